This is an optimization exercise on Yosys and OpenROAD, whose aim is small area and a short achievable clock period, not a production implementation.
At most, simulation tests tie the RTL to the original design; equivalence was not proved.
The runs stand in the order in which they began. Some may have run side by side, so a run need not build on the results above it, and the first need not be the original design.
Not every run is shown, and edits may drop behaviour that the tests do not exercise.
For runs 2 to 6, 8, 9, 11 and 16, only the layout was checked, not whether the RTL still works.
Power figures rest on the tool's default switching activity, not on a simulated workload.

[flow/config.mk]
export PLATFORM = sky130hd
export DESIGN_NAME = icap_bitstream_feeder
export DESIGN_NICKNAME = icap_bitstream_feeder
export VERILOG_FILES = /design/flow/design.v
export SDC_FILE = /design/flow/constraint.sdc
export NUM_CORES = 4
export LEC_CHECK = 0
export CAP_MARGIN = 20
export CORE_MARGIN = 2
export CORE_UTILIZATION = 40
export SLEW_MARGIN = 20
[flow/constraint.sdc]
create_clock -name core_clock -period 3.8 [get_ports {clk}]
set_input_delay 0.7600 -clock core_clock [delete_from_list [all_inputs] [get_ports {clk}]]
set_output_delay 0.7600 -clock core_clock [all_outputs]
set_load 0.01 [all_outputs]
[flow/design.v]
package pr_pkg;
  typedef enum logic [1:0] {
    IDLE  = 2'd0,
    RUN   = 2'd1,
    DRAIN = 2'd2,
    DONE  = 2'd3
  } feeder_state_e;
  localparam int DDR_LINE_BYTES = 64;
  localparam int BEATS_PER_READ = 2;
  localparam int ICAP_W         = 32;
  localparam int DDR_BEAT_W     = 256;
  localparam int WORDS_PER_BEAT = DDR_BEAT_W / ICAP_W;
  function automatic logic [ICAP_W-1:0] bit_rev_bytes(input logic [ICAP_W-1:0] w);
    for (int b = 0; b < ICAP_W / 8; b++) begin
      for (int i = 0; i < 8; i++) begin
        bit_rev_bytes[8*b+i] = w[8*b+7-i];
      end
    end
  endfunction
endpackage
module pr_beat_fifo #(
  parameter int DATA_W = 256,
  parameter int DEPTH  = 8,
  localparam int AW    = $clog2(DEPTH)
) (
  input  logic              clk,
  input  logic              rst,
  input  logic              flush_i,
  input  logic              push_i,
  input  logic              pop_i,
  input  logic [DATA_W-1:0] data_i,
  output logic [DATA_W-1:0] data_o,
  output logic [AW:0]       occ_o,
  output logic              empty_o,
  output logic              full_o
);
  localparam logic [AW:0] DEPTH_OCC = (AW+1)'(DEPTH);
  logic [DATA_W-1:0] mem_q [DEPTH];
  logic [AW-1:0]     wr_ptr_q, wr_ptr_d;
  logic [AW-1:0]     rd_ptr_q, rd_ptr_d;
  logic [AW:0]       occ_q, occ_d;
  logic              do_push, do_pop;
  assign empty_o = (occ_q == '0);
  assign full_o  = (occ_q == DEPTH_OCC);
  assign occ_o   = occ_q;
  assign do_push = push_i & ~full_o;
  assign do_pop  = pop_i & ~empty_o;
  assign data_o  = mem_q[rd_ptr_q];
  always_comb begin
    wr_ptr_d = wr_ptr_q;
    rd_ptr_d = rd_ptr_q;
    occ_d    = occ_q;
    if (do_push) wr_ptr_d = wr_ptr_q + 1'b1;
    if (do_pop)  rd_ptr_d = rd_ptr_q + 1'b1;
    case ({do_push, do_pop})
      2'b10:   occ_d = occ_q + 1'b1;
      2'b01:   occ_d = occ_q - 1'b1;
      default: occ_d = occ_q;
    endcase
    if (flush_i) begin
      wr_ptr_d = '0;
      rd_ptr_d = '0;
      occ_d    = '0;
    end
  end
  always_ff @(posedge clk or posedge rst) begin
    if (rst) begin
      wr_ptr_q <= '0;
      rd_ptr_q <= '0;
      occ_q    <= '0;
    end else begin
      wr_ptr_q <= wr_ptr_d;
      rd_ptr_q <= rd_ptr_d;
      occ_q    <= occ_d;
    end
  end
  always_ff @(posedge clk) begin
    if (do_push && !flush_i) mem_q[wr_ptr_q] <= data_i;
  end
endmodule
module icap_bitstream_feeder #(
  parameter int FIFO_DEPTH = 8,
  parameter int NUM_W      = 21,
  parameter int BIT_SWAP   = 1
) (
  input  logic                  clk,
  input  logic                  rst,
  input  logic                  i_start,
  input  logic [NUM_W-1:0]      i_num_reads,
  input  logic                  i_abort,
  output logic                  o_ddr_rd,
  input  logic [pr_pkg::DDR_BEAT_W-1:0] i_ddr_data,
  input  logic                  i_ddr_rd_data_valid,
  input  logic                  i_ddr_rd_done,
  output logic                  o_config_buff_full,
  input  logic                  i_icap_hold,
  output logic                  o_icap_csib,
  output logic                  o_icap_rdwrb,
  output logic [pr_pkg::ICAP_W-1:0]     o_icap_data,
  output logic                  o_busy,
  output logic                  o_done,
  output logic                  o_err_ovf,
  output logic [1:0]            o_dbg_state
);
  localparam int OCC_W = $clog2(FIFO_DEPTH) + 1;
  localparam logic [OCC_W-1:0] FULL_THR = OCC_W'(FIFO_DEPTH - 2);
  pr_pkg::feeder_state_e       state_q, state_d;
  logic [NUM_W-1:0]      num_q, num_d;
  logic [NUM_W-1:0]      issued_q, issued_d, issued_inc;
  logic                  ddr_rd_q, ddr_rd_d;
  logic                  err_ovf_q, err_ovf_d;
  logic [pr_pkg::DDR_BEAT_W-1:0] ser_q, ser_d;
  logic [2:0]            ser_idx_q, ser_idx_d;
  logic                  ser_vld_q, ser_vld_d;
  logic                  flush;
  logic                  push_req;
  logic                  ser_load;
  logic                  consume;
  logic                  last_word;
  logic [pr_pkg::DDR_BEAT_W-1:0] fifo_dout;
  logic [OCC_W-1:0]      fifo_occ;
  logic                  fifo_empty, fifo_full;
  logic [pr_pkg::ICAP_W-1:0]     raw_word;
  assign push_req   = i_ddr_rd_data_valid & ((state_q == pr_pkg::RUN) | (state_q == pr_pkg::DRAIN)) & ~i_abort;
  assign issued_inc = issued_q + 1'b1;
  pr_beat_fifo #(
    .DATA_W (pr_pkg::DDR_BEAT_W),
    .DEPTH  (FIFO_DEPTH)
  ) u_fifo (
    .clk     (clk),
    .rst     (rst),
    .flush_i (flush),
    .push_i  (push_req),
    .pop_i   (ser_load),
    .data_i  (i_ddr_data),
    .data_o  (fifo_dout),
    .occ_o   (fifo_occ),
    .empty_o (fifo_empty),
    .full_o  (fifo_full)
  );
  always_comb begin
    state_d   = state_q;
    num_d     = num_q;
    issued_d  = issued_q;
    ddr_rd_d  = ddr_rd_q;
    err_ovf_d = err_ovf_q;
    flush     = 1'b0;
    unique case (state_q)
      pr_pkg::IDLE: begin
        if (i_start) begin
          err_ovf_d = 1'b0;
          num_d     = i_num_reads;
          issued_d  = '0;
          if (i_num_reads != '0) begin
            state_d  = pr_pkg::RUN;
            ddr_rd_d = 1'b1;
          end else begin
            state_d = pr_pkg::DONE;
          end
        end
      end
      pr_pkg::RUN: begin
        if (i_ddr_rd_done && (issued_q != num_q)) begin
          issued_d = issued_inc;
          if (issued_inc == num_q) begin
            ddr_rd_d = 1'b0;
            state_d  = pr_pkg::DRAIN;
          end
        end
      end
      pr_pkg::DRAIN: begin
        if (fifo_empty && !ser_vld_q && !push_req) state_d = pr_pkg::DONE;
      end
      pr_pkg::DONE:    state_d = pr_pkg::IDLE;
      default: state_d = pr_pkg::IDLE;
    endcase
    if (push_req && fifo_full) err_ovf_d = 1'b1;
    if (i_abort) begin
      state_d  = pr_pkg::IDLE;
      ddr_rd_d = 1'b0;
      flush    = 1'b1;
    end
  end
  assign consume   = ser_vld_q & ~i_icap_hold;
  assign last_word = (ser_idx_q == 3'd7);
  assign ser_load  = ~fifo_empty & (~ser_vld_q | (consume & last_word)) & ~flush;
  always_comb begin
    ser_d     = ser_q;
    ser_idx_d = ser_idx_q;
    ser_vld_d = ser_vld_q;
    if (ser_load) begin
      ser_d     = fifo_dout;
      ser_idx_d = 3'd0;
      ser_vld_d = 1'b1;
    end else if (consume) begin
      ser_idx_d = ser_idx_q + 3'd1;
      if (last_word) ser_vld_d = 1'b0;
    end
    if (flush) begin
      ser_idx_d = 3'd0;
      ser_vld_d = 1'b0;
    end
  end
  always_ff @(posedge clk or posedge rst) begin
    if (rst) begin
      state_q   <= pr_pkg::IDLE;
      num_q     <= '0;
      issued_q  <= '0;
      ddr_rd_q  <= 1'b0;
      err_ovf_q <= 1'b0;
      ser_q     <= '0;
      ser_idx_q <= 3'd0;
      ser_vld_q <= 1'b0;
    end else begin
      state_q   <= state_d;
      num_q     <= num_d;
      issued_q  <= issued_d;
      ddr_rd_q  <= ddr_rd_d;
      err_ovf_q <= err_ovf_d;
      ser_q     <= ser_d;
      ser_idx_q <= ser_idx_d;
      ser_vld_q <= ser_vld_d;
    end
  end
  assign raw_word = ser_q[{ser_idx_q, 5'b0} +: pr_pkg::ICAP_W];
  always_comb begin
    o_icap_data = '0;
    if (ser_vld_q) o_icap_data = (BIT_SWAP != 0) ? pr_pkg::bit_rev_bytes(raw_word) : raw_word;
  end
  assign o_icap_csib        = ~consume;
  assign o_icap_rdwrb       = 1'b0;
  assign o_ddr_rd           = ddr_rd_q;
  assign o_config_buff_full = (fifo_occ > FULL_THR);
  assign o_busy             = (state_q == pr_pkg::RUN) | (state_q == pr_pkg::DRAIN);
  assign o_done             = (state_q == pr_pkg::DONE);
  assign o_err_ovf          = err_ovf_q;
  assign o_dbg_state        = state_q;
endmodule
[flow/run.sh]
#!/bin/bash
# synth_recipe.tcl (not shown) runs the flow's synth.tcl, then flattens the netlist and writes it again
# the make line also repeats each setting of config.mk as NAME=value (left out here)
make -C /OpenROAD-flow-scripts/flow DESIGN_CONFIG=/design/flow/config.mk WORK_HOME=/design/flow/orfs CLKGATE_MAP_FILE= SYNTH_SCRIPT=/design/flow/synth_recipe.tcl finish
==> reports/results.tsv, run 1 <==
stage	metric	value	unit
global_route	initial antenna violation count	67	
timing	Final Hold Vio Count	0	
worst_setup_path	critical path's slowest cell	dfrtp_4	
clock_tree	latest clock arrival within the worst-skew pair	0.88	ns
synthesis	asr flop ratio synth	13.4	%
worst_setup_path	CP arrival	2.94	ns
cells_and_area	most frequent cells in the layout	2048 x edfxtp_1, 576 x mux4_2, 309 x dfrtp_1	
cells_and_area	share of cells above drive strength 1	24.8	%
global_route	largest net degree at the start of global routing	253	
cells_and_area	fin area	108000	sq um
worst_setup_path	CP Cell Sequence	buf_12 > buf_4 > mux4_2 > mux2i_1 > nor2b_2 > dlygate4sd2_1	
cells_and_area	fin nets	5191	
global_route	first-pass GRT wire length	330000	microns
die	floorplan core area	227000	sq um
timing	Final min period	3.70	ns
placement	gpl congestion	0.877	
clock_tree	CTS H-tree lvls	4	
synthesis	ys flop type	edfxtp_1	
run	number of max-cap violations	0	
timing	Worst Tran Pin Value	1.25	ns
timing	hold_ws	0.525	ns
worst_setup_path	crit path capture type	output port	
die	Initial Utilization	40.1	%
cells_and_area	Multi-input gate area	20700	sq um
power_and_ir_drop	Pleak	33.8	nW
drt	DRC	0	
synthesis	yosys warns	2	
global_route	Tot GR Track Use	19.9	%
timing	Final period util	97.4	%
placement	Post-DP Area	100000	sq um
timing	Setup WS post-layout	0.0978	ns
synthesis	post-synthesis cell area	90900	sq um
worst_setup_path	crit start category	flop	
drt	Wirelength per Cell	28.5	microns
clock_tree	root buf cell	clkbuf_16	
global_route	vias in the first global route	44500	
timing	RSZ-0062 raised after global routing	no	
synthesis	Syn Area/Cell	21.0	sq um
timing	final setup fails	0	
synthesis	Mapped Cells	4336	
drt	via count	44600	
drt	1st-pass router iterations	5	
synthesis	Yosys cell types	70	
drt	Routed WL	231000	microns
placement	Place WS	0.277	ns
cells_and_area	Seq. cell area	69400	sq um
clock_tree	# clock sinks	2364	
hold_path	Hold Crit Class	flop to flop	
clock_tree	clock buffer depth	3	
placement	PortBufs	323	
status	run status	no timing/DRC/antenna violations	
clock_tree	CTS Buf Count	234	
placement	post-DP HPWL	151000	microns
clock_tree	TritonCTS clock tree	done	
timing	Final Max Slew Viols	0	
worst_setup_path	critical-path maximum fanout	5	
worst_setup_path	Crit path largest cell delay	0.50	ns
cells_and_area	Area Overhead vs Synth	18.7	%
drt	Routed Antenna Nets	0	
die	FP Rows	175	
worst_setup_path	required time worst endpoint	3.04	ns
timing	Worst Skew	0.0409	ns
global_route	total gr overflow	0	
die	# IOs	325	
timing	max_slew headroom	16.7	%
power_and_ir_drop	P per Cell Area	625	nW/um^2
die	die height	481	microns
cells_and_area	commonest non-fill, non-tap cell in the layout	edfxtp_1	
synthesis	number of synthesized register bits	2364	
worst_setup_path	Setup CP Type	flop to output port	
clock_tree	Worst-path clk slew	0.06	ns
drt	Starting DRT DRC Count	4189	
synthesis	syn nets	4632	
timing	Fmax	0.270	GHz
die	die area	231000	sq um
cells_and_area	fill count	18600	
drt	routed vias/inst	5.49	
timing	Post-Route Setup TNS	0	ns
power_and_ir_drop	peak supply drop	0.000600	V
die	die width	481	microns
synthesis	register area share after synthesis	76.3	%
synthesis	number of synthesized flops with an enable pin	2048	
-- worst max-delay path, delay by kind of cell (launching register included) --
kind                   cells  cell delay, ns
and+or+nand+nor            1            0.31
buffers and inverters      3            0.66
DFF                        1            0.50
muxes                      2            0.58
-- cells by family after synthesis --
family	after synthesis	share of synthesized area (%)
other cells	1	0.00412
mux	892	17.8
buf+inv	252	1.11
flops	2364	76.3
simple gates	433	2.18
xor+xnor	37	0.356
fa+ha+maj	12	0.165
compound gates	345	2.07
-- final timing paths --
kind                       slack (ns)        endpoint  cells after the start         start
setup / recovery                  0.1  o_icap_data[6]                      6  ser_idx_q[0]
hold / removal                   0.53      ser_q[187]                      2    ser_q[187]
setup reg to reg                 0.46      ser_q[223]                      9  ser_idx_q[1]
hold reg to reg                  0.53      ser_q[187]                      2    ser_q[187]
max in group asynchronous        2.42    ser_idx_q[0]                      3           rst
min in group asynchronous        0.57      ser_q[186]                      3           rst
-- final cells by class --
cell class                 instances  share of cell area [%]
antenna                           16                  0.0371
tap                             3009                    3.49
multi-input combinational       1720                    19.2
timing repair buffer             565                    5.79
inverter                          10                  0.0383
sequential                      2364                    64.4
clock inverter                   145                    1.31
clock buffer                     297                    5.81
-- metrics by stage --
stage,instances,total power [mW],util (%)
after detailed placement,7657,45.0,44.1
final,8126,67.4,47.6
after floorplan,4336,39.5,-
after CTS,8109,68.1,47.6
after global placement,7657,44.9,44.1
after global routing,8112,70.0,47.6
-- state kept, by name (all words and copies together), names as in the netlist --
signal and flops:
u_fifo.mem_q 2048, ser_q 256, issued_q 21, num_q 21, u_fifo.occ_q 4, ser_idx_q 3, u_fifo.rd_ptr_q 3, u_fifo.wr_ptr_q 3
state_q 2, ddr_rd_q 1, err_ovf_q 1, ser_vld_q 1
-- cell usage after synthesis, drive strengths merged (3+ instances only) --
| library cell | count | share of area, % |
|---|---|---|
| a21oi | 273 | 1.5 |
| a31oi | 5 | 0.034 |
| and3 | 4 | 0.034 |
| buf | 87 | 0.43 |
| clkbuf | 155 | 0.64 |
| dfrtp | 316 | 8.7 |
| edfxtp | 2048 | 68 |
| ha | 12 | 0.17 |
| inv | 9 | 0.037 |
| mux2 | 23 | 0.28 |
| mux2i | 293 | 3.2 |
| mux4 | 576 | 14 |
| nand2 | 27 | 0.11 |
| nand2b | 9 | 0.062 |
| nand3 | 14 | 0.096 |
| nand4 | 15 | 0.11 |
| nand4b | 4 | 0.039 |
| nor2 | 290 | 1.2 |
| nor2b | 34 | 0.23 |
| nor3 | 9 | 0.061 |
| nor4 | 8 | 0.078 |
| o21a | 4 | 0.033 |
| o21ai | 26 | 0.14 |
| o31ai | 14 | 0.12 |
| o41ai | 3 | 0.029 |
| or3 | 6 | 0.041 |
| or4 | 5 | 0.045 |
| xnor2 | 25 | 0.24 |
| xor2 | 12 | 0.12 |
-- routing by layer --
metal | GRT usage (%) | wire (microns) | vias up
met1 | 28.3 | 99000 | 23900
li1 | - | - | 18900
met3 | 4.66 | 16700 | 354
met2 | 31.0 | 109000 | 1344
met5 | 0 | 517 | -
met4 | 5.32 | 5720 | 80
-- power by group --
group	internal, mW	switching [mW]	total [mW]
logic	5.68	7.03	12.7
registers	30.1	1.70	31.8
clock network	13.0	9.95	22.9
-- what timing repair did --
| action | CTS | global route |
|---|---|---|
| hold buffers | 0 | 0 |
| gates cloned | 0 | 1 |
| setup buffers | 10 | 0 |
| resized for setup | 59 | 6 |
| setup endpoints to repair | 33 | 2 |
==> run 2, diff against run 1 <==
==> flow/design.v (replaced) <==
package pr_pkg;
  typedef enum logic [1:0] {
    IDLE  = 2'd0,
    RUN   = 2'd1,
    DRAIN = 2'd2,
    DONE  = 2'd3
  } feeder_state_e;
  localparam int DDR_LINE_BYTES = 64;
  localparam int BEATS_PER_READ = 2;
  localparam int ICAP_W         = 32;
  localparam int DDR_BEAT_W     = 256;
  localparam int WORDS_PER_BEAT = DDR_BEAT_W / ICAP_W;
  function automatic logic [ICAP_W-1:0] bit_rev_bytes(input logic [ICAP_W-1:0] w);
    for (int b = 0; b < ICAP_W / 8; b++) begin
      for (int i = 0; i < 8; i++) begin
        bit_rev_bytes[8*b+i] = w[8*b+7-i];
      end
    end
  endfunction
endpackage
module icap_bitstream_feeder #(
  parameter int FIFO_DEPTH = 8,
  parameter int NUM_W      = 21,
  parameter int BIT_SWAP   = 1
) (
  input  logic                  clk,
  input  logic                  rst,
  input  logic                  i_start,
  input  logic [NUM_W-1:0]      i_num_reads,
  input  logic                  i_abort,
  output logic                  o_ddr_rd,
  input  logic [pr_pkg::DDR_BEAT_W-1:0] i_ddr_data,
  input  logic                  i_ddr_rd_data_valid,
  input  logic                  i_ddr_rd_done,
  output logic                  o_config_buff_full,
  input  logic                  i_icap_hold,
  output logic                  o_icap_csib,
  output logic                  o_icap_rdwrb,
  output logic [pr_pkg::ICAP_W-1:0]     o_icap_data,
  output logic                  o_busy,
  output logic                  o_done,
  output logic                  o_err_ovf,
  output logic [1:0]            o_dbg_state
);
  localparam int NROW  = FIFO_DEPTH + 1;
  localparam int NWORD = pr_pkg::WORDS_PER_BEAT;
  localparam int OCC_W = $clog2(FIFO_DEPTH) + 1;
  localparam int W     = pr_pkg::ICAP_W;
  localparam logic [OCC_W-1:0] FULL_THR  = OCC_W'(FIFO_DEPTH - 2);
  localparam logic [OCC_W-1:0] DEPTH_OCC = OCC_W'(FIFO_DEPTH);
  logic [1:0]            state_q, state_d;
  logic [NUM_W-1:0]      rem_q, rem_d;
  logic                  err_ovf_q, err_ovf_d;
  logic [NROW-1:0]       head_q, head_d;
  logic [NROW-1:0]       wr_q, wr_d;
  logic [OCC_W-1:0]      occ_q, occ_d;
  logic                  ser_vld_q, ser_vld_d;
  logic [NWORD-1:0]      idx_q, idx_d;
  logic [pr_pkg::DDR_BEAT_W-1:0] mem_q [NROW];
  logic run, drain, busy;
  logic flush, push_req, do_push, fifo_empty, fifo_full;
  logic consume, last_word, ser_load, head_free, wr_en;
  logic [W-1:0] raw_word;
  assign run        = (state_q == 2'd1);
  assign drain      = (state_q == 2'd2);
  assign busy       = run | drain;
  assign flush      = i_abort;
  assign fifo_empty = (occ_q == '0);
  assign fifo_full  = (occ_q == DEPTH_OCC);
  assign push_req   = i_ddr_rd_data_valid & busy & ~i_abort;
  assign do_push    = push_req & ~fifo_full;
  assign consume    = ser_vld_q & ~i_icap_hold;
  assign last_word  = idx_q[NWORD-1];
  assign head_free  = consume & last_word;
  assign ser_load   = ~fifo_empty & (~ser_vld_q | head_free) & ~flush;
  always_comb begin
    state_d   = state_q;
    rem_d     = rem_q;
    err_ovf_d = err_ovf_q;
    case (state_q)
      2'd0: begin
        if (i_start) begin
          err_ovf_d = 1'b0;
          rem_d     = i_num_reads;
          state_d   = (i_num_reads != '0) ? 2'd1 : 2'd3;
        end
      end
      2'd1: begin
        if (i_ddr_rd_done) begin
          rem_d = rem_q - 1'b1;
          if (rem_q == NUM_W'(1)) state_d = 2'd2;
        end
      end
      2'd2: begin
        if (fifo_empty && !ser_vld_q && !push_req) state_d = 2'd3;
      end
      default: state_d = 2'd0;
    endcase
    if (push_req && fifo_full) err_ovf_d = 1'b1;
    if (i_abort) state_d = 2'd0;
  end
  always_comb begin
    occ_d     = occ_q;
    ser_vld_d = ser_vld_q;
    idx_d     = idx_q;
    head_d    = head_q;
    wr_d      = wr_q;
    if (do_push) wr_d = {wr_q[NROW-2:0], wr_q[NROW-1]};
    if (head_free) head_d = {head_q[NROW-2:0], head_q[NROW-1]};
    case ({do_push, ser_load})
      2'b10:   occ_d = occ_q + 1'b1;
      2'b01:   occ_d = occ_q - 1'b1;
      default: occ_d = occ_q;
    endcase
    if (ser_load) begin
      ser_vld_d = 1'b1;
      idx_d     = NWORD'(1);
    end else if (consume) begin
      idx_d = {idx_q[NWORD-2:0], idx_q[NWORD-1]};
      if (last_word) ser_vld_d = 1'b0;
    end
    if (flush) begin
      occ_d     = '0;
      ser_vld_d = 1'b0;
      idx_d     = NWORD'(1);
      head_d    = NROW'(1);
      wr_d      = NROW'(1);
    end
  end
  always_ff @(posedge clk or posedge rst) begin
    if (rst) begin
      state_q   <= 2'd0;
      err_ovf_q <= 1'b0;
      head_q    <= NROW'(1);
      wr_q      <= NROW'(1);
      occ_q     <= '0;
      ser_vld_q <= 1'b0;
      idx_q     <= NWORD'(1);
    end else begin
      state_q   <= state_d;
      err_ovf_q <= err_ovf_d;
      head_q    <= head_d;
      wr_q      <= wr_d;
      occ_q     <= occ_d;
      ser_vld_q <= ser_vld_d;
      idx_q     <= idx_d;
    end
  end
  always_ff @(posedge clk) begin
    rem_q <= rem_d;
  end
  assign wr_en = ~(fifo_full & ser_vld_q);
  for (genvar r = 0; r < NROW; r++) begin : g_row
    always_ff @(posedge clk) begin
      if (wr_en && wr_q[r]) mem_q[r] <= i_ddr_data;
    end
  end
  logic [NROW*NWORD-1:0][W-1:0] cand;
  for (genvar r = 0; r < NROW; r++) begin : g_rd
    for (genvar k = 0; k < NWORD; k++) begin : g_w
      assign cand[r*NWORD+k] = {W{head_q[r] & idx_q[k]}} & mem_q[r][W*k +: W];
    end
  end
  always_comb begin
    raw_word = '0;
    for (int i = 0; i < NROW*NWORD; i++) raw_word = raw_word | cand[i];
  end
  assign o_icap_data        = (BIT_SWAP != 0) ? pr_pkg::bit_rev_bytes(raw_word) : raw_word;
  assign o_icap_csib        = ~consume;
  assign o_icap_rdwrb       = 1'b0;
  assign o_ddr_rd           = run;
  assign o_config_buff_full = (occ_q > FULL_THR);
  assign o_busy             = busy;
  assign o_done             = (state_q == 2'd3);
  assign o_err_ovf          = err_ovf_q;
  assign o_dbg_state        = state_q;
endmodule
==> run 2 against run 1 <==
  * Now fails the layout checks on negative setup slack
  * Worst hold slack worse by 0.18 ns
  * Via count is 25% higher
  * Sequential power is 2% lower
  * First-iteration DRC count is 130% higher
  * Worst setup slack worse by 0.60 ns
  * Combinational power is 55% lower
  * Clock-buffer cell count is 10 lower
  * Die area is 4.6% lower
  * Flip-flop and latch count is 5 lower
  * Synthesized cell count is 11% higher
  * Power is 11% lower
  * Critical path type unchanged
  * Largest cell class unchanged
==> reports/results.tsv, run 2 <==
stage	metric	value	unit
worst_setup_path	Setup CP Type	flop to output port	
timing	Final Hold Vio Count	0	
clock_tree	Worst-path clk slew	0.06	ns
synthesis	Synth area leaders	edfxtp_1 81%, a22oi_1 6.2%, a222oi_1 2.0%	
cells_and_area	Final Core Density	50.3	%
drt	Routed WL	310000	microns
timing	Worst Skew	0.0395	ns
global_route	Tot GR Track Use	26.7	%
synthesis	post-synthesis cell area	86700	sq um
worst_setup_path	CP Cell Sequence	buf_4 > buf_12 > a22oi_1 > o22ai_1 > or4_1 > nor4_2 > nand4_1 > buf_4 > buf_2	
synthesis	top-count cell post-synth	edfxtp_1	
timing	final setup fails	32	
worst_setup_path	FF-to-FF Start	state_q[1]	
drt	routed vias/inst	6.46	
die	# IOs	325	
global_route	first-pass GRT wire length	418000	microns
power_and_ir_drop	peak supply drop	0.000502	V
die	die width	469	microns
synthesis	ys flop type	edfxtp_1	
die	Initial Utilization	40.3	%
timing	Worst Tran Pin Value	1.11	ns
worst_setup_path	Crit path largest cell delay	0.56	ns
drt	DRC	0	
cells_and_area	Reg with most FFs	mem_q	
worst_setup_path	CP arrival	3.54	ns
synthesis	register area share after synthesis	81.5	%
synthesis	yosys warns	2	
power_and_ir_drop	P per Cell Area	553	nW/um^2
placement	Place WS	-0.438	ns
die	FP Rows	170	
worst_setup_path	CP startpoint	idx_q[5]	
cells_and_area	most frequent cells in the layout	2325 x edfxtp_1, 631 x a22oi_1, 291 x clkdlybuf4s50_1	
clock_tree	CTS Buf Count	233	
timing	Post-Route Setup TNS	-10.52	ns
die	floorplan core area	215000	sq um
cells_and_area	number of flip-flops in the largest register	2304	
cells_and_area	Area Overhead vs Synth	24.8	%
global_route	largest net degree at the start of global routing	72	
global_route	total gr overflow	0	
timing	Fmax	0.232	GHz
status	Blocking Checks	negative setup slack	
synthesis	Syn Area/Cell	18.0	sq um
worst_setup_path	critical-path maximum fanout	21	
timing	hold_ws	0.341	ns
worst_setup_path	critical path's slowest cell	dfrtp_4	
synthesis	number of synthesized flops with an enable pin	2325	
timing	RSZ-0062 raised after global routing	yes	
clock_tree	latest clock arrival within the worst-skew pair	0.89	ns
cells_and_area	Regs by FF count	mem_q x2304, rem_q x21	
timing	Setup WS post-layout	-0.501	ns
worst_setup_path	crit start category	flop	
synthesis	Mapped Cells	4806	
drt	via count	55600	
synthesis	Yosys cell types	66	
cells_and_area	commonest non-fill, non-tap cell in the layout	edfxtp_1	
clock_tree	clock buffer depth	3	
cells_and_area	share of cells above drive strength 1	20.9	%
run	number of max-cap violations	0	
timing	Final min period	4.30	ns
die	die area	220000	sq um
synthesis	largest area contributor in the netlist	edfxtp_1	
cells_and_area	fin nets	5854	
synthesis	asr flop ratio synth	1.44	%
synthesis	synth cell count leaders	2325 x edfxtp_1, 711 x a22oi_1, 239 x a21oi_1	
worst_setup_path	crit path capture type	output port	
placement	PortBufs	323	
drt	Routed Antenna Nets	0	
drt	Wirelength per Cell	36.0	microns
worst_setup_path	CP bufs+invs	4	
global_route	initial antenna violation count	40	
synthesis	number of synthesized register bits	2359	
die	die height	469	microns
synthesis	syn nets	5099	
timing	Final Max Slew Viols	0	
cells_and_area	fill count	17300	
synthesis	Synth top area share	80.6	%
clock_tree	# clock sinks	2359	
placement	post-DP HPWL	181000	microns
worst_setup_path	CP delay by family, top	simple AND/OR/NAND/NOR gates	
drt	Starting DRT DRC Count	9516	
worst_setup_path	crit-path most repeated cell	buf_4	
clock_tree	TritonCTS clock tree	done	
placement	gpl congestion	0.856	
status	run status	failed layout checks	
timing	max_slew headroom	26.1	%
clock_tree	root buf cell	clkbuf_16	
global_route	vias in the first global route	52600	
hold_path	Hold Crit Class	input pin to async pin	
timing	Final period util	113	%
clock_tree	CTS H-tree lvls	4	
power_and_ir_drop	Pleak	34.0	nW
worst_setup_path	required time worst endpoint	3.04	ns
drt	1st-pass router iterations	8	
[run 2: changes by cell type after synthesis, sizes merged, moves of 40 or more]
cell | before | now
dfrtp | 316 | 31
nand3 | 14 | 64
buf | 87 | 220
nor3 | 9 | 59
a32oi | 0 | 66
mux4 | 576 | 0
a22oi | 2 | 711
nor2 | 290 | 116
a222oi | 0 | 169
and2 | 2 | 46
edfxtp | 2048 | 2325
o22ai | 1 | 150
a22o | 2 | 42
mux2i | 293 | 3
[run 2: final cells by class]
class,count,area [sq um],share of cell area [%]
Antenna cell,17,42.5,0.0393
Clock buffer,287,6100,5.64
Clock inverter,138,1410,1.30
Inverter,29,166,0.154
Multi-Input combinational cell,2064,15700,14.5
Sequential cell,2359,70700,65.4
Tap cell,2838,3550,3.28
Timing Repair Buffer,874,10400,9.65
[run 2: kinds of logic (layout without fill, tap and decap cells)]
kind of cell	after synthesis	count (layout)	synth area share [%]
flops	2359	2359	81.5
compound gates	1508	1508	12.9
simple gates	522	522	3.22
buf+inv	383	1328	1.94
xor+xnor	19	19	0.192
fa+ha+maj	9	9	0.139
mux	5	5	0.0606
other cells	1	18	0.00433
[run 2: stage by stage]
stage                     total power [mW]  instance area (sq um)  instances
after floorplan                       34.1                  86700       4806
after global placement                36.8                  96000       7958
after detailed placement              37.0                  96000       7958
after CTS                             59.7                 106000       8464
after global routing                  61.3                 108000       8602
final                                 59.8                 108000       8606
[run 2: where the power goes]
part           internal (mW)  switching [mW]  leakage, nW
logic                   1.99            3.72         8.58
clock network           13.0            9.93         3.66
registers               30.7           0.549         21.7
[run 2: layer usage]
layer | GRT usage (%) | part of all wire, % | vias up
met3 | 5.86 | 13 | 652
met2 | 41.1 | 45 | 4332
li1 | - | - | 21900
met5 | 0 | 0.055 | -
met1 | 37.4 | 37 | 28600
met4 | 9.64 | 4.1 | 30
[run 2: path summary, 6_finish.rpt]
path	to	depth (start not counted)	slack (ns)
max reg2reg	occ_q[3]	13	0.87
max	o_icap_data[30]	9	-0.50
min	err_ovf_q	3	0.34
max in group asynchronous	idx_q[3]	3	2.96
min reg2reg	err_ovf_q	1	0.51
min in group core_clock	err_ovf_q	1	0.51
[run 2: timing repair]
action	4_1_cts	5_1_grt
hold endpoints to repair	0	0
resized for setup	361	287
setup endpoints to repair	32	32
setup buffers	68	114
hold buffers	0	0
pin swaps	92	188
gates cloned	15	18
[run 2: worst register-to-register path, stage by stage, from the launching register on]
cell     delay [ns]
dfrtp_1        0.42
inv_1          0.10
ha_1           0.33
and3b_1        0.28
nor2b_1        0.17
nor2b_1        0.16
nand2_1        0.11
inv_1          0.12
ha_1           0.23
a21o_1         0.17
a21oi_1        0.18
nor3b_1        0.07
a21oi_1        0.13
mux2_2         0.34
==> run 3, diff against run 2 <==
--- a/flow/design.v
+++ b/flow/design.v
@@ -56,6 +56,9 @@
   logic [OCC_W-1:0]      occ_q, occ_d;
   logic                  ser_vld_q, ser_vld_d;
   logic [NWORD-1:0]      idx_q, idx_d;
+  logic [NROW-1:0]       rd_row_q, rd_row_d;
+  logic [NWORD-1:0]      rd_idx_q, rd_idx_d;
+  logic [W-1:0]          word_q, word_d;
   logic [pr_pkg::DDR_BEAT_W-1:0] mem_q [NROW];
   logic run, drain, busy;
   logic flush, push_req, do_push, fifo_empty, fifo_full;
@@ -126,6 +129,8 @@
       head_d    = NROW'(1);
       wr_d      = NROW'(1);
     end
+    rd_row_d = (ser_vld_d & idx_d[NWORD-1]) ? {head_d[NROW-2:0], head_d[NROW-1]} : head_d;
+    rd_idx_d = ser_vld_d ? {idx_d[NWORD-2:0], idx_d[NWORD-1]} : NWORD'(1);
   end
   always_ff @(posedge clk or posedge rst) begin
     if (rst) begin
@@ -136,6 +141,8 @@
       occ_q     <= '0;
       ser_vld_q <= 1'b0;
       idx_q     <= NWORD'(1);
+      rd_row_q  <= NROW'(1);
+      rd_idx_q  <= NWORD'(1);
     end else begin
       state_q   <= state_d;
       err_ovf_q <= err_ovf_d;
@@ -144,6 +151,8 @@
       occ_q     <= occ_d;
       ser_vld_q <= ser_vld_d;
       idx_q     <= idx_d;
+      rd_row_q  <= rd_row_d;
+      rd_idx_q  <= rd_idx_d;
     end
   end
   always_ff @(posedge clk) begin
@@ -158,14 +167,18 @@
   logic [NROW*NWORD-1:0][W-1:0] cand;
   for (genvar r = 0; r < NROW; r++) begin : g_rd
     for (genvar k = 0; k < NWORD; k++) begin : g_w
-      assign cand[r*NWORD+k] = {W{head_q[r] & idx_q[k]}} & mem_q[r][W*k +: W];
+      assign cand[r*NWORD+k] = {W{rd_row_q[r] & rd_idx_q[k]}} & mem_q[r][W*k +: W];
     end
   end
   always_comb begin
     raw_word = '0;
     for (int i = 0; i < NROW*NWORD; i++) raw_word = raw_word | cand[i];
   end
-  assign o_icap_data        = (BIT_SWAP != 0) ? pr_pkg::bit_rev_bytes(raw_word) : raw_word;
+  assign word_d = (ser_vld_q & i_icap_hold) ? word_q : raw_word;
+  always_ff @(posedge clk) begin
+    word_q <= word_d;
+  end
+  assign o_icap_data        = (BIT_SWAP != 0) ? pr_pkg::bit_rev_bytes(word_q) : word_q;
   assign o_icap_csib        = ~consume;
   assign o_icap_rdwrb       = 1'b0;
   assign o_ddr_rd           = run;
==> run 3 against run 2 <==
  * First-iteration DRC count is 9.6% lower
  * Register-to-register slack lost 0.19 ns
  * Area after synthesis up 2.1%
  * Flip-flop and latch count up 49
  * Power rose by 2.1%
  * Critical path type unchanged
  * Via count is 2.7% lower
  * Now clean on timing, DRC and antenna
  * Combinational power increased by about 10%
  * Maximum frequency grew 30%
  * Worst setup slack better by 0.99 ns
  * Sequential share of layout area grew 4.0 points
  * Cell count down 1.6%
  * Utilization down 3.0 points
==> reports/results.tsv, run 3 <==
stage	metric	value	unit
cells_and_area	Regs by FF count	mem_q x2304, word_q x32, rem_q x21	
cells_and_area	fill count	18300	
drt	Wirelength per Cell	35.2	microns
drt	routed vias/inst	6.39	
synthesis	asr flop ratio synth	2.12	%
drt	Routed WL	298000	microns
worst_setup_path	required time worst endpoint	3.04	ns
cells_and_area	share of cells above drive strength 1	10.9	%
synthesis	Yosys cell types	69	
synthesis	register area share after synthesis	81.4	%
clock_tree	CTS Buf Count	233	
synthesis	combinational family with the most area after synthesis	compound AO/OA/AOI/OAI gates	
global_route	total gr overflow	0	
clock_tree	root buf cell	clkbuf_16	
timing	Setup WS post-layout	0.486	ns
placement	number of instances in the placed design	8020	
timing	Final min period	3.31	ns
die	die height	474	microns
cells_and_area	commonest non-fill, non-tap cell in the layout	edfxtp_1	
global_route	vias in the first global route	52300	
worst_setup_path	Setup CP Type	flop to output port	
cells_and_area	Multi-input gate area	14800	sq um
clock_tree	Post-CTS Setup Bufs	0	
global_route	initial antenna violation count	67	
timing	RSZ-0062 raised after global routing	no	
drt	Starting DRT DRC Count	8607	
timing	hold_ws	0.302	ns
timing	Worst Tran Pin Value	1.28	ns
clock_tree	# clock sinks	2408	
clock_tree	Worst-path clk slew	0.06	ns
global_route	Tot GR Track Use	26.0	%
synthesis	Mapped Cells	4870	
clock_tree	CTS H-tree lvls	4	
clock_tree	TritonCTS clock tree	done	
synthesis	mux contribution to synthesized area	0.174	%
worst_setup_path	CP arrival	2.55	ns
synthesis	XOR/XNOR share of the synthesized area	0.208	%
clock_tree	CTS hold repair buffers	0	
synthesis	syn nets	5163	
status	run status	no timing/DRC/antenna violations	
die	# IOs	325	
clock_tree	latest clock arrival within the worst-skew pair	0.89	ns
synthesis	Syn Area/Cell	18.2	sq um
drt	1st-pass router iterations	7	
die	Initial Utilization	40.3	%
cells_and_area	number of flip-flops in the largest register	2304	
timing	Worst Skew	0.0293	ns
placement	gpl congestion	0.841	
placement	PortBufs	323	
synthesis	top-count cell post-synth	edfxtp_1	
run	number of max-cap violations	0	
synthesis	Synth area leaders	edfxtp_1 80%, a22oi_1 5.3%, a222oi_1 2.0%	
power_and_ir_drop	peak supply drop	0.000414	V
cells_and_area	Final Core Density	47.3	%
placement	Place WS	0.321	ns
hold_path	Hold Crit Class	input pin to async pin	
drt	Routed Antenna Nets	0	
synthesis	Synth top area share	80.0	%
timing	max_slew headroom	14.6	%
drt	DRC	0	
die	die area	225000	sq um
die	FP Rows	172	
synthesis	synth cell count leaders	2357 x edfxtp_1, 619 x a22oi_1, 173 x a222oi_1	
timing	Final period util	87.2	%
cells_and_area	Reg with most FFs	mem_q	
worst_setup_path	critical-path maximum fanout	44	
cells_and_area	fin nets	5590	
die	die width	474	microns
cells_and_area	Finished Layout Cells	8466	
cells_and_area	Seq. cell area	72100	sq um
cells_and_area	most frequent cells in the layout	2357 x edfxtp_1, 619 x a22oi_1, 323 x clkdlybuf4s50_1	
timing	Final Max Slew Viols	0	
synthesis	post-synthesis cell area	88500	sq um
worst_setup_path	crit start category	flop	
synthesis	yosys warns	2	
synthesis	complex-gate fraction of the synthesized area	12.9	%
synthesis	number of synthesized flops with an enable pin	2357	
timing	final setup fails	0	
power_and_ir_drop	P per Cell Area	588	nW/um^2
placement	Post-DP Area	96600	sq um
synthesis	Adder-Cell Fraction of Synth Area	0.136	%
global_route	first-pass GRT wire length	414000	microns
clock_tree	clock buffer depth	3	
cells_and_area	Area Overhead vs Synth	17.3	%
global_route	largest net degree at the start of global routing	78	
timing	Final Hold Vio Count	0	
clock_tree	post-CTS resize count	0	
synthesis	number of synthesized register bits	2408	
synthesis	ys flop type	edfxtp_1	
die	floorplan core area	220000	sq um
timing	Fmax	0.302	GHz
placement	post-DP HPWL	180000	microns
synthesis	Simple-Gate Fraction of Synth Area	3.26	%
drt	via count	54100	
cells_and_area	fin area	104000	sq um
worst_setup_path	crit path capture type	output port	
power_and_ir_drop	Pleak	32.0	nW
synthesis	largest area contributor in the netlist	edfxtp_1	
==> run 3: cell count changes after synthesis, moves of 23 or more <==
cell,previous run,this run
a22oi_1,711,619
a22o_1,42,131
a21oi_1,239,168
nand2_1,64,129
o22ai_1,150,90
edfxtp_1,2325,2357
o22a_1,7,37
nor2_1,116,89
o21ai_0,12,38
a32oi_1,66,90
nor3_1,59,35
nand4_1,37,60
==> run 3: where the power goes <==
group / total (mW) / internal (mW) / switching (mW)
clock network: 22.2 / 12.3 / 9.99
logic: 6.32 / 2.17 / 4.15
registers: 32.5 / 31.6 / 0.978
total: 61.1 / 46.0 / 15.1
==> run 3: path summary, 6_finish.rpt <==
path / start / endpoint / slack (ns) / cells after the start
max reg2reg: state_q[0] / occ_q[3] / 0.68 / 12
min: rst / state_q[1] / 0.30 / 2
max: state_q[1] / o_ddr_rd / 0.49 / 4
max in group asynchronous: rst / rd_row_q[0] / 2.82 / 3
min in group core_clock: wr_q[7] / wr_q[8] / 0.52 / 2
min reg2reg: wr_q[7] / wr_q[8] / 0.52 / 2
==> run 3: area by class of cell <==
class / count / share of cell area (%)
tap: 2958 / 3.56
clock buffer: 295 / 5.94
inverter: 26 / 0.0952
sequential: 2408 / 69.4
multi-input combinational: 2084 / 14.2
clock inverter: 131 / 1.02
antenna: 20 / 0.0482
timing repair buffer: 544 / 5.65
==> run 3: cell families after synthesis <==
| kind of cell | count (synthesis) |
|---|---|
| DFF | 2408 |
| xor gates and xnor gates | 21 |
| and+or+nand+nor | 557 |
| adders and majority gates | 9 |
| muxes | 14 |
| buffers and inverters | 378 |
| other | 1 |
| AOI/OAI and AO/OA | 1482 |
==> run 3: per-stage QoR <==
step | power (mW) | setup TNS [ns]
after detailed placement | 39.4 | 0
after global placement | 39.2 | 0
after floorplan | 35.8 | -1212.92
after global routing | 62.8 | 0
final | 61.1 | 0
after CTS | 61.2 | 0
==> run 3: worst max-delay path, stage by stage (launching register included) <==
cell	delay, ns
dfrtp_1	0.42
inv_1	0.12
ha_1	0.15
buf_4	0.37
clkdlybuf4s50_1	0.62
==> run 3: metal layers <==
layer,global-route usage (%),wire [microns]
met2,40.3,137000
met4,8.37,9700
met1,36.2,115000
met3,6.22,36400
met5,0,402
==> run 4, diff against run 3 <==
--- a/flow/design.v
+++ b/flow/design.v
@@ -59,10 +59,11 @@
   logic [NROW-1:0]       rd_row_q, rd_row_d;
   logic [NWORD-1:0]      rd_idx_q, rd_idx_d;
   logic [W-1:0]          word_q, word_d;
+  logic [NROW-1:0]       we_q, we_d, keep_q;
   logic [pr_pkg::DDR_BEAT_W-1:0] mem_q [NROW];
   logic run, drain, busy;
   logic flush, push_req, do_push, fifo_empty, fifo_full;
-  logic consume, last_word, ser_load, head_free, wr_en;
+  logic consume, last_word, ser_load, head_free;
   logic [W-1:0] raw_word;
   assign run        = (state_q == 2'd1);
   assign drain      = (state_q == 2'd2);
@@ -158,10 +159,15 @@
   always_ff @(posedge clk) begin
     rem_q <= rem_d;
   end
-  assign wr_en = ~(fifo_full & ser_vld_q);
+  assign we_d = wr_d & {NROW{~((occ_d == DEPTH_OCC) & ser_vld_d)}};
+  always_ff @(posedge clk) begin
+    we_q   <= we_d;
+    keep_q <= ~we_d;
+  end
   for (genvar r = 0; r < NROW; r++) begin : g_row
     always_ff @(posedge clk) begin
-      if (wr_en && wr_q[r]) mem_q[r] <= i_ddr_data;
+      mem_q[r] <= (i_ddr_data & {pr_pkg::DDR_BEAT_W{we_q[r]}})
+                | (mem_q[r]   & {pr_pkg::DDR_BEAT_W{keep_q[r]}});
     end
   end
   logic [NROW*NWORD-1:0][W-1:0] cand;
--- a/flow/config.mk
+++ b/flow/config.mk
@@ -7,5 +7,8 @@
 export LEC_CHECK = 0
 export CAP_MARGIN = 20
 export CORE_MARGIN = 2
-export CORE_UTILIZATION = 40
+export CORE_UTILIZATION = 60
+export CTS_BUF_LIST = sky130_fd_sc_hd__clkbuf_4 sky130_fd_sc_hd__clkbuf_8
+export PLACE_DENSITY = 0.72
+export SETUP_SLACK_MARGIN = 1.2
 export SLEW_MARGIN = 20
==> run 4 against run 3 <==
  * Still clean on timing, DRC and antenna
  * Power is 16% higher
  * Clock-buffer cell count increased by 342
  * Cell count increased by 21%
  * Sequential power is 6.8% higher
  * Critical path depth rose by 7
  * First-iteration DRC count is 71% higher
  * Clock skew grew 0.020 ns
  * Die area down 33%
  * Critical path type is now flop to flop
  * Largest power group unchanged
==> reports/results.tsv, run 4 <==
stage	metric	value	unit
status	run status	no timing/DRC/antenna violations	
power_and_ir_drop	internal power	50.4	mW
synthesis	complex-gate fraction of the synthesized area	35.6	%
timing	Final Hold Vio Count	0	
synthesis	Yosys cell types	74	
synthesis	post-synthesis cell area	88700	sq um
clock_tree	root buf cell	clkbuf_8	
power_and_ir_drop	P per Cell Area	674	nW/um^2
worst_setup_path	flop2flop setup slack	0.76	ns
synthesis	register area share after synthesis	55.6	%
worst_setup_path	required time worst endpoint	4.76	ns
synthesis	number of synthesized register bits	2426	
synthesis	XOR/XNOR share of the synthesized area	0.197	%
synthesis	Syn Area/Cell	11.1	sq um
cells_and_area	Final Core Density	71.3	%
cells_and_area	most frequent cells in the layout	2373 x a22o_1, 2304 x dfxtp_1, 679 x a22oi_1	
die	die height	389	microns
global_route	largest net degree at the start of global routing	105	
synthesis	Mapped Cells	7988	
worst_setup_path	CP delay by family, top	simple AND/OR/NAND/NOR gates	
worst_setup_path	critical path's slowest cell	or4_4	
placement	Place WS	0.172	ns
timing	final setup fails	0	
drt	Routed Antenna Nets	0	
hold_path	Hold Crit Class	input pin to async pin	
timing	Post-Route Setup TNS	0	ns
synthesis	syn nets	8282	
drt	Starting DRT DRC Count	14800	
drt	Wirelength per Cell	37.5	microns
synthesis	Synth area leaders	dfxtp_1 52%, a22o_1 23%, a22oi_1 5.9%	
power_and_ir_drop	Sw Ratio	28.8	%
global_route	initial antenna violation count	34	
cells_and_area	number of flip-flops in the largest register	2304	
drt	routed vias/inst	7.95	
placement	gpl congestion	0.929	
clock_tree	TritonCTS clock tree	done	
timing	RSZ-0062 raised after global routing	yes	
clock_tree	CTS H-tree lvls	5	
clock_tree	# clock sinks	2426	
die	Initial Utilization	60.2	%
synthesis	Adder-Cell Fraction of Synth Area	0.149	%
worst_setup_path	CP bufs+invs	1	
cells_and_area	Multi-input gate area	35600	sq um
timing	max_slew headroom	15.8	%
clock_tree	CTS Buf Count	390	
synthesis	Synth top area share	52.4	%
timing	Worst Tran Pin Value	1.26	ns
drt	via count	81600	
timing	Final period util	80.1	%
worst_setup_path	crit-path most repeated cell	and2_4	
synthesis	top-count cell post-synth	a22o_1	
timing	Final min period	3.04	ns
cells_and_area	fin nets	8323	
worst_setup_path	FF-to-FF End	we_q[0]	
power_and_ir_drop	Pleak	40.3	nW
global_route	first-pass GRT wire length	543000	microns
cells_and_area	Reg with most FFs	mem_q	
cells_and_area	share of cells above drive strength 1	16.2	%
worst_setup_path	CP arrival	4.00	ns
power_and_ir_drop	Comb power frac	17.2	%
timing	hold_ws	0.0246	ns
power_and_ir_drop	P_sw	20.4	mW
worst_setup_path	critical-path maximum fanout	8	
synthesis	asr flop ratio synth	2.10	%
synthesis	Simple-Gate Fraction of Synth Area	3.25	%
die	floorplan core area	147000	sq um
timing	Fmax	0.328	GHz
timing	Worst Skew	0.0489	ns
synthesis	yosys warns	2	
worst_setup_path	crit path capture type	flop	
synthesis	synth cell count leaders	2373 x a22o_1, 2322 x dfxtp_1, 695 x a22oi_1	
cells_and_area	Seq. cell area	49500	sq um
drt	Routed WL	385000	microns
worst_setup_path	crit start category	flop	
power_and_ir_drop	Reg power frac	49.0	%
global_route	vias in the first global route	77400	
power_and_ir_drop	peak supply drop	0.000420	V
clock_tree	Worst-path clk slew	0.07	ns
worst_setup_path	Crit path largest cell delay	0.54	ns
placement	post-DP HPWL	210000	microns
global_route	Tot GR Track Use	48.1	%
worst_setup_path	CP Cell Sequence	or4_4 > and2_4 > nor2b_4 > ha_4 > ha_4 > a21o_4 > and2_4 > a2111oi_4 > o2111ai_4 > buf_6 > and2_4	
synthesis	largest area contributor in the netlist	dfxtp_1	
drt	DRC	0	
die	# IOs	325	
die	die area	151000	sq um
die	FP Rows	141	
synthesis	ys flop type	dfxtp_1	
cells_and_area	Regs by FF count	mem_q x2304, word_q x32, rem_q x21	
synthesis	number of synthesized flops with an enable pin	53	
cells_and_area	commonest non-fill, non-tap cell in the layout	a22o_1	
timing	Final Max Slew Viols	0	
clock_tree	clock buffer depth	4	
run	number of max-cap violations	0	
worst_setup_path	Setup CP Type	flop to flop	
cells_and_area	Area Overhead vs Synth	18.3	%
cells_and_area	fill count	10400	
worst_setup_path	FF-to-FF Start	occ_q[0]	
die	die width	389	microns
synthesis	mux contribution to synthesized area	0.162	%
drt	1st-pass router iterations	10	
placement	PortBufs	323	
worst_setup_path	FF-to-FF path depth	11	
global_route	total gr overflow	0	
clock_tree	latest clock arrival within the worst-skew pair	1.08	ns
timing	Setup WS post-layout	0.755	ns
power_and_ir_drop	clock power share	33.8	%
synthesis	combinational family with the most area after synthesis	compound AO/OA/AOI/OAI gates	
-- run 4: cell count changes after synthesis, sizes merged, moves of 21 or more --
cell	change
o22ai	+68
o22a	-21
a22oi	+75
edfxtp	-2304
buf	+276
a22o	+2242
nand2	-35
dfxtp	+2322
clkbuf	+492
-- run 4: cell families after synthesis --
group / Yosys count
buf+inv: 1152
fa+ha+maj: 10
other cells: 1
compound gates: 3824
flops: 2426
mux: 13
xor+xnor: 20
simple gates: 542
-- run 4: metal layers --
| layer | vias to the layer above | wire, microns | GRT usage [%] |
|---|---|---|---|
| li1 | 31800 | - | - |
| met1 | 39300 | 134000 | 62.3 |
| met2 | 8367 | 154000 | 67.2 |
| met3 | 2078 | 65900 | 17.2 |
| met4 | 36 | 31100 | 32.0 |
| met5 | - | 372 | 0 |
-- run 4: layout make-up --
type / count / share of cell area, %
diodes: 21 / 0.0500
clock buffers: 637 / 7.52
clock inverters: 46 / 0.343
inverters: 32 / 0.194
multi-input cells: 4410 / 33.9
flip-flops and latches: 2426 / 47.1
well taps: 1930 / 2.30
repair buffers: 769 / 8.58
-- run 4: worst max-delay path by stage --
| stage | cells after the start | startpoint | endpoint | slack [ns] |
|---|---|---|---|---|
| final | 11 | occ_q[0] | we_q[0] | 0.76 |
| after CTS | 11 | occ_q[1] | we_q[6] | 0.79 |
| after global placement | 12 | i_icap_hold | we_q[2] | 0.21 |
| after detailed placement | 11 | i_abort | we_q[3] | 0.17 |
| after global routing | 13 | state_q[1] | we_q[0] | 0.64 |
| after floorplan | 12 | i_abort | we_q[8] | 0.62 |
-- run 4: timing repair --
item | CTS | global route
endpoints found under the hold margin | 0 | 0
pin swaps | 29 | 99
resized for setup | 247 | 194
setup buffers | 83 | 79
cloned | 9 | 12
hold buffers | 0 | 0
endpoints found under the setup margin | 91 | 60
-- run 4: stage by stage --
stage,cell area (sq um),cells,power [mW]
after floorplan,88900,7988,41.5
after global placement,93300,9384,45.6
after detailed placement,93300,9384,46.1
after CTS,103000,10200,69.6
after global routing,105000,10300,72.6
final,105000,10300,70.8
-- run 4: power by group through the flow --
stage	clock network, mW	logic [mW]	registers (mW)
finish	23.9	12.2	34.7
global route	24.8	12.7	35.1
CTS	23.7	11.5	34.4
detailed placement	0	11.2	34.9
global placement	0	10.9	34.8
floorplan	0	7.98	33.5
==> run 5, diff against run 4 <==
--- a/flow/design.v
+++ b/flow/design.v
@@ -44,23 +44,22 @@
 );
   localparam int NROW  = FIFO_DEPTH + 1;
   localparam int NWORD = pr_pkg::WORDS_PER_BEAT;
-  localparam int OCC_W = $clog2(FIFO_DEPTH) + 1;
   localparam int W     = pr_pkg::ICAP_W;
-  localparam logic [OCC_W-1:0] FULL_THR  = OCC_W'(FIFO_DEPTH - 2);
-  localparam logic [OCC_W-1:0] DEPTH_OCC = OCC_W'(FIFO_DEPTH);
+  localparam int BW    = pr_pkg::DDR_BEAT_W;
+  logic [FIFO_DEPTH-1:0] occ_q, occ_d;
   logic [1:0]            state_q, state_d;
   logic [NUM_W-1:0]      rem_q, rem_d;
   logic                  err_ovf_q, err_ovf_d;
   logic [NROW-1:0]       head_q, head_d;
   logic [NROW-1:0]       wr_q, wr_d;
-  logic [OCC_W-1:0]      occ_q, occ_d;
   logic                  ser_vld_q, ser_vld_d;
   logic [NWORD-1:0]      idx_q, idx_d;
   logic [NROW-1:0]       rd_row_q, rd_row_d;
   logic [NWORD-1:0]      rd_idx_q, rd_idx_d;
   logic [W-1:0]          word_q, word_d;
   logic [NROW-1:0]       we_q, we_d, keep_q;
-  logic [pr_pkg::DDR_BEAT_W-1:0] mem_q [NROW];
+  logic [BW-1:0]         mem_q [NROW];
+  logic                  run_q, busy_q, done_q, bfull_q, idle_n_q;
   logic run, drain, busy;
   logic flush, push_req, do_push, fifo_empty, fifo_full;
   logic consume, last_word, ser_load, head_free;
@@ -69,8 +68,8 @@
   assign drain      = (state_q == 2'd2);
   assign busy       = run | drain;
   assign flush      = i_abort;
-  assign fifo_empty = (occ_q == '0);
-  assign fifo_full  = (occ_q == DEPTH_OCC);
+  assign fifo_empty = ~occ_q[0];
+  assign fifo_full  = occ_q[FIFO_DEPTH-1];
   assign push_req   = i_ddr_rd_data_valid & busy & ~i_abort;
   assign do_push    = push_req & ~fifo_full;
   assign consume    = ser_vld_q & ~i_icap_hold;
@@ -112,8 +111,8 @@
     if (do_push) wr_d = {wr_q[NROW-2:0], wr_q[NROW-1]};
     if (head_free) head_d = {head_q[NROW-2:0], head_q[NROW-1]};
     case ({do_push, ser_load})
-      2'b10:   occ_d = occ_q + 1'b1;
-      2'b01:   occ_d = occ_q - 1'b1;
+      2'b10:   occ_d = {occ_q[FIFO_DEPTH-2:0], 1'b1};
+      2'b01:   occ_d = {1'b0, occ_q[FIFO_DEPTH-1:1]};
       default: occ_d = occ_q;
     endcase
     if (ser_load) begin
@@ -142,8 +141,11 @@
       occ_q     <= '0;
       ser_vld_q <= 1'b0;
       idx_q     <= NWORD'(1);
-      rd_row_q  <= NROW'(1);
-      rd_idx_q  <= NWORD'(1);
+      run_q     <= 1'b0;
+      busy_q    <= 1'b0;
+      done_q    <= 1'b0;
+      bfull_q   <= 1'b0;
+      idle_n_q  <= 1'b1;
     end else begin
       state_q   <= state_d;
       err_ovf_q <= err_ovf_d;
@@ -152,22 +154,26 @@
       occ_q     <= occ_d;
       ser_vld_q <= ser_vld_d;
       idx_q     <= idx_d;
-      rd_row_q  <= rd_row_d;
-      rd_idx_q  <= rd_idx_d;
+      run_q     <= (state_d == 2'd1);
+      busy_q    <= (state_d == 2'd1) | (state_d == 2'd2);
+      done_q    <= (state_d == 2'd3);
+      bfull_q   <= occ_d[FIFO_DEPTH-2];
+      idle_n_q  <= ~ser_vld_d;
     end
   end
   always_ff @(posedge clk) begin
-    rem_q <= rem_d;
-  end
-  assign we_d = wr_d & {NROW{~((occ_d == DEPTH_OCC) & ser_vld_d)}};
+    rem_q    <= rem_d;
+    rd_row_q <= rd_row_d;
+    rd_idx_q <= rd_idx_d;
+  end
+  assign we_d = wr_d & {NROW{~(occ_d[FIFO_DEPTH-1] & ser_vld_d)}};
   always_ff @(posedge clk) begin
     we_q   <= we_d;
     keep_q <= ~we_d;
   end
   for (genvar r = 0; r < NROW; r++) begin : g_row
     always_ff @(posedge clk) begin
-      mem_q[r] <= (i_ddr_data & {pr_pkg::DDR_BEAT_W{we_q[r]}})
-                | (mem_q[r]   & {pr_pkg::DDR_BEAT_W{keep_q[r]}});
+      mem_q[r] <= (i_ddr_data & {BW{we_q[r]}}) | (mem_q[r] & {BW{keep_q[r]}});
     end
   end
   logic [NROW*NWORD-1:0][W-1:0] cand;
@@ -185,12 +191,12 @@
     word_q <= word_d;
   end
   assign o_icap_data        = (BIT_SWAP != 0) ? pr_pkg::bit_rev_bytes(word_q) : word_q;
-  assign o_icap_csib        = ~consume;
+  assign o_icap_csib        = idle_n_q | i_icap_hold;
   assign o_icap_rdwrb       = 1'b0;
-  assign o_ddr_rd           = run;
-  assign o_config_buff_full = (occ_q > FULL_THR);
-  assign o_busy             = busy;
-  assign o_done             = (state_q == 2'd3);
+  assign o_ddr_rd           = run_q;
+  assign o_config_buff_full = bfull_q;
+  assign o_busy             = busy_q;
+  assign o_done             = done_q;
   assign o_err_ovf          = err_ovf_q;
   assign o_dbg_state        = state_q;
 endmodule
--- a/flow/config.mk
+++ b/flow/config.mk
@@ -8,7 +8,9 @@
 export CAP_MARGIN = 20
 export CORE_MARGIN = 2
 export CORE_UTILIZATION = 60
-export CTS_BUF_LIST = sky130_fd_sc_hd__clkbuf_4 sky130_fd_sc_hd__clkbuf_8
+export CTS_BUF_LIST = sky130_fd_sc_hd__clkbuf_8 sky130_fd_sc_hd__clkbuf_16
+export CTS_CLUSTER_DIAMETER = 60
+export CTS_CLUSTER_SIZE = 30
 export PLACE_DENSITY = 0.72
-export SETUP_SLACK_MARGIN = 1.2
+export SETUP_SLACK_MARGIN = 1.6
 export SLEW_MARGIN = 20
==> run 5 against run 4 <==
  * Maximum frequency is 5.6% higher
  * Combinational power fell by 63%
  * Synthesized cell count rose by 0.91%
  * Critical path depth decreased by 6
  * Cell area fell by 0.18%
  * Largest cell class unchanged
  * Non-clock buffer count up 122
  * Largest power group unchanged
  * Global-route usage is 1.7 points higher
  * Routed wire length is 4.8% higher
  * Clock-buffer cell count shrank 488
  * Still clean on timing, DRC and antenna
  * Power shrank 26%
  * Critical endpoint is now word_q[12]
  * Sequential power decreased by 13%
==> reports/results.tsv, run 5 <==
stage	metric	value	unit
status	run status	no timing/DRC/antenna violations	
synthesis	Synth area leaders	dfxtp_1 53%, a22o_1 23%, a22oi_1 5.9%	
synthesis	Mapped Cells	8061	
placement	Post-DP Area	93300	sq um
clock_tree	# clock sinks	2434	
die	# IOs	325	
die	die height	389	microns
power_and_ir_drop	P_sw	13.6	mW
global_route	Tot GR Track Use	49.8	%
synthesis	post-synthesis cell area	88900	sq um
timing	Post-Route Setup TNS	0	ns
clock_tree	latest clock arrival within the worst-skew pair	0.87	ns
synthesis	number of synthesized flops with an enable pin	53	
cells_and_area	Final Core Density	71.1	%
power_and_ir_drop	Reg power frac	57.6	%
cells_and_area	Regs by FF count	mem_q x2304, word_q x32, rem_q x21	
global_route	total gr overflow	0	
worst_setup_path	critical-path maximum fanout	49	
drt	Routed WL	403000	microns
global_route	vias in the first global route	76700	
timing	Final Max Slew Viols	0	
clock_tree	TritonCTS clock tree	done	
cells_and_area	commonest non-fill, non-tap cell in the layout	a22o_1	
synthesis	Yosys cell types	65	
worst_setup_path	crit path capture type	flop	
global_route	M2 GR Usage	69.8	%
drt	1st-pass router iterations	16	
placement	number of instances in the placed design	9441	
power_and_ir_drop	P per Cell Area	502	nW/um^2
cells_and_area	share of cells above drive strength 1	14.2	%
cells_and_area	Finished Layout Cells	10000	
clock_tree	CTS H-tree lvls	4	
timing	hold_ws	0.245	ns
global_route	Most Used Layer, Global Route	met2	
synthesis	largest area contributor in the netlist	dfxtp_1	
global_route	initial antenna violation count	46	
clock_tree	CTS hold repair buffers	0	
worst_setup_path	Setup CP Type	flop to flop	
placement	Place WS	0.565	ns
synthesis	synth cell count leaders	2355 x a22o_1, 2339 x dfxtp_1, 699 x a22oi_1	
synthesis	number of synthesized register bits	2434	
run	number of max-cap violations	0	
synthesis	syn nets	8355	
power_and_ir_drop	clock power share	33.9	%
synthesis	register area share after synthesis	55.7	%
power_and_ir_drop	peak supply drop	0.000550	V
global_route	largest net degree at the start of global routing	156	
cells_and_area	fin nets	8270	
cells_and_area	fin area	105000	sq um
die	FP Rows	141	
worst_setup_path	crit start category	flop	
power_and_ir_drop	internal power	39.0	mW
worst_setup_path	required time worst endpoint	4.40	ns
timing	RSZ-0062 raised after global routing	yes	
synthesis	yosys warns	2	
power_and_ir_drop	Pleak	39.4	nW
timing	Final period util	75.8	%
synthesis	asr flop ratio synth	1.73	%
timing	max_slew headroom	12.1	%
cells_and_area	Area Overhead vs Synth	17.9	%
cells_and_area	number of flip-flops in the largest register	2304	
die	die area	151000	sq um
timing	Fmax	0.347	GHz
clock_tree	Worst-path clk slew	0.10	ns
clock_tree	clock buffer depth	3	
placement	PortBufs	323	
timing	Final min period	2.88	ns
timing	Final Hold Vio Count	0	
worst_setup_path	CP arrival	3.48	ns
drt	via count	82300	
hold_path	Hold Crit Class	input pin to async pin	
synthesis	Syn Area/Cell	11.0	sq um
global_route	met3 Use GR	18.1	%
power_and_ir_drop	total power	52.6	mW
synthesis	ys flop type	dfxtp_1	
synthesis	top-count cell post-synth	a22o_1	
cells_and_area	most frequent cells in the layout	2355 x a22o_1, 2304 x dfxtp_1, 640 x a22oi_1	
clock_tree	CTS Buf Count	142	
timing	Setup WS post-layout	0.918	ns
timing	final setup fails	0	
global_route	first-pass GRT wire length	558000	microns
cells_and_area	fill count	10400	
drt	Wirelength per Cell	40.2	microns
drt	Starting DRT DRC Count	16300	
cells_and_area	Reg with most FFs	mem_q	
clock_tree	root buf cell	clkbuf_16	
worst_setup_path	FF-to-FF Start	rd_row_q[4]	
worst_setup_path	FF-to-FF path depth	5	
die	floorplan core area	147000	sq um
placement	post-DP HPWL	203000	microns
drt	routed vias/inst	8.19	
placement	gpl congestion	0.909	
drt	Routed Antenna Nets	0	
die	die width	389	microns
timing	Worst Tran Pin Value	1.32	ns
power_and_ir_drop	Sw Ratio	25.8	%
worst_setup_path	CP startpoint	rd_row_q[4]	
synthesis	Synth top area share	52.7	%
drt	DRC	0	
power_and_ir_drop	Comb power frac	8.5	%
timing	Worst Skew	0.0427	ns
die	Initial Utilization	60.3	%
global_route	met1 Usage GRT	62.9	%
run 5: changes by cell type in the layout (fill, tap and decap cells not counted), moves of 32 or more:
cell / delta
a22oi_1: -39
a22oi_2: +43
buf_12: +38
buf_16: +32
buf_4: +38
clkbuf_16: +153
clkbuf_4: -140
clkbuf_8: -494
clkinv_2: -32
nand3_1: +38
run 5: timing repair:
item | 4_1_cts | 5_1_grt
pin swaps | 99 | 154
cloned | 37 | 24
endpoints found under the setup margin | 96 | 101
resized for setup | 510 | 227
setup buffers | 166 | 93
run 5: layout make-up:
cell class,count,area [sq um],share of cell area (%)
Inverter,31,274,0.261
Timing Repair Buffer,891,11200,10.7
Multi-Input combinational cell,4476,36300,34.6
Clock inverter,104,1190,1.14
Tap cell,1930,2410,2.30
Antenna cell,32,80.1,0.0764
Sequential cell,2434,49600,47.3
Clock buffer,149,3690,3.53
run 5: power by group through the flow:
stage | Sequential (mW) | Combinational (mW) | Clock (mW)
after floorplan | 30.2 | 3.14 | 0
after global placement | 30.6 | 4.10 | 0
after detailed placement | 30.6 | 4.26 | 0
after CTS | 30.1 | 4.28 | 17.6
after global routing | 30.5 | 4.70 | 18.6
final | 30.3 | 4.47 | 17.8
run 5: path summary, 6_finish.rpt:
path	endpoint	slack (ns)
min in group core_clock	rem_q[14]	0.39
setup / recovery	word_q[12]	0.92
hold reg to reg	mem_q[8][40]	0.48
hold / removal	wr_q[4]	0.24
setup reg to reg	word_q[12]	0.92
max in group asynchronous	idx_q[0]	2.81
run 5: logic make-up (layout without fill, tap and decap cells):
logic type / after synthesis / in the layout / share of synthesized area, %
AOI/OAI and AO/OA: 3820 / 3820 / 35.3
xor gates and xnor gates: 16 / 16 / 0.158
adders and majority gates: 10 / 10 / 0.141
buffers and inverters: 1155 / 1175 / 4.96
DFF: 2434 / 2434 / 55.7
muxes: 12 / 12 / 0.149
other: 1 / 33 / 0.00422
and+or+nand+nor: 613 / 617 / 3.59
run 5: metal layers:
metal | vias to the layer above | share of wire, %
met4 | 34 | 8.8
met3 | 2158 | 18
met5 | - | 0.13
li1 | 31800 | -
met2 | 8544 | 40
met1 | 39800 | 34
run 5: worst max-delay path, cell delays in order (launching register included):
cell	delay [ns]
dfxtp_4	0.39
buf_12	0.15
buf_12	0.19
a222oi_1	1.16
o2111ai_1	0.22
or4_1	0.46
==> run 6, diff against run 5 <==
--- a/flow/design.v
+++ b/flow/design.v
@@ -176,15 +176,17 @@
       mem_q[r] <= (i_ddr_data & {BW{we_q[r]}}) | (mem_q[r] & {BW{keep_q[r]}});
     end
   end
-  logic [NROW*NWORD-1:0][W-1:0] cand;
+  logic [NROW-1:0][W-1:0] row_word;
   for (genvar r = 0; r < NROW; r++) begin : g_rd
-    for (genvar k = 0; k < NWORD; k++) begin : g_w
-      assign cand[r*NWORD+k] = {W{rd_row_q[r] & rd_idx_q[k]}} & mem_q[r][W*k +: W];
+    always_comb begin
+      row_word[r] = '0;
+      for (int k = 0; k < NWORD; k++)
+        row_word[r] = row_word[r] | ({W{rd_idx_q[k]}} & mem_q[r][W*k +: W]);
     end
   end
   always_comb begin
     raw_word = '0;
-    for (int i = 0; i < NROW*NWORD; i++) raw_word = raw_word | cand[i];
+    for (int r = 0; r < NROW; r++) raw_word = raw_word | ({W{rd_row_q[r]}} & row_word[r]);
   end
   assign word_d = (ser_vld_q & i_icap_hold) ? word_q : raw_word;
   always_ff @(posedge clk) begin
==> flow/flow/run.sh (new file) <==
#!/bin/bash
# The standard ORFS layout, with two changes:
#  - ports are buffered with the smallest buffer (repair upsizes where timing needs it)
#    instead of the delay buffer buffer_ports picks on its own;
#  - the clock tree uses larger sink clusters of clkbuf_16 leaves and no dummy loads.
set -euo pipefail
export BUFFER_PORTS_ARGS="-buffer_cell sky130_fd_sc_hd__buf_1"
export CTS_ARGS="-sink_clustering_enable -repair_clock_nets -sink_clustering_size 24 -sink_clustering_max_diameter 60 -buf_list {sky130_fd_sc_hd__clkbuf_8 sky130_fd_sc_hd__clkbuf_16} -dont_use_dummy_load"
bash standard.sh synth > synth.log 2>&1
bash standard.sh floorplan > floorplan.log 2>&1
bash standard.sh place > place.log 2>&1
bash standard.sh cts > cts.log 2>&1
bash standard.sh finish > finish.log 2>&1
==> flow/standard.sh (new file) <==
#!/bin/bash
# synth_recipe.tcl (not shown) runs the flow's synth.tcl, then flattens the netlist and writes it again
# the make line also repeats each setting of config.mk as NAME=value (left out here)
make -C /OpenROAD-flow-scripts/flow DESIGN_CONFIG=/design/flow/config.mk WORK_HOME=/design/flow/orfs CLKGATE_MAP_FILE= SYNTH_SCRIPT=/design/flow/synth_recipe.tcl "${@:-finish}"
==> flow/config.mk (replaced) <==
export PLATFORM = sky130hd
export DESIGN_NAME = icap_bitstream_feeder
export DESIGN_NICKNAME = icap_bitstream_feeder
export VERILOG_FILES = /design/flow/design.v
export SDC_FILE = /design/flow/constraint.sdc
export NUM_CORES = 4
export LEC_CHECK = 0
export CAP_MARGIN = 20
export CORE_MARGIN = 2
export CORE_UTILIZATION = 50
export PLACE_DENSITY = 0.62
export SETUP_SLACK_MARGIN = 1.45
export SLEW_MARGIN = 20
removed: flow/run.sh
==> run 6 against run 5 <==
  * Clock skew increased by 0.016 ns
  * Sequential power decreased by 3%
  * Utilization decreased by 17 points
  * Cell area decreased by 10%
  * Sequential share of layout area increased by 5.5 points
  * Critical endpoint is now word_q[19]
  * Flip-flop and latch count unchanged
  * Worst setup slack improved by 0.55 ns
  * Maximum frequency increased by 24%
  * Still clean on timing, DRC and antenna
  * Clock power decreased by 12%
==> reports/results.tsv, run 6 <==
stage	metric	value	unit
synthesis	ys flop type	dfxtp_1	
worst_setup_path	critical-path maximum fanout	56	
synthesis	asr flop ratio synth	1.73	%
worst_setup_path	Critical Path End	word_q[19]	
timing	Final min period	2.33	ns
drt	routed vias/inst	7.14	
placement	post-DP HPWL	163000	microns
timing	Worst Tran Pin Value	1.20	ns
placement	gpl congestion	0.812	
clock_tree	# clock sinks	2434	
run	number of max-cap violations	0	
synthesis	number of synthesized flops with an enable pin	53	
timing	final setup fails	0	
power_and_ir_drop	internal power	37.3	mW
synthesis	post-synthesis cell area	87200	sq um
cells_and_area	Seq. cell area	49600	sq um
die	die height	422	microns
synthesis	largest area contributor in the netlist	dfxtp_1	
cells_and_area	fin area	93900	sq um
worst_setup_path	crit start category	flop	
global_route	total gr overflow	0	
drt	1st-pass router iterations	6	
global_route	first-pass GRT wire length	437000	microns
drt	Routed Antenna Nets	0	
synthesis	yosys warns	2	
clock_tree	clock buffer depth	3	
clock_tree	root buf cell	clkbuf_16	
power_and_ir_drop	Comb power frac	7.9	%
global_route	vias in the first global route	65700	
drt	Starting DRT DRC Count	8475	
global_route	initial antenna violation count	45	
drt	Routed WL	297000	microns
worst_setup_path	CP startpoint	rd_idx_q[1]	
clock_tree	Worst-path clk slew	0.08	ns
power_and_ir_drop	clock power share	31.9	%
drt	via count	68900	
synthesis	top-count cell post-synth	dfxtp_1	
timing	Final period util	61.4	%
worst_setup_path	required time worst endpoint	4.29	ns
timing	Final Hold Vio Count	0	
synthesis	Synth top area share	53.7	%
synthesis	synth cell count leaders	2339 x dfxtp_1, 2304 x a22o_1, 1260 x a22oi_1	
synthesis	number of synthesized register bits	2434	
worst_setup_path	flop2flop setup slack	1.47	ns
status	run status	no timing/DRC/antenna violations	
worst_setup_path	crit path capture type	flop	
power_and_ir_drop	Pleak	34.9	nW
power_and_ir_drop	peak supply drop	0.000412	V
cells_and_area	fill count	14800	
power_and_ir_drop	P_sw	11.6	mW
die	# IOs	325	
power_and_ir_drop	Reg power frac	60.2	%
power_and_ir_drop	Sw Ratio	23.7	%
die	die area	178000	sq um
synthesis	Synth area leaders	dfxtp_1 54%, a22o_1 23%, a22oi_1 11%	
cells_and_area	Regs by FF count	mem_q x2304, word_q x32, rem_q x21	
clock_tree	CTS Buf Count	154	
worst_setup_path	FF-to-FF Start	rd_idx_q[1]	
synthesis	register area share after synthesis	56.7	%
clock_tree	CTS H-tree lvls	4	
worst_setup_path	Setup CP Type	flop to flop	
worst_setup_path	CP arrival	2.82	ns
power_and_ir_drop	P per Cell Area	520	nW/um^2
drt	Wirelength per Cell	30.7	microns
worst_setup_path	FF-to-FF End	word_q[19]	
cells_and_area	share of cells above drive strength 1	5.68	%
cells_and_area	Reg with most FFs	mem_q	
die	Initial Utilization	50.2	%
global_route	Tot GR Track Use	31.7	%
drt	DRC	0	
cells_and_area	most frequent cells in the layout	2304 x a22o_1, 2304 x dfxtp_1, 1260 x a22oi_1	
synthesis	syn nets	8005	
timing	Post-Route Setup TNS	0	ns
timing	Fmax	0.429	GHz
die	die width	422	microns
placement	Post-DP Area	89700	sq um
cells_and_area	Multi-input gate area	33800	sq um
cells_and_area	fin nets	7607	
timing	Final Max Slew Viols	0	
timing	Worst Skew	0.0588	ns
cells_and_area	number of flip-flops in the largest register	2304	
synthesis	Yosys cell types	54	
hold_path	Hold Crit Class	input pin to async pin	
placement	PortBufs	323	
timing	RSZ-0062 raised after global routing	no	
cells_and_area	Area Overhead vs Synth	7.73	%
die	FP Rows	153	
die	floorplan core area	174000	sq um
timing	max_slew headroom	19.8	%
synthesis	Mapped Cells	7711	
clock_tree	CTS hold repair buffers	0	
synthesis	Syn Area/Cell	11.3	sq um
global_route	largest net degree at the start of global routing	113	
worst_setup_path	FF-to-FF path depth	5	
clock_tree	latest clock arrival within the worst-skew pair	0.83	ns
clock_tree	TritonCTS clock tree	done	
run 6: cell types whose count changed after synthesis, moves of 86 or more:
cell	previous run	this run
a21oi_1	204	29
buf_1	433	324
a222oi_1	161	32
a32oi_1	90	0
a22oi_1	699	1260
nand4_1	56	323
clkbuf_1	648	734
o22ai_1	177	0
run 6: logic make-up after synthesis:
kind of cell    share of synthesized area [%]
compound gates                           34.8
xor+xnor                               0.0804
fa+ha+maj                               0.143
buf+inv                                  4.65
flops                                    56.7
mux                                     0.209
other cells                           0.00430
simple gates                             3.33
run 6: worst max-delay path, cell delays in order, from the launching register on:
cell      delay [ns]
dfxtp_4         0.55
buf_12          0.32
a22oi_1         0.27
nand4_1         0.12
a222oi_1        0.50
nand4_1         0.15
run 6: worst min-delay path by stage:
stage / from / endpoint / depth (start not counted)
detailed placement: mem_q[8][104] / mem_q[8][104] / 1
global placement: mem_q[8][31] / mem_q[8][31] / 1
finish: rst / state_q[1] / 3
floorplan: mem_q[8][0] / mem_q[8][0] / 1
global route: rst / wr_q[3] / 3
CTS: rst / wr_q[3] / 3
run 6: final cells by class:
class	instances	area share, %
Antenna cell	22	0.0586
Sequential cell	2434	52.8
Tap cell	2325	3.10
Inverter	13	0.0519
Clock buffer	154	4.10
Multi-Input combinational cell	4201	36.0
Timing Repair Buffer	509	3.93
run 6: timing repair:
action                                 in CTS  in global routing
resized for setup                           6                  9
endpoints found under the hold margin       0                  0
setup buffers                               7                 10
setup endpoints to repair                  36                 35
pin swaps                                   1                  1
gates cloned                                1                  2
run 6: routing by layer:
metal | share of wire, % | GRT usage, %
met1 | 43 | 45.5
met2 | 44 | 48.0
met3 | 9.3 | 5.72
met4 | 3.2 | 10.6
met5 | 0.086 | 0
run 6: power by group through the flow:
stage / registers (mW) / clock network (mW) / logic (mW)
2_1_floorplan: 29.6 / 0 / 2.94
3_3_place_gp: 29.9 / 0 / 3.68
3_5_place_dp: 29.9 / 0 / 3.78
4_1_cts: 29.4 / 15.8 / 3.81
5_1_grt: 29.7 / 16.7 / 4.16
6_report: 29.4 / 15.6 / 3.85
run 6: stage by stage:
step           hold slack, ns  utilization [%]  std cells  power (mW)  setup slack [ns]
2_1_floorplan           0.440                -       7711        32.5              1.14
3_3_place_gp            0.452             51.7       9462        33.6             0.810
3_5_place_dp            0.453             51.7       9462        33.7             0.836
4_1_cts                0.0268             54.0       9624        49.0              1.45
5_1_grt                0.0944             54.1       9651        50.6              1.45
6_report               0.0560             54.1       9658        48.9              1.47
==> run 7, diff against run 6 <==
--- a/flow/design.v
+++ b/flow/design.v
@@ -188,7 +188,10 @@
     raw_word = '0;
     for (int r = 0; r < NROW; r++) raw_word = raw_word | ({W{rd_row_q[r]}} & row_word[r]);
   end
-  assign word_d = (ser_vld_q & i_icap_hold) ? word_q : raw_word;
+  logic word_keep, word_load;
+  assign word_keep = ser_vld_q & i_icap_hold;
+  assign word_load = idle_n_q | ~i_icap_hold;
+  assign word_d = (raw_word & {W{word_load}}) | (word_q & {W{word_keep}});
   always_ff @(posedge clk) begin
     word_q <= word_d;
   end
==> run 7 against run 6 <==
  * Die area hardly changed
  * Largest cell class unchanged
  * Critical path depth shrank 3
  * Routed wire length grew 0.30%
  * Still clean
==> reports/results.tsv, run 7 <==
stage	metric	value	unit
worst_setup_path	CP arrival	1.55	ns
synthesis	complex-gate fraction of the synthesized area	34.9	%
worst_setup_path	crit start category	flop	
synthesis	Syn Area/Cell	11.2	sq um
clock_tree	root buf cell	clkbuf_16	
synthesis	Synth area leaders	dfxtp_1 54%, a22o_1 23%, a22oi_1 11%	
cells_and_area	Area Overhead vs Synth	7.87	%
drt	Starting DRT DRC Count	8008	
cells_and_area	most frequent cells in the layout	2334 x dfxtp_1, 2304 x a22o_1, 1260 x a22oi_1	
synthesis	asr flop ratio synth	1.73	%
drt	DRC	0	
timing	Fmax	0.432	GHz
timing	Post-Route Setup TNS	0	ns
timing	Final min period	2.31	ns
cells_and_area	commonest non-fill, non-tap cell in the layout	dfxtp_1	
synthesis	number of synthesized flops with an enable pin	21	
synthesis	number of synthesized register bits	2434	
synthesis	synth cell count leaders	2371 x dfxtp_1, 2304 x a22o_1, 1260 x a22oi_1	
global_route	vias in the first global route	65400	
cells_and_area	Regs by FF count	mem_q x2304, word_q x32, rem_q x21	
global_route	first-pass GRT wire length	437000	microns
die	floorplan core area	174000	sq um
timing	Final Max Slew Viols	0	
worst_setup_path	critical path's slowest cell	dfstp_2	
die	# IOs	325	
synthesis	Simple-Gate Fraction of Synth Area	3.53	%
clock_tree	Worst-path clk slew	0.07	ns
synthesis	XOR/XNOR share of the synthesized area	0.181	%
run	number of max-cap violations	0	
timing	Worst Skew	0.0604	ns
clock_tree	clock buffer depth	3	
cells_and_area	fin area	94100	sq um
power_and_ir_drop	P per Cell Area	519	nW/um^2
drt	Routed WL	298000	microns
synthesis	Synth top area share	54.4	%
synthesis	syn nets	8080	
synthesis	Mapped Cells	7786	
worst_setup_path	Crit path depth	2	
synthesis	Yosys cell types	49	
worst_setup_path	CP delay by family, top	flip-flops	
power_and_ir_drop	Pleak	34.9	nW
synthesis	combinational family with the most area after synthesis	compound AO/OA/AOI/OAI gates	
clock_tree	CTS Buf Count	153	
global_route	Tot GR Track Use	31.7	%
timing	max_slew headroom	20.1	%
global_route	largest net degree at the start of global routing	121	
worst_setup_path	FF-to-FF path depth	7	
synthesis	top-count cell post-synth	dfxtp_1	
worst_setup_path	Setup CP Type	flop to output port	
worst_setup_path	Crit path largest cell delay	0.56	ns
timing	Final period util	60.9	%
die	FP Rows	153	
worst_setup_path	required time worst endpoint	3.04	ns
clock_tree	CTS H-tree lvls	4	
cells_and_area	fin nets	7683	
power_and_ir_drop	peak supply drop	0.000443	V
clock_tree	TritonCTS clock tree	done	
synthesis	yosys warns	2	
cells_and_area	share of cells above drive strength 1	5.85	%
clock_tree	latest clock arrival within the worst-skew pair	0.82	ns
synthesis	post-synthesis cell area	87200	sq um
drt	Wirelength per Cell	30.6	microns
drt	1st-pass router iterations	9	
synthesis	largest area contributor in the netlist	dfxtp_1	
cells_and_area	Reg with most FFs	mem_q	
worst_setup_path	crit path capture type	output port	
timing	Final Hold Vio Count	0	
worst_setup_path	CP Cell Sequence	or2_4 > buf_6	
placement	post-DP HPWL	164000	microns
synthesis	ys flop type	dfxtp_1	
timing	hold_ws	0.0494	ns
clock_tree	# clock sinks	2434	
cells_and_area	Final Core Density	54.2	%
synthesis	Adder-Cell Fraction of Synth Area	0.143	%
synthesis	mux contribution to synthesized area	0.152	%
die	Initial Utilization	50.2	%
worst_setup_path	critical-path maximum fanout	2	
power_and_ir_drop	total power	48.8	mW
die	die width	422	microns
drt	routed vias/inst	7.11	
drt	via count	69200	
die	die height	422	microns
drt	Routed Antenna Nets	0	
placement	PortBufs	323	
placement	gpl congestion	0.799	
timing	Worst Tran Pin Value	1.20	ns
global_route	initial antenna violation count	26	
die	die area	178000	sq um
global_route	total gr overflow	0	
timing	final setup fails	0	
cells_and_area	number of flip-flops in the largest register	2304	
placement	Post-DP Area	89600	sq um
hold_path	Hold Crit Class	input pin to async pin	
worst_setup_path	CP bufs+invs	1	
timing	RSZ-0062 raised after global routing	yes	
synthesis	register area share after synthesis	56.4	%
status	run status	no timing/DRC/antenna violations	
[run 7: path summary, 6_finish.rpt]
check | slack, ns | startpoint | endpoint
min reg2reg | 0.46 | word_q[21] | word_q[21]
min in group core_clock | 0.31 | i_num_reads[16] | rem_q[16]
max reg2reg | 1.53 | rd_idx_q[7] | word_q[12]
max in group asynchronous | 3.34 | rst | wr_q[6]
max | 1.49 | idle_n_q | o_icap_csib
min | 0.05 | rst | wr_q[7]
[run 7: kinds of logic after synthesis]
| family | Yosys count |
|---|---|
| other | 1 |
| AO/OA/AOI/OAI | 3694 |
| adder cells (fa/ha/maj) | 10 |
| XOR/XNOR | 18 |
| flip-flops | 2434 |
| buffers and inverters | 1085 |
| multiplexers | 12 |
| AND/OR/NAND/NOR | 532 |
[run 7: final cells by class]
cell class	instances	area [sq um]
Tap cell	2325	2910
Sequential cell	2434	49300
Clock buffer	153	3830
Antenna cell	13	32.5
Timing Repair Buffer	519	3860
Inverter	13	48.8
Fill cell	14900	79600
Multi-Input combinational cell	4268	34100
[run 7: what timing repair did]
action,in CTS,in global routing
pin swaps,2,5
resized for setup,19,15
cloned,1,3
setup buffers,6,29
endpoints found under the setup margin,76,45
hold buffers,0,0
[run 7: worst min-delay path: cells and delay by family]
kind                   cells  cell delay (ns)
buffers and inverters      3             0.54
[run 7: per-layer routing]
metal  wire length [microns]  global-route usage, %  part of all wire [%]  up-vias
met5                     173                      0                 0.058        -
met4                    8040                   9.81                   2.7       32
met3                   28000                   5.80                   9.4      542
met2                  133000                   48.8                    45     3644
met1                  128000                   45.2                    43    35100
li1                        -                      -                     -    29900
[run 7: report_power, final]
group,switching (mW),internal [mW]
clock,8.38,7.14
sequential,1.42,28.0
combinational,1.79,2.09
[run 7: per-stage QoR]
stage | setup WS (ns) | std cells
final | 1.49 | 9725
after global routing | 1.43 | 9719
after CTS | 1.42 | 9679
after detailed placement | 0.768 | 9519
after global placement | 0.791 | 9518
after floorplan | 1.15 | 7786
==> run 8, diff against run 7 <==
--- a/flow/design.v
+++ b/flow/design.v
@@ -52,14 +52,14 @@
   logic                  err_ovf_q, err_ovf_d;
   logic [NROW-1:0]       head_q, head_d;
   logic [NROW-1:0]       wr_q, wr_d;
-  logic                  ser_vld_q, ser_vld_d;
+  logic                  ser_idle_q, ser_vld_q, ser_vld_d;
   logic [NWORD-1:0]      idx_q, idx_d;
   logic [NROW-1:0]       rd_row_q, rd_row_d;
   logic [NWORD-1:0]      rd_idx_q, rd_idx_d;
   logic [W-1:0]          word_q, word_d;
   logic [NROW-1:0]       we_q, we_d, keep_q;
   logic [BW-1:0]         mem_q [NROW];
-  logic                  run_q, busy_q, done_q, bfull_q, idle_n_q;
+  logic                  run_q, busy_q, done_q, bfull_q, vld_o_q;
   logic run, drain, busy;
   logic flush, push_req, do_push, fifo_empty, fifo_full;
   logic consume, last_word, ser_load, head_free;
@@ -72,6 +72,7 @@
   assign fifo_full  = occ_q[FIFO_DEPTH-1];
   assign push_req   = i_ddr_rd_data_valid & busy & ~i_abort;
   assign do_push    = push_req & ~fifo_full;
+  assign ser_vld_q  = ~ser_idle_q;
   assign consume    = ser_vld_q & ~i_icap_hold;
   assign last_word  = idx_q[NWORD-1];
   assign head_free  = consume & last_word;
@@ -139,26 +140,26 @@
       head_q    <= NROW'(1);
       wr_q      <= NROW'(1);
       occ_q     <= '0;
-      ser_vld_q <= 1'b0;
+      ser_idle_q <= 1'b1;
       idx_q     <= NWORD'(1);
       run_q     <= 1'b0;
       busy_q    <= 1'b0;
       done_q    <= 1'b0;
       bfull_q   <= 1'b0;
-      idle_n_q  <= 1'b1;
+      vld_o_q   <= 1'b0;
     end else begin
       state_q   <= state_d;
       err_ovf_q <= err_ovf_d;
       head_q    <= head_d;
       wr_q      <= wr_d;
       occ_q     <= occ_d;
-      ser_vld_q <= ser_vld_d;
+      ser_idle_q <= ~ser_vld_d;
       idx_q     <= idx_d;
       run_q     <= (state_d == 2'd1);
       busy_q    <= (state_d == 2'd1) | (state_d == 2'd2);
       done_q    <= (state_d == 2'd3);
       bfull_q   <= occ_d[FIFO_DEPTH-2];
-      idle_n_q  <= ~ser_vld_d;
+      vld_o_q   <= ser_vld_d;
     end
   end
   always_ff @(posedge clk) begin
@@ -189,14 +190,14 @@
     for (int r = 0; r < NROW; r++) raw_word = raw_word | ({W{rd_row_q[r]}} & row_word[r]);
   end
   logic word_keep, word_load;
-  assign word_keep = ser_vld_q & i_icap_hold;
-  assign word_load = idle_n_q | ~i_icap_hold;
+  assign word_keep = vld_o_q & i_icap_hold;
+  assign word_load = ser_idle_q | ~i_icap_hold;
   assign word_d = (raw_word & {W{word_load}}) | (word_q & {W{word_keep}});
   always_ff @(posedge clk) begin
     word_q <= word_d;
   end
   assign o_icap_data        = (BIT_SWAP != 0) ? pr_pkg::bit_rev_bytes(word_q) : word_q;
-  assign o_icap_csib        = idle_n_q | i_icap_hold;
+  assign o_icap_csib        = ~(vld_o_q & ~i_icap_hold);
   assign o_icap_rdwrb       = 1'b0;
   assign o_ddr_rd           = run_q;
   assign o_config_buff_full = bfull_q;
--- a/flow/config.mk
+++ b/flow/config.mk
@@ -9,5 +9,5 @@
 export CORE_MARGIN = 2
 export CORE_UTILIZATION = 50
 export PLACE_DENSITY = 0.62
-export SETUP_SLACK_MARGIN = 1.45
+export SETUP_SLACK_MARGIN = 1.65
 export SLEW_MARGIN = 20
==> run 8 against run 7 <==
  * Combinational power is 3% higher
  * Sequential power hardly changed
  * Die area is essentially flat
  * Area after synthesis about the same
  * Routed wire length rose by 4.2%
  * Critical endpoint is now busy_q
==> reports/results.tsv, run 8 <==
stage	metric	value	unit
drt	DRC	0	
global_route	Tot GR Track Use	32.4	%
clock_tree	CTS H-tree lvls	4	
drt	Routed Antenna Nets	0	
worst_setup_path	CP arrival	3.00	ns
timing	Final min period	2.32	ns
synthesis	asr flop ratio synth	1.73	%
cells_and_area	fill count	14500	
worst_setup_path	crit path capture type	flop	
timing	Final Hold Vio Count	0	
drt	Routed WL	310000	microns
cells_and_area	Multi-input gate area	34500	sq um
clock_tree	root buf cell	clkbuf_16	
timing	final setup fails	0	
synthesis	Yosys cell types	49	
power_and_ir_drop	clock power share	31.8	%
die	die height	422	microns
cells_and_area	share of cells above drive strength 1	9.16	%
die	FP Rows	153	
power_and_ir_drop	Pleak	36.1	nW
die	floorplan core area	173000	sq um
cells_and_area	number of flip-flops in the largest register	2304	
die	# IOs	325	
synthesis	top-count cell post-synth	dfxtp_1	
synthesis	ys flop type	dfxtp_1	
worst_setup_path	Crit path largest cell delay	0.41	ns
timing	Worst Tran Pin Value	1.15	ns
timing	Post-Route Setup TNS	0	ns
power_and_ir_drop	P per Cell Area	508	nW/um^2
synthesis	synth cell count leaders	2371 x dfxtp_1, 2336 x a22o_1, 1261 x a22oi_1	
worst_setup_path	crit-path most repeated cell	or3_4	
synthesis	Mapped Cells	7761	
global_route	total gr overflow	0	
timing	Final period util	61.1	%
drt	Wirelength per Cell	31.5	microns
global_route	largest net degree at the start of global routing	137	
cells_and_area	Seq. cell area	49300	sq um
synthesis	post-synthesis cell area	87200	sq um
worst_setup_path	CP Cell Sequence	or3_4 > or3_4 > o31ai_4 > a221oi_2 > or3_4 > ha_4 > inv_2	
worst_setup_path	crit start category	flop	
global_route	first-pass GRT wire length	446000	microns
cells_and_area	Reg with most FFs	mem_q	
worst_setup_path	Setup CP Type	flop to flop	
power_and_ir_drop	Reg power frac	60.0	%
synthesis	yosys warns	2	
clock_tree	latest clock arrival within the worst-skew pair	0.84	ns
timing	Final Max Slew Viols	0	
clock_tree	clock buffer depth	3	
power_and_ir_drop	internal power	37.3	mW
placement	PortBufs	323	
drt	Starting DRT DRC Count	9098	
synthesis	register area share after synthesis	56.4	%
die	die area	178000	sq um
worst_setup_path	FF-to-FF Start	rem_q[13]	
power_and_ir_drop	Comb power frac	8.1	%
timing	max_slew headroom	23.3	%
hold_path	Hold Crit Class	input pin to async pin	
clock_tree	CTS Buf Count	154	
global_route	initial antenna violation count	62	
synthesis	Syn Area/Cell	11.2	sq um
clock_tree	Worst-path clk slew	0.08	ns
worst_setup_path	required time worst endpoint	4.48	ns
global_route	vias in the first global route	66400	
cells_and_area	most frequent cells in the layout	2336 x a22o_1, 2318 x dfxtp_1, 1193 x a22oi_1	
placement	post-DP HPWL	164000	microns
placement	gpl congestion	0.815	
clock_tree	CTS hold repair buffers	0	
die	Initial Utilization	50.3	%
synthesis	syn nets	8055	
worst_setup_path	CP startpoint	rem_q[13]	
status	run status	no timing/DRC/antenna violations	
power_and_ir_drop	total power	49.0	mW
synthesis	number of synthesized register bits	2434	
power_and_ir_drop	Sw Ratio	23.8	%
die	die width	422	microns
worst_setup_path	critical path's slowest cell	or3_4	
cells_and_area	Regs by FF count	mem_q x2304, word_q x32, rem_q x21	
drt	via count	70200	
synthesis	number of synthesized flops with an enable pin	21	
timing	Fmax	0.431	GHz
worst_setup_path	critical-path maximum fanout	3	
synthesis	Synth top area share	54.5	%
power_and_ir_drop	P_sw	11.7	mW
cells_and_area	Area Overhead vs Synth	10.7	%
clock_tree	TritonCTS clock tree	done	
drt	1st-pass router iterations	9	
power_and_ir_drop	peak supply drop	0.000418	V
timing	Worst Skew	0.0806	ns
run	number of max-cap violations	0	
synthesis	largest area contributor in the netlist	dfxtp_1	
drt	routed vias/inst	7.13	
cells_and_area	commonest non-fill, non-tap cell in the layout	a22o_1	
timing	RSZ-0062 raised after global routing	yes	
cells_and_area	fin nets	7777	
synthesis	Synth area leaders	dfxtp_1 54%, a22o_1 23%, a22oi_1 11%	
clock_tree	# clock sinks	2434	
==> run 8: cell types whose count changed in the layout (fill, tap and decap cells not counted), sizes merged, moves of 4 or more <==
cell,previous run,this run
diode,13,41
buf,517,619
o21ai,45,23
and4,33,0
a22o,2304,2336
nand3,10,3
nand4,288,321
nand2,84,53
nor2,54,58
clkbuf,155,173
==> run 8: layout make-up <==
| type | count | share of cell area [%] |
|---|---|---|
| sequential | 2434 | 51.1 |
| inverter | 13 | 0.0532 |
| antenna | 41 | 0.106 |
| timing repair buffer | 638 | 5.90 |
| multi-input combinational | 4242 | 35.8 |
| tap | 2325 | 3.01 |
| clock buffer | 154 | 3.99 |
==> run 8: kinds of logic (layout without fill, tap and decap cells) <==
group / count (synthesis) / count (layout) / share of synthesized area [%]
mux: 9 / 9 / 0.115
simple gates: 496 / 496 / 3.27
buf+inv: 1089 / 805 / 4.70
flops: 2434 / 2434 / 56.4
xor+xnor: 17 / 17 / 0.171
compound gates: 3705 / 3709 / 35.2
fa+ha+maj: 10 / 10 / 0.144
other cells: 1 / 42 / 0.00430
==> run 8: critical path, delay by kind of cell, from the launching register on <==
kind	cells	cell delay, ns
AND/OR/NAND/NOR	3	1.19
adder cells (fa/ha/maj)	1	0.27
buffers and inverters	1	0.02
flip-flops	1	0.39
AO/OA/AOI/OAI	2	0.34
==> run 8: stage by stage <==
| stage | util (%) | instances | hold slack [ns] | setup WS [ns] | area [sq um] |
|---|---|---|---|---|---|
| 2_1_floorplan | - | 7761 | 0.440 | 1.16 | 87300 |
| 3_3_place_gp | 51.6 | 9493 | 0.452 | 0.945 | 89600 |
| 3_5_place_dp | 51.6 | 9493 | 0.453 | 0.924 | 89600 |
| 4_1_cts | 54.5 | 9715 | 0.198 | 1.51 | 94600 |
| 5_1_grt | 55.6 | 9839 | 0.253 | 1.42 | 96500 |
| 6_report | 55.6 | 9847 | 0.193 | 1.48 | 96500 |
==> run 8: routing by layer <==
layer / part of all wire [%] / global-route usage (%) / wire [microns]
met5: 0.060 / 0 / 185
met1: 43 / 46.3 / 132000
met3: 9.9 / 5.38 / 30700
met2: 44 / 49.2 / 136000
met4: 3.6 / 12.2 / 11100
==> run 8: what timing repair did <==
item,CTS,global route
endpoints found under the hold margin,0,0
resized for setup,100,146
gates cloned,6,20
setup buffers,62,71
pin swaps,20,96
setup endpoints to repair,119,75
==> run 8: path summary, 6_finish.rpt <==
kind                                       to  slack [ns]  cells after the start
worst max-delay path                   busy_q        1.48                      7
worst min-delay path                  wr_q[3]        0.19                      2
worst max register to register         busy_q        1.48                      7
worst min register to register  mem_q[8][123]        0.47                      1
max in group asynchronous           head_q[2]        2.97                      2
min in group core_clock             err_ovf_q        0.31                      4
==> run 8: power by group through the flow <==
stage | combinational (mW) | clock [mW] | sequential, mW
finish | 3.98 | 15.6 | 29.4
global route | 4.30 | 16.7 | 29.7
CTS | 3.91 | 15.8 | 29.3
detailed placement | 3.82 | 0 | 29.9
global placement | 3.70 | 0 | 29.8
floorplan | 2.98 | 0 | 29.5
==> run 9, diff against run 8 <==
--- a/flow/design.v
+++ b/flow/design.v
@@ -55,18 +55,27 @@
   logic                  ser_idle_q, ser_vld_q, ser_vld_d;
   logic [NWORD-1:0]      idx_q, idx_d;
   logic [NROW-1:0]       rd_row_q, rd_row_d;
-  logic [NWORD-1:0]      rd_idx_q, rd_idx_d;
+  logic [NWORD-1:0]      rd_idx_d;
+  localparam int RGRP  = 3;
+  localparam int NGRP  = (NROW + RGRP - 1) / RGRP;
+  logic [NGRP-1:0][NWORD-1:0] rd_sel_q, rd_sel_d;
   logic [W-1:0]          word_q, word_d;
   logic [NROW-1:0]       we_q, we_d, keep_q;
   logic [BW-1:0]         mem_q [NROW];
   logic                  run_q, busy_q, done_q, bfull_q, vld_o_q;
+  logic                  nbusy_q;
+  logic [1:0]            nstate_q;
+  logic [1:0]            st;
+  logic                  rem1_q, rem1_d;
+  logic [NUM_W-1:0]      rem_dec;
   logic run, drain, busy;
   logic flush, push_req, do_push, fifo_empty, fifo_full;
   logic consume, last_word, ser_load, head_free;
   logic [W-1:0] raw_word;
-  assign run        = (state_q == 2'd1);
-  assign drain      = (state_q == 2'd2);
-  assign busy       = run | drain;
+  assign st         = ~nstate_q;
+  assign run        = (st == 2'd1);
+  assign drain      = (st == 2'd2);
+  assign busy       = ~nbusy_q;
   assign flush      = i_abort;
   assign fifo_empty = ~occ_q[0];
   assign fifo_full  = occ_q[FIFO_DEPTH-1];
@@ -78,21 +87,28 @@
   assign head_free  = consume & last_word;
   assign ser_load   = ~fifo_empty & (~ser_vld_q | head_free) & ~flush;
   always_comb begin
-    state_d   = state_q;
+    for (int i = 0; i < NUM_W; i++)
+      rem_dec[i] = rem_q[i] ^ ~|(rem_q & NUM_W'((64'd1 << i) - 1));
+  end
+  always_comb begin
+    state_d   = st;
     rem_d     = rem_q;
     err_ovf_d = err_ovf_q;
-    case (state_q)
+    rem1_d    = rem1_q;
+    case (st)
       2'd0: begin
         if (i_start) begin
           err_ovf_d = 1'b0;
           rem_d     = i_num_reads;
+          rem1_d    = (i_num_reads == NUM_W'(1));
           state_d   = (i_num_reads != '0) ? 2'd1 : 2'd3;
         end
       end
       2'd1: begin
         if (i_ddr_rd_done) begin
-          rem_d = rem_q - 1'b1;
-          if (rem_q == NUM_W'(1)) state_d = 2'd2;
+          rem_d  = rem_dec;
+          rem1_d = (rem_q == NUM_W'(2));
+          if (rem1_q) state_d = 2'd2;
         end
       end
       2'd2: begin
@@ -132,6 +148,11 @@
     end
     rd_row_d = (ser_vld_d & idx_d[NWORD-1]) ? {head_d[NROW-2:0], head_d[NROW-1]} : head_d;
     rd_idx_d = ser_vld_d ? {idx_d[NWORD-2:0], idx_d[NWORD-1]} : NWORD'(1);
+    for (int g = 0; g < NGRP; g++) begin
+      rd_sel_d[g] = '0;
+      for (int i = 0; i < RGRP; i++)
+        if (g*RGRP + i < NROW && rd_row_d[g*RGRP + i]) rd_sel_d[g] = rd_idx_d;
+    end
   end
   always_ff @(posedge clk or posedge rst) begin
     if (rst) begin
@@ -147,6 +168,8 @@
       done_q    <= 1'b0;
       bfull_q   <= 1'b0;
       vld_o_q   <= 1'b0;
+      nbusy_q   <= 1'b1;
+      nstate_q  <= 2'b11;
     end else begin
       state_q   <= state_d;
       err_ovf_q <= err_ovf_d;
@@ -160,14 +183,17 @@
       done_q    <= (state_d == 2'd3);
       bfull_q   <= occ_d[FIFO_DEPTH-2];
       vld_o_q   <= ser_vld_d;
+      nbusy_q   <= ~((state_d == 2'd1) | (state_d == 2'd2));
+      nstate_q  <= ~state_d;
     end
   end
   always_ff @(posedge clk) begin
     rem_q    <= rem_d;
+    rem1_q   <= rem1_d;
     rd_row_q <= rd_row_d;
-    rd_idx_q <= rd_idx_d;
-  end
-  assign we_d = wr_d & {NROW{~(occ_d[FIFO_DEPTH-1] & ser_vld_d)}};
+    rd_sel_q <= rd_sel_d;
+  end
+  assign we_d = wr_d & ~(head_d & {NROW{ser_vld_d}});
   always_ff @(posedge clk) begin
     we_q   <= we_d;
     keep_q <= ~we_d;
@@ -182,7 +208,7 @@
     always_comb begin
       row_word[r] = '0;
       for (int k = 0; k < NWORD; k++)
-        row_word[r] = row_word[r] | ({W{rd_idx_q[k]}} & mem_q[r][W*k +: W]);
+        row_word[r] = row_word[r] | ({W{rd_sel_q[r/RGRP][k]}} & mem_q[r][W*k +: W]);
     end
   end
   always_comb begin
--- a/flow/flow/run.sh
+++ b/flow/flow/run.sh
@@ -5,7 +5,7 @@
 #  - the clock tree uses larger sink clusters of clkbuf_16 leaves and no dummy loads.
 set -euo pipefail
 export BUFFER_PORTS_ARGS="-buffer_cell sky130_fd_sc_hd__buf_1"
-export CTS_ARGS="-sink_clustering_enable -repair_clock_nets -sink_clustering_size 24 -sink_clustering_max_diameter 60 -buf_list {sky130_fd_sc_hd__clkbuf_8 sky130_fd_sc_hd__clkbuf_16} -dont_use_dummy_load"
+export CTS_ARGS="-sink_clustering_enable -repair_clock_nets -sink_clustering_size 30 -sink_clustering_max_diameter 65 -buf_list {sky130_fd_sc_hd__clkbuf_8 sky130_fd_sc_hd__clkbuf_16} -dont_use_dummy_load"
 bash standard.sh synth > synth.log 2>&1
 bash standard.sh floorplan > floorplan.log 2>&1
 bash standard.sh place > place.log 2>&1
--- a/flow/config.mk
+++ b/flow/config.mk
@@ -9,5 +9,5 @@
 export CORE_MARGIN = 2
 export CORE_UTILIZATION = 50
 export PLACE_DENSITY = 0.62
-export SETUP_SLACK_MARGIN = 1.65
+export SETUP_SLACK_MARGIN = 1.55
 export SLEW_MARGIN = 20
==> run 9 against run 8 <==
  * Clock-buffer cell count shrank 13
  * Sequential power down 2%
  * Worst setup slack better by 0.029 ns
  * Via count rose by 1.7%
==> reports/results.tsv, run 9 <==
stage	metric	value	unit
synthesis	combinational family with the most area after synthesis	compound AO/OA/AOI/OAI gates	
cells_and_area	Area Overhead vs Synth	7.92	%
worst_setup_path	FF-to-FF path depth	6	
power_and_ir_drop	Pleak	35.0	nW
global_route	met1 Usage GRT	49.6	%
cells_and_area	Regs by FF count	mem_q x2304, word_q x32, rd_sel_q x24	
die	floorplan core area	174000	sq um
synthesis	complex-gate fraction of the synthesized area	34.8	%
global_route	Most Used Layer, Global Route	met2	
timing	Worst Skew	0.0583	ns
drt	via count	71500	
clock_tree	CTS Buf Count	141	
worst_setup_path	critical-path maximum fanout	42	
die	die width	423	microns
global_route	met3 Use GR	7.77	%
synthesis	syn nets	8126	
run	number of max-cap violations	0	
placement	gpl congestion	0.835	
synthesis	post-synthesis cell area	87800	sq um
synthesis	synth cell count leaders	2387 x dfxtp_1, 2311 x a22o_1, 1255 x a22oi_1	
synthesis	Yosys cell types	48	
die	die height	423	microns
clock_tree	TritonCTS clock tree	done	
cells_and_area	most frequent cells in the layout	2333 x dfxtp_1, 2311 x a22o_1, 1254 x a22oi_1	
cells_and_area	commonest non-fill, non-tap cell in the layout	dfxtp_1	
global_route	initial antenna violation count	44	
hold_path	Hold Crit Class	input pin to async pin	
synthesis	largest area contributor in the netlist	dfxtp_1	
worst_setup_path	FF-to-FF End	word_q[19]	
synthesis	register area share after synthesis	56.5	%
clock_tree	latest clock arrival within the worst-skew pair	0.83	ns
global_route	vias in the first global route	66800	
placement	post-DP HPWL	177000	microns
synthesis	Adder-Cell Fraction of Synth Area	0.142	%
drt	DRC	0	
synthesis	Simple-Gate Fraction of Synth Area	3.61	%
global_route	Tot GR Track Use	34.9	%
die	FP Rows	153	
synthesis	top-count cell post-synth	dfxtp_1	
cells_and_area	share of cells above drive strength 1	6.29	%
clock_tree	# clock sinks	2454	
timing	RSZ-0062 raised after global routing	yes	
synthesis	Synth top area share	54.4	%
die	Initial Utilization	50.4	%
status	run status	no timing/DRC/antenna violations	
synthesis	number of synthesized register bits	2454	
clock_tree	root buf cell	clkbuf_16	
power_and_ir_drop	peak supply drop	0.000420	V
synthesis	Synth area leaders	dfxtp_1 54%, a22o_1 23%, a22oi_1 11%	
cells_and_area	fin nets	7723	
timing	final setup fails	0	
synthesis	Mapped Cells	7832	
clock_tree	clock buffer depth	3	
die	# IOs	325	
timing	Worst Tran Pin Value	1.43	ns
drt	routed vias/inst	7.31	
worst_setup_path	Setup CP Type	flop to flop	
worst_setup_path	required time worst endpoint	4.47	ns
drt	Routed Antenna Nets	0	
placement	PortBufs	323	
timing	Final Hold Vio Count	0	
cells_and_area	Reg with most FFs	mem_q	
global_route	largest net degree at the start of global routing	186	
timing	Fmax	0.436	GHz
cells_and_area	number of flip-flops in the largest register	2304	
drt	Routed WL	332000	microns
synthesis	number of synthesized flops with an enable pin	22	
clock_tree	Worst-path clk slew	0.10	ns
synthesis	Syn Area/Cell	11.2	sq um
die	die area	179000	sq um
global_route	total gr overflow	0	
clock_tree	CTS H-tree lvls	4	
drt	Wirelength per Cell	34.0	microns
synthesis	asr flop ratio synth	1.83	%
worst_setup_path	flop2flop setup slack	1.51	ns
cells_and_area	Final Core Density	54.4	%
global_route	first-pass GRT wire length	471000	microns
clock_tree	CTS hold repair buffers	0	
synthesis	mux contribution to synthesized area	0.142	%
timing	Final min period	2.29	ns
timing	max_slew headroom	4.85	%
timing	Final Max Slew Viols	0	
drt	1st-pass router iterations	7	
worst_setup_path	FF-to-FF Start	rd_sel_q[12]	
worst_setup_path	crit path capture type	flop	
synthesis	yosys warns	2	
synthesis	XOR/XNOR share of the synthesized area	0.140	%
power_and_ir_drop	P per Cell Area	499	nW/um^2
worst_setup_path	CP arrival	2.97	ns
synthesis	ys flop type	dfxtp_1	
worst_setup_path	crit start category	flop	
global_route	M2 GR Usage	52.1	%
timing	Post-Route Setup TNS	0	ns
timing	Final period util	60.3	%
drt	Starting DRT DRC Count	9574	
run 9: changes by cell type in the layout (fill, tap and decap cells not counted), moves of 21 or more:
| cell | delta |
|---|---|
| a21oi_1 | -21 |
| a22o_1 | -25 |
| a22oi_1 | +61 |
| a22oi_2 | -67 |
| and4_1 | +32 |
| buf_1 | +23 |
| buf_4 | -59 |
| buf_6 | -21 |
| clkbuf_16 | -32 |
| diode_2 | -22 |
| nand2_1 | +63 |
| nand4_1 | -32 |
| o21ai_0 | +44 |
run 9: how the worst max path moves through the flow:
stage                                 end  cells after the start  slack [ns]    startpoint
final                          word_q[19]                      6        1.51  rd_sel_q[12]
after global routing          rd_sel_q[4]                      7        1.40    ser_idle_q
after CTS                 o_icap_data[13]                      1        1.55    word_q[10]
after detailed placement      rd_sel_q[2]                      7        0.78   i_icap_hold
after global placement        rd_sel_q[3]                      7        0.80   i_icap_hold
after floorplan                  occ_q[1]                      9        1.55   i_icap_hold
run 9: cell families (layout without fill, tap and decap cells):
kind of cell / count (synthesis) / count (layout)
compound gates: 3696 / 3696
flops: 2454 / 2454
buf+inv: 1089 / 684
simple gates: 556 / 556
xor+xnor: 14 / 14
mux: 12 / 12
fa+ha+maj: 10 / 10
other cells: 1 / 20
run 9: layout make-up:
type                            count  area [sq um]
Fill cell                       14900         79400
Sequential cell                  2454         49800
Multi-Input combinational cell   4289         34300
Timing Repair Buffer              530          4150
Clock buffer                      141          3530
Tap cell                         2325          2910
Inverter                           13          51.3
Antenna cell                       19          47.5
run 9: metal layers:
metal	vias up	wire, microns
li1	30000	-
met5	-	248
met3	686	38800
met4	42	11900
met2	4671	144000
met1	36100	138000
run 9: stage by stage:
step,setup WS (ns),std cells,area [sq um],total power [mW],hold WS (ns)
after floorplan,1.55,7832,87900,31.6,0.440
final,1.51,9771,94800,47.3,0.0647
after detailed placement,0.776,9547,90100,32.7,0.451
after CTS,1.55,9713,94100,47.3,0.154
after global placement,0.796,9547,90100,32.6,0.436
after global routing,1.40,9757,94700,48.8,0.119
run 9: power breakdown:
group	internal (mW)	switching, mW
clock	6.61	8.39
sequential	27.7	1.17
combinational	1.73	1.65
run 9: repair_timing:
| action | CTS | global route |
|---|---|---|
| setup buffers | 25 | 38 |
| resized for setup | 21 | 23 |
| pin swaps | 6 | 10 |
| endpoints found under the setup margin | 79 | 67 |
run 9: worst max-delay path, cell delays in order, from the launching register on:
cell,delay [ns]
dfxtp_4,0.50
buf_12,0.29
a22oi_1,0.24
nand4_1,0.13
a222oi_1,0.53
and4_1,0.33
o21ai_0,0.08
==> run 10, diff against run 9 <==
--- a/flow/design.v
+++ b/flow/design.v
@@ -52,7 +52,7 @@
   logic                  err_ovf_q, err_ovf_d;
   logic [NROW-1:0]       head_q, head_d;
   logic [NROW-1:0]       wr_q, wr_d;
-  logic                  ser_idle_q, ser_vld_q, ser_vld_d;
+  logic                  ser_vld_q, ser_vld_d;
   logic [NWORD-1:0]      idx_q, idx_d;
   logic [NROW-1:0]       rd_row_q, rd_row_d;
   logic [NWORD-1:0]      rd_idx_d;
@@ -62,6 +62,7 @@
   logic [W-1:0]          word_q, word_d;
   logic [NROW-1:0]       we_q, we_d, keep_q;
   logic [BW-1:0]         mem_q [NROW];
+  logic                  vld_o_d;
   logic                  run_q, busy_q, done_q, bfull_q, vld_o_q;
   logic                  nbusy_q;
   logic [1:0]            nstate_q;
@@ -81,7 +82,6 @@
   assign fifo_full  = occ_q[FIFO_DEPTH-1];
   assign push_req   = i_ddr_rd_data_valid & busy & ~i_abort;
   assign do_push    = push_req & ~fifo_full;
-  assign ser_vld_q  = ~ser_idle_q;
   assign consume    = ser_vld_q & ~i_icap_hold;
   assign last_word  = idx_q[NWORD-1];
   assign head_free  = consume & last_word;
@@ -146,14 +146,37 @@
       head_d    = NROW'(1);
       wr_d      = NROW'(1);
     end
-    rd_row_d = (ser_vld_d & idx_d[NWORD-1]) ? {head_d[NROW-2:0], head_d[NROW-1]} : head_d;
-    rd_idx_d = ser_vld_d ? {idx_d[NWORD-2:0], idx_d[NWORD-1]} : NWORD'(1);
+  end
+  logic [NROW-1:0]  head_rot, head_go, wr_sel, blk_hold, blk_go;
+  logic             vld_go;
+  logic             hold_all;
+  logic [NROW-1:0]  rd_row_adv;
+  logic [NGRP-1:0][NWORD-1:0] rd_sel_adv, rd_sel_init;
+  assign head_rot = {head_q[NROW-2:0], head_q[NROW-1]};
+  assign vld_go   = (~fifo_empty & (~ser_vld_q | last_word)) | (ser_vld_q & ~last_word);
+  assign head_go  = (ser_vld_q & last_word) ? head_rot : head_q;
+  assign hold_all = ser_vld_q & i_icap_hold;
+  assign vld_o_d  = ~flush & (i_icap_hold ? (ser_vld_q | ~fifo_empty) : vld_go);
+  always_comb begin
+    if (!ser_vld_q) begin
+      rd_row_adv = head_q;
+      rd_idx_d   = fifo_empty ? NWORD'(1) : NWORD'(2);
+    end else if (!last_word) begin
+      rd_row_adv = idx_q[NWORD-2] ? head_rot : head_q;
+      rd_idx_d   = {idx_q[NWORD-3:0], idx_q[NWORD-1:NWORD-2]};
+    end else begin
+      rd_row_adv = head_rot;
+      rd_idx_d   = fifo_empty ? NWORD'(1) : NWORD'(2);
+    end
     for (int g = 0; g < NGRP; g++) begin
-      rd_sel_d[g] = '0;
+      rd_sel_adv[g]  = '0;
+      rd_sel_init[g] = (g == 0) ? NWORD'(1) : '0;
       for (int i = 0; i < RGRP; i++)
-        if (g*RGRP + i < NROW && rd_row_d[g*RGRP + i]) rd_sel_d[g] = rd_idx_d;
-    end
-  end
+        if (g*RGRP + i < NROW && rd_row_adv[g*RGRP + i]) rd_sel_adv[g] = rd_idx_d;
+    end
+  end
+  assign rd_row_d = flush ? NROW'(1) : hold_all ? rd_row_q : rd_row_adv;
+  assign rd_sel_d = flush ? rd_sel_init : hold_all ? rd_sel_q : rd_sel_adv;
   always_ff @(posedge clk or posedge rst) begin
     if (rst) begin
       state_q   <= 2'd0;
@@ -161,7 +184,7 @@
       head_q    <= NROW'(1);
       wr_q      <= NROW'(1);
       occ_q     <= '0;
-      ser_idle_q <= 1'b1;
+      ser_vld_q <= 1'b0;
       idx_q     <= NWORD'(1);
       run_q     <= 1'b0;
       busy_q    <= 1'b0;
@@ -176,13 +199,13 @@
       head_q    <= head_d;
       wr_q      <= wr_d;
       occ_q     <= occ_d;
-      ser_idle_q <= ~ser_vld_d;
+      ser_vld_q <= ser_vld_d;
       idx_q     <= idx_d;
       run_q     <= (state_d == 2'd1);
       busy_q    <= (state_d == 2'd1) | (state_d == 2'd2);
       done_q    <= (state_d == 2'd3);
       bfull_q   <= occ_d[FIFO_DEPTH-2];
-      vld_o_q   <= ser_vld_d;
+      vld_o_q   <= vld_o_d;
       nbusy_q   <= ~((state_d == 2'd1) | (state_d == 2'd2));
       nstate_q  <= ~state_d;
     end
@@ -193,7 +216,10 @@
     rd_row_q <= rd_row_d;
     rd_sel_q <= rd_sel_d;
   end
-  assign we_d = wr_d & ~(head_d & {NROW{ser_vld_d}});
+  assign wr_sel   = (i_ddr_rd_data_valid & busy & ~fifo_full) ? {wr_q[NROW-2:0], wr_q[NROW-1]} : wr_q;
+  assign blk_hold = head_q & {NROW{ser_vld_q | ~fifo_empty}};
+  assign blk_go   = head_go & {NROW{vld_go}};
+  assign we_d     = flush ? NROW'(1) : wr_sel & ~(i_icap_hold ? blk_hold : blk_go);
   always_ff @(posedge clk) begin
     we_q   <= we_d;
     keep_q <= ~we_d;
@@ -217,7 +243,7 @@
   end
   logic word_keep, word_load;
   assign word_keep = vld_o_q & i_icap_hold;
-  assign word_load = ser_idle_q | ~i_icap_hold;
+  assign word_load = ~ser_vld_q | ~i_icap_hold;
   assign word_d = (raw_word & {W{word_load}}) | (word_q & {W{word_keep}});
   always_ff @(posedge clk) begin
     word_q <= word_d;
==> run 10 against run 9 <==
  * Area after synthesis rose by 1.3%
  * Maximum frequency is 2.7% higher
  * Via count up 1.1%
  * First-iteration DRC count rose by 7.1%
  * Largest power group unchanged
==> reports/results.tsv, run 10 <==
stage	metric	value	unit
status	run status	no timing/DRC/antenna violations	
power_and_ir_drop	Sw Ratio	24.7	%
global_route	initial antenna violation count	44	
synthesis	Synth area leaders	dfxtp_1 54%, a22o_1 23%, a22oi_1 11%	
drt	top layer in use	met5	
synthesis	largest area contributor in the netlist	dfxtp_1	
global_route	vias in the first global route	67700	
synthesis	ys flop type	dfxtp_1	
die	floorplan core area	176000	sq um
die	die area	181000	sq um
worst_setup_path	required time worst endpoint	4.53	ns
global_route	total gr overflow	0	
drt	M1 wire length	141000	microns
worst_setup_path	critical path's slowest cell	dfxtp_4	
global_route	Tot GR Track Use	35.0	%
drt	1st-pass router iterations	7	
clock_tree	CTS hold repair buffers	0	
timing	Worst Tran Pin Value	1.32	ns
cells_and_area	share of cells above drive strength 1	5.49	%
worst_setup_path	FF-to-FF path depth	6	
timing	RSZ-0062 raised after global routing	no	
power_and_ir_drop	P per Cell Area	540	nW/um^2
synthesis	Syn Area/Cell	11.2	sq um
power_and_ir_drop	Reg power frac	60.9	%
cells_and_area	Finished Layout Cells	9808	
cells_and_area	fill count	15200	
cells_and_area	Regs by FF count	mem_q x2304, word_q x32, rd_sel_q x24	
drt	via count	72300	
power_and_ir_drop	P_sw	12.6	mW
run	number of max-cap violations	0	
global_route	largest net degree at the start of global routing	189	
die	Initial Utilization	50.4	%
timing	Fmax	0.448	GHz
drt	Starting DRT DRC Count	10300	
drt	Wirelength per Cell	34.0	microns
clock_tree	CTS H-tree lvls	4	
drt	routed vias/inst	7.37	
synthesis	Synth top area share	53.7	%
synthesis	Yosys cell types	52	
synthesis	asr flop ratio synth	1.83	%
synthesis	number of synthesized register bits	2454	
cells_and_area	fin nets	7747	
die	die height	426	microns
synthesis	top-count cell post-synth	dfxtp_1	
clock_tree	latest clock arrival within the worst-skew pair	0.84	ns
timing	max_slew headroom	11.8	%
synthesis	synth cell count leaders	2387 x dfxtp_1, 2305 x a22o_1, 1252 x a22oi_1	
die	die width	426	microns
clock_tree	# clock sinks	2454	
timing	Worst Skew	0.0640	ns
cells_and_area	commonest non-fill, non-tap cell in the layout	dfxtp_1	
hold_path	Hold Crit Class	input pin to async pin	
power_and_ir_drop	Comb power frac	9.7	%
clock_tree	TritonCTS clock tree	done	
synthesis	register area share after synthesis	55.7	%
drt	Routed WL	333000	microns
worst_setup_path	Crit path largest cell delay	0.89	ns
power_and_ir_drop	internal power	38.4	mW
worst_setup_path	CP Cell Sequence	buf_4 > a22oi_1 > nand4_1 > a22oi_1 > and3_1 > o21ai_1	
drt	Routed Antenna Nets	0	
timing	Final min period	2.23	ns
synthesis	number of synthesized flops with an enable pin	22	
power_and_ir_drop	total power	51.0	mW
placement	gpl congestion	0.836	
cells_and_area	most frequent cells in the layout	2328 x dfxtp_1, 2305 x a22o_1, 1252 x a22oi_1	
worst_setup_path	crit-path most repeated cell	a22oi_1	
timing	Final Max Slew Viols	0	
timing	Final period util	58.8	%
timing	Final Hold Vio Count	0	
cells_and_area	Multi-input gate area	34500	sq um
synthesis	yosys warns	2	
clock_tree	CTS Buf Count	140	
clock_tree	root buf cell	clkbuf_16	
cells_and_area	number of flip-flops in the largest register	2304	
power_and_ir_drop	Pleak	35.3	nW
placement	post-DP HPWL	179000	microns
cells_and_area	Seq. cell area	49800	sq um
drt	DRC	0	
cells_and_area	Final Core Density	53.5	%
synthesis	syn nets	8223	
placement	number of instances in the placed design	9625	
power_and_ir_drop	peak supply drop	0.000338	V
power_and_ir_drop	clock power share	29.3	%
synthesis	Mapped Cells	7929	
die	FP Rows	154	
cells_and_area	Reg with most FFs	mem_q	
synthesis	post-synthesis cell area	88900	sq um
drt	met2 WL	141000	microns
worst_setup_path	crit start category	flop	
drt	metal3 WL	37400	microns
clock_tree	clock buffer depth	3	
worst_setup_path	CP arrival	2.96	ns
placement	PortBufs	323	
worst_setup_path	Setup CP Type	flop to flop	
global_route	first-pass GRT wire length	479000	microns
worst_setup_path	crit path capture type	flop	
worst_setup_path	critical-path maximum fanout	29	
cells_and_area	Area Overhead vs Synth	6.26	%
clock_tree	Worst-path clk slew	0.08	ns
die	# IOs	325	
timing	Post-Route Setup TNS	0	ns
timing	final setup fails	0	
==> run 10: changes by cell type after synthesis, sizes merged, moves of 9 or more <==
cell,delta
and4,-33
o21a,+10
a2bb2oi,+32
o21ai,+28
inv,+20
clkbuf,-83
a221o,+9
and3,+32
nor2,-12
buf,+111
==> run 10: power groups by stage <==
stage,Combinational (mW),Sequential [mW],Clock (mW)
after floorplan,3.82,31.0,0
after global placement,4.71,31.5,0
after detailed placement,4.87,31.5,0
after CTS,4.90,31.0,15.1
after global routing,5.36,31.4,16.0
final,4.95,31.1,15.0
==> run 10: layer usage <==
layer	vias up	GRT usage (%)
li1	30200	-
met1	36700	50.1
met2	4482	51.3
met3	826	7.98
met4	56	13.3
met5	-	0
==> run 10: path summary, 6_finish.rpt <==
path	startpoint	endpoint	slack, ns
max	rd_sel_q[13]	word_q[19]	1.57
min	rst	occ_q[6]	0.06
max reg2reg	rd_sel_q[13]	word_q[19]	1.57
min reg2reg	mem_q[8][56]	mem_q[8][56]	0.47
max in group asynchronous	rst	occ_q[0]	3.17
min in group core_clock	i_num_reads[7]	rem_q[7]	0.29
==> run 10: logic make-up (layout without fill, tap and decap cells) <==
kind of cell | Yosys count | count (layout) | share of synthesized area [%]
simple gates | 533 | 533 | 3.40
fa+ha+maj | 10 | 10 | 0.141
compound gates | 3780 | 3780 | 35.0
other cells | 1 | 18 | 0.00422
mux | 1 | 1 | 0.0127
xor+xnor | 14 | 14 | 0.138
flops | 2454 | 2454 | 55.7
buf+inv | 1136 | 658 | 5.54
==> run 10: timing repair <==
| item | in CTS | in global routing |
|---|---|---|
| setup endpoints to repair | 69 | 38 |
| pin swaps | 1 | 1 |
| cloned | 0 | 0 |
| setup buffers | 18 | 8 |
| resized for setup | 21 | 10 |
==> run 10: per-stage QoR <==
step           setup WS (ns)  hold slack, ns  cell area [sq um]
2_1_floorplan           1.56           0.440              89000
3_3_place_gp            1.12           0.453              90300
3_5_place_dp            1.10           0.453              90300
4_1_cts                 1.55           0.157              94300
5_1_grt                 1.55           0.134              94500
6_report                1.57          0.0625              94500
==> run 10: critical path: cells and delay by family, from the launching register on <==
| family | cells | cell delay (ns) |
|---|---|---|
| flip-flops | 1 | 0.89 |
| buffers and inverters | 1 | 0.44 |
| AND/OR/NAND/NOR | 2 | 0.40 |
| AO/OA/AOI/OAI | 3 | 0.37 |
==> run 10: final cells by class <==
| cell class | instances | area share (%) |
|---|---|---|
| Multi-Input combinational cell | 4339 | 36.5 |
| Inverter | 32 | 0.128 |
| Antenna cell | 17 | 0.0450 |
| Timing Repair Buffer | 486 | 3.83 |
| Sequential cell | 2454 | 52.7 |
| Tap cell | 2340 | 3.10 |
| Clock buffer | 140 | 3.71 |
==> run 11, diff against run 10 <==
--- a/flow/design.v
+++ b/flow/design.v
@@ -54,11 +54,8 @@
   logic [NROW-1:0]       wr_q, wr_d;
   logic                  ser_vld_q, ser_vld_d;
   logic [NWORD-1:0]      idx_q, idx_d;
-  logic [NROW-1:0]       rd_row_q, rd_row_d;
   logic [NWORD-1:0]      rd_idx_d;
-  localparam int RGRP  = 3;
-  localparam int NGRP  = (NROW + RGRP - 1) / RGRP;
-  logic [NGRP-1:0][NWORD-1:0] rd_sel_q, rd_sel_d;
+  logic [NROW-1:0][NWORD-1:0] rd_sel_q, rd_sel_d;
   logic [W-1:0]          word_q, word_d;
   logic [NROW-1:0]       we_q, we_d, keep_q;
   logic [BW-1:0]         mem_q [NROW];
@@ -151,7 +148,7 @@
   logic             vld_go;
   logic             hold_all;
   logic [NROW-1:0]  rd_row_adv;
-  logic [NGRP-1:0][NWORD-1:0] rd_sel_adv, rd_sel_init;
+  logic [NROW-1:0][NWORD-1:0] rd_sel_adv, rd_sel_init;
   assign head_rot = {head_q[NROW-2:0], head_q[NROW-1]};
   assign vld_go   = (~fifo_empty & (~ser_vld_q | last_word)) | (ser_vld_q & ~last_word);
   assign head_go  = (ser_vld_q & last_word) ? head_rot : head_q;
@@ -168,14 +165,11 @@
       rd_row_adv = head_rot;
       rd_idx_d   = fifo_empty ? NWORD'(1) : NWORD'(2);
     end
-    for (int g = 0; g < NGRP; g++) begin
-      rd_sel_adv[g]  = '0;
-      rd_sel_init[g] = (g == 0) ? NWORD'(1) : '0;
-      for (int i = 0; i < RGRP; i++)
-        if (g*RGRP + i < NROW && rd_row_adv[g*RGRP + i]) rd_sel_adv[g] = rd_idx_d;
-    end
-  end
-  assign rd_row_d = flush ? NROW'(1) : hold_all ? rd_row_q : rd_row_adv;
+    for (int r = 0; r < NROW; r++) begin
+      rd_sel_adv[r]  = rd_row_adv[r] ? rd_idx_d : '0;
+      rd_sel_init[r] = (r == 0) ? NWORD'(1) : '0;
+    end
+  end
   assign rd_sel_d = flush ? rd_sel_init : hold_all ? rd_sel_q : rd_sel_adv;
   always_ff @(posedge clk or posedge rst) begin
     if (rst) begin
@@ -213,7 +207,6 @@
   always_ff @(posedge clk) begin
     rem_q    <= rem_d;
     rem1_q   <= rem1_d;
-    rd_row_q <= rd_row_d;
     rd_sel_q <= rd_sel_d;
   end
   assign wr_sel   = (i_ddr_rd_data_valid & busy & ~fifo_full) ? {wr_q[NROW-2:0], wr_q[NROW-1]} : wr_q;
@@ -234,12 +227,12 @@
     always_comb begin
       row_word[r] = '0;
       for (int k = 0; k < NWORD; k++)
-        row_word[r] = row_word[r] | ({W{rd_sel_q[r/RGRP][k]}} & mem_q[r][W*k +: W]);
+        row_word[r] = row_word[r] | ({W{rd_sel_q[r][k]}} & mem_q[r][W*k +: W]);
     end
   end
   always_comb begin
     raw_word = '0;
-    for (int r = 0; r < NROW; r++) raw_word = raw_word | ({W{rd_row_q[r]}} & row_word[r]);
+    for (int r = 0; r < NROW; r++) raw_word = raw_word | row_word[r];
   end
   logic word_keep, word_load;
   assign word_keep = vld_o_q & i_icap_hold;
==> run 11 against run 10 <==
  * Utilization is 2.0 points higher
  * Clock skew is 0.00053 ns higher
  * Synthesized cell count is 2.3% lower
  * Cell count is 2.0% higher
  * Via count is 14% higher
  * Clock power is 3% higher
  * Worst hold slack worse by 0.027 ns
  * Sequential power hardly changed
==> reports/results.tsv, run 11 <==
stage	metric	value	unit
cells_and_area	Finished Layout Cells	10000	
drt	Routed WL	454000	microns
timing	Fmax	0.423	GHz
drt	routed vias/inst	8.20	
cells_and_area	Multi-input gate area	34300	sq um
synthesis	yosys warns	2	
timing	Final min period	2.36	ns
hold_path	Hold Crit Class	input pin to async pin	
synthesis	ys flop type	dfxtp_1	
placement	gpl congestion	0.873	
power_and_ir_drop	Sw Ratio	25.0	%
synthesis	Yosys cell types	58	
synthesis	Syn Area/Cell	11.4	sq um
power_and_ir_drop	peak supply drop	0.000483	V
cells_and_area	number of flip-flops in the largest register	2304	
timing	RSZ-0062 raised after global routing	yes	
timing	Worst Skew	0.0646	ns
clock_tree	clock buffer depth	3	
drt	metal3 WL	76300	microns
worst_setup_path	CP Cell Sequence	buf_4 > a221oi_1 > nand4_1 > o21ai_0 > nand3_1	
clock_tree	# clock sinks	2493	
worst_setup_path	critical path's slowest cell	dfxtp_4	
global_route	first-pass GRT wire length	601000	microns
drt	top layer in use	met5	
power_and_ir_drop	Comb power frac	8.6	%
power_and_ir_drop	P_sw	12.7	mW
clock_tree	root buf cell	clkbuf_16	
drt	1st-pass router iterations	9	
die	die area	181000	sq um
die	# IOs	325	
worst_setup_path	crit path capture type	flop	
global_route	vias in the first global route	73300	
synthesis	Mapped Cells	7749	
global_route	largest net degree at the start of global routing	102	
timing	Worst Tran Pin Value	1.29	ns
power_and_ir_drop	clock power share	30.2	%
cells_and_area	Regs by FF count	mem_q x2304, rd_sel_q x72, word_q x32	
worst_setup_path	CP delay by family, top	compound AO/OA/AOI/OAI gates	
status	run status	no timing/DRC/antenna violations	
drt	via count	82100	
synthesis	register area share after synthesis	56.8	%
power_and_ir_drop	P per Cell Area	520	nW/um^2
placement	post-DP HPWL	220000	microns
drt	Wirelength per Cell	45.4	microns
clock_tree	Worst-path clk slew	0.11	ns
global_route	total gr overflow	0	
worst_setup_path	CP arrival	3.10	ns
clock_tree	latest clock arrival within the worst-skew pair	0.83	ns
synthesis	post-synthesis cell area	88600	sq um
cells_and_area	commonest non-fill, non-tap cell in the layout	a22o_1	
power_and_ir_drop	Reg power frac	61.2	%
global_route	initial antenna violation count	82	
synthesis	number of synthesized register bits	2493	
die	FP Rows	154	
synthesis	syn nets	8043	
clock_tree	TritonCTS clock tree	done	
cells_and_area	Area Overhead vs Synth	10.3	%
die	die height	425	microns
synthesis	largest area contributor in the netlist	dfxtp_1	
placement	number of instances in the placed design	9587	
timing	Post-Route Setup TNS	0	ns
global_route	Tot GR Track Use	46.7	%
die	Initial Utilization	50.3	%
timing	Final Max Slew Viols	0	
worst_setup_path	CP bufs+invs	1	
cells_and_area	Final Core Density	55.5	%
drt	M1 wire length	161000	microns
cells_and_area	fill count	14900	
worst_setup_path	critical-path maximum fanout	25	
timing	Setup WS post-layout	1.44	ns
drt	Routed Antenna Nets	0	
timing	Final period util	62.2	%
placement	PortBufs	323	
drt	DRC	0	
timing	max_slew headroom	14.3	%
clock_tree	CTS H-tree lvls	4	
worst_setup_path	crit start category	flop	
die	die width	425	microns
worst_setup_path	Setup CP Type	flop to flop	
timing	final setup fails	0	
cells_and_area	most frequent cells in the layout	2745 x a22o_1, 2328 x dfxtp_1, 435 x a221oi_1	
cells_and_area	share of cells above drive strength 1	8.57	%
synthesis	top-count cell post-synth	a22o_1	
synthesis	Synth top area share	54.8	%
synthesis	synth cell count leaders	2745 x a22o_1, 2426 x dfxtp_1, 622 x clkbuf_1	
drt	Starting DRT DRC Count	15400	
synthesis	asr flop ratio synth	1.81	%
cells_and_area	Reg with most FFs	mem_q	
clock_tree	CTS Buf Count	140	
placement	Place WS	1.08	ns
run	number of max-cap violations	0	
synthesis	Synth area leaders	dfxtp_1 55%, a22o_1 27%, a221oi_1 4.3%	
power_and_ir_drop	Pleak	37.6	nW
die	floorplan core area	176000	sq um
timing	Final Hold Vio Count	0	
worst_setup_path	Crit path largest cell delay	0.64	ns
drt	met2 WL	176000	microns
cells_and_area	fin nets	7847	
cells_and_area	Seq. cell area	50700	sq um
power_and_ir_drop	internal power	38.2	mW
worst_setup_path	required time worst endpoint	4.54	ns
synthesis	number of synthesized flops with an enable pin	22	
run 11: changes by cell type after synthesis, moves of 39 or more:
cell,previous run,this run
a221oi_1,8,439
a22o_1,2305,2745
a22oi_1,1252,280
buf_6,73,8
dfxtp_1,2387,2426
nand2_1,117,164
nand3_1,4,104
nand4_1,288,128
o21ai_0,51,114
run 11: layer usage:
| metal | vias up | GRT usage, % |
|---|---|---|
| met5 | - | 0 |
| met1 | 40700 | 60.4 |
| met3 | 2146 | 17.7 |
| met2 | 8782 | 63.3 |
| li1 | 30400 | - |
| met4 | 48 | 33.2 |
run 11: cells by family after synthesis:
| group | after synthesis | synth area share [%] |
|---|---|---|
| multiplexers | 13 | 0.152 |
| AO/OA/AOI/OAI | 3688 | 35.4 |
| buffers and inverters | 1049 | 4.60 |
| other | 1 | 0.00423 |
| AND/OR/NAND/NOR | 481 | 2.76 |
| flip-flops | 2493 | 56.8 |
| XOR/XNOR | 14 | 0.138 |
| adder cells (fa/ha/maj) | 10 | 0.141 |
run 11: area by class of cell:
class | count | share of cell area, %
antenna | 115 | 0.294
clock buffer | 140 | 3.58
inverter | 22 | 0.0845
multi-input combinational | 4207 | 35.1
sequential | 2493 | 51.9
tap | 2340 | 2.99
timing repair buffer | 689 | 6.07
run 11: power by group through the flow:
stage	registers (mW)	logic (mW)	clock network (mW)
floorplan	31.0	3.24	0
global placement	31.5	4.06	0
detailed placement	31.5	4.19	0
CTS	31.0	4.22	15.2
global route	31.4	4.62	16.0
finish	31.1	4.36	15.4
run 11: repair_timing:
item                       CTS  global route
hold buffers                 0             0
setup buffers               43           121
gates cloned                 0             0
setup endpoints to repair   36            43
gates resized for setup     12            18
run 11: final timing paths:
kind                                 from            end  slack (ns)  cells past startpoint
max in group asynchronous             rst       occ_q[2]        3.30                      3
min                                   rst       occ_q[6]        0.04                      3
min reg2reg                 mem_q[3][226]  mem_q[3][226]        0.47                      1
max reg2reg                  rd_sel_q[28]     word_q[25]        1.44                      5
min in group core_clock    i_num_reads[4]       rem_q[4]        0.28                      3
max                          rd_sel_q[28]     word_q[25]        1.44                      5
run 11: through the flow:
step / area [sq um] / hold slack, ns / power [mW]
after detailed placement: 91600 / 0.454 / 35.7
after global routing: 97500 / 0.0743 / 52.0
after floorplan: 88700 / 0.440 / 34.3
final: 97800 / 0.0351 / 50.9
after CTS: 95900 / 0.0222 / 50.4
after global placement: 91600 / 0.452 / 35.6
run 11: worst min-delay path: cells and delay by family:
family                 cells  cell delay [ns]
buffers and inverters      3             0.57
==> run 12, diff against run 11 <==
==> flow/design.v: back to that of run 10 <==
==> flow/flow/run.sh (replaced) <==
#!/bin/bash
# The standard ORFS layout, with three changes:
#  - synthesis is the standard one except that abc maps the logic with an
#    area-oriented script (flow/abc_area_nf.script); flip-flops are untouched;
#  - ports are buffered with the smallest buffer (repair upsizes where timing needs it)
#    instead of the delay buffer buffer_ports picks on its own;
#  - the clock tree uses larger sink clusters of clkbuf_16 leaves and no dummy loads.
set -euo pipefail
here=$(pwd)
export BUFFER_PORTS_ARGS="-buffer_cell sky130_fd_sc_hd__buf_1"
export CTS_ARGS="-sink_clustering_enable -repair_clock_nets -sink_clustering_size 30 -sink_clustering_max_diameter 65 -buf_list {sky130_fd_sc_hd__clkbuf_8 sky130_fd_sc_hd__clkbuf_16} -dont_use_dummy_load"
export FLOW_ABC_SCRIPT=$here/flow/abc_area_nf.script
bash standard.sh SYNTH_SCRIPT=$here/flow/synth_abc.tcl synth > synth.log 2>&1
grep -q "abc with" orfs/logs/*/icap_bitstream_feeder/base/1_2_yosys.log
bash standard.sh floorplan > floorplan.log 2>&1
bash standard.sh place > place.log 2>&1
bash standard.sh cts > cts.log 2>&1
bash standard.sh finish > finish.log 2>&1
==> flow/flow/abc_area_nf.script (new file) <==
&get -n
&st
&dch
&nf -a
&put
topo
stime -c
buffer -c
upsize -c
dnsize -c
==> flow/flow/synth_abc.tcl (new file) <==
# synth_recipe.tcl (the standard synthesis) with one change: abc maps with
# flow/abc_area_nf.script instead of the ABC speed script. Everything else,
# flip-flop mapping included, is the standard synthesis.
proc synth {args} { yosys synth -nofsm -noshare {*}$args }
proc abc {args} {
  set i [lsearch -exact $args -script]
  if {$i >= 0} {
    set args [lreplace $args [expr {$i+1}] [expr {$i+1}] $::env(FLOW_ABC_SCRIPT)]
  }
  puts "abc with $::env(FLOW_ABC_SCRIPT): $args"
  yosys abc {*}$args
}
source $::env(SCRIPTS_DIR)/synth.tcl
# left out here: clear keep_hierarchy, flatten, clean up, hide names made inside functions, write 1_2_yosys.v
--- a/flow/config.mk
+++ b/flow/config.mk
@@ -9,5 +9,5 @@
 export CORE_MARGIN = 2
 export CORE_UTILIZATION = 50
 export PLACE_DENSITY = 0.62
-export SETUP_SLACK_MARGIN = 1.55
+export SETUP_SLACK_MARGIN = 1.65
 export SLEW_MARGIN = 20
==> run 12 against run 11 <==
  * Register-to-register slack worse by 0.19 ns
  * Via count fell by 8.8%
  * Critical path depth rose by 10
  * Combinational power up 6.4%
  * Flip-flop and latch count fell by 39
  * Clock power barely moved
  * Worst setup slack worse by 0.19 ns
  * Die area decreased by 1.4%
  * Power shrank 1.3%
  * Non-clock buffer count fell by 34
==> reports/results.tsv, run 12 <==
stage	metric	value	unit
global_route	Tot GR Track Use	40.9	%
cells_and_area	Regs by FF count	mem_q x2304, word_q x32, rd_sel_q x24	
synthesis	ys flop type	dfxtp_1	
synthesis	largest area contributor in the netlist	dfxtp_1	
synthesis	combinational family with the most area after synthesis	compound AO/OA/AOI/OAI gates	
timing	max_slew headroom	15.2	%
clock_tree	clock buffer depth	3	
die	die area	178000	sq um
synthesis	Syn Area/Cell	11.4	sq um
status	run status	no timing/DRC/antenna violations	
synthesis	yosys warns	2	
die	# IOs	325	
worst_setup_path	Crit path largest cell delay	0.39	ns
worst_setup_path	CP delay by family, top	buffers and inverters	
worst_setup_path	Critical Path End	rem1_q	
hold_path	Hold Crit Class	input pin to async pin	
die	Initial Utilization	50.3	%
cells_and_area	Area Overhead vs Synth	11.1	%
synthesis	number of synthesized register bits	2454	
synthesis	Adder-Cell Fraction of Synth Area	0.143	%
drt	Routed Antenna Nets	0	
run	number of max-cap violations	0	
placement	PortBufs	323	
global_route	largest net degree at the start of global routing	124	
worst_setup_path	FF-to-FF End	rem1_q	
placement	gpl congestion	1.00	
worst_setup_path	CP bufs+invs	11	
worst_setup_path	critical path's slowest cell	edfxtp_1	
synthesis	Yosys cell types	54	
timing	Final Hold Vio Count	0	
synthesis	Simple-Gate Fraction of Synth Area	3.68	%
cells_and_area	Finished Layout Cells	9796	
timing	final setup fails	0	
drt	via count	74800	
synthesis	synth cell count leaders	2459 x a22o_1, 2387 x dfxtp_1, 724 x clkbuf_1	
drt	Wirelength per Cell	39.2	microns
worst_setup_path	required time worst endpoint	4.37	ns
clock_tree	CTS Buf Count	141	
synthesis	Synth area leaders	dfxtp_1 55%, a22o_1 25%, a222oi_1 5.9%	
synthesis	register area share after synthesis	56.8	%
die	die height	422	microns
worst_setup_path	FF-to-FF path depth	15	
worst_setup_path	Crit path depth	15	
global_route	first-pass GRT wire length	531000	microns
synthesis	complex-gate fraction of the synthesized area	34.3	%
clock_tree	root buf cell	clkbuf_16	
synthesis	XOR/XNOR share of the synthesized area	0.0903	%
clock_tree	Worst-path clk slew	0.10	ns
die	FP Rows	153	
power_and_ir_drop	peak supply drop	0.000438	V
timing	Worst Tran Pin Value	1.27	ns
worst_setup_path	CP Cell Sequence	inv_2 > buf_4 > buf_4 > buf_4 > buf_4 > buf_4 > buf_4 > buf_4 > buf_4 > buf_4 > buf_4 > ha_1 > nor4b_2 > nand4_1 > o22ai_1	
drt	routed vias/inst	7.64	
cells_and_area	commonest non-fill, non-tap cell in the layout	a22o_1	
cells_and_area	most frequent cells in the layout	2459 x a22o_1, 2308 x dfxtp_1, 519 x a222oi_1	
synthesis	post-synthesis cell area	87300	sq um
timing	Worst Skew	0.0710	ns
synthesis	syn nets	7988	
timing	Final min period	2.55	ns
cells_and_area	share of cells above drive strength 1	8.81	%
die	floorplan core area	174000	sq um
timing	RSZ-0062 raised after global routing	yes	
drt	DRC	0	
synthesis	number of synthesized flops with an enable pin	22	
worst_setup_path	crit-path most repeated cell	buf_4	
clock_tree	latest clock arrival within the worst-skew pair	0.85	ns
synthesis	Mapped Cells	7694	
worst_setup_path	CP arrival	3.13	ns
cells_and_area	number of flip-flops in the largest register	2304	
worst_setup_path	FF-to-FF Start	rem_q[0]	
timing	Final Max Slew Viols	0	
clock_tree	TritonCTS clock tree	done	
worst_setup_path	Setup CP Type	flop to flop	
die	die width	422	microns
worst_setup_path	critical-path maximum fanout	2	
synthesis	top-count cell post-synth	a22o_1	
synthesis	mux contribution to synthesized area	0.173	%
timing	Post-Route Setup TNS	0	ns
timing	Final period util	67.2	%
drt	Starting DRT DRC Count	13800	
worst_setup_path	flop2flop setup slack	1.25	ns
global_route	vias in the first global route	67300	
global_route	initial antenna violation count	140	
synthesis	asr flop ratio synth	1.83	%
placement	post-DP HPWL	204000	microns
worst_setup_path	crit path capture type	flop	
drt	Routed WL	384000	microns
clock_tree	# clock sinks	2454	
power_and_ir_drop	Pleak	37.3	nW
worst_setup_path	crit start category	flop	
worst_setup_path	CP startpoint	rem_q[0]	
timing	Fmax	0.392	GHz
cells_and_area	fin nets	7693	
drt	1st-pass router iterations	10	
power_and_ir_drop	P per Cell Area	517	nW/um^2
cells_and_area	Reg with most FFs	mem_q	
global_route	total gr overflow	0	
clock_tree	CTS H-tree lvls	4	
synthesis	Synth top area share	54.7	%
placement	number of instances in the placed design	9388	
## run 12: final cells by class
type                       instances  area, sq um
sequential                      2454        49800
antenna                           74          185
fill                           14500        76600
inverter                          25         93.8
multi-input combinational       4122        33800
tap                             2325         2910
clock buffer                     141         3530
timing repair buffer             655         6640
## run 12: metrics by stage
stage / setup slack (ns) / cell area, sq um / util [%] / hold WS, ns / total power, mW
2_1_floorplan: 1.36 / 87500 / - / 0.439 / 33.8
3_3_place_gp: 0.955 / 89500 / 51.5 / 0.452 / 35.1
3_5_place_dp: 0.968 / 89500 / 51.5 / 0.453 / 35.3
4_1_cts: 1.24 / 96300 / 55.5 / 0.137 / 49.9
5_1_grt: 1.16 / 96900 / 55.8 / 0.214 / 51.7
6_report: 1.25 / 97000 / 55.9 / 0.153 / 50.2
## run 12: routing by layer
metal  global-route usage (%)  vias up  share of wire, %
met2                     54.6     6043                39
met1                     55.0    37400                38
li1                         -    30100                 -
met4                     23.5      114               6.3
met3                     16.6     1166                16
met5                    0.726        -              0.22
## run 12: timing repair
action	CTS	global route
hold buffers	0	0
pin swaps	135	85
gates resized for setup	218	40
endpoints found under the setup margin	84	83
cloned	29	7
setup buffers	136	21
## run 12: cell families (layout without fill, tap and decap cells)
kind of cell,count (synthesis),after routing
AOI/OAI and AO/OA,3425,3425
xor gates and xnor gates,9,9
adders and majority gates,10,10
buffers and inverters,1118,821
DFF,2454,2454
muxes,15,15
other,1,75
and+or+nand+nor,662,662
## run 12: how the worst min path moves through the flow
stage             startpoint             to  slack (ns)  depth (start not counted)
6_report                 rst       idx_q[5]        0.15                          2
3_5_place_dp    mem_q[8][65]   mem_q[8][65]        0.45                          1
3_3_place_gp    mem_q[8][37]   mem_q[8][37]        0.45                          1
2_1_floorplan  mem_q[8][160]  mem_q[8][160]        0.44                          1
5_1_grt                  rst      head_q[4]        0.21                          2
4_1_cts                  rst      head_q[4]        0.14                          2
## run 12: power by group
part           switching [mW]  internal, mW  total (mW)
Clock                    8.49          6.61        15.1
Sequential               1.78          28.7        30.5
Combinational            2.12          2.52        4.64
==> run 13, diff against run 12 <==
==> flow/flow/run.sh (replaced) <==
#!/bin/bash
# The standard ORFS layout, with two changes:
#  - ports are buffered with the smallest buffer (repair upsizes where timing needs it)
#    instead of the delay buffer buffer_ports picks on its own;
#  - the clock tree uses larger sink clusters of clkbuf_16 leaves and no dummy loads.
set -euo pipefail
export BUFFER_PORTS_ARGS="-buffer_cell sky130_fd_sc_hd__buf_1"
export CTS_ARGS="-sink_clustering_enable -repair_clock_nets -sink_clustering_size 30 -sink_clustering_max_diameter 65 -buf_list {sky130_fd_sc_hd__clkbuf_8 sky130_fd_sc_hd__clkbuf_16} -dont_use_dummy_load"
bash standard.sh synth > synth.log 2>&1
bash standard.sh floorplan > floorplan.log 2>&1
bash standard.sh place > place.log 2>&1
bash standard.sh cts > cts.log 2>&1
bash standard.sh finish > finish.log 2>&1
--- a/flow/config.mk
+++ b/flow/config.mk
@@ -7,7 +7,7 @@
 export LEC_CHECK = 0
 export CAP_MARGIN = 20
 export CORE_MARGIN = 2
-export CORE_UTILIZATION = 50
-export PLACE_DENSITY = 0.62
-export SETUP_SLACK_MARGIN = 1.65
+export CORE_UTILIZATION = 58
+export PLACE_DENSITY = 0.72
+export SETUP_SLACK_MARGIN = 1.75
 export SLEW_MARGIN = 20
removed: flow/flow/abc_area_nf.script
removed: flow/flow/synth_abc.tcl
==> run 13 against run 12 <==
  * Still clean
  * Synthesized cell count grew 3.1%
  * Clock skew up 0.0013 ns
  * Utilization grew 7.1 points
  * Clock-buffer cell count shrank 3
==> reports/results.tsv, run 13 <==
stage	metric	value	unit
synthesis	Syn Area/Cell	11.2	sq um
clock_tree	root buf cell	clkbuf_16	
cells_and_area	Regs by FF count	mem_q x2304, word_q x32, rd_sel_q x24	
timing	Fmax	0.471	GHz
timing	max_slew headroom	14.5	%
clock_tree	CTS hold repair buffers	0	
synthesis	syn nets	8223	
placement	gpl congestion	0.863	
placement	post-DP HPWL	172000	microns
synthesis	ys flop type	dfxtp_1	
timing	Post-Route Setup TNS	0	ns
worst_setup_path	CP bufs+invs	1	
synthesis	register area share after synthesis	55.7	%
synthesis	post-synthesis cell area	88900	sq um
synthesis	Yosys cell types	52	
synthesis	asr flop ratio synth	1.83	%
clock_tree	Worst-path clk slew	0.09	ns
worst_setup_path	crit path capture type	output port	
worst_setup_path	Setup CP Type	flop to output port	
global_route	total gr overflow	0	
cells_and_area	number of flip-flops in the largest register	2304	
drt	Starting DRT DRC Count	11500	
drt	routed vias/inst	7.77	
worst_setup_path	FF-to-FF Start	rd_row_q[8]	
synthesis	Synth top area share	53.7	%
timing	hold_ws	0.172	ns
global_route	Tot GR Track Use	41.0	%
global_route	Most Used Layer, Global Route	met2	
timing	Final Max Slew Viols	0	
drt	via count	74800	
worst_setup_path	critical path's slowest cell	dfxtp_4	
timing	Final period util	55.9	%
synthesis	number of synthesized register bits	2454	
clock_tree	CTS Buf Count	138	
worst_setup_path	CP Cell Sequence	buf_6	
cells_and_area	Reg with most FFs	mem_q	
drt	Routed WL	340000	microns
die	floorplan core area	152000	sq um
timing	Final Hold Vio Count	0	
global_route	initial antenna violation count	54	
drt	DRC	0	
power_and_ir_drop	Pleak	36.2	nW
cells_and_area	Area Overhead vs Synth	7.73	%
global_route	met1 Usage GRT	57.1	%
power_and_ir_drop	P per Cell Area	533	nW/um^2
clock_tree	TritonCTS clock tree	done	
worst_setup_path	FF-to-FF path depth	4	
timing	RSZ-0062 raised after global routing	yes	
synthesis	largest area contributor in the netlist	dfxtp_1	
global_route	first-pass GRT wire length	482000	microns
global_route	largest net degree at the start of global routing	163	
worst_setup_path	CP arrival	1.36	ns
die	FP Rows	143	
worst_setup_path	FF-to-FF End	word_q[0]	
die	die height	396	microns
run	number of max-cap violations	0	
drt	1st-pass router iterations	6	
status	run status	no timing/DRC/antenna violations	
worst_setup_path	critical-path maximum fanout	2	
timing	Worst Tran Pin Value	1.28	ns
worst_setup_path	crit start category	flop	
synthesis	Synth area leaders	dfxtp_1 54%, a22o_1 23%, a22oi_1 11%	
global_route	vias in the first global route	68400	
die	Initial Utilization	58.5	%
synthesis	number of synthesized flops with an enable pin	22	
die	die width	396	microns
cells_and_area	fill count	11800	
synthesis	synth cell count leaders	2387 x dfxtp_1, 2305 x a22o_1, 1252 x a22oi_1	
die	die area	156000	sq um
timing	final setup fails	0	
placement	Post-DP Area	89900	sq um
cells_and_area	fin nets	7859	
global_route	met3 Use GR	13.6	%
clock_tree	# clock sinks	2454	
hold_path	Hold Crit Class	input pin to async pin	
timing	Worst Skew	0.0724	ns
placement	PortBufs	323	
synthesis	top-count cell post-synth	dfxtp_1	
power_and_ir_drop	peak supply drop	0.000565	V
drt	Wirelength per Cell	35.3	microns
cells_and_area	most frequent cells in the layout	2305 x a22o_1, 2305 x dfxtp_1, 1249 x a22oi_1	
die	# IOs	325	
worst_setup_path	CP delay by family, top	flip-flops	
clock_tree	clock buffer depth	3	
synthesis	yosys warns	2	
clock_tree	CTS H-tree lvls	4	
worst_setup_path	flop2flop setup slack	1.69	ns
global_route	M2 GR Usage	57.6	%
cells_and_area	fin area	95800	sq um
worst_setup_path	required time worst endpoint	3.04	ns
drt	Routed Antenna Nets	0	
timing	Final min period	2.12	ns
cells_and_area	share of cells above drive strength 1	7.77	%
worst_setup_path	Crit path largest cell delay	0.42	ns
synthesis	Mapped Cells	7929	
clock_tree	latest clock arrival within the worst-skew pair	0.84	ns
run 13: worst max path at each step:
stage,cells past startpoint,endpoint,slack (ns),from
floorplan,10,occ_q[6],1.57,i_icap_hold
global placement,8,busy_q,1.22,i_num_reads[4]
detailed placement,8,busy_q,1.23,i_num_reads[4]
CTS,1,o_icap_data[18],1.66,word_q[21]
global route,9,rem_q[19],1.60,rem_q[0]
finish,1,o_icap_data[18],1.68,word_q[21]
run 13: repair_timing:
action                     in CTS  in global routing
pin swaps                       4                 17
resized for setup             138                 38
setup buffers                  56                 78
setup endpoints to repair     128                 91
cloned                          0                  3
run 13: layout make-up:
cell class              count  area, sq um  area share [%]
diodes                     26         65.1          0.0679
clock buffers             138         3450            3.60
inverters                  32          120           0.125
multi-input cells        4339        34600            36.2
flip-flops and latches   2454        49900            52.0
well taps                2030         2540            2.65
repair buffers            600         5140            5.37
run 13: cells by family after synthesis:
logic type | after synthesis | synth area share [%]
adder cells (fa/ha/maj) | 10 | 0.141
other | 1 | 0.00422
AND/OR/NAND/NOR | 533 | 3.40
multiplexers | 1 | 0.0127
AO/OA/AOI/OAI | 3780 | 35.0
buffers and inverters | 1136 | 5.54
XOR/XNOR | 14 | 0.138
flip-flops | 2454 | 55.7
run 13: power by group:
part           leakage (nW)  switching (mW)  total (mW)  internal, mW
registers              20.3            2.06        31.2          29.1
logic                  14.1            2.23        5.05          2.81
clock network          1.70            8.35        14.8          6.48
total                  36.2            12.6        51.1          38.4
run 13: layer usage:
layer	up-vias	part of all wire, %	wire length (microns)
met5	-	0.18	614
met4	72	5.3	18100
met3	1146	16	52800
met2	6138	41	138000
met1	37000	38	130000
li1	30400	-	-
run 13: through the flow:
| step | setup slack, ns | cells | total power [mW] | utilization, % |
|---|---|---|---|---|
| after floorplan | 1.57 | 7929 | 34.8 | - |
| after global placement | 1.22 | 9317 | 36.1 | 59.1 |
| after detailed placement | 1.23 | 9317 | 36.4 | 59.1 |
| after CTS | 1.66 | 9511 | 50.7 | 62.3 |
| after global routing | 1.60 | 9596 | 52.7 | 63.0 |
| final | 1.68 | 9619 | 51.1 | 63.0 |
==> run 14, diff against run 13 <==
--- a/flow/config.mk
+++ b/flow/config.mk
@@ -7,7 +7,7 @@
 export LEC_CHECK = 0
 export CAP_MARGIN = 20
 export CORE_MARGIN = 2
-export CORE_UTILIZATION = 58
-export PLACE_DENSITY = 0.72
-export SETUP_SLACK_MARGIN = 1.75
+export CORE_UTILIZATION = 55
+export PLACE_DENSITY = 0.68
+export SETUP_SLACK_MARGIN = 1.7
 export SLEW_MARGIN = 20
==> run 14 against run 13 <==
  * Non-clock buffer count is 53 lower
  * Clock skew is 0.0078 ns lower
  * Combinational power hardly changed
  * Cell area is 0.47% lower
  * Cell count is 0.75% higher
  * Area after synthesis stayed put
  * Worst hold slack better by 0.0014 ns
  * First-iteration DRC count is 10% lower
  * Via count is 2.1% lower
  * Clock power hardly changed
==> reports/results.tsv, run 14 <==
stage	metric	value	unit
status	run status	no timing/DRC/antenna violations	
run	number of max-cap violations	0	
power_and_ir_drop	Comb power frac	9.8	%
clock_tree	CTS Buf Count	141	
synthesis	syn nets	8223	
drt	DRC	0	
synthesis	Synth top area share	53.7	%
synthesis	yosys warns	2	
worst_setup_path	CP delay by family, top	compound AO/OA/AOI/OAI gates	
die	die width	406	microns
power_and_ir_drop	P_sw	12.6	mW
global_route	first-pass GRT wire length	473000	microns
placement	PortBufs	323	
synthesis	post-synthesis cell area	88900	sq um
global_route	Tot GR Track Use	38.3	%
worst_setup_path	flop2flop setup slack	1.69	ns
synthesis	Syn Area/Cell	11.2	sq um
timing	final setup fails	0	
cells_and_area	Reg with most FFs	mem_q	
timing	Worst Tran Pin Value	1.27	ns
cells_and_area	commonest non-fill, non-tap cell in the layout	dfxtp_1	
clock_tree	# clock sinks	2454	
power_and_ir_drop	Reg power frac	60.9	%
clock_tree	Worst-path clk slew	0.10	ns
synthesis	top-count cell post-synth	dfxtp_1	
drt	routed vias/inst	7.55	
synthesis	register area share after synthesis	55.7	%
worst_setup_path	FF-to-FF Start	rd_sel_q[7]	
timing	Fmax	0.474	GHz
worst_setup_path	crit start category	flop	
power_and_ir_drop	Sw Ratio	24.6	%
cells_and_area	share of cells above drive strength 1	6.93	%
synthesis	number of synthesized register bits	2454	
timing	Final min period	2.11	ns
worst_setup_path	CP arrival	2.77	ns
worst_setup_path	CP Cell Sequence	buf_6 > a22oi_1 > nand4_1 > a222oi_1 > a2bb2oi_1 > o21ai_1	
power_and_ir_drop	P per Cell Area	536	nW/um^2
cells_and_area	fill count	13100	
clock_tree	clock buffer depth	3	
synthesis	Mapped Cells	7929	
cells_and_area	fin nets	7809	
timing	Post-Route Setup TNS	0	ns
power_and_ir_drop	clock power share	29.2	%
synthesis	Synth area leaders	dfxtp_1 54%, a22o_1 23%, a22oi_1 11%	
worst_setup_path	CP bufs+invs	1	
cells_and_area	most frequent cells in the layout	2312 x dfxtp_1, 2305 x a22o_1, 1252 x a22oi_1	
drt	1st-pass router iterations	8	
die	floorplan core area	161000	sq um
worst_setup_path	Crit path largest cell delay	0.53	ns
timing	max_slew headroom	15.5	%
global_route	largest net degree at the start of global routing	145	
timing	Final period util	55.6	%
die	die area	165000	sq um
synthesis	largest area contributor in the netlist	dfxtp_1	
hold_path	Hold Crit Class	input pin to async pin	
synthesis	number of synthesized flops with an enable pin	22	
drt	via count	73200	
timing	hold_ws	0.173	ns
synthesis	Yosys cell types	52	
clock_tree	TritonCTS clock tree	done	
die	die height	406	microns
die	Initial Utilization	55.4	%
worst_setup_path	required time worst endpoint	4.46	ns
worst_setup_path	FF-to-FF path depth	6	
global_route	total gr overflow	0	
timing	RSZ-0062 raised after global routing	yes	
clock_tree	CTS H-tree lvls	4	
die	# IOs	325	
drt	Starting DRT DRC Count	10300	
timing	Worst Skew	0.0646	ns
cells_and_area	Regs by FF count	mem_q x2304, word_q x32, rd_sel_q x24	
worst_setup_path	critical-path maximum fanout	21	
cells_and_area	number of flip-flops in the largest register	2304	
timing	Final Hold Vio Count	0	
clock_tree	latest clock arrival within the worst-skew pair	0.81	ns
power_and_ir_drop	peak supply drop	0.000458	V
clock_tree	root buf cell	clkbuf_16	
cells_and_area	Final Core Density	59.4	%
placement	Post-DP Area	90100	sq um
drt	Routed Antenna Nets	0	
timing	Final Max Slew Viols	0	
worst_setup_path	crit path capture type	flop	
cells_and_area	fin area	95400	sq um
clock_tree	CTS hold repair buffers	0	
cells_and_area	Area Overhead vs Synth	7.22	%
placement	post-DP HPWL	175000	microns
power_and_ir_drop	internal power	38.5	mW
synthesis	asr flop ratio synth	1.83	%
worst_setup_path	FF-to-FF End	word_q[25]	
worst_setup_path	critical path's slowest cell	dfxtp_4	
drt	Routed WL	333000	microns
drt	Wirelength per Cell	34.4	microns
worst_setup_path	Setup CP Type	flop to flop	
global_route	vias in the first global route	67500	
global_route	initial antenna violation count	51	
synthesis	ys flop type	dfxtp_1	
synthesis	synth cell count leaders	2387 x dfxtp_1, 2305 x a22o_1, 1252 x a22oi_1	
die	FP Rows	147	
placement	gpl congestion	0.850	
power_and_ir_drop	Pleak	35.9	nW
## run 14: area by class of cell
class                   count  area (sq um)  area share [%]
multi-input cells        4339         34600            36.3
clock buffers             141          3530            3.70
repair buffers            547          4540            4.76
well taps                2160          2700            2.83
inverters                  32           120           0.126
flip-flops and latches   2454         49800            52.2
diodes                     18          45.0          0.0472
## run 14: layer usage
layer	part of all wire (%)	GRT usage, %	vias up
li1	-	-	30300
met1	40	53.8	36600
met2	41	54.1	5306
met3	14	11.5	919
met4	4.9	17.0	72
met5	0.13	0	-
## run 14: logic make-up (layout without fill, tap and decap cells)
kind of cell	after synthesis	count (layout)	share of synthesized area, %
DFF	2454	2454	55.7
buffers and inverters	1136	720	5.54
and+or+nand+nor	533	533	3.40
xor gates and xnor gates	14	14	0.138
AOI/OAI and AO/OA	3780	3780	35.0
adders and majority gates	10	10	0.141
other	1	19	0.00422
muxes	1	1	0.0127
## run 14: worst reg2reg max path: stages (launching register included)
cell	delay, ns
dfxtp_4	0.53
buf_6	0.28
a22oi_1	0.33
nand4_1	0.18
a222oi_1	0.39
a2bb2oi_1	0.18
o21ai_1	0.09
## run 14: power by group through the flow
stage / sequential (mW) / combinational, mW / clock [mW]
after floorplan: 31.0 / 3.82 / 0
after global placement: 31.5 / 4.71 / 0
after detailed placement: 31.5 / 4.89 / 0
after CTS: 31.0 / 4.96 / 15.0
after global routing: 31.5 / 5.42 / 15.9
final: 31.1 / 5.03 / 14.9
## run 14: what timing repair did
action	in CTS	in global routing
pin swaps	2	8
gates cloned	2	1
gates resized for setup	103	36
setup buffers	38	45
endpoints found under the setup margin	125	63
## run 14: how the worst max path moves through the flow
stage,start,endpoint,cells after the start
final,rd_sel_q[7],word_q[25],6
after global routing,ser_vld_q,rd_sel_q[8],4
after floorplan,i_icap_hold,occ_q[6],10
after CTS,nstate_q[1],rem_q[20],3
after detailed placement,i_num_reads[8],busy_q,8
after global placement,i_num_reads[4],busy_q,8
## run 14: metrics by stage
step	setup slack [ns]	std cells	power (mW)
floorplan	1.57	7929	34.8
global placement	1.19	9446	36.2
detailed placement	1.13	9446	36.4
CTS	1.57	9627	51.0
global route	1.64	9678	52.7
finish	1.69	9691	51.1
==> run 15, diff against run 14 <==
--- a/flow/flow/run.sh
+++ b/flow/flow/run.sh
@@ -5,7 +5,7 @@
 #  - the clock tree uses larger sink clusters of clkbuf_16 leaves and no dummy loads.
 set -euo pipefail
 export BUFFER_PORTS_ARGS="-buffer_cell sky130_fd_sc_hd__buf_1"
-export CTS_ARGS="-sink_clustering_enable -repair_clock_nets -sink_clustering_size 30 -sink_clustering_max_diameter 65 -buf_list {sky130_fd_sc_hd__clkbuf_8 sky130_fd_sc_hd__clkbuf_16} -dont_use_dummy_load"
+export CTS_ARGS="-sink_clustering_enable -repair_clock_nets -sink_clustering_size 34 -sink_clustering_max_diameter 72 -buf_list {sky130_fd_sc_hd__clkbuf_8 sky130_fd_sc_hd__clkbuf_16} -dont_use_dummy_load"
 bash standard.sh synth > synth.log 2>&1
 bash standard.sh floorplan > floorplan.log 2>&1
 bash standard.sh place > place.log 2>&1
==> run 15 against run 14 <==
  * Synthesized cell count is the same
  * Cell count about the same
  * Maximum frequency is 0.17% lower
  * Clock skew rose by 0.015 ns
  * Highest routed layer unchanged
  * Sequential power about the same
==> reports/results.tsv, run 15 <==
stage	metric	value	unit
status	run status	no timing/DRC/antenna violations	
timing	max_slew headroom	15.7	%
timing	Final min period	2.11	ns
worst_setup_path	required time worst endpoint	4.48	ns
die	Initial Utilization	55.4	%
global_route	Most Used Layer, Global Route	met2	
power_and_ir_drop	P per Cell Area	533	nW/um^2
die	# IOs	325	
cells_and_area	fill count	13100	
placement	PortBufs	323	
drt	routed vias/inst	7.58	
synthesis	post-synthesis cell area	88900	sq um
clock_tree	clock buffer depth	3	
synthesis	Mapped Cells	7929	
placement	post-DP HPWL	175000	microns
die	die height	406	microns
timing	Final Max Slew Viols	0	
drt	DRC	0	
drt	Wirelength per Cell	34.4	microns
global_route	first-pass GRT wire length	470000	microns
timing	Worst Skew	0.0798	ns
timing	Final period util	55.7	%
clock_tree	root buf cell	clkbuf_16	
drt	Starting DRT DRC Count	10800	
hold_path	Hold Crit Class	input pin to async pin	
clock_tree	CTS hold repair buffers	0	
global_route	Tot GR Track Use	38.0	%
clock_tree	CTS Buf Count	134	
synthesis	Synth area leaders	dfxtp_1 54%, a22o_1 23%, a22oi_1 11%	
clock_tree	TritonCTS clock tree	done	
power_and_ir_drop	Pleak	35.7	nW
worst_setup_path	critical path's slowest cell	dfxtp_4	
cells_and_area	most frequent cells in the layout	2312 x dfxtp_1, 2305 x a22o_1, 1252 x a22oi_1	
worst_setup_path	crit path capture type	flop	
power_and_ir_drop	total power	50.7	mW
synthesis	yosys warns	2	
cells_and_area	Multi-input gate area	34600	sq um
worst_setup_path	critical-path maximum fanout	25	
die	floorplan core area	161000	sq um
global_route	met3 Use GR	11.6	%
synthesis	top-count cell post-synth	dfxtp_1	
synthesis	ys flop type	dfxtp_1	
worst_setup_path	crit start category	flop	
global_route	initial antenna violation count	60	
cells_and_area	share of cells above drive strength 1	6.84	%
clock_tree	# clock sinks	2454	
synthesis	number of synthesized flops with an enable pin	22	
power_and_ir_drop	peak supply drop	0.000468	V
global_route	M2 GR Usage	54.4	%
drt	Routed WL	333000	microns
drt	Routed Antenna Nets	0	
placement	gpl congestion	0.850	
drt	1st-pass router iterations	6	
synthesis	number of synthesized register bits	2454	
die	die area	165000	sq um
global_route	met1 Usage GRT	52.9	%
cells_and_area	Regs by FF count	mem_q x2304, word_q x32, rd_sel_q x24	
placement	Post-DP Area	90100	sq um
worst_setup_path	Crit path largest cell delay	0.67	ns
clock_tree	latest clock arrival within the worst-skew pair	0.83	ns
timing	Post-Route Setup TNS	0	ns
die	FP Rows	147	
timing	Fmax	0.473	GHz
global_route	vias in the first global route	67600	
cells_and_area	number of flip-flops in the largest register	2304	
global_route	total gr overflow	0	
cells_and_area	commonest non-fill, non-tap cell in the layout	dfxtp_1	
worst_setup_path	Setup CP Type	flop to flop	
cells_and_area	fin area	95200	sq um
timing	RSZ-0062 raised after global routing	yes	
placement	Place WS	1.13	ns
worst_setup_path	CP arrival	2.80	ns
synthesis	synth cell count leaders	2387 x dfxtp_1, 2305 x a22o_1, 1252 x a22oi_1	
timing	Worst Tran Pin Value	1.26	ns
die	die width	406	microns
cells_and_area	Seq. cell area	49800	sq um
synthesis	largest area contributor in the netlist	dfxtp_1	
synthesis	register area share after synthesis	55.7	%
timing	Setup WS post-layout	1.69	ns
timing	hold_ws	0.168	ns
global_route	largest net degree at the start of global routing	145	
synthesis	Yosys cell types	52	
synthesis	Syn Area/Cell	11.2	sq um
synthesis	syn nets	8223	
run	number of max-cap violations	0	
synthesis	asr flop ratio synth	1.83	%
cells_and_area	Reg with most FFs	mem_q	
timing	Final Hold Vio Count	0	
clock_tree	Worst-path clk slew	0.10	ns
timing	final setup fails	0	
worst_setup_path	crit-path most repeated cell	a22oi_1	
synthesis	Synth top area share	53.7	%
cells_and_area	Area Overhead vs Synth	7.00	%
worst_setup_path	CP Cell Sequence	buf_4 > a22oi_1 > nand4_1 > a22oi_1 > and3_1 > o21ai_1	
drt	via count	73400	
cells_and_area	fin nets	7799	
clock_tree	CTS H-tree lvls	4	
## run 15: path summary, 6_finish.rpt
| kind | cells after the start | to | start | slack, ns |
|---|---|---|---|---|
| min in group core_clock | 3 | rem_q[10] | i_num_reads[10] | 0.32 |
| worst max-delay path | 6 | word_q[25] | rd_sel_q[13] | 1.69 |
| worst min-delay path | 2 | head_q[2] | rst | 0.17 |
| worst min register to register | 1 | mem_q[6][24] | mem_q[6][24] | 0.47 |
| worst max register to register | 6 | word_q[25] | rd_sel_q[13] | 1.69 |
| max in group asynchronous | 2 | ser_vld_q | rst | 2.94 |
## run 15: worst max-delay path, delay by kind of cell, from the launching register on
| kind | cells | cell delay, ns |
|---|---|---|
| AOI/OAI and AO/OA | 3 | 0.43 |
| buffers and inverters | 1 | 0.47 |
| and+or+nand+nor | 2 | 0.39 |
| DFF | 1 | 0.67 |
## run 15: through the flow
step                      util, %  cells
final                        59.3   9690
after global placement       56.1   9446
after global routing         59.2   9669
after CTS                    58.8   9614
after floorplan                 -   7929
after detailed placement     56.1   9446
## run 15: logic make-up (layout without fill, tap and decap cells)
group,Yosys count,count (layout),synth area share [%]
buffers and inverters,1136,710,5.54
AOI/OAI and AO/OA,3780,3780,35.0
adders and majority gates,10,10,0.141
other,1,28,0.00422
xor gates and xnor gates,14,14,0.138
muxes,1,1,0.0127
DFF,2454,2454,55.7
and+or+nand+nor,533,533,3.40
## run 15: final cells by class
cell class / instances / share of cell area [%]
Inverter: 32 / 0.126
Sequential cell: 2454 / 52.4
Multi-Input combinational cell: 4339 / 36.4
Antenna cell: 27 / 0.0710
Tap cell: 2160 / 2.84
Timing Repair Buffer: 544 / 4.72
Clock buffer: 134 / 3.52
## run 15: layer usage
layer	share of wire (%)	wire length [microns]
met1	40	133000
met2	42	139000
met3	14	46700
met4	4.3	14300
met5	0.14	455
## run 15: power breakdown
group / internal [mW] / switching (mW)
Sequential: 29.1 / 2.00
Combinational: 2.78 / 2.26
Clock: 6.30 / 8.28
## run 15: repair_timing
action	CTS	global route
setup endpoints to repair	124	59
gates resized for setup	107	25
cloned	1	2
hold endpoints to repair	0	0
setup buffers	33	47
pin swaps	2	7
==> run 16, diff against run 15 <==
--- a/flow/design.v
+++ b/flow/design.v
@@ -58,7 +58,7 @@
   logic [NWORD-1:0]      rd_idx_d;
   localparam int RGRP  = 3;
   localparam int NGRP  = (NROW + RGRP - 1) / RGRP;
-  logic [NGRP-1:0][NWORD-1:0] rd_sel_q, rd_sel_d;
+  logic [NGRP-1:0][NWORD-1:0] rd_sel_n_q, rd_sel_d;
   logic [W-1:0]          word_q, word_d;
   logic [NROW-1:0]       we_q, we_d, keep_q;
   logic [BW-1:0]         mem_q [NROW];
@@ -176,7 +176,7 @@
     end
   end
   assign rd_row_d = flush ? NROW'(1) : hold_all ? rd_row_q : rd_row_adv;
-  assign rd_sel_d = flush ? rd_sel_init : hold_all ? rd_sel_q : rd_sel_adv;
+  assign rd_sel_d = flush ? rd_sel_init : hold_all ? ~rd_sel_n_q : rd_sel_adv;
   always_ff @(posedge clk or posedge rst) begin
     if (rst) begin
       state_q   <= 2'd0;
@@ -210,11 +210,18 @@
       nstate_q  <= ~state_d;
     end
   end
+  always_ff @(posedge clk or posedge rst) begin
+    if (rst) begin
+      rem_q  <= '0;
+      rem1_q <= 1'b0;
+    end else begin
+      rem_q  <= rem_d;
+      rem1_q <= rem1_d;
+    end
+  end
   always_ff @(posedge clk) begin
-    rem_q    <= rem_d;
-    rem1_q   <= rem1_d;
     rd_row_q <= rd_row_d;
-    rd_sel_q <= rd_sel_d;
+    rd_sel_n_q <= ~rd_sel_d;
   end
   assign wr_sel   = (i_ddr_rd_data_valid & busy & ~fifo_full) ? {wr_q[NROW-2:0], wr_q[NROW-1]} : wr_q;
   assign blk_hold = head_q & {NROW{ser_vld_q | ~fifo_empty}};
@@ -232,9 +239,9 @@
   logic [NROW-1:0][W-1:0] row_word;
   for (genvar r = 0; r < NROW; r++) begin : g_rd
     always_comb begin
-      row_word[r] = '0;
+      row_word[r] = '1;
       for (int k = 0; k < NWORD; k++)
-        row_word[r] = row_word[r] | ({W{rd_sel_q[r/RGRP][k]}} & mem_q[r][W*k +: W]);
+        row_word[r] = row_word[r] & ({W{rd_sel_n_q[r/RGRP][k]}} | mem_q[r][W*k +: W]);
     end
   end
   always_comb begin
--- a/flow/flow/run.sh
+++ b/flow/flow/run.sh
@@ -5,7 +5,7 @@
 #  - the clock tree uses larger sink clusters of clkbuf_16 leaves and no dummy loads.
 set -euo pipefail
 export BUFFER_PORTS_ARGS="-buffer_cell sky130_fd_sc_hd__buf_1"
-export CTS_ARGS="-sink_clustering_enable -repair_clock_nets -sink_clustering_size 34 -sink_clustering_max_diameter 72 -buf_list {sky130_fd_sc_hd__clkbuf_8 sky130_fd_sc_hd__clkbuf_16} -dont_use_dummy_load"
+export CTS_ARGS="-sink_clustering_enable -repair_clock_nets -sink_clustering_size 30 -sink_clustering_max_diameter 65 -buf_list {sky130_fd_sc_hd__clkbuf_8 sky130_fd_sc_hd__clkbuf_16} -dont_use_dummy_load"
 bash standard.sh synth > synth.log 2>&1
 bash standard.sh floorplan > floorplan.log 2>&1
 bash standard.sh place > place.log 2>&1
==> run 16 against run 15 <==
  * Still clean
  * Utilization up 0.75 points
  * Via count up 0.56%
  * Register-to-register slack got worse by 0.36 ns
  * Routed wire length shrank 0.88%
  * Cell count grew 2.6%
  * Global-route usage rose by 0.46 points
  * Flip-flop and latch count unchanged
  * Sequential power shrank 5%
  * Critical path type unchanged
  * Critical endpoint is now rem_q[16]
==> reports/results.tsv, run 16 <==
stage	metric	value	unit
placement	post-DP HPWL	176000	microns
synthesis	synth cell count leaders	2387 x dfxtp_1, 2306 x a22o_1, 887 x o22ai_1	
drt	routed vias/inst	7.43	
global_route	total gr overflow	0	
power_and_ir_drop	total power	47.9	mW
timing	Final period util	65.0	%
timing	Final min period	2.47	ns
worst_setup_path	flop2flop setup slack	1.33	ns
synthesis	Simple-Gate Fraction of Synth Area	5.34	%
die	die height	403	microns
placement	PortBufs	323	
synthesis	Synth top area share	54.6	%
cells_and_area	Seq. cell area	49700	sq um
run	number of max-cap violations	0	
synthesis	Syn Area/Cell	10.7	sq um
synthesis	complex-gate fraction of the synthesized area	33.0	%
die	die area	162000	sq um
timing	hold_ws	0.298	ns
drt	via count	73900	
synthesis	combinational family with the most area after synthesis	compound AO/OA/AOI/OAI gates	
global_route	vias in the first global route	68400	
synthesis	Yosys cell types	56	
worst_setup_path	FF-to-FF Start	rem_q[4]	
global_route	initial antenna violation count	52	
worst_setup_path	Crit path largest cell delay	0.56	ns
worst_setup_path	crit start category	flop	
hold_path	Hold Crit Class	input pin to flop	
timing	Setup WS post-layout	1.33	ns
worst_setup_path	crit path capture type	flop	
worst_setup_path	CP Cell Sequence	or4_4 > or4_4 > nor3_4 > nand2_2 > nor2_4 > ha_4 > nor2_1 > a211oi_1 > a21oi_1	
power_and_ir_drop	peak supply drop	0.000489	V
clock_tree	clock buffer depth	3	
timing	RSZ-0062 raised after global routing	yes	
cells_and_area	fin nets	8132	
cells_and_area	fin area	94900	sq um
synthesis	Mapped Cells	8199	
synthesis	XOR/XNOR share of the synthesized area	0	%
worst_setup_path	Setup CP Type	flop to flop	
worst_setup_path	critical-path maximum fanout	4	
drt	Wirelength per Cell	33.3	microns
worst_setup_path	crit-path most repeated cell	or4_4	
clock_tree	TritonCTS clock tree	done	
timing	Post-Route Setup TNS	0	ns
synthesis	register area share after synthesis	56.5	%
synthesis	syn nets	8493	
worst_setup_path	CP delay by family, top	simple AND/OR/NAND/NOR gates	
clock_tree	Worst-path clk slew	0.07	ns
die	# IOs	325	
status	run status	no timing/DRC/antenna violations	
cells_and_area	Regs by FF count	mem_q x2304, word_q x32, rd_sel_n_q x24	
global_route	Tot GR Track Use	38.5	%
synthesis	Adder-Cell Fraction of Synth Area	0.143	%
cells_and_area	fill count	12900	
drt	Routed Antenna Nets	0	
worst_setup_path	CP arrival	3.11	ns
timing	final setup fails	0	
timing	Final Hold Vio Count	0	
placement	Post-DP Area	89400	sq um
synthesis	post-synthesis cell area	87500	sq um
drt	Routed WL	331000	microns
synthesis	mux contribution to synthesized area	0.129	%
synthesis	top-count cell post-synth	dfxtp_1	
clock_tree	CTS H-tree lvls	4	
synthesis	Synth area leaders	dfxtp_1 55%, a22o_1 23%, o22ai_1 6.3%	
clock_tree	# clock sinks	2454	
drt	Starting DRT DRC Count	9836	
timing	max_slew headroom	13.6	%
synthesis	ys flop type	dfxtp_1	
power_and_ir_drop	P per Cell Area	504	nW/um^2
hold_path	WHS Path Cells	3	
synthesis	number of synthesized register bits	2454	
cells_and_area	Area Overhead vs Synth	8.49	%
worst_setup_path	required time worst endpoint	4.44	ns
synthesis	largest area contributor in the netlist	dfxtp_1	
die	die width	403	microns
cells_and_area	Reg with most FFs	mem_q	
worst_setup_path	CP bufs+invs	0	
timing	Fmax	0.405	GHz
hold_path	Hold Startpoint	i_num_reads[11]	
global_route	largest net degree at the start of global routing	153	
die	Initial Utilization	55.3	%
drt	1st-pass router iterations	7	
cells_and_area	most frequent cells in the layout	2306 x a22o_1, 2305 x dfxtp_1, 887 x o22ai_1	
synthesis	asr flop ratio synth	2.73	%
timing	Worst Tran Pin Value	1.30	ns
power_and_ir_drop	Pleak	38.3	nW
cells_and_area	commonest non-fill, non-tap cell in the layout	a22o_1	
die	floorplan core area	158000	sq um
placement	Place WS	1.05	ns
worst_setup_path	FF-to-FF path depth	9	
synthesis	number of synthesized flops with an enable pin	0	
synthesis	yosys warns	2	
drt	DRC	0	
timing	Worst Skew	0.0649	ns
cells_and_area	number of flip-flops in the largest register	2304	
clock_tree	latest clock arrival within the worst-skew pair	0.81	ns
hold_path	worst hold endpoint	rem_q[11]	
cells_and_area	Multi-input gate area	34000	sq um
cells_and_area	share of cells above drive strength 1	7.48	%
global_route	first-pass GRT wire length	471000	microns
worst_setup_path	critical path's slowest cell	or4_4	
clock_tree	CTS Buf Count	136	
worst_setup_path	FF-to-FF End	rem_q[16]	
timing	Final Max Slew Viols	0	
die	FP Rows	146	
clock_tree	root buf cell	clkbuf_16	
placement	gpl congestion	0.852	
[run 16: changes by cell type after synthesis, moves of 77 or more]
cell      change
a22oi_1    -1245
clkbuf_1     +77
nor4_1      +252
o211ai_1    +250
nand4_1     -255
nor2_1      +326
o22ai_1     +887
[run 16: how the worst max path moves through the flow]
stage / startpoint / end / cells after the start
after floorplan: rem_q[0] / rem_q[16] / 12
after CTS: rem_q[0] / rem_q[16] / 11
after global placement: rem_q[0] / rem_q[16] / 11
after detailed placement: rem_q[0] / rem_q[16] / 11
after global routing: rem_q[4] / rem_q[16] / 9
final: rem_q[4] / rem_q[16] / 9
[run 16: cell families (layout without fill, tap and decap cells)]
family,count (synthesis),in the layout
buffers and inverters,1133,770
other,1,33
and+or+nand+nor,932,932
AOI/OAI and AO/OA,3658,3658
muxes,11,11
DFF,2454,2454
adders and majority gates,10,10
[run 16: repair_timing]
item,in CTS,in global routing
hold buffers,1,0
pin swaps,9,5
cloned,1,4
resized for setup,105,49
setup buffers,98,21
hold endpoints to repair,12,0
endpoints found under the setup margin,97,56
[run 16: stage by stage]
stage / std cells / util [%]
floorplan: 8199 / -
global placement: 9647 / 56.5
detailed placement: 9647 / 56.5
CTS: 9883 / 59.6
global route: 9916 / 60.0
finish: 9940 / 60.0
[run 16: tightest hold or removal path: stages]
cell and delay (ns):
buf_1 0.09, a21oi_1 0.07, o21ai_0 0.12
[run 16: cell type report]
cell class | count | share of cell area (%)
clock buffers | 136 | 3.58
repair buffers | 600 | 5.29
diodes | 32 | 0.0843
flip-flops and latches | 2454 | 52.4
inverters | 34 | 0.141
multi-input cells | 4612 | 35.8
well taps | 2072 | 2.73
[run 16: where the power goes]
part	internal, mW	switching (mW)	total [mW]
clock network	6.39	8.25	14.6
registers	28.1	1.47	29.6
logic	1.95	1.65	3.60
[run 16: metal layers]
metal	GRT usage, %	part of all wire, %	vias to the layer above
li1	-	-	31000
met1	54.2	40	36600
met2	54.9	42	5253
met3	10.6	14	954
met4	17.1	4.8	60
met5	0	0.11	-
==> run 17, diff against run 16 <==
--- a/flow/design.v
+++ b/flow/design.v
@@ -58,7 +58,7 @@
   logic [NWORD-1:0]      rd_idx_d;
   localparam int RGRP  = 3;
   localparam int NGRP  = (NROW + RGRP - 1) / RGRP;
-  logic [NGRP-1:0][NWORD-1:0] rd_sel_n_q, rd_sel_d;
+  logic [NGRP-1:0][NWORD-1:0] rd_sel_q, rd_sel_d;
   logic [W-1:0]          word_q, word_d;
   logic [NROW-1:0]       we_q, we_d, keep_q;
   logic [BW-1:0]         mem_q [NROW];
@@ -176,7 +176,7 @@
     end
   end
   assign rd_row_d = flush ? NROW'(1) : hold_all ? rd_row_q : rd_row_adv;
-  assign rd_sel_d = flush ? rd_sel_init : hold_all ? ~rd_sel_n_q : rd_sel_adv;
+  assign rd_sel_d = flush ? rd_sel_init : hold_all ? rd_sel_q : rd_sel_adv;
   always_ff @(posedge clk or posedge rst) begin
     if (rst) begin
       state_q   <= 2'd0;
@@ -221,7 +221,7 @@
   end
   always_ff @(posedge clk) begin
     rd_row_q <= rd_row_d;
-    rd_sel_n_q <= ~rd_sel_d;
+    rd_sel_q <= rd_sel_d;
   end
   assign wr_sel   = (i_ddr_rd_data_valid & busy & ~fifo_full) ? {wr_q[NROW-2:0], wr_q[NROW-1]} : wr_q;
   assign blk_hold = head_q & {NROW{ser_vld_q | ~fifo_empty}};
@@ -239,9 +239,9 @@
   logic [NROW-1:0][W-1:0] row_word;
   for (genvar r = 0; r < NROW; r++) begin : g_rd
     always_comb begin
-      row_word[r] = '1;
+      row_word[r] = '0;
       for (int k = 0; k < NWORD; k++)
-        row_word[r] = row_word[r] & ({W{rd_sel_n_q[r/RGRP][k]}} | mem_q[r][W*k +: W]);
+        row_word[r] = row_word[r] | ({W{rd_sel_q[r/RGRP][k]}} & mem_q[r][W*k +: W]);
     end
   end
   always_comb begin
==> run 17 against run 16 <==
  * Via count shrank 0.87%
  * Flip-flop and latch count did not move
  * Worst hold slack got worse by 0.21 ns
  * Routed wire length grew 0.95%
  * Combinational power up 38%
  * Die area increased by 0.87%
  * Largest cell class unchanged
==> reports/results.tsv, run 17 <==
stage	metric	value	unit
status	run status	no timing/DRC/antenna violations	
power_and_ir_drop	Reg power frac	61.0	%
timing	final setup fails	0	
cells_and_area	Regs by FF count	mem_q x2304, word_q x32, rd_sel_q x24	
worst_setup_path	flop2flop setup slack	1.67	ns
placement	post-DP HPWL	174000	microns
synthesis	top-count cell post-synth	dfxtp_1	
placement	gpl congestion	0.840	
clock_tree	CTS H-tree lvls	4	
synthesis	yosys warns	2	
worst_setup_path	critical-path maximum fanout	2	
die	# IOs	325	
clock_tree	CTS hold repair buffers	0	
clock_tree	root buf cell	clkbuf_16	
worst_setup_path	FF-to-FF End	word_q[22]	
worst_setup_path	crit path capture type	output port	
worst_setup_path	required time worst endpoint	3.04	ns
global_route	largest net degree at the start of global routing	169	
synthesis	synth cell count leaders	2387 x dfxtp_1, 2307 x a22o_1, 1255 x a22oi_1	
cells_and_area	fill count	13000	
run	number of max-cap violations	0	
synthesis	Synth top area share	54.1	%
placement	Place WS	1.11	ns
worst_setup_path	FF-to-FF Start	rd_sel_q[18]	
synthesis	complex-gate fraction of the synthesized area	35.4	%
synthesis	asr flop ratio synth	2.73	%
synthesis	Mapped Cells	7935	
drt	Starting DRT DRC Count	10500	
synthesis	combinational family with the most area after synthesis	compound AO/OA/AOI/OAI gates	
power_and_ir_drop	internal power	38.3	mW
global_route	Tot GR Track Use	38.9	%
cells_and_area	number of flip-flops in the largest register	2304	
clock_tree	latest clock arrival within the worst-skew pair	0.82	ns
clock_tree	# clock sinks	2454	
power_and_ir_drop	peak supply drop	0.000556	V
power_and_ir_drop	Comb power frac	9.7	%
drt	DRC	0	
power_and_ir_drop	Sw Ratio	24.6	%
cells_and_area	Finished Layout Cells	9629	
power_and_ir_drop	clock power share	29.3	%
clock_tree	clock buffer depth	3	
drt	Wirelength per Cell	34.6	microns
synthesis	Adder-Cell Fraction of Synth Area	0.142	%
cells_and_area	Reg with most FFs	mem_q	
worst_setup_path	CP arrival	1.39	ns
clock_tree	TritonCTS clock tree	done	
cells_and_area	fin nets	7815	
timing	Final min period	2.15	ns
worst_setup_path	Setup CP Type	flop to output port	
global_route	total gr overflow	0	
timing	RSZ-0062 raised after global routing	yes	
timing	Worst Tran Pin Value	1.28	ns
cells_and_area	most frequent cells in the layout	2307 x a22o_1, 2307 x dfxtp_1, 1255 x a22oi_1	
global_route	initial antenna violation count	51	
global_route	vias in the first global route	68600	
timing	max_slew headroom	14.9	%
placement	PortBufs	323	
drt	Routed Antenna Nets	0	
placement	number of instances in the placed design	9372	
synthesis	syn nets	8229	
synthesis	mux contribution to synthesized area	0.150	%
synthesis	Yosys cell types	63	
power_and_ir_drop	P per Cell Area	534	nW/um^2
hold_path	Hold Crit Class	input pin to async pin	
drt	Routed WL	334000	microns
power_and_ir_drop	total power	50.8	mW
synthesis	number of synthesized register bits	2454	
timing	Post-Route Setup TNS	0	ns
die	FP Rows	147	
synthesis	ys flop type	dfxtp_1	
cells_and_area	Area Overhead vs Synth	7.73	%
timing	Setup WS post-layout	1.65	ns
power_and_ir_drop	Pleak	35.9	nW
power_and_ir_drop	P_sw	12.5	mW
timing	Fmax	0.466	GHz
die	floorplan core area	160000	sq um
synthesis	Simple-Gate Fraction of Synth Area	3.41	%
synthesis	largest area contributor in the netlist	dfxtp_1	
timing	Worst Skew	0.0720	ns
die	die width	405	microns
drt	routed vias/inst	7.60	
synthesis	Synth area leaders	dfxtp_1 54%, a22o_1 23%, a22oi_1 11%	
drt	1st-pass router iterations	7	
worst_setup_path	crit start category	flop	
drt	via count	73200	
cells_and_area	share of cells above drive strength 1	6.90	%
synthesis	post-synthesis cell area	88300	sq um
global_route	first-pass GRT wire length	478000	microns
cells_and_area	Final Core Density	59.4	%
die	die area	164000	sq um
synthesis	Syn Area/Cell	11.1	sq um
die	die height	405	microns
timing	Final Hold Vio Count	0	
clock_tree	CTS Buf Count	139	
synthesis	XOR/XNOR share of the synthesized area	0	%
timing	Final Max Slew Viols	0	
clock_tree	Worst-path clk slew	0.08	ns
synthesis	register area share after synthesis	56.0	%
synthesis	number of synthesized flops with an enable pin	0	
worst_setup_path	FF-to-FF path depth	6	
die	Initial Utilization	55.2	%
timing	Final period util	56.5	%
[run 17: cells by family after synthesis]
| group | Yosys count |
|---|---|
| simple gates | 536 |
| other cells | 1 |
| buf+inv | 1126 |
| compound gates | 3795 |
| mux | 13 |
| fa+ha+maj | 10 |
| flops | 2454 |
[run 17: timing repair]
action,4_1_cts,5_1_grt
gates cloned,4,0
setup endpoints to repair,76,72
pin swaps,3,5
setup buffers,67,23
hold endpoints to repair,0,0
resized for setup,117,18
[run 17: how the worst max path moves through the flow]
stage           startpoint          end  slack [ns]
2_1_floorplan  i_icap_hold     occ_q[6]        1.64
3_3_place_gp   i_icap_hold    keep_q[0]        1.15
3_5_place_dp   i_icap_hold    keep_q[0]        1.11
4_1_cts            vld_o_q  o_icap_csib        1.62
5_1_grt            vld_o_q  o_icap_csib        1.61
6_report           vld_o_q  o_icap_csib        1.65
[run 17: power by group through the flow]
stage,clock network (mW),registers (mW),logic [mW]
global route,15.8,31.3,5.36
floorplan,0,30.9,3.84
CTS,14.9,30.9,4.89
global placement,0,31.3,4.65
detailed placement,0,31.4,4.82
finish,14.9,31.0,4.95
[run 17: final cells by class]
| class | count | area, sq um | share of cell area (%) |
|---|---|---|---|
| diodes | 24 | 60.1 | 0.0631 |
| clock buffers | 139 | 3480 | 3.66 |
| inverters | 26 | 116 | 0.122 |
| multi-input cells | 4355 | 34600 | 36.4 |
| flip-flops and latches | 2454 | 49700 | 52.3 |
| well taps | 2086 | 2610 | 2.74 |
| repair buffers | 545 | 4480 | 4.71 |
[run 17: layer usage]
metal / GRT usage [%] / vias to the layer above / part of all wire [%]
met4: 19.7 / 54 / 5.9
met3: 10.1 / 1066 / 13
met1: 53.8 / 36600 / 39
met5: 0 / - / 0.10
met2: 56.2 / 5126 / 42
li1: - / 30300 / -
[run 17: critical path, stage by stage (launching register included)]
cell and delay [ns]:
dfrtp_1 0.40, nand2_2 0.09, buf_6 0.11
[run 17: through the flow]
step,cell area (sq um),hold slack (ns)
after detailed placement,89900,0.453
after floorplan,88400,0.440
after global placement,89900,0.452
final,95100,0.0876
after global routing,95100,0.148
after CTS,94700,0.0958
==> run 18, diff against run 17 <==
--- a/flow/config.mk
+++ b/flow/config.mk
@@ -7,7 +7,7 @@
 export LEC_CHECK = 0
 export CAP_MARGIN = 20
 export CORE_MARGIN = 2
-export CORE_UTILIZATION = 55
-export PLACE_DENSITY = 0.68
+export CORE_UTILIZATION = 60
+export PLACE_DENSITY = 0.75
 export SETUP_SLACK_MARGIN = 1.7
 export SLEW_MARGIN = 20
==> run 18 against run 17 <==
  * Clock power hardly changed
  * Critical endpoint unchanged
  * Area after synthesis is the same
  * Die area fell by 8.3%
  * Combinational power about the same
  * Still clean
  * Critical path type unchanged
  * Clock-buffer cell count is 1 lower
==> reports/results.tsv, run 18 <==
stage	metric	value	unit
drt	via count	74600	
timing	Final min period	2.11	ns
timing	Final period util	55.6	%
worst_setup_path	crit path capture type	output port	
synthesis	largest area contributor in the netlist	dfxtp_1	
clock_tree	CTS hold repair buffers	0	
die	die height	388	microns
die	die width	388	microns
synthesis	asr flop ratio synth	2.73	%
die	# IOs	325	
worst_setup_path	crit start category	flop	
cells_and_area	commonest non-fill, non-tap cell in the layout	dfxtp_1	
drt	Starting DRT DRC Count	11500	
timing	RSZ-0062 raised after global routing	yes	
synthesis	Yosys cell types	63	
synthesis	ys flop type	dfxtp_1	
worst_setup_path	FF-to-FF Start	rd_sel_q[17]	
drt	routed vias/inst	7.86	
worst_setup_path	CP arrival	1.35	ns
worst_setup_path	FF-to-FF End	word_q[14]	
drt	1st-pass router iterations	8	
clock_tree	Worst-path clk slew	0.07	ns
placement	PortBufs	323	
clock_tree	CTS H-tree lvls	4	
synthesis	post-synthesis cell area	88300	sq um
cells_and_area	Regs by FF count	mem_q x2304, word_q x32, rd_sel_q x24	
timing	Final Hold Vio Count	0	
worst_setup_path	CP delay by family, top	flip-flops	
drt	Routed WL	331000	microns
cells_and_area	fin nets	7817	
worst_setup_path	critical path's slowest cell	dfrtp_1	
worst_setup_path	required time worst endpoint	3.04	ns
clock_tree	clock buffer depth	3	
power_and_ir_drop	P per Cell Area	533	nW/um^2
worst_setup_path	CP bufs+invs	1	
run	number of max-cap violations	0	
placement	gpl congestion	0.851	
power_and_ir_drop	peak supply drop	0.000466	V
timing	final setup fails	0	
synthesis	synth cell count leaders	2387 x dfxtp_1, 2307 x a22o_1, 1255 x a22oi_1	
power_and_ir_drop	Pleak	35.9	nW
cells_and_area	Reg with most FFs	mem_q	
timing	Worst Tran Pin Value	1.23	ns
timing	Worst Skew	0.0653	ns
global_route	M2 GR Usage	59.3	%
clock_tree	latest clock arrival within the worst-skew pair	0.83	ns
drt	Wirelength per Cell	34.9	microns
die	Initial Utilization	60.5	%
clock_tree	# clock sinks	2454	
drt	DRC	0	
global_route	vias in the first global route	69200	
cells_and_area	number of flip-flops in the largest register	2304	
synthesis	Synth area leaders	dfxtp_1 54%, a22o_1 23%, a22oi_1 11%	
clock_tree	CTS Buf Count	138	
status	run status	no timing/DRC/antenna violations	
global_route	Tot GR Track Use	41.4	%
die	FP Rows	140	
global_route	initial antenna violation count	72	
cells_and_area	Area Overhead vs Synth	7.61	%
timing	max_slew headroom	18.0	%
worst_setup_path	critical-path maximum fanout	2	
clock_tree	root buf cell	clkbuf_16	
synthesis	Synth top area share	54.1	%
timing	Fmax	0.473	GHz
die	floorplan core area	146000	sq um
global_route	first-pass GRT wire length	472000	microns
worst_setup_path	Crit path largest cell delay	0.40	ns
die	die area	150000	sq um
worst_setup_path	CP Cell Sequence	nand2_2 > buf_6	
global_route	Most Used Layer, Global Route	met2	
worst_setup_path	FF-to-FF path depth	6	
synthesis	register area share after synthesis	56.0	%
global_route	met1 Usage GRT	55.0	%
synthesis	number of synthesized register bits	2454	
synthesis	yosys warns	2	
worst_setup_path	Setup CP Type	flop to output port	
placement	post-DP HPWL	169000	microns
global_route	met3 Use GR	12.6	%
timing	hold_ws	0.102	ns
cells_and_area	share of cells above drive strength 1	6.81	%
synthesis	number of synthesized flops with an enable pin	0	
cells_and_area	most frequent cells in the layout	2317 x dfxtp_1, 2307 x a22o_1, 1255 x a22oi_1	
global_route	largest net degree at the start of global routing	142	
worst_setup_path	flop2flop setup slack	1.69	ns
hold_path	Hold Crit Class	input pin to async pin	
synthesis	Syn Area/Cell	11.1	sq um
drt	Routed Antenna Nets	0	
timing	Post-Route Setup TNS	0	ns
synthesis	syn nets	8229	
clock_tree	TritonCTS clock tree	done	
timing	Final Max Slew Viols	0	
synthesis	Mapped Cells	7935	
global_route	total gr overflow	0	
synthesis	top-count cell post-synth	dfxtp_1	
-- run 18: cell counts after synthesis --
No cell type changed its count.
-- run 18: final cells by class --
| cell class | count | area [sq um] |
|---|---|---|
| timing repair buffer | 548 | 4550 |
| fill | 11100 | 50900 |
| inverter | 26 | 115 |
| tap | 1917 | 2400 |
| antenna | 49 | 123 |
| sequential | 2454 | 49700 |
| clock buffer | 138 | 3450 |
| multi-input combinational | 4355 | 34700 |
-- run 18: repair_timing --
item                                    CTS  global route
setup buffers                            39            55
resized for setup                        98            20
pin swaps                                 2             5
endpoints found under the setup margin   94            61
-- run 18: worst max-delay path by stage --
stage	start	endpoint	slack (ns)	cells past startpoint
3_3_place_gp	i_icap_hold	keep_q[0]	1.11	6
3_5_place_dp	i_icap_hold	keep_q[0]	1.09	6
6_report	vld_o_q	o_icap_csib	1.69	2
4_1_cts	rd_sel_q[14]	word_q[8]	1.64	6
5_1_grt	vld_o_q	o_icap_csib	1.64	2
2_1_floorplan	i_icap_hold	occ_q[6]	1.64	10
-- run 18: kinds of logic (layout without fill, tap and decap cells) --
family | count (synthesis) | after routing | synth area share (%)
fa+ha+maj | 10 | 10 | 0.142
compound gates | 3795 | 3795 | 35.4
mux | 13 | 13 | 0.150
flops | 2454 | 2454 | 56.0
other cells | 1 | 50 | 0.00425
buf+inv | 1126 | 712 | 4.86
simple gates | 536 | 536 | 3.41
-- run 18: layer usage --
layer	vias to the layer above	wire (microns)
met5	-	445
met4	74	21400
met3	1314	48700
met2	5966	138000
met1	36900	123000
li1	30400	-
-- run 18: worst reg2reg max path, stage by stage (launching register included) --
cell,delay (ns)
dfxtp_4,0.73
buf_4,0.44
a22oi_1,0.14
nand4_1,0.19
a22oi_1,0.12
and3_1,0.25
o21ai_1,0.13
-- run 18: metrics by stage --
stage / std cells / area (sq um) / setup slack, ns / util [%] / total power, mW
5_1_grt: 9456 / 94900 / 1.64 / 65.1 / 52.2
4_1_cts: 9383 / 94100 / 1.64 / 64.5 / 50.4
2_1_floorplan: 7935 / 88400 / 1.64 / - / 34.7
3_3_place_gp: 9206 / 89700 / 1.11 / 61.4 / 35.9
6_report: 9487 / 95000 / 1.69 / 65.1 / 50.7
3_5_place_dp: 9206 / 89700 / 1.09 / 61.4 / 36.2
-- run 18: power breakdown --
group	internal, mW	leakage (nW)	switching [mW]
registers	29.0	20.4	2.06
logic	2.77	13.8	2.18
clock network	6.47	1.70	8.18

==> static timing again, ports no longer ideal <==
The results above use ideal ports. As a check the final layouts listed here were re-extracted and re-timed, cells and wires unchanged. Step 1: set_driving_cell puts a clkbuf_16 on clk and a buf_2 on each other input, an assumption about the parent block. Step 2, shift: input delay + t, output delay - t, t = (earliest + latest rising clock arrival at the registers) / 2. This alone moves slack from input paths to output paths. Three values: no drivers, after step 1, after step 2; two values: the first two.
| run | t, ns | setup WS [ns] | hold WS [ns] | worst setup path after step 2 | slew at the worst register clock pin (ns) | cell pins on the clock port's net |
|---|---|---|---|---|---|---|
| run 1 | 0.951 | 0.098 / 0.011 / 0.201 | 0.525 / 0.472 / 0.525 | input to register | 0.07 / 0.07 | 1 |
| run 2 | 0.956 | -0.501 / -0.595 / 0.101 | 0.341 / 0.275 / 0.509 | input to output | 0.07 / 0.07 | 1 |
| run 3 | 0.958 | 0.486 / 0.392 / 0.314 | 0.302 / 0.230 / 0.518 | input to register | 0.07 / 0.07 | 1 |
| run 4 | 1.151 | 0.755 / 0.755 / 0.256 | 0.025 / -0.043 / 0.470 | input to register | 0.07 / 0.07 | 1 |
| run 5 | 0.935 | 0.918 / 0.918 / 0.670 | 0.245 / 0.173 / 0.477 | input to register | 0.11 / 0.11 | 1 |
| run 6 | 0.898 | 1.468 / 1.395 / 1.053 | 0.056 / -0.019 / 0.471 | input to register | 0.10 / 0.10 | 1 |
| run 7 | 0.878 | 1.487 / 1.407 / 1.008 | 0.049 / -0.011 / 0.458 | input to register | 0.10 / 0.10 | 1 |
| run 8 | 0.893 | 1.479 / 1.426 / 1.114 | 0.193 / 0.119 / 0.472 | input to register | 0.10 / 0.10 | 1 |
| run 9 | 0.891 | 1.508 / 1.508 / 0.868 | 0.065 / -0.006 / 0.467 | input to register | 0.11 / 0.11 | 1 |
| run 10 | 0.891 | 1.567 / 1.488 / 1.182 | 0.062 / -0.006 / 0.471 | input to register | 0.11 / 0.11 | 1 |
| run 11 | 0.912 | 1.438 / 1.438 / 1.046 | 0.035 / -0.041 / 0.472 | input to register | 0.12 / 0.12 | 1 |
| run 12 | 0.907 | 1.247 / 1.247 / 1.138 | 0.153 / 0.096 / 0.473 | input to register | 0.12 / 0.12 | 1 |
| run 13 | 0.897 | 1.675 / 1.584 / 1.264 | 0.172 / 0.100 / 0.475 | input to register | 0.11 / 0.11 | 1 |
| run 14 | 0.856 | 1.689 / 1.635 / 1.237 | 0.173 / 0.108 / 0.470 | input to register | 0.11 / 0.11 | 1 |
| run 15 | 0.877 | 1.685 / 1.619 / 1.219 | 0.168 / 0.104 / 0.474 | input to register | 0.12 / 0.12 | 1 |
| run 16 | 0.876 | 1.329 / 1.329 / 1.072 | 0.298 / 0.233 / 0.454 | input to register | 0.11 / 0.11 | 1 |
| run 17 | 0.872 | 1.652 / 1.567 / 1.115 | 0.088 / 0.024 / 0.473 | input to register | 0.12 / 0.12 | 1 |
| run 18 | 0.873 | 1.686 / 1.599 / 1.183 | 0.102 / 0.036 / 0.475 | input to register | 0.11 / 0.11 | 1 |
The setup slack of run 9, which loses most, moves by 0.000 ns with the drivers and by -0.640 ns with both steps.
